Source: an optimization exercise on an open RTL-to-GDS flow (aim: small area and few clock cycles). Production flows keep margins and buffers that such runs may drop. In this exercise RTL edits were held to simulation tests only and were not proved equivalent to the original. Order is by start time. A run may have started before the one above it ended, and the first run may already hold edits. The series may have gaps, and a smaller design here may also do less where the tests do not look.

[design/flow/config.mk]
export PLATFORM = sky130hd
export DESIGN_NAME = mac_pipe_array
export DESIGN_NICKNAME = mac_pipe_array
export VERILOG_FILES = /design/flow/design.v
export SDC_FILE = /design/flow/constraint.sdc
export NUM_CORES = 4
export LEC_CHECK = 0
export CAP_MARGIN = 20
export CORE_MARGIN = 2
export CORE_UTILIZATION = 40
export SLEW_MARGIN = 20
[design/flow/design.v]
package mac_pkg;
  typedef enum logic {
    MODE_PSUM = 1'b0,
    MODE_ACC  = 1'b1
  } mode_e;
  localparam int SAT_MAX_W = 64;
  function automatic logic [SAT_MAX_W:0] sat_add(
    input logic [SAT_MAX_W-1:0] a,
    input logic [SAT_MAX_W-1:0] b,
    input int unsigned          width
  );
    logic [SAT_MAX_W:0] w_one;
    logic [SAT_MAX_W:0] w_lim;
    logic [SAT_MAX_W:0] w_full;
    w_one  = {{SAT_MAX_W{1'b0}}, 1'b1};
    w_lim  = (w_one << width) - w_one;
    w_full = {1'b0, a} + {1'b0, b};
    if (w_full > w_lim) begin
      sat_add = {1'b1, w_lim[SAT_MAX_W-1:0]};
    end else begin
      sat_add = {1'b0, w_full[SAT_MAX_W-1:0]};
    end
  endfunction
endpackage
module mac_lane #(
  parameter int IN_BITWIDTH  = 16,
  parameter int OUT_BITWIDTH = 32
) (
  input  logic                    clk,
  input  logic                    rst,
  input  logic                    i_adv,
  input  logic                    i_s1_valid,
  input  mac_pkg::mode_e          i_s1_mode,
  input  logic                    i_s1_last,
  input  logic [IN_BITWIDTH-1:0]  i_a,
  input  logic [IN_BITWIDTH-1:0]  i_w,
  input  logic [OUT_BITWIDTH-1:0] i_sum,
  output logic [OUT_BITWIDTH-1:0] o_out,
  output logic                    o_sat
);
  localparam int PW = 2 * IN_BITWIDTH;
  localparam int EW = (PW > OUT_BITWIDTH) ? PW : OUT_BITWIDTH;
  localparam logic [EW-1:0] L_MAX_EXT = EW'({OUT_BITWIDTH{1'b1}});
  logic [PW-1:0]           r_prod;
  logic [OUT_BITWIDTH-1:0] r_sum;
  logic [OUT_BITWIDTH-1:0] r_acc;
  logic                    r_sticky;
  logic [OUT_BITWIDTH-1:0] r_out;
  logic                    r_out_sat;
  logic [EW-1:0]           w_prod_ext;
  logic                    w_prod_sat;
  logic [OUT_BITWIDTH-1:0] w_prod_c;
  logic [OUT_BITWIDTH-1:0] w_base;
  logic [mac_pkg::SAT_MAX_W:0]      w_add;
  logic [OUT_BITWIDTH-1:0] w_step_sum;
  logic                    w_step_sat;
  always_comb begin
    w_prod_ext = EW'(r_prod);
    w_prod_sat = (w_prod_ext > L_MAX_EXT);
    w_prod_c   = w_prod_sat ? {OUT_BITWIDTH{1'b1}} : w_prod_ext[OUT_BITWIDTH-1:0];
    w_base     = (i_s1_mode == mac_pkg::MODE_PSUM) ? r_sum : r_acc;
    w_add      = mac_pkg::sat_add(mac_pkg::SAT_MAX_W'(w_prod_c), mac_pkg::SAT_MAX_W'(w_base), OUT_BITWIDTH);
    w_step_sum = w_add[OUT_BITWIDTH-1:0];
    w_step_sat = w_add[mac_pkg::SAT_MAX_W] | (|w_add[mac_pkg::SAT_MAX_W-1:OUT_BITWIDTH]) | w_prod_sat;
  end
  always_ff @(posedge clk or posedge rst) begin
    if (rst) begin
      r_prod    <= '0;
      r_sum     <= '0;
      r_acc     <= '0;
      r_sticky  <= 1'b0;
      r_out     <= '0;
      r_out_sat <= 1'b0;
    end else if (i_adv) begin
      r_prod <= PW'(i_a) * PW'(i_w);
      r_sum  <= i_sum;
      if (i_s1_valid) begin
        if (i_s1_mode == mac_pkg::MODE_PSUM) begin
          r_out     <= w_step_sum;
          r_out_sat <= w_step_sat;
        end else if (i_s1_last) begin
          r_out     <= w_step_sum;
          r_out_sat <= r_sticky | w_step_sat;
          r_acc     <= '0;
          r_sticky  <= 1'b0;
        end else begin
          r_acc    <= w_step_sum;
          r_sticky <= r_sticky | w_step_sat;
        end
      end
    end
  end
  assign o_out = r_out;
  assign o_sat = r_out_sat;
endmodule
module mac_pipe_array #(
  parameter int LANES        = 4,
  parameter int IN_BITWIDTH  = 16,
  parameter int OUT_BITWIDTH = 32
) (
  input  logic                          clk,
  input  logic                          rst,
  input  logic                          in_valid,
  output logic                          in_ready,
  input  logic                          mode,
  input  logic                          in_last,
  input  logic [LANES*IN_BITWIDTH-1:0]  a_in,
  input  logic [LANES*IN_BITWIDTH-1:0]  w_in,
  input  logic [LANES*OUT_BITWIDTH-1:0] sum_in,
  output logic                          out_valid,
  input  logic                          out_ready,
  output logic [LANES*OUT_BITWIDTH-1:0] out,
  output logic [LANES-1:0]              out_sat
);
  logic  w_adv;
  logic  r_s1_valid;
  mac_pkg::mode_e r_s1_mode;
  logic  r_s1_last;
  logic  r_out_valid;
  assign w_adv    = !r_out_valid || out_ready;
  assign in_ready = w_adv;
  always_ff @(posedge clk or posedge rst) begin
    if (rst) begin
      r_s1_valid  <= 1'b0;
      r_s1_mode   <= mac_pkg::MODE_PSUM;
      r_s1_last   <= 1'b0;
      r_out_valid <= 1'b0;
    end else if (w_adv) begin
      r_s1_valid  <= in_valid;
      r_s1_mode   <= mac_pkg::mode_e'(mode);
      r_s1_last   <= in_last;
      r_out_valid <= r_s1_valid && ((r_s1_mode == mac_pkg::MODE_PSUM) || r_s1_last);
    end
  end
  assign out_valid = r_out_valid;
  for (genvar g = 0; g < LANES; g++) begin : g_lane
    mac_lane #(
      .IN_BITWIDTH (IN_BITWIDTH),
      .OUT_BITWIDTH(OUT_BITWIDTH)
    ) u_lane (
      .clk       (clk),
      .rst       (rst),
      .i_adv     (w_adv),
      .i_s1_valid(r_s1_valid),
      .i_s1_mode (r_s1_mode),
      .i_s1_last (r_s1_last),
      .i_a       (a_in[g*IN_BITWIDTH +: IN_BITWIDTH]),
      .i_w       (w_in[g*IN_BITWIDTH +: IN_BITWIDTH]),
      .i_sum     (sum_in[g*OUT_BITWIDTH +: OUT_BITWIDTH]),
      .o_out     (out[g*OUT_BITWIDTH +: OUT_BITWIDTH]),
      .o_sat     (out_sat[g])
    );
  end
endmodule
[design/flow/constraint.sdc]
create_clock -name core_clock -period 7.2 [get_ports {clk}]
set_input_delay 1.4400 -clock core_clock [delete_from_list [all_inputs] [get_ports {clk}]]
set_output_delay 1.4400 -clock core_clock [all_outputs]
set_load 0.01 [all_outputs]
[design/flow/run.sh]
#!/bin/bash
# synth_recipe.tcl (not shown) runs the flow's synth.tcl, then flattens the netlist and writes it again
# the make line also repeats each setting of config.mk as NAME=value (left out here)
make -C /OpenROAD-flow-scripts/flow DESIGN_CONFIG=/design/flow/config.mk WORK_HOME=/design/flow/orfs CLKGATE_MAP_FILE= SYNTH_SCRIPT=/design/flow/synth_recipe.tcl finish
==> results of run 1 <==
==> area by class of cell <==
type	count	area (sq um)	share of cell area (%)
clock buffer	73	1610	2.22
clock inverter	30	353	0.487
multi-input combinational	5024	43000	59.3
tap	2016	2520	3.48
antenna	2	5.00	0.00691
sequential	524	13100	18.1
inverter	959	3610	4.99
timing repair buffer	924	8240	11.4
==> worst max path at each step <==
stage	from	endpoint	slack, ns
global placement	w_in[6]	g_lane[0].u_lane.r_prod[31]	-0.78
floorplan	rst	g_lane[0].u_lane.r_acc[0]	-1.36
finish	w_in[40]	g_lane[2].u_lane.r_prod[30]	0.18
CTS	a_in[39]	g_lane[2].u_lane.r_prod[30]	-0.02
global route	a_in[23]	g_lane[1].u_lane.r_prod[29]	-0.07
detailed placement	w_in[38]	g_lane[2].u_lane.r_prod[30]	-0.82
==> metrics by stage <==
step | utilization [%] | instances | worst slack [ns] | hold WS [ns] | setup TNS (ns)
CTS | 47.9 | 9538 | -0.0238 | 0.467 | -0.0238
floorplan | - | 6798 | -1.36 | 0.435 | -712.73
finish | 48.4 | 9552 | 0.177 | 0.462 | 0
global route | 48.4 | 9551 | -0.0737 | 0.482 | -0.204
global placement | 46.5 | 9435 | -0.775 | 0.448 | -26.07
detailed placement | 46.5 | 9435 | -0.822 | 0.452 | -28.84
==> metal layers <==
metal	wire length (microns)	vias to the layer above	track usage, %
met5	67	-	0
met4	4280	10	5.20
met3	10800	206	4.08
met2	76300	1131	35.4
met1	76700	23800	31.3
li1	-	22900	-
==> worst max-delay path, cell delays in order <==
cell and delay, ns:
clkdlybuf4s50_1 0.48, buf_6 0.13, buf_6 0.12, nand2_1 0.07
fa_1 0.47, fa_1 0.52, inv_1 0.06, fa_1 0.51
fa_1 0.44, fa_1 0.55, inv_1 0.05, fa_1 0.53
inv_1 0.04, ha_1 0.30, a21o_1 0.17, or3_1 0.31
o31a_1 0.29, o31a_1 0.30, a31oi_4 0.23, a22oi_2 0.07
a21oi_1 0.19, xor2_1 0.17, o21ai_1 0.07
==> cells in the mapped netlist, types with 77 or more instances <==
library cell and n:
ha_1 544, a21o_1 123, nand2_1 1248, dfrtp_1 524, and2_1 479, nor2_1 390, o21ai_1 168, xor2_1 88
fa_1 780, a21oi_1 400, o21ai_0 77, mux2_2 129, clkbuf_1 281, inv_1 956, xnor2_1 123
==> cells in the final DEF, fill, tap and decap left out, drive strengths merged, types with 35 or more instances in the layout <==
cell / netlist / routed
and2: 479 / 479
xor2: 88 / 88
nor2: 391 / 391
dfrtp: 524 / 524
o21ai: 245 / 245
dlymetal6s2s: 0 / 41
ha: 544 / 544
mux2: 129 / 129
buf: 9 / 529
nand2: 1248 / 1248
o21bai: 35 / 35
clkdlybuf4s50: 0 / 336
fa: 780 / 780
a21oi: 400 / 400
inv: 959 / 965
a21o: 123 / 123
a31oi: 52 / 52
xnor2: 123 / 123
clkbuf: 282 / 75
==> registers in the layout, summed over array words and instances (netlist names) <==
signal	flops
r_s1_mode	1
g_lane.u_lane.r_sum	128
g_lane.u_lane.r_out_sat	4
r_s1_valid	1
g_lane.u_lane.r_sticky	4
r_out_valid	1
g_lane.u_lane.r_prod	128
g_lane.u_lane.r_acc	128
r_s1_last	1
g_lane.u_lane.r_out	128
==> cells by family after synthesis <==
kind of cell / after synthesis
and+or+nand+nor: 2318
adders and majority gates: 1324
buffers and inverters: 1250
AOI/OAI and AO/OA: 1042
DFF: 524
xor gates and xnor gates: 211
muxes: 129
==> repair_timing <==
item                       in CTS  in global routing
pin swaps                       3                115
setup buffers                   0                 13
setup endpoints to repair      16                 35
gates resized for setup        29                175
==> results_dict.tcl, run 1 <==
set metrics [dict create \
    yosysSeqAreaShare_pct 21.8 \
    wl_per_cell_microns 17.6 \
    ys_ff_latch 524 \
    timing.rr.start "r_s1_mode" \
    clock_latency_ns 0.64 \
    worstHoldPathType "reg2reg" \
    viasPerCell 5.03 \
    hold_path_end "g_lane[3].u_lane.r_sum[30]" \
    synthFlopType "dfrtp_1" \
    report.final.slew_viol_count 0 \
    yosys_warnings 2 \
    r2r_slack_ns 1.82 \
    synth_top_area_share_pct 25.9 \
    rsz0062_at_grt "yes" \
    fmax_ghz 0.142 \
    yosysUniqueCellTypes 76 \
    setup_viol 0 \
    cts_max_level 2 \
    drc 0 \
    synth-simple-area-share_pct 17.2 \
    globalplace.congestion 0.892 \
    synthCells 6798 \
    placed_area_sq_mm 0.0696 \
    synth_comb_area_leader "adder cells" \
    hold_depth 2 \
    die-area_sq_mm 0.154 \
    ctsHoldBuffers 0 \
    clock_skew_ns 0.0247 \
    die_w_microns 392 \
    path_clk_slew_ns 0.06 \
    cp.arrival_ns 7.52 \
    synthArstFlopShare_pct 100 \
    portBuffers 395 \
    ios 396 \
    cts.sinks 524 \
    min_from "g_lane[3].u_lane.r_sum[30]" \
    cp_max_fo 5 \
    root_buffer "clkbuf_16" \
    crit_type "in2reg" \
    numCtsBuffers 57 \
    gr-usage-all-layers_pct 22.2 \
    cts_tree "done" \
    synth_mux_area_share_pct 2.41 \
    drt-total-wl_microns 168000 \
    syn_area_sq_mm 0.0602 \
    fillers 14400 \
    cp-end-kind "flip-flop" \
    hpwlAfterDp_microns 135000 \
    worstMarginPinSlew_ns 1.08 \
    grt_start_max_net_pins 187 \
    synth_area_leaders "fa_1 (26%), dfrtp_1 (22%), ha_1 (11%)" \
    hold_violations 0 \
    synth_fa_ha_area_share_pct 37.3 \
    cts_max_path_buffers 3 \
    synth_compound_area_share_pct 10.4 \
    critical_path_required_ns 7.69 \
    rows 142 \
    outcome "finished clean" \
    dr.pass1.iters 6 \
    overflow 0 \
    grt_pass1_wl_microns 272000 \
    yosys.area.top_type "fa_1" \
    worst_r2r_endpoint "g_lane[0].u_lane.r_out[28]" \
    r2r.worst_path.cells 15 \
    finalCritPeriodShare_pct 97.5 \
    ant_nets 0 \
    start_kind "input pin" \
    synth-xor-area-share_pct 3.07 \
    cap_violations 0 \
    fin_crit_ns 7.02 \
    antenna_found_initial 9 \
    drt_iter0_drc 2533 \
    post-route-cell-area_sq_mm 0.0724 \
    drive_gt1_share_pct 11.8 \
    start_util_pct 40.2 \
    core_area_sq_mm 0.150 \
    grt_pass1_vias 49800 \
    syn_to_final_growth_pct 20.3 \
    vias 48000 \
    synth_edf_count 0 \
    die_y_microns 392 \
    nNetsFinal 9076 \
    slew_headroom_pct 27.9 \
    syn_avg_cell_area_sq_um 8.85 \
]
Testbench counts, summed over its fixed seeds: cycles 12,016.
Power of run 1 is not shown: the default activity estimate is doubtful for this run.
==> run 2: changes to the inputs <==
==> design/flow/design.v (replaced) <==
package mac_pkg;
  typedef enum logic {
    MODE_PSUM = 1'b0,
    MODE_ACC  = 1'b1
  } mode_e;
  localparam int SAT_MAX_W = 64;
  function automatic logic [SAT_MAX_W:0] sat_add(
    input logic [SAT_MAX_W-1:0] a,
    input logic [SAT_MAX_W-1:0] b,
    input int unsigned          width
  );
    logic [SAT_MAX_W:0] w_one;
    logic [SAT_MAX_W:0] w_lim;
    logic [SAT_MAX_W:0] w_full;
    w_one  = {{SAT_MAX_W{1'b0}}, 1'b1};
    w_lim  = (w_one << width) - w_one;
    w_full = {1'b0, a} + {1'b0, b};
    if (w_full > w_lim) begin
      sat_add = {1'b1, w_lim[SAT_MAX_W-1:0]};
    end else begin
      sat_add = {1'b0, w_full[SAT_MAX_W-1:0]};
    end
  endfunction
endpackage
module mac_lane #(
  parameter int IN_BITWIDTH  = 16,
  parameter int OUT_BITWIDTH = 32
) (
  input  logic                    clk,
  input  logic                    rst,
  input  logic                    i_adv,
  input  logic                    i_step,
  input  mac_pkg::mode_e          i_mode,
  input  logic                    i_last,
  input  logic [IN_BITWIDTH-1:0]  i_a,
  input  logic [IN_BITWIDTH-1:0]  i_w,
  input  logic [OUT_BITWIDTH-1:0] i_sum,
  output logic [OUT_BITWIDTH-1:0] o_out,
  output logic                    o_sat
);
  logic [OUT_BITWIDTH-1:0] r_acc;
  logic                    r_sticky;
  logic [OUT_BITWIDTH-1:0] r_out;
  logic                    r_out_sat;
  logic [OUT_BITWIDTH-1:0] w_base;
  logic [OUT_BITWIDTH:0]   w_tot;
  logic                    w_sat;
  logic [OUT_BITWIDTH-1:0] w_res;
  always_comb begin
    w_base = (i_mode == mac_pkg::MODE_PSUM) ? i_sum : r_acc;
    w_tot  = (OUT_BITWIDTH+1)'(i_a) * (OUT_BITWIDTH+1)'(i_w) + (OUT_BITWIDTH+1)'(w_base);
    w_sat  = w_tot[OUT_BITWIDTH];
    w_res  = w_sat ? {OUT_BITWIDTH{1'b1}} : w_tot[OUT_BITWIDTH-1:0];
  end
  always_ff @(posedge clk or posedge rst) begin
    if (rst) begin
      r_acc    <= '0;
      r_sticky <= 1'b0;
    end else if (i_step) begin
      if (i_last) begin
        r_acc    <= '0;
        r_sticky <= 1'b0;
      end else begin
        r_acc    <= w_res;
        r_sticky <= r_sticky | w_sat;
      end
    end
  end
  always_ff @(posedge clk) begin
    if (i_adv) begin
      r_out     <= w_res;
      r_out_sat <= w_sat | ((i_mode == mac_pkg::MODE_ACC) & r_sticky);
    end
  end
  assign o_out = r_out;
  assign o_sat = r_out_sat;
endmodule
module mac_pipe_array #(
  parameter int LANES        = 4,
  parameter int IN_BITWIDTH  = 16,
  parameter int OUT_BITWIDTH = 32
) (
  input  logic                          clk,
  input  logic                          rst,
  input  logic                          in_valid,
  output logic                          in_ready,
  input  logic                          mode,
  input  logic                          in_last,
  input  logic [LANES*IN_BITWIDTH-1:0]  a_in,
  input  logic [LANES*IN_BITWIDTH-1:0]  w_in,
  input  logic [LANES*OUT_BITWIDTH-1:0] sum_in,
  output logic                          out_valid,
  input  logic                          out_ready,
  output logic [LANES*OUT_BITWIDTH-1:0] out,
  output logic [LANES-1:0]              out_sat
);
  logic w_adv;
  logic w_acc_step;
  logic r_out_valid;
  assign w_adv      = !r_out_valid || out_ready;
  assign in_ready   = w_adv;
  assign w_acc_step = in_valid && w_adv && (mac_pkg::mode_e'(mode) == mac_pkg::MODE_ACC);
  always_ff @(posedge clk or posedge rst) begin
    if (rst) begin
      r_out_valid <= 1'b0;
    end else if (w_adv) begin
      r_out_valid <= in_valid && ((mac_pkg::mode_e'(mode) == mac_pkg::MODE_PSUM) || in_last);
    end
  end
  assign out_valid = r_out_valid;
  for (genvar g = 0; g < LANES; g++) begin : g_lane
    mac_lane #(
      .IN_BITWIDTH (IN_BITWIDTH),
      .OUT_BITWIDTH(OUT_BITWIDTH)
    ) u_lane (
      .clk       (clk),
      .rst       (rst),
      .i_adv     (w_adv),
      .i_step    (w_acc_step),
      .i_mode    (mac_pkg::mode_e'(mode)),
      .i_last    (in_last),
      .i_a       (a_in[g*IN_BITWIDTH +: IN_BITWIDTH]),
      .i_w       (w_in[g*IN_BITWIDTH +: IN_BITWIDTH]),
      .i_sum     (sum_in[g*OUT_BITWIDTH +: OUT_BITWIDTH]),
      .o_out     (out[g*OUT_BITWIDTH +: OUT_BITWIDTH]),
      .o_sat     (out_sat[g])
    );
  end
endmodule
==> run 2 against run 1 <==
Net effect: now fails the layout checks on setup timing; cell area decreased by 6.3%; synthesized cell count decreased by 21%; final cell count decreased by 12%; setup slack got worse by 1.4 ns; register-to-register slack improved by 1.4 ns; hold slack improved by 0.018 ns; routed wire length decreased by 11%; die area decreased by 17%; clock skew increased by 0.0034 ns; via count decreased by 13%; critical path depth increased by 11; flip-flop and latch count decreased by 259.
==> results_dict.tcl, run 2 <==
set metrics [dict create \
    clock_latency_ns 0.59 \
    setup_viol 264 \
    ctsHoldBuffers 0 \
    tns_ns -265.58 \
    portBuffers 395 \
    yosysSeqAreaShare_pct 14.6 \
    crit_family "adder cells" \
    overflow 0 \
    path_clk_slew_ns 0.06 \
    ant_nets 0 \
    crit_type "in2reg" \
    synthTopCellsByCount "inv_1 (939), fa_1 (780), nand2_1 (742)" \
    synthArstFlopShare_pct 50.2 \
    cts_max_path_buffers 3 \
    finalCritPeriodShare_pct 116 \
    cp_max_fo 5 \
    die_y_microns 358 \
    clock_skew_ns 0.0281 \
    grt_start_max_net_pins 117 \
    yosys_warnings 2 \
    synth_top_area_share_pct 31.2 \
    syn_to_final_growth_pct 35.6 \
    post-route-cell-area_sq_mm 0.0679 \
    nNetsFinal 8298 \
    cts.sinks 265 \
    globalplace.congestion 0.903 \
    ys_ff_latch 265 \
    fin_crit_ns 8.38 \
    rsz0062_at_grt "yes" \
    rows 129 \
    viasPerCell 4.98 \
    start_kind "input pin" \
    syn_area_sq_mm 0.0501 \
    cts_max_level 2 \
    grt_pass1_vias 44900 \
    synthFlopType "dfrtp_1" \
    yosysUniqueCellTypes 68 \
    root_buffer "clkbuf_16" \
    wl_per_cell_microns 17.8 \
    antenna_found_initial 16 \
    vias 41700 \
    start_util_pct 40.4 \
    numCtsBuffers 37 \
    largestRegisters "g_lane.u_lane.r_acc x128, g_lane.u_lane.r_out x128" \
    final_common_cell "buf_4" \
    fin_ws_ns -1.18 \
    worstHoldPathType "reg2reg" \
    failed_checks "setup timing" \
    gr-usage-all-layers_pct 23.6 \
    hpwlAfterDp_microns 121000 \
    worst-path-buf-inv 7 \
    max_stage_delay_ns 0.55 \
    placed_area_sq_mm 0.0630 \
    outcome "finished with violations" \
    syn_avg_cell_area_sq_um 9.28 \
    slew_headroom_pct 31.9 \
    grt_pass1_wl_microns 240000 \
    finalNonFillerCells 8376 \
    worstMarginPinSlew_ns 1.02 \
    synthCells 5393 \
    cts_tree "done" \
    drive_gt1_share_pct 27.1 \
    fillers 11100 \
    cap_violations 0 \
    die-area_sq_mm 0.128 \
    drt-total-wl_microns 149000 \
    ios 396 \
    critical_path_required_ns 7.65 \
    fmax_ghz 0.119 \
    multiInputGateArea_sq_mm 0.0410 \
    critPathMostFrequentCell "fa_1" \
    post-place-cells 8138 \
    dr.pass1.iters 7 \
    cp-end-kind "flip-flop" \
    pre_cts_slack_ns -2.22 \
    drc 0 \
    drt_iter0_drc 1954 \
    synth_area_leaders "fa_1 (31%), ha_1 (14%), edfxtp_1 (7.9%)" \
    final_cell_mix "buf_4 (937), inv_1 (888), fa_1 (747), nand2_1 (629), ha_1 (513)" \
    cp.arrival_ns 8.83 \
    synth_edf_count 132 \
    post-synth-top-count-cell "inv_1" \
    crit_path_top_delay_cell "fa_1" \
    yosys.area.top_type "fa_1" \
    hold_violations 0 \
    regArea_sq_mm 0.00729 \
    die_w_microns 358 \
    report.final.slew_viol_count 0 \
    core_area_sq_mm 0.124 \
]
-- run 2: cell types whose count changed in the layout (fill, tap and decap cells not counted), sizes merged, moves of 23 or more --
cell / previous run / this run
buf: 529 / 1135
nand2: 1248 / 742
dfrtp: 524 / 133
nor2: 391 / 112
a21oi: 400 / 200
edfxtp: 0 / 132
o21ai: 245 / 124
a22o: 12 / 114
clkdlybuf4s50: 336 / 272
dlymetal6s2s: 41 / 3
xnor2: 123 / 160
xor2: 88 / 57
nand2b: 30 / 56
a31oi: 52 / 29
-- run 2: final timing paths --
check	slack, ns	cells after the start	startpoint	to
worst max-delay path	-1.18	34	a_in[55]	g_lane[3].u_lane.r_acc[13]
worst min-delay path	0.48	2	g_lane[3].u_lane.r_acc[25]	g_lane[3].u_lane.r_acc[25]
worst max register to register	3.23	17	g_lane[0].u_lane.r_acc[0]	g_lane[0].u_lane.r_acc[20]
worst min register to register	0.48	2	g_lane[3].u_lane.r_acc[25]	g_lane[3].u_lane.r_acc[25]
max in group asynchronous	4.75	3	rst	g_lane[0].u_lane.r_acc[9]
min in group asynchronous	1.30	2	rst	g_lane[2].u_lane.r_acc[10]
-- run 2: final cells by class --
class | count | area share, %
multi-input combinational | 3989 | 60.3
timing repair buffer | 1472 | 19.0
sequential | 265 | 10.7
inverter | 939 | 5.20
tap | 1637 | 3.02
clock buffer | 46 | 1.44
clock inverter | 21 | 0.273
antenna | 7 | 0.0258
-- run 2: worst reg2reg max path: cells and delay by family, from the launching register on --
kind | cells | cell delay, ns
AOI/OAI and AO/OA | 10 | 1.92
adders and majority gates | 2 | 0.74
buffers and inverters | 3 | 0.48
DFF | 1 | 0.38
muxes | 1 | 0.28
and+or+nand+nor | 1 | 0.07
-- run 2: cell families (layout without fill, tap and decap cells) --
logic type / count (synthesis) / in the layout / synth area share [%]
buffers and inverters: 1140 / 2478 / 8.59
and+or+nand+nor: 1561 / 1561 / 15.1
xor gates and xnor gates: 217 / 217 / 3.80
adders and majority gates: 1332 / 1332 / 45.0
AOI/OAI and AO/OA: 750 / 751 / 10.1
DFF: 265 / 265 / 14.6
muxes: 128 / 128 / 2.88
other: 0 / 7 / 0
-- run 2: what timing repair did --
| action | 4_1_cts | 5_1_grt |
|---|---|---|
| gates resized for setup | 765 | 265 |
| endpoints found under the setup margin | 264 | 264 |
| setup buffers | 128 | 39 |
| endpoints found under the hold margin | 0 | 0 |
| gates cloned | 16 | 3 |
| pin swaps | 254 | 236 |
-- run 2: metal layers --
layer / global-route usage [%] / part of all wire, %
met1: 31.8 / 44
met2: 38.8 / 47
met3: 4.89 / 6.3
met4: 5.89 / 2.2
met5: 0 / 0.080
-- run 2: through the flow --
stage	utilization, %	hold slack [ns]
after floorplan	-	0.443
after global placement	50.8	0.455
after detailed placement	50.8	0.469
after CTS	54.1	0.484
after global routing	54.8	0.506
final	54.8	0.480
Testbench counts for the RTL of run 2, summed over its fixed seeds: cycles 12,008.
Power of run 2 is not shown: default switching activity piles up to over one toggle a cycle in this logic, so the estimate is an artifact.
==> run 3: changes to the inputs <==
--- a/design/flow/design.v
+++ b/design/flow/design.v
@@ -24,2 +24,21 @@
 endpackage
+module mac_fa (
+  input  logic a,
+  input  logic b,
+  input  logic c,
+  output logic s,
+  output logic co
+);
+  assign s  = a ^ b ^ c;
+  assign co = (a & b) | (a & c) | (b & c);
+endmodule
+module mac_ha_n (
+  input  logic a,
+  input  logic b,
+  output logic s,
+  output logic co
+);
+  assign s  = ~(a ^ b);
+  assign co = a | b;
+endmodule
 module mac_lane #(
@@ -45,2 +64,4 @@
   logic [OUT_BITWIDTH-1:0] w_base;
+  logic [OUT_BITWIDTH-1:0] w_base_n;
+  logic [OUT_BITWIDTH:0]   w_r0, w_r1;
   logic [OUT_BITWIDTH:0]   w_tot;
@@ -48,8 +69,493 @@
   logic [OUT_BITWIDTH-1:0] w_res;
-  always_comb begin
-    w_base = (i_mode == mac_pkg::MODE_PSUM) ? i_sum : r_acc;
-    w_tot  = (OUT_BITWIDTH+1)'(i_a) * (OUT_BITWIDTH+1)'(i_w) + (OUT_BITWIDTH+1)'(w_base);
-    w_sat  = w_tot[OUT_BITWIDTH];
-    w_res  = w_sat ? {OUT_BITWIDTH{1'b1}} : w_tot[OUT_BITWIDTH-1:0];
+  logic [IN_BITWIDTH-1:0]  pp_n [IN_BITWIDTH];
+  assign w_base   = (i_mode == mac_pkg::MODE_PSUM) ? i_sum : r_acc;
+  assign w_base_n = ~w_base;
+  for (genvar i = 0; i < IN_BITWIDTH; i++) begin : g_pp
+    assign pp_n[i] = ~(i_w & {IN_BITWIDTH{i_a[i]}});
   end
+  logic t239s, t239c;
+  logic t238s, t238c;
+  logic t237s, t237c;
+  logic t236s, t236c;
+  logic t235s, t235c;
+  logic t234s, t234c;
+  logic t233s, t233c;
+  logic t232s, t232c;
+  logic t231s, t231c;
+  logic t230s, t230c;
+  logic t229s, t229c;
+  logic t228s, t228c;
+  logic t227s, t227c;
+  logic t226s, t226c;
+  logic t225s, t225c;
+  logic t224s, t224c;
+  logic t223s, t223c;
+  logic t222s, t222c;
+  logic t221s, t221c;
+  logic t220s, t220c;
+  logic t219s, t219c;
+  logic t218s, t218c;
+  logic t217s, t217c;
+  logic t216s, t216c;
+  logic t215s, t215c;
+  logic t214s, t214c;
+  logic t213s, t213c;
+  logic t212s, t212c;
+  logic t211s, t211c;
+  logic t210s, t210c;
+  logic t209s, t209c;
+  logic t208s, t208c;
+  logic t207s, t207c;
+  logic t206s, t206c;
+  logic t205s, t205c;
+  logic t204s, t204c;
+  logic t203s, t203c;
+  logic t202s, t202c;
+  logic t201s, t201c;
+  logic t200s, t200c;
+  logic t199s, t199c;
+  logic t198s, t198c;
+  logic t197s, t197c;
+  logic t196s, t196c;
+  logic t195s, t195c;
+  logic t194s, t194c;
+  logic t193s, t193c;
+  logic t192s, t192c;
+  logic t191s, t191c;
+  logic t190s, t190c;
+  logic t189s, t189c;
+  logic t188s, t188c;
+  logic t187s, t187c;
+  logic t186s, t186c;
+  logic t185s, t185c;
+  logic t184s, t184c;
+  logic t183s, t183c;
+  logic t182s, t182c;
+  logic t181s, t181c;
+  logic t180s, t180c;
+  logic t179s, t179c;
+  logic t178s, t178c;
+  logic t177s, t177c;
+  logic t176s, t176c;
+  logic t175s, t175c;
+  logic t174s, t174c;
+  logic t173s, t173c;
+  logic t172s, t172c;
+  logic t171s, t171c;
+  logic t170s, t170c;
+  logic t169s, t169c;
+  logic t168s, t168c;
+  logic t167s, t167c;
+  logic t166s, t166c;
+  logic t165s, t165c;
+  logic t164s, t164c;
+  logic t163s, t163c;
+  logic t162s, t162c;
+  logic t161s, t161c;
+  logic t160s, t160c;
+  logic t159s, t159c;
+  logic t158s, t158c;
+  logic t157s, t157c;
+  logic t156s, t156c;
+  logic t155s, t155c;
+  logic t154s, t154c;
+  logic t153s, t153c;
+  logic t152s, t152c;
+  logic t151s, t151c;
+  logic t150s, t150c;
+  logic t149s, t149c;
+  logic t148s, t148c;
+  logic t147s, t147c;
+  logic t146s, t146c;
+  logic t145s, t145c;
+  logic t144s, t144c;
+  logic t143s, t143c;
+  logic t142s, t142c;
+  logic t141s, t141c;
+  logic t140s, t140c;
+  logic t139s, t139c;
+  logic t138s, t138c;
+  logic t137s, t137c;
+  logic t136s, t136c;
+  logic t135s, t135c;
+  logic t134s, t134c;
+  logic t133s, t133c;
+  logic t132s, t132c;
+  logic t131s, t131c;
+  logic t130s, t130c;
+  logic t129s, t129c;
+  logic t128s, t128c;
+  logic t127s, t127c;
+  logic t126s, t126c;
+  logic t125s, t125c;
+  logic t124s, t124c;
+  logic t123s, t123c;
+  logic t122s, t122c;
+  logic t121s, t121c;
+  logic t120s, t120c;
+  logic t119s, t119c;
+  logic t118s, t118c;
+  logic t117s, t117c;
+  logic t116s, t116c;
+  logic t115s, t115c;
+  logic t114s, t114c;
+  logic t113s, t113c;
+  logic t112s, t112c;
+  logic t111s, t111c;
+  logic t110s, t110c;
+  logic t109s, t109c;
+  logic t108s, t108c;
+  logic t107s, t107c;
+  logic t106s, t106c;
+  logic t105s, t105c;
+  logic t104s, t104c;
+  logic t103s, t103c;
+  logic t102s, t102c;
+  logic t101s, t101c;
+  logic t100s, t100c;
+  logic t99s, t99c;
+  logic t98s, t98c;
+  logic t97s, t97c;
+  logic t96s, t96c;
+  logic t95s, t95c;
+  logic t94s, t94c;
+  logic t93s, t93c;
+  logic t92s, t92c;
+  logic t91s, t91c;
+  logic t90s, t90c;
+  logic t89s, t89c;
+  logic t88s, t88c;
+  logic t87s, t87c;
+  logic t86s, t86c;
+  logic t85s, t85c;
+  logic t84s, t84c;
+  logic t83s, t83c;
+  logic t82s, t82c;
+  logic t81s, t81c;
+  logic t80s, t80c;
+  logic t79s, t79c;
+  logic t78s, t78c;
+  logic t77s, t77c;
+  logic t76s, t76c;
+  logic t75s, t75c;
+  logic t74s, t74c;
+  logic t73s, t73c;
+  logic t72s, t72c;
+  logic t71s, t71c;
+  logic t70s, t70c;
+  logic t69s, t69c;
+  logic t68s, t68c;
+  logic t67s, t67c;
+  logic t66s, t66c;
+  logic t65s, t65c;
+  logic t64s, t64c;
+  logic t63s, t63c;
+  logic t62s, t62c;
+  logic t61s, t61c;
+  logic t60s, t60c;
+  logic t59s, t59c;
+  logic t58s, t58c;
+  logic t57s, t57c;
+  logic t56s, t56c;
+  logic t55s, t55c;
+  logic t54s, t54c;
+  logic t53s, t53c;
+  logic t52s, t52c;
+  logic t51s, t51c;
+  logic t50s, t50c;
+  logic t49s, t49c;
+  logic t48s, t48c;
+  logic t47s, t47c;
+  logic t46s, t46c;
+  logic t45s, t45c;
+  logic t44s, t44c;
+  logic t43s, t43c;
+  logic t42s, t42c;
+  logic t41s, t41c;
+  logic t40s, t40c;
+  logic t39s, t39c;
+  logic t38s, t38c;
+  logic t37s, t37c;
+  logic t36s, t36c;
+  logic t35s, t35c;
+  logic t34s, t34c;
+  logic t33s, t33c;
+  logic t32s, t32c;
+  logic t31s, t31c;
+  logic t30s, t30c;
+  logic t29s, t29c;
+  logic t28s, t28c;
+  logic t27s, t27c;
+  logic t26s, t26c;
+  logic t25s, t25c;
+  logic t24s, t24c;
+  logic t23s, t23c;
+  logic t22s, t22c;
+  logic t21s, t21c;
+  logic t20s, t20c;
+  logic t19s, t19c;
+  logic t18s, t18c;
+  logic t17s, t17c;
+  logic t16s, t16c;
+  logic t15s, t15c;
+  logic t14s, t14c;
+  logic t13s, t13c;
+  logic t12s, t12c;
+  logic t11s, t11c;
+  logic t10s, t10c;
+  logic t9s, t9c;
+  logic t8s, t8c;
+  logic t7s, t7c;
+  logic t6s, t6c;
+  logic t5s, t5c;
+  logic t4s, t4c;
+  logic t3s, t3c;
+  logic t2s, t2c;
+  logic t1s, t1c;
+  logic t0s, t0c;
+  mac_ha_n u_ha0 (.a(pp_n[0][12]), .b(pp_n[10][2]), .s(t0s), .co(t0c));
+  mac_fa u_fa0 (.a(pp_n[0][13]), .b(pp_n[10][3]), .c(pp_n[11][2]), .s(t1s), .co(t1c));
+  mac_ha_n u_ha1 (.a(pp_n[12][1]), .b(pp_n[13][0]), .s(t2s), .co(t2c));
+  mac_fa u_fa1 (.a(pp_n[0][14]), .b(pp_n[10][4]), .c(pp_n[11][3]), .s(t3s), .co(t3c));
+  mac_fa u_fa2 (.a(pp_n[12][2]), .b(pp_n[13][1]), .c(pp_n[14][0]), .s(t4s), .co(t4c));
+  mac_ha_n u_ha2 (.a(pp_n[1][13]), .b(pp_n[2][12]), .s(t5s), .co(t5c));
+  mac_fa u_fa3 (.a(pp_n[0][15]), .b(pp_n[10][5]), .c(pp_n[11][4]), .s(t6s), .co(t6c));
+  mac_fa u_fa4 (.a(pp_n[12][3]), .b(pp_n[13][2]), .c(pp_n[14][1]), .s(t7s), .co(t7c));
+  mac_fa u_fa5 (.a(pp_n[15][0]), .b(pp_n[1][14]), .c(pp_n[2][13]), .s(t8s), .co(t8c));
+  mac_ha_n u_ha3 (.a(pp_n[3][12]), .b(pp_n[4][11]), .s(t9s), .co(t9c));
+  mac_fa u_fa6 (.a(pp_n[10][6]), .b(pp_n[11][5]), .c(pp_n[12][4]), .s(t10s), .co(t10c));
+  mac_fa u_fa7 (.a(pp_n[13][3]), .b(pp_n[14][2]), .c(pp_n[15][1]), .s(t11s), .co(t11c));
+  mac_fa u_fa8 (.a(pp_n[1][15]), .b(pp_n[2][14]), .c(pp_n[3][13]), .s(t12s), .co(t12c));
+  mac_ha_n u_ha4 (.a(pp_n[4][12]), .b(pp_n[5][11]), .s(t13s), .co(t13c));
+  mac_fa u_fa9 (.a(pp_n[10][7]), .b(pp_n[11][6]), .c(pp_n[12][5]), .s(t14s), .co(t14c));
+  mac_fa u_fa10 (.a(pp_n[13][4]), .b(pp_n[14][3]), .c(pp_n[15][2]), .s(t15s), .co(t15c));
+  mac_fa u_fa11 (.a(pp_n[2][15]), .b(pp_n[3][14]), .c(pp_n[4][13]), .s(t16s), .co(t16c));
+  mac_fa u_fa12 (.a(pp_n[10][8]), .b(pp_n[11][7]), .c(pp_n[12][6]), .s(t17s), .co(t17c));
+  mac_fa u_fa13 (.a(pp_n[13][5]), .b(pp_n[14][4]), .c(pp_n[15][3]), .s(t18s), .co(t18c));
+  mac_fa u_fa14 (.a(pp_n[10][9]), .b(pp_n[11][8]), .c(pp_n[12][7]), .s(t19s), .co(t19c));
+  mac_ha_n u_ha5 (.a(pp_n[0][8]), .b(pp_n[1][7]), .s(t20s), .co(t20c));
+  mac_fa u_fa15 (.a(pp_n[0][9]), .b(pp_n[1][8]), .c(pp_n[2][7]), .s(t21s), .co(t21c));
+  mac_ha_n u_ha6 (.a(pp_n[3][6]), .b(pp_n[4][5]), .s(t22s), .co(t22c));
+  mac_fa u_fa16 (.a(pp_n[0][10]), .b(pp_n[10][0]), .c(pp_n[1][9]), .s(t23s), .co(t23c));
+  mac_fa u_fa17 (.a(pp_n[2][8]), .b(pp_n[3][7]), .c(pp_n[4][6]), .s(t24s), .co(t24c));
+  mac_ha_n u_ha7 (.a(pp_n[5][5]), .b(pp_n[6][4]), .s(t25s), .co(t25c));
+  mac_fa u_fa18 (.a(pp_n[0][11]), .b(pp_n[10][1]), .c(pp_n[11][0]), .s(t26s), .co(t26c));
+  mac_fa u_fa19 (.a(pp_n[1][10]), .b(pp_n[2][9]), .c(pp_n[3][8]), .s(t27s), .co(t27c));
+  mac_fa u_fa20 (.a(pp_n[4][7]), .b(pp_n[5][6]), .c(pp_n[6][5]), .s(t28s), .co(t28c));
+  mac_ha_n u_ha8 (.a(pp_n[7][4]), .b(pp_n[8][3]), .s(t29s), .co(t29c));
+  mac_fa u_fa21 (.a(pp_n[11][1]), .b(pp_n[12][0]), .c(pp_n[1][11]), .s(t30s), .co(t30c));
+  mac_fa u_fa22 (.a(pp_n[2][10]), .b(pp_n[3][9]), .c(pp_n[4][8]), .s(t31s), .co(t31c));
+  mac_fa u_fa23 (.a(pp_n[5][7]), .b(pp_n[6][6]), .c(pp_n[7][5]), .s(t32s), .co(t32c));
+  mac_fa u_fa24 (.a(pp_n[8][4]), .b(pp_n[9][3]), .c(w_base_n[12]), .s(t33s), .co(t33c));
+  mac_fa u_fa25 (.a(pp_n[1][12]), .b(pp_n[2][11]), .c(pp_n[3][10]), .s(t34s), .co(t34c));
+  mac_fa u_fa26 (.a(pp_n[4][9]), .b(pp_n[5][8]), .c(pp_n[6][7]), .s(t35s), .co(t35c));
+  mac_fa u_fa27 (.a(pp_n[7][6]), .b(pp_n[8][5]), .c(pp_n[9][4]), .s(t36s), .co(t36c));
+  mac_fa u_fa28 (.a(w_base_n[13]), .b(t0c), .c(t2s), .s(t37s), .co(t37c));
+  mac_fa u_fa29 (.a(pp_n[3][11]), .b(pp_n[4][10]), .c(pp_n[5][9]), .s(t38s), .co(t38c));
+  mac_fa u_fa30 (.a(pp_n[6][8]), .b(pp_n[7][7]), .c(pp_n[8][6]), .s(t39s), .co(t39c));
+  mac_fa u_fa31 (.a(pp_n[9][5]), .b(w_base_n[14]), .c(t2c), .s(t40s), .co(t40c));
+  mac_fa u_fa32 (.a(t5s), .b(t1c), .c(t3s), .s(t41s), .co(t41c));
+  mac_fa u_fa33 (.a(pp_n[5][10]), .b(pp_n[6][9]), .c(pp_n[7][8]), .s(t42s), .co(t42c));
+  mac_fa u_fa34 (.a(pp_n[8][7]), .b(pp_n[9][6]), .c(w_base_n[15]), .s(t43s), .co(t43c));
+  mac_fa u_fa35 (.a(t5c), .b(t9s), .c(t3c), .s(t44s), .co(t44c));
+  mac_fa u_fa36 (.a(t4c), .b(t6s), .c(t7s), .s(t45s), .co(t45c));
+  mac_fa u_fa37 (.a(pp_n[6][10]), .b(pp_n[7][9]), .c(pp_n[8][8]), .s(t46s), .co(t46c));
+  mac_fa u_fa38 (.a(pp_n[9][7]), .b(w_base_n[16]), .c(t9c), .s(t47s), .co(t47c));
+  mac_fa u_fa39 (.a(t13s), .b(t6c), .c(t7c), .s(t48s), .co(t48c));
+  mac_fa u_fa40 (.a(t8c), .b(t10s), .c(t11s), .s(t49s), .co(t49c));
+  mac_fa u_fa41 (.a(pp_n[5][12]), .b(pp_n[6][11]), .c(pp_n[7][10]), .s(t50s), .co(t50c));
+  mac_fa u_fa42 (.a(pp_n[8][9]), .b(pp_n[9][8]), .c(w_base_n[17]), .s(t51s), .co(t51c));
+  mac_fa u_fa43 (.a(t13c), .b(t10c), .c(t11c), .s(t52s), .co(t52c));
+  mac_fa u_fa44 (.a(t12c), .b(t14s), .c(t15s), .s(t53s), .co(t53c));
+  mac_fa u_fa45 (.a(pp_n[3][15]), .b(pp_n[4][14]), .c(pp_n[5][13]), .s(t54s), .co(t54c));
+  mac_fa u_fa46 (.a(pp_n[6][12]), .b(pp_n[7][11]), .c(pp_n[8][10]), .s(t55s), .co(t55c));
+  mac_fa u_fa47 (.a(pp_n[9][9]), .b(w_base_n[18]), .c(t14c), .s(t56s), .co(t56c));
+  mac_fa u_fa48 (.a(t15c), .b(t16c), .c(t17s), .s(t57s), .co(t57c));
+  mac_fa u_fa49 (.a(pp_n[13][6]), .b(pp_n[14][5]), .c(pp_n[15][4]), .s(t58s), .co(t58c));
+  mac_fa u_fa50 (.a(pp_n[4][15]), .b(pp_n[5][14]), .c(pp_n[6][13]), .s(t59s), .co(t59c));
+  mac_fa u_fa51 (.a(pp_n[7][12]), .b(pp_n[8][11]), .c(pp_n[9][10]), .s(t60s), .co(t60c));
+  mac_fa u_fa52 (.a(w_base_n[19]), .b(t17c), .c(t18c), .s(t61s), .co(t61c));
+  mac_fa u_fa53 (.a(pp_n[10][10]), .b(pp_n[11][9]), .c(pp_n[12][8]), .s(t62s), .co(t62c));
+  mac_fa u_fa54 (.a(pp_n[13][7]), .b(pp_n[14][6]), .c(pp_n[15][5]), .s(t63s), .co(t63c));
+  mac_fa u_fa55 (.a(pp_n[5][15]), .b(pp_n[6][14]), .c(pp_n[7][13]), .s(t64s), .co(t64c));
+  mac_fa u_fa56 (.a(pp_n[8][12]), .b(pp_n[9][11]), .c(w_base_n[20]), .s(t65s), .co(t65c));
+  mac_fa u_fa57 (.a(pp_n[10][11]), .b(pp_n[11][10]), .c(pp_n[12][9]), .s(t66s), .co(t66c));
+  mac_fa u_fa58 (.a(pp_n[13][8]), .b(pp_n[14][7]), .c(pp_n[15][6]), .s(t67s), .co(t67c));
+  mac_fa u_fa59 (.a(pp_n[6][15]), .b(pp_n[7][14]), .c(pp_n[8][13]), .s(t68s), .co(t68c));
+  mac_fa u_fa60 (.a(pp_n[10][12]), .b(pp_n[11][11]), .c(pp_n[12][10]), .s(t69s), .co(t69c));
+  mac_fa u_fa61 (.a(pp_n[13][9]), .b(pp_n[14][8]), .c(pp_n[15][7]), .s(t70s), .co(t70c));
+  mac_fa u_fa62 (.a(pp_n[10][13]), .b(pp_n[11][12]), .c(pp_n[12][11]), .s(t71s), .co(t71c));
+  mac_ha_n u_ha9 (.a(pp_n[0][5]), .b(pp_n[1][4]), .s(t72s), .co(t72c));
+  mac_fa u_fa63 (.a(pp_n[0][6]), .b(pp_n[1][5]), .c(pp_n[2][4]), .s(t73s), .co(t73c));
+  mac_ha_n u_ha10 (.a(pp_n[3][3]), .b(pp_n[4][2]), .s(t74s), .co(t74c));
+  mac_fa u_fa64 (.a(pp_n[0][7]), .b(pp_n[1][6]), .c(pp_n[2][5]), .s(t75s), .co(t75c));
+  mac_fa u_fa65 (.a(pp_n[3][4]), .b(pp_n[4][3]), .c(pp_n[5][2]), .s(t76s), .co(t76c));
+  mac_ha_n u_ha11 (.a(pp_n[6][1]), .b(pp_n[7][0]), .s(t77s), .co(t77c));
+  mac_fa u_fa66 (.a(pp_n[2][6]), .b(pp_n[3][5]), .c(pp_n[4][4]), .s(t78s), .co(t78c));
+  mac_fa u_fa67 (.a(pp_n[5][3]), .b(pp_n[6][2]), .c(pp_n[7][1]), .s(t79s), .co(t79c));
+  mac_fa u_fa68 (.a(pp_n[8][0]), .b(w_base_n[8]), .c(t20s), .s(t80s), .co(t80c));
+  mac_fa u_fa69 (.a(pp_n[5][4]), .b(pp_n[6][3]), .c(pp_n[7][2]), .s(t81s), .co(t81c));
+  mac_fa u_fa70 (.a(pp_n[8][1]), .b(pp_n[9][0]), .c(w_base_n[9]), .s(t82s), .co(t82c));
+  mac_fa u_fa71 (.a(t20c), .b(t22s), .c(t21s), .s(t83s), .co(t83c));
+  mac_fa u_fa72 (.a(pp_n[7][3]), .b(pp_n[8][2]), .c(pp_n[9][1]), .s(t84s), .co(t84c));
+  mac_fa u_fa73 (.a(w_base_n[10]), .b(t22c), .c(t25s), .s(t85s), .co(t85c));
+  mac_fa u_fa74 (.a(t21c), .b(t23s), .c(t24s), .s(t86s), .co(t86c));
+  mac_fa u_fa75 (.a(pp_n[9][2]), .b(w_base_n[11]), .c(t25c), .s(t87s), .co(t87c));
+  mac_fa u_fa76 (.a(t29s), .b(t23c), .c(t24c), .s(t88s), .co(t88c));
+  mac_fa u_fa77 (.a(t26s), .b(t27s), .c(t28s), .s(t89s), .co(t89c));
+  mac_fa u_fa78 (.a(t29c), .b(t0s), .c(t26c), .s(t90s), .co(t90c));
+  mac_fa u_fa79 (.a(t27c), .b(t28c), .c(t30s), .s(t91s), .co(t91c));
+  mac_fa u_fa80 (.a(t31s), .b(t32s), .c(t33s), .s(t92s), .co(t92c));
+  mac_fa u_fa81 (.a(t30c), .b(t31c), .c(t32c), .s(t93s), .co(t93c));
+  mac_fa u_fa82 (.a(t33c), .b(t1s), .c(t34s), .s(t94s), .co(t94c));
+  mac_fa u_fa83 (.a(t35s), .b(t36s), .c(t37s), .s(t95s), .co(t95c));
+  mac_fa u_fa84 (.a(t34c), .b(t35c), .c(t36c), .s(t96s), .co(t96c));
+  mac_fa u_fa85 (.a(t38s), .b(t39s), .c(t4s), .s(t97s), .co(t97c));
+  mac_fa u_fa86 (.a(t37c), .b(t40s), .c(t41s), .s(t98s), .co(t98c));
+  mac_fa u_fa87 (.a(t38c), .b(t39c), .c(t40c), .s(t99s), .co(t99c));
+  mac_fa u_fa88 (.a(t42s), .b(t8s), .c(t43s), .s(t100s), .co(t100c));
+  mac_fa u_fa89 (.a(t44s), .b(t41c), .c(t45s), .s(t101s), .co(t101c));
+  mac_fa u_fa90 (.a(t42c), .b(t43c), .c(t12s), .s(t102s), .co(t102c));
+  mac_fa u_fa91 (.a(t46s), .b(t47s), .c(t44c), .s(t103s), .co(t103c));
+  mac_fa u_fa92 (.a(t48s), .b(t45c), .c(t49s), .s(t104s), .co(t104c));
+  mac_fa u_fa93 (.a(t46c), .b(t47c), .c(t16s), .s(t105s), .co(t105c));
+  mac_fa u_fa94 (.a(t50s), .b(t51s), .c(t48c), .s(t106s), .co(t106c));
+  mac_fa u_fa95 (.a(t52s), .b(t49c), .c(t53s), .s(t107s), .co(t107c));
+  mac_fa u_fa96 (.a(t50c), .b(t51c), .c(t18s), .s(t108s), .co(t108c));
+  mac_fa u_fa97 (.a(t54s), .b(t55s), .c(t52c), .s(t109s), .co(t109c));
+  mac_fa u_fa98 (.a(t56s), .b(t53c), .c(t57s), .s(t110s), .co(t110c));
+  mac_fa u_fa99 (.a(t54c), .b(t55c), .c(t19s), .s(t111s), .co(t111c));
+  mac_fa u_fa100 (.a(t58s), .b(t59s), .c(t60s), .s(t112s), .co(t112c));
+  mac_fa u_fa101 (.a(t56c), .b(t57c), .c(t61s), .s(t113s), .co(t113c));
+  mac_fa u_fa102 (.a(t19c), .b(t58c), .c(t59c), .s(t114s), .co(t114c));
+  mac_fa u_fa103 (.a(t60c), .b(t62s), .c(t63s), .s(t115s), .co(t115c));
+  mac_fa u_fa104 (.a(t64s), .b(t65s), .c(t61c), .s(t116s), .co(t116c));
+  mac_fa u_fa105 (.a(pp_n[9][12]), .b(w_base_n[21]), .c(t62c), .s(t117s), .co(t117c));
+  mac_fa u_fa106 (.a(t63c), .b(t64c), .c(t65c), .s(t118s), .co(t118c));
+  mac_fa u_fa107 (.a(t66s), .b(t67s), .c(t68s), .s(t119s), .co(t119c));
+  mac_fa u_fa108 (.a(pp_n[7][15]), .b(pp_n[8][14]), .c(pp_n[9][13]), .s(t120s), .co(t120c));
+  mac_fa u_fa109 (.a(w_base_n[22]), .b(t66c), .c(t67c), .s(t121s), .co(t121c));
+  mac_fa u_fa110 (.a(t68c), .b(t69s), .c(t70s), .s(t122s), .co(t122c));
+  mac_fa u_fa111 (.a(pp_n[13][10]), .b(pp_n[14][9]), .c(pp_n[15][8]), .s(t123s), .co(t123c));
+  mac_fa u_fa112 (.a(pp_n[8][15]), .b(pp_n[9][14]), .c(w_base_n[23]), .s(t124s), .co(t124c));
+  mac_fa u_fa113 (.a(t69c), .b(t70c), .c(t71s), .s(t125s), .co(t125c));
+  mac_fa u_fa114 (.a(pp_n[10][14]), .b(pp_n[11][13]), .c(pp_n[12][12]), .s(t126s), .co(t126c));
+  mac_fa u_fa115 (.a(pp_n[13][11]), .b(pp_n[14][10]), .c(pp_n[15][9]), .s(t127s), .co(t127c));
+  mac_fa u_fa116 (.a(pp_n[9][15]), .b(w_base_n[24]), .c(t71c), .s(t128s), .co(t128c));
+  mac_fa u_fa117 (.a(pp_n[10][15]), .b(pp_n[11][14]), .c(pp_n[12][13]), .s(t129s), .co(t129c));
+  mac_fa u_fa118 (.a(pp_n[13][12]), .b(pp_n[14][11]), .c(pp_n[15][10]), .s(t130s), .co(t130c));
+  mac_fa u_fa119 (.a(pp_n[11][15]), .b(pp_n[12][14]), .c(pp_n[13][13]), .s(t131s), .co(t131c));
+  mac_ha_n u_ha12 (.a(pp_n[0][3]), .b(pp_n[1][2]), .s(t132s), .co(t132c));
+  mac_fa u_fa120 (.a(pp_n[0][4]), .b(pp_n[1][3]), .c(pp_n[2][2]), .s(t133s), .co(t133c));
+  mac_ha_n u_ha13 (.a(pp_n[3][1]), .b(pp_n[4][0]), .s(t134s), .co(t134c));
+  mac_fa u_fa121 (.a(pp_n[2][3]), .b(pp_n[3][2]), .c(pp_n[4][1]), .s(t135s), .co(t135c));
+  mac_fa u_fa122 (.a(pp_n[5][0]), .b(w_base_n[5]), .c(t72s), .s(t136s), .co(t136c));
+  mac_fa u_fa123 (.a(pp_n[5][1]), .b(pp_n[6][0]), .c(w_base_n[6]), .s(t137s), .co(t137c));
+  mac_fa u_fa124 (.a(t72c), .b(t74s), .c(t73s), .s(t138s), .co(t138c));
+  mac_fa u_fa125 (.a(w_base_n[7]), .b(t74c), .c(t77s), .s(t139s), .co(t139c));
+  mac_fa u_fa126 (.a(t73c), .b(t75s), .c(t76s), .s(t140s), .co(t140c));
+  mac_fa u_fa127 (.a(t77c), .b(t75c), .c(t76c), .s(t141s), .co(t141c));
+  mac_fa u_fa128 (.a(t78s), .b(t79s), .c(t80s), .s(t142s), .co(t142c));
+  mac_fa u_fa129 (.a(t78c), .b(t79c), .c(t81s), .s(t143s), .co(t143c));
+  mac_fa u_fa130 (.a(t82s), .b(t80c), .c(t83s), .s(t144s), .co(t144c));
+  mac_fa u_fa131 (.a(t81c), .b(t82c), .c(t84s), .s(t145s), .co(t145c));
+  mac_fa u_fa132 (.a(t85s), .b(t83c), .c(t86s), .s(t146s), .co(t146c));
+  mac_fa u_fa133 (.a(t84c), .b(t85c), .c(t87s), .s(t147s), .co(t147c));
+  mac_fa u_fa134 (.a(t88s), .b(t86c), .c(t89s), .s(t148s), .co(t148c));
+  mac_fa u_fa135 (.a(t87c), .b(t88c), .c(t90s), .s(t149s), .co(t149c));
+  mac_fa u_fa136 (.a(t89c), .b(t91s), .c(t92s), .s(t150s), .co(t150c));
+  mac_fa u_fa137 (.a(t90c), .b(t91c), .c(t92c), .s(t151s), .co(t151c));
+  mac_fa u_fa138 (.a(t93s), .b(t94s), .c(t95s), .s(t152s), .co(t152c));
+  mac_fa u_fa139 (.a(t93c), .b(t94c), .c(t96s), .s(t153s), .co(t153c));
+  mac_fa u_fa140 (.a(t95c), .b(t97s), .c(t98s), .s(t154s), .co(t154c));
+  mac_fa u_fa141 (.a(t96c), .b(t97c), .c(t99s), .s(t155s), .co(t155c));
+  mac_fa u_fa142 (.a(t100s), .b(t98c), .c(t101s), .s(t156s), .co(t156c));
+  mac_fa u_fa143 (.a(t99c), .b(t100c), .c(t102s), .s(t157s), .co(t157c));
+  mac_fa u_fa144 (.a(t103s), .b(t101c), .c(t104s), .s(t158s), .co(t158c));
+  mac_fa u_fa145 (.a(t102c), .b(t105s), .c(t103c), .s(t159s), .co(t159c));
+  mac_fa u_fa146 (.a(t106s), .b(t104c), .c(t107s), .s(t160s), .co(t160c));
+  mac_fa u_fa147 (.a(t105c), .b(t108s), .c(t106c), .s(t161s), .co(t161c));
+  mac_fa u_fa148 (.a(t109s), .b(t107c), .c(t110s), .s(t162s), .co(t162c));
+  mac_fa u_fa149 (.a(t108c), .b(t111s), .c(t112s), .s(t163s), .co(t163c));
+  mac_fa u_fa150 (.a(t109c), .b(t110c), .c(t113s), .s(t164s), .co(t164c));
+  mac_fa u_fa151 (.a(t111c), .b(t112c), .c(t114s), .s(t165s), .co(t165c));
+  mac_fa u_fa152 (.a(t115s), .b(t116s), .c(t113c), .s(t166s), .co(t166c));
+  mac_fa u_fa153 (.a(t114c), .b(t117s), .c(t115c), .s(t167s), .co(t167c));
+  mac_fa u_fa154 (.a(t118s), .b(t119s), .c(t116c), .s(t168s), .co(t168c));
+  mac_fa u_fa155 (.a(t120s), .b(t117c), .c(t118c), .s(t169s), .co(t169c));
+  mac_fa u_fa156 (.a(t121s), .b(t119c), .c(t122s), .s(t170s), .co(t170c));
+  mac_fa u_fa157 (.a(t120c), .b(t123s), .c(t124s), .s(t171s), .co(t171c));
+  mac_fa u_fa158 (.a(t121c), .b(t122c), .c(t125s), .s(t172s), .co(t172c));
+  mac_fa u_fa159 (.a(t123c), .b(t124c), .c(t126s), .s(t173s), .co(t173c));
+  mac_fa u_fa160 (.a(t127s), .b(t128s), .c(t125c), .s(t174s), .co(t174c));
+  mac_fa u_fa161 (.a(w_base_n[25]), .b(t126c), .c(t127c), .s(t175s), .co(t175c));
+  mac_fa u_fa162 (.a(t129s), .b(t130s), .c(t128c), .s(t176s), .co(t176c));
+  mac_fa u_fa163 (.a(pp_n[14][12]), .b(pp_n[15][11]), .c(w_base_n[26]), .s(t177s), .co(t177c));
+  mac_fa u_fa164 (.a(t129c), .b(t130c), .c(t131s), .s(t178s), .co(t178c));
+  mac_fa u_fa165 (.a(pp_n[12][15]), .b(pp_n[13][14]), .c(pp_n[14][13]), .s(t179s), .co(t179c));
+  mac_fa u_fa166 (.a(pp_n[15][12]), .b(w_base_n[27]), .c(t131c), .s(t180s), .co(t180c));
+  mac_fa u_fa167 (.a(pp_n[13][15]), .b(pp_n[14][14]), .c(pp_n[15][13]), .s(t181s), .co(t181c));
+  mac_ha_n u_ha14 (.a(pp_n[0][2]), .b(pp_n[1][1]), .s(t182s), .co(t182c));
+  mac_fa u_fa168 (.a(pp_n[2][1]), .b(pp_n[3][0]), .c(w_base_n[3]), .s(t183s), .co(t183c));
+  mac_fa u_fa169 (.a(w_base_n[4]), .b(t132c), .c(t134s), .s(t184s), .co(t184c));
+  mac_fa u_fa170 (.a(t134c), .b(t133c), .c(t135s), .s(t185s), .co(t185c));
+  mac_fa u_fa171 (.a(t135c), .b(t137s), .c(t136c), .s(t186s), .co(t186c));
+  mac_fa u_fa172 (.a(t137c), .b(t139s), .c(t138c), .s(t187s), .co(t187c));
+  mac_fa u_fa173 (.a(t139c), .b(t141s), .c(t140c), .s(t188s), .co(t188c));
+  mac_fa u_fa174 (.a(t141c), .b(t143s), .c(t142c), .s(t189s), .co(t189c));
+  mac_fa u_fa175 (.a(t143c), .b(t145s), .c(t144c), .s(t190s), .co(t190c));
+  mac_fa u_fa176 (.a(t145c), .b(t147s), .c(t146c), .s(t191s), .co(t191c));
+  mac_fa u_fa177 (.a(t147c), .b(t149s), .c(t148c), .s(t192s), .co(t192c));
+  mac_fa u_fa178 (.a(t149c), .b(t151s), .c(t150c), .s(t193s), .co(t193c));
+  mac_fa u_fa179 (.a(t151c), .b(t153s), .c(t152c), .s(t194s), .co(t194c));
+  mac_fa u_fa180 (.a(t153c), .b(t155s), .c(t154c), .s(t195s), .co(t195c));
+  mac_fa u_fa181 (.a(t155c), .b(t157s), .c(t156c), .s(t196s), .co(t196c));
+  mac_fa u_fa182 (.a(t157c), .b(t159s), .c(t158c), .s(t197s), .co(t197c));
+  mac_fa u_fa183 (.a(t159c), .b(t161s), .c(t160c), .s(t198s), .co(t198c));
+  mac_fa u_fa184 (.a(t161c), .b(t163s), .c(t162c), .s(t199s), .co(t199c));
+  mac_fa u_fa185 (.a(t163c), .b(t165s), .c(t164c), .s(t200s), .co(t200c));
+  mac_fa u_fa186 (.a(t165c), .b(t167s), .c(t168s), .s(t201s), .co(t201c));
+  mac_fa u_fa187 (.a(t167c), .b(t169s), .c(t168c), .s(t202s), .co(t202c));
+  mac_fa u_fa188 (.a(t171s), .b(t169c), .c(t170c), .s(t203s), .co(t203c));
+  mac_fa u_fa189 (.a(t171c), .b(t173s), .c(t172c), .s(t204s), .co(t204c));
+  mac_fa u_fa190 (.a(t173c), .b(t175s), .c(t176s), .s(t205s), .co(t205c));
+  mac_fa u_fa191 (.a(t177s), .b(t175c), .c(t178s), .s(t206s), .co(t206c));
+  mac_fa u_fa192 (.a(t177c), .b(t179s), .c(t180s), .s(t207s), .co(t207c));
+  mac_fa u_fa193 (.a(w_base_n[28]), .b(t179c), .c(t181s), .s(t208s), .co(t208c));
+  mac_fa u_fa194 (.a(pp_n[14][15]), .b(pp_n[15][14]), .c(w_base_n[29]), .s(t209s), .co(t209c));
+  mac_ha_n u_ha15 (.a(pp_n[0][1]), .b(pp_n[1][0]), .s(t210s), .co(t210c));
+  mac_fa u_fa195 (.a(pp_n[2][0]), .b(w_base_n[2]), .c(t182s), .s(t211s), .co(t211c));
+  mac_fa u_fa196 (.a(t182c), .b(t132s), .c(t183s), .s(t212s), .co(t212c));
+  mac_fa u_fa197 (.a(t183c), .b(t133s), .c(t184s), .s(t213s), .co(t213c));
+  mac_fa u_fa198 (.a(t184c), .b(t136s), .c(t185s), .s(t214s), .co(t214c));
+  mac_fa u_fa199 (.a(t185c), .b(t138s), .c(t186s), .s(t215s), .co(t215c));
+  mac_fa u_fa200 (.a(t186c), .b(t140s), .c(t187s), .s(t216s), .co(t216c));
+  mac_fa u_fa201 (.a(t142s), .b(t187c), .c(t188s), .s(t217s), .co(t217c));
+  mac_fa u_fa202 (.a(t188c), .b(t144s), .c(t189s), .s(t218s), .co(t218c));
+  mac_fa u_fa203 (.a(t189c), .b(t146s), .c(t190s), .s(t219s), .co(t219c));
+  mac_fa u_fa204 (.a(t148s), .b(t190c), .c(t191s), .s(t220s), .co(t220c));
+  mac_fa u_fa205 (.a(t150s), .b(t191c), .c(t192s), .s(t221s), .co(t221c));
+  mac_fa u_fa206 (.a(t152s), .b(t192c), .c(t193s), .s(t222s), .co(t222c));
+  mac_fa u_fa207 (.a(t193c), .b(t154s), .c(t194s), .s(t223s), .co(t223c));
+  mac_fa u_fa208 (.a(t194c), .b(t156s), .c(t195s), .s(t224s), .co(t224c));
+  mac_fa u_fa209 (.a(t158s), .b(t195c), .c(t196s), .s(t225s), .co(t225c));
+  mac_fa u_fa210 (.a(t160s), .b(t196c), .c(t197s), .s(t226s), .co(t226c));
+  mac_fa u_fa211 (.a(t162s), .b(t197c), .c(t198s), .s(t227s), .co(t227c));
+  mac_fa u_fa212 (.a(t164s), .b(t198c), .c(t199s), .s(t228s), .co(t228c));
+  mac_fa u_fa213 (.a(t166s), .b(t199c), .c(t200s), .s(t229s), .co(t229c));
+  mac_fa u_fa214 (.a(t166c), .b(t201s), .c(t200c), .s(t230s), .co(t230c));
+  mac_fa u_fa215 (.a(t170s), .b(t201c), .c(t202s), .s(t231s), .co(t231c));
+  mac_fa u_fa216 (.a(t172s), .b(t202c), .c(t203s), .s(t232s), .co(t232c));
+  mac_fa u_fa217 (.a(t174s), .b(t203c), .c(t204s), .s(t233s), .co(t233c));
+  mac_fa u_fa218 (.a(t174c), .b(t205s), .c(t204c), .s(t234s), .co(t234c));
+  mac_fa u_fa219 (.a(t176c), .b(t206s), .c(t205c), .s(t235s), .co(t235c));
+  mac_fa u_fa220 (.a(t178c), .b(t207s), .c(t206c), .s(t236s), .co(t236c));
+  mac_fa u_fa221 (.a(t180c), .b(t208s), .c(t207c), .s(t237s), .co(t237c));
+  mac_fa u_fa222 (.a(t181c), .b(t209s), .c(t208c), .s(t238s), .co(t238c));
+  mac_fa u_fa223 (.a(pp_n[15][15]), .b(w_base_n[30]), .c(t209c), .s(t239s), .co(t239c));
+  assign w_r0 = {1'b1, w_base_n[31], t238c, t237c, t236c, t235c, t234c, t233c, t232c, t231c, t230c, t229c, t228c, t227c, t226c, t225c, t224c, t223c, t222c, t221c, t220c, t219c, t218c, t217c, t216c, t215c, t214c, t213c, t212c, t211c, t210c, w_base_n[1], pp_n[0][0]};
+  assign w_r1 = {1'b1, t239c, t239s, t238s, t237s, t236s, t235s, t234s, t233s, t232s, t231s, t230s, t229s, t228s, t227s, t226s, t225s, t224s, t223s, t222s, t221s, t220s, t219s, t218s, t217s, t216s, t215s, t214s, t213s, t212s, t211s, t210s, w_base_n[0]};
+  assign w_tot = (~w_r0) + (~w_r1);
+  assign w_sat = w_tot[OUT_BITWIDTH];
+  assign w_res = w_sat ? {OUT_BITWIDTH{1'b1}} : w_tot[OUT_BITWIDTH-1:0];
   always_ff @(posedge clk or posedge rst) begin
--- a/design/flow/config.mk
+++ b/design/flow/config.mk
@@ -11 +11,2 @@
 export SLEW_MARGIN = 20
+export SYNTH_HIERARCHICAL = 1
==> run 3 against run 2 <==
Net effect: now clean on timing, DRC and antenna; setup slack better by 1.5 ns; flip-flop and latch count unchanged; critical path type unchanged; largest cell class unchanged; first-iteration DRC count up 33%; fmax up 22%.
==> results_dict.tcl, run 3 <==
set metrics [dict create \
    outcome "finished clean" \
    synthFlopType "dfrtp_1" \
    use_met2_pct 41.5 \
    drive_gt1_share_pct 11.6 \
    vias 35100 \
    start_util_pct 40.4 \
    path_clk_slew_ns 0.06 \
    critical_path_required_ns 7.65 \
    worstHoldPathType "reg2reg" \
    antenna_found_initial 9 \
    final_cell_mix "nand2_1 (1208), fa_1 (900), inv_1 (528), buf_4 (443), clkdlybuf4s50_1 (393)" \
    fmax_ghz 0.145 \
    timing.rr.start "g_lane[2].u_lane.r_acc[16]" \
    ys_ff_latch 265 \
    drc 0 \
    yosys.area.top_type "fa_1" \
    cts.sinks 265 \
    overflow 0 \
    cp-end-kind "flip-flop" \
    clock_skew_ns 0.0202 \
    grt_start_max_net_pins 52 \
    rows 120 \
    synthTopCellsByCount "nand2_1 (1208), fa_1 (900), inv_1 (530)" \
    crit_type "in2reg" \
    dr.pass1.iters 7 \
    cp.arrival_ns 7.34 \
    finalCritPeriodShare_pct 95.7 \
    startpoint "a_in[42]" \
    drt_iter0_drc 2607 \
    fin_crit_ns 6.89 \
    yosysSeqAreaShare_pct 16.8 \
    min_from "g_lane[2].u_lane.r_acc[0]" \
    yosysUniqueCellTypes 52 \
    post-synth-top-count-cell "nand2_1" \
    root_buffer "clkbuf_16" \
    hpwlAfterDp_microns 116000 \
    start_kind "input pin" \
    synth_area_leaders "fa_1 (42%), nand2_1 (10%), edfxtp_1 (9.1%)" \
    synthCells 4539 \
    syn_to_final_growth_pct 23.0 \
    cts_resized 0 \
    cap_violations 0 \
    die_y_microns 333 \
    ctsHoldBuffers 0 \
    tns_ns 0 \
    die_w_microns 333 \
    viasPerCell 5.34 \
    die-area_sq_mm 0.111 \
    cts_max_path_buffers 3 \
    syn_avg_cell_area_sq_um 9.56 \
    hold_violations 0 \
    globalplace.congestion 0.938 \
    use_met3_pct 5.20 \
    cts_setup_buffers 0 \
    yosys_warnings 10 \
    synth_edf_count 132 \
    setup_viol 0 \
    core_area_sq_mm 0.107 \
    report.final.slew_viol_count 0 \
    cp_max_fo 9 \
    nNetsFinal 6488 \
    clock_latency_ns 0.58 \
    rsz0062_at_grt "no" \
    largestRegisters "g_lane.u_lane.r_acc x128, g_lane.u_lane.r_out x128" \
    ant_nets 0 \
    slew_headroom_pct 40.9 \
    antennaDiodeCount 0 \
    grt_pass1_vias 37500 \
    portBuffers 395 \
    final_common_cell "nand2_1" \
    cts_tree "done" \
    syn_area_sq_mm 0.0434 \
    ios 396 \
    busiest_layer "met2" \
    worstMarginPinSlew_ns 0.887 \
    cts_max_level 2 \
    grt_pass1_wl_microns 222000 \
    wl_per_cell_microns 21.5 \
    drt-total-wl_microns 141000 \
    numCtsBuffers 35 \
    synthArstFlopShare_pct 50.2 \
    synth_top_area_share_pct 41.5 \
    gr-usage-all-layers_pct 26.0 \
    use_met1_pct 36.1 \
]
## run 3: cell families after synthesis
| group | count (synthesis) | synth area share [%] |
|---|---|---|
| xor+xnor | 96 | 1.94 |
| mux | 132 | 3.11 |
| buf+inv | 862 | 7.56 |
| fa+ha+maj | 1092 | 47.0 |
| compound gates | 577 | 9.05 |
| simple gates | 1515 | 14.5 |
| flops | 265 | 16.8 |
## run 3: Yosys stat by module (local to each module, per instance), excerpt
| module | flops+latches | cells |
|---|---|---|
| mac_fa | 0 | 1 |
| mac_ha_n | 0 | 5 |
| mac_pipe_array | 1 | 7 |
## run 3: area by class of cell
type                            instances  area (sq um)
Fill cell                            9933         54000
Multi-Input combinational cell       3412         32900
Timing Repair Buffer                  890          8320
Sequential cell                       265          7290
Inverter                              530          1990
Tap cell                             1403          1760
Clock buffer                           42           943
Clock inverter                         22           235
## run 3: layer usage
| layer | vias up | routed length [microns] |
|---|---|---|
| li1 | 15600 | - |
| met1 | 17900 | 60100 |
| met2 | 1392 | 65700 |
| met3 | 205 | 11400 |
| met4 | 14 | 3830 |
| met5 | - | 89 |
## run 3: path summary, 6_finish.rpt
| kind | depth (start not counted) | to | slack (ns) |
|---|---|---|---|
| setup / recovery | 21 | g_lane[2].u_lane.r_acc[2] | 0.31 |
| hold / removal | 1 | g_lane[2].u_lane.r_acc[0] | 0.50 |
| setup reg to reg | 17 | g_lane[2].u_lane.r_acc[29] | 1.67 |
| hold reg to reg | 1 | g_lane[2].u_lane.r_acc[0] | 0.50 |
| max in group asynchronous | 3 | g_lane[3].u_lane.r_acc[15] | 4.91 |
| min in group asynchronous | 2 | r_out_valid | 1.33 |
## run 3: metrics by stage
stage	worst slack, ns	instances	hold WS [ns]	cell area, sq um	util [%]
CTS	0.360	6564	0.507	53400	49.7
finish	0.310	6564	0.504	53400	49.7
floorplan	0.269	4539	0.473	43400	-
global placement	-0.204	6500	0.488	52200	48.6
detailed placement	-0.258	6500	0.494	52200	48.6
global route	0.0202	6564	0.521	53400	49.7
## run 3: worst max-delay path, stage by stage
cell and delay, ns:
clkdlybuf4s50_1 0.52, buf_12 0.15, buf_4 0.11, nand2_1 0.06, fa_1 0.41, fa_1 0.54
fa_1 0.43, fa_1 0.42, fa_1 0.46, fa_1 0.51, inv_1 0.05, ha_1 0.32
a21oi_1 0.21, o21ai_0 0.15, a21oi_1 0.16, nand4_1 0.23, o21bai_1 0.33, o21a_2 0.29
buf_4 0.19, o21ai_1 0.11, a22o_1 0.21
Testbench counts for the RTL of run 3, summed over its fixed seeds: cycles 12,008.
Power of run 3 is left out for the same reason.
==> run 4: changes to the inputs <==
--- a/design/flow/design.v
+++ b/design/flow/design.v
@@ -34,11 +34,2 @@
 endmodule
-module mac_ha_n (
-  input  logic a,
-  input  logic b,
-  output logic s,
-  output logic co
-);
-  assign s  = ~(a ^ b);
-  assign co = a | b;
-endmodule
 module mac_lane #(
@@ -66,2 +57,3 @@
   logic [OUT_BITWIDTH:0]   w_r0, w_r1;
+  logic [OUT_BITWIDTH+1:0] w_sum_n;
   logic [OUT_BITWIDTH:0]   w_tot;
@@ -315,8 +307,8 @@
   logic t0s, t0c;
-  mac_ha_n u_ha0 (.a(pp_n[0][12]), .b(pp_n[10][2]), .s(t0s), .co(t0c));
+  mac_fa u_ha0 (.a(pp_n[0][12]), .b(pp_n[10][2]), .c(1'b1), .s(t0s), .co(t0c));
   mac_fa u_fa0 (.a(pp_n[0][13]), .b(pp_n[10][3]), .c(pp_n[11][2]), .s(t1s), .co(t1c));
-  mac_ha_n u_ha1 (.a(pp_n[12][1]), .b(pp_n[13][0]), .s(t2s), .co(t2c));
+  mac_fa u_ha1 (.a(pp_n[12][1]), .b(pp_n[13][0]), .c(1'b1), .s(t2s), .co(t2c));
   mac_fa u_fa1 (.a(pp_n[0][14]), .b(pp_n[10][4]), .c(pp_n[11][3]), .s(t3s), .co(t3c));
   mac_fa u_fa2 (.a(pp_n[12][2]), .b(pp_n[13][1]), .c(pp_n[14][0]), .s(t4s), .co(t4c));
-  mac_ha_n u_ha2 (.a(pp_n[1][13]), .b(pp_n[2][12]), .s(t5s), .co(t5c));
+  mac_fa u_ha2 (.a(pp_n[1][13]), .b(pp_n[2][12]), .c(1'b1), .s(t5s), .co(t5c));
   mac_fa u_fa3 (.a(pp_n[0][15]), .b(pp_n[10][5]), .c(pp_n[11][4]), .s(t6s), .co(t6c));
@@ -324,3 +316,3 @@
   mac_fa u_fa5 (.a(pp_n[15][0]), .b(pp_n[1][14]), .c(pp_n[2][13]), .s(t8s), .co(t8c));
-  mac_ha_n u_ha3 (.a(pp_n[3][12]), .b(pp_n[4][11]), .s(t9s), .co(t9c));
+  mac_fa u_ha3 (.a(pp_n[3][12]), .b(pp_n[4][11]), .c(1'b1), .s(t9s), .co(t9c));
   mac_fa u_fa6 (.a(pp_n[10][6]), .b(pp_n[11][5]), .c(pp_n[12][4]), .s(t10s), .co(t10c));
@@ -328,3 +320,3 @@
   mac_fa u_fa8 (.a(pp_n[1][15]), .b(pp_n[2][14]), .c(pp_n[3][13]), .s(t12s), .co(t12c));
-  mac_ha_n u_ha4 (.a(pp_n[4][12]), .b(pp_n[5][11]), .s(t13s), .co(t13c));
+  mac_fa u_ha4 (.a(pp_n[4][12]), .b(pp_n[5][11]), .c(1'b1), .s(t13s), .co(t13c));
   mac_fa u_fa9 (.a(pp_n[10][7]), .b(pp_n[11][6]), .c(pp_n[12][5]), .s(t14s), .co(t14c));
@@ -335,8 +327,8 @@
   mac_fa u_fa14 (.a(pp_n[10][9]), .b(pp_n[11][8]), .c(pp_n[12][7]), .s(t19s), .co(t19c));
-  mac_ha_n u_ha5 (.a(pp_n[0][8]), .b(pp_n[1][7]), .s(t20s), .co(t20c));
+  mac_fa u_ha5 (.a(pp_n[0][8]), .b(pp_n[1][7]), .c(1'b1), .s(t20s), .co(t20c));
   mac_fa u_fa15 (.a(pp_n[0][9]), .b(pp_n[1][8]), .c(pp_n[2][7]), .s(t21s), .co(t21c));
-  mac_ha_n u_ha6 (.a(pp_n[3][6]), .b(pp_n[4][5]), .s(t22s), .co(t22c));
+  mac_fa u_ha6 (.a(pp_n[3][6]), .b(pp_n[4][5]), .c(1'b1), .s(t22s), .co(t22c));
   mac_fa u_fa16 (.a(pp_n[0][10]), .b(pp_n[10][0]), .c(pp_n[1][9]), .s(t23s), .co(t23c));
   mac_fa u_fa17 (.a(pp_n[2][8]), .b(pp_n[3][7]), .c(pp_n[4][6]), .s(t24s), .co(t24c));
-  mac_ha_n u_ha7 (.a(pp_n[5][5]), .b(pp_n[6][4]), .s(t25s), .co(t25c));
+  mac_fa u_ha7 (.a(pp_n[5][5]), .b(pp_n[6][4]), .c(1'b1), .s(t25s), .co(t25c));
   mac_fa u_fa18 (.a(pp_n[0][11]), .b(pp_n[10][1]), .c(pp_n[11][0]), .s(t26s), .co(t26c));
@@ -344,3 +336,3 @@
   mac_fa u_fa20 (.a(pp_n[4][7]), .b(pp_n[5][6]), .c(pp_n[6][5]), .s(t28s), .co(t28c));
-  mac_ha_n u_ha8 (.a(pp_n[7][4]), .b(pp_n[8][3]), .s(t29s), .co(t29c));
+  mac_fa u_ha8 (.a(pp_n[7][4]), .b(pp_n[8][3]), .c(1'b1), .s(t29s), .co(t29c));
   mac_fa u_fa21 (.a(pp_n[11][1]), .b(pp_n[12][0]), .c(pp_n[1][11]), .s(t30s), .co(t30c));
@@ -356,11 +348,11 @@
   mac_fa u_fa31 (.a(pp_n[9][5]), .b(w_base_n[14]), .c(t2c), .s(t40s), .co(t40c));
-  mac_fa u_fa32 (.a(t5s), .b(t1c), .c(t3s), .s(t41s), .co(t41c));
+  mac_fa u_fa32 (.a(t1c), .b(t5s), .c(t3s), .s(t41s), .co(t41c));
   mac_fa u_fa33 (.a(pp_n[5][10]), .b(pp_n[6][9]), .c(pp_n[7][8]), .s(t42s), .co(t42c));
   mac_fa u_fa34 (.a(pp_n[8][7]), .b(pp_n[9][6]), .c(w_base_n[15]), .s(t43s), .co(t43c));
-  mac_fa u_fa35 (.a(t5c), .b(t9s), .c(t3c), .s(t44s), .co(t44c));
-  mac_fa u_fa36 (.a(t4c), .b(t6s), .c(t7s), .s(t45s), .co(t45c));
+  mac_fa u_fa35 (.a(t5c), .b(t3c), .c(t4c), .s(t44s), .co(t44c));
+  mac_fa u_fa36 (.a(t9s), .b(t6s), .c(t7s), .s(t45s), .co(t45c));
   mac_fa u_fa37 (.a(pp_n[6][10]), .b(pp_n[7][9]), .c(pp_n[8][8]), .s(t46s), .co(t46c));
   mac_fa u_fa38 (.a(pp_n[9][7]), .b(w_base_n[16]), .c(t9c), .s(t47s), .co(t47c));
-  mac_fa u_fa39 (.a(t13s), .b(t6c), .c(t7c), .s(t48s), .co(t48c));
-  mac_fa u_fa40 (.a(t8c), .b(t10s), .c(t11s), .s(t49s), .co(t49c));
+  mac_fa u_fa39 (.a(t6c), .b(t7c), .c(t8c), .s(t48s), .co(t48c));
+  mac_fa u_fa40 (.a(t13s), .b(t10s), .c(t11s), .s(t49s), .co(t49c));
   mac_fa u_fa41 (.a(pp_n[5][12]), .b(pp_n[6][11]), .c(pp_n[7][10]), .s(t50s), .co(t50c));
@@ -387,8 +379,8 @@
   mac_fa u_fa62 (.a(pp_n[10][13]), .b(pp_n[11][12]), .c(pp_n[12][11]), .s(t71s), .co(t71c));
-  mac_ha_n u_ha9 (.a(pp_n[0][5]), .b(pp_n[1][4]), .s(t72s), .co(t72c));
+  mac_fa u_ha9 (.a(pp_n[0][5]), .b(pp_n[1][4]), .c(1'b1), .s(t72s), .co(t72c));
   mac_fa u_fa63 (.a(pp_n[0][6]), .b(pp_n[1][5]), .c(pp_n[2][4]), .s(t73s), .co(t73c));
-  mac_ha_n u_ha10 (.a(pp_n[3][3]), .b(pp_n[4][2]), .s(t74s), .co(t74c));
+  mac_fa u_ha10 (.a(pp_n[3][3]), .b(pp_n[4][2]), .c(1'b1), .s(t74s), .co(t74c));
   mac_fa u_fa64 (.a(pp_n[0][7]), .b(pp_n[1][6]), .c(pp_n[2][5]), .s(t75s), .co(t75c));
   mac_fa u_fa65 (.a(pp_n[3][4]), .b(pp_n[4][3]), .c(pp_n[5][2]), .s(t76s), .co(t76c));
-  mac_ha_n u_ha11 (.a(pp_n[6][1]), .b(pp_n[7][0]), .s(t77s), .co(t77c));
+  mac_fa u_ha11 (.a(pp_n[6][1]), .b(pp_n[7][0]), .c(1'b1), .s(t77s), .co(t77c));
   mac_fa u_fa66 (.a(pp_n[2][6]), .b(pp_n[3][5]), .c(pp_n[4][4]), .s(t78s), .co(t78c));
@@ -400,9 +392,9 @@
   mac_fa u_fa72 (.a(pp_n[7][3]), .b(pp_n[8][2]), .c(pp_n[9][1]), .s(t84s), .co(t84c));
-  mac_fa u_fa73 (.a(w_base_n[10]), .b(t22c), .c(t25s), .s(t85s), .co(t85c));
-  mac_fa u_fa74 (.a(t21c), .b(t23s), .c(t24s), .s(t86s), .co(t86c));
+  mac_fa u_fa73 (.a(w_base_n[10]), .b(t22c), .c(t21c), .s(t85s), .co(t85c));
+  mac_fa u_fa74 (.a(t25s), .b(t23s), .c(t24s), .s(t86s), .co(t86c));
   mac_fa u_fa75 (.a(pp_n[9][2]), .b(w_base_n[11]), .c(t25c), .s(t87s), .co(t87c));
-  mac_fa u_fa76 (.a(t29s), .b(t23c), .c(t24c), .s(t88s), .co(t88c));
+  mac_fa u_fa76 (.a(t23c), .b(t24c), .c(t29s), .s(t88s), .co(t88c));
   mac_fa u_fa77 (.a(t26s), .b(t27s), .c(t28s), .s(t89s), .co(t89c));
-  mac_fa u_fa78 (.a(t29c), .b(t0s), .c(t26c), .s(t90s), .co(t90c));
-  mac_fa u_fa79 (.a(t27c), .b(t28c), .c(t30s), .s(t91s), .co(t91c));
+  mac_fa u_fa78 (.a(t29c), .b(t26c), .c(t27c), .s(t90s), .co(t90c));
+  mac_fa u_fa79 (.a(t28c), .b(t0s), .c(t30s), .s(t91s), .co(t91c));
   mac_fa u_fa80 (.a(t31s), .b(t32s), .c(t33s), .s(t92s), .co(t92c));
@@ -414,11 +406,11 @@
   mac_fa u_fa86 (.a(t37c), .b(t40s), .c(t41s), .s(t98s), .co(t98c));
-  mac_fa u_fa87 (.a(t38c), .b(t39c), .c(t40c), .s(t99s), .co(t99c));
-  mac_fa u_fa88 (.a(t42s), .b(t8s), .c(t43s), .s(t100s), .co(t100c));
-  mac_fa u_fa89 (.a(t44s), .b(t41c), .c(t45s), .s(t101s), .co(t101c));
+  mac_fa u_fa87 (.a(t38c), .b(t39c), .c(t42s), .s(t99s), .co(t99c));
+  mac_fa u_fa88 (.a(t8s), .b(t43s), .c(t40c), .s(t100s), .co(t100c));
+  mac_fa u_fa89 (.a(t41c), .b(t44s), .c(t45s), .s(t101s), .co(t101c));
   mac_fa u_fa90 (.a(t42c), .b(t43c), .c(t12s), .s(t102s), .co(t102c));
-  mac_fa u_fa91 (.a(t46s), .b(t47s), .c(t44c), .s(t103s), .co(t103c));
-  mac_fa u_fa92 (.a(t48s), .b(t45c), .c(t49s), .s(t104s), .co(t104c));
-  mac_fa u_fa93 (.a(t46c), .b(t47c), .c(t16s), .s(t105s), .co(t105c));
-  mac_fa u_fa94 (.a(t50s), .b(t51s), .c(t48c), .s(t106s), .co(t106c));
-  mac_fa u_fa95 (.a(t52s), .b(t49c), .c(t53s), .s(t107s), .co(t107c));
+  mac_fa u_fa91 (.a(t46s), .b(t44c), .c(t47s), .s(t103s), .co(t103c));
+  mac_fa u_fa92 (.a(t45c), .b(t48s), .c(t49s), .s(t104s), .co(t104c));
+  mac_fa u_fa93 (.a(t46c), .b(t16s), .c(t50s), .s(t105s), .co(t105c));
+  mac_fa u_fa94 (.a(t51s), .b(t47c), .c(t48c), .s(t106s), .co(t106c));
+  mac_fa u_fa95 (.a(t49c), .b(t52s), .c(t53s), .s(t107s), .co(t107c));
   mac_fa u_fa96 (.a(t50c), .b(t51c), .c(t18s), .s(t108s), .co(t108c));
@@ -447,5 +439,5 @@
   mac_fa u_fa119 (.a(pp_n[11][15]), .b(pp_n[12][14]), .c(pp_n[13][13]), .s(t131s), .co(t131c));
-  mac_ha_n u_ha12 (.a(pp_n[0][3]), .b(pp_n[1][2]), .s(t132s), .co(t132c));
+  mac_fa u_ha12 (.a(pp_n[0][3]), .b(pp_n[1][2]), .c(1'b1), .s(t132s), .co(t132c));
   mac_fa u_fa120 (.a(pp_n[0][4]), .b(pp_n[1][3]), .c(pp_n[2][2]), .s(t133s), .co(t133c));
-  mac_ha_n u_ha13 (.a(pp_n[3][1]), .b(pp_n[4][0]), .s(t134s), .co(t134c));
+  mac_fa u_ha13 (.a(pp_n[3][1]), .b(pp_n[4][0]), .c(1'b1), .s(t134s), .co(t134c));
   mac_fa u_fa121 (.a(pp_n[2][3]), .b(pp_n[3][2]), .c(pp_n[4][1]), .s(t135s), .co(t135c));
@@ -454,4 +446,4 @@
   mac_fa u_fa124 (.a(t72c), .b(t74s), .c(t73s), .s(t138s), .co(t138c));
-  mac_fa u_fa125 (.a(w_base_n[7]), .b(t74c), .c(t77s), .s(t139s), .co(t139c));
-  mac_fa u_fa126 (.a(t73c), .b(t75s), .c(t76s), .s(t140s), .co(t140c));
+  mac_fa u_fa125 (.a(w_base_n[7]), .b(t74c), .c(t73c), .s(t139s), .co(t139c));
+  mac_fa u_fa126 (.a(t77s), .b(t75s), .c(t76s), .s(t140s), .co(t140c));
   mac_fa u_fa127 (.a(t77c), .b(t75c), .c(t76c), .s(t141s), .co(t141c));
@@ -461,5 +453,5 @@
   mac_fa u_fa131 (.a(t81c), .b(t82c), .c(t84s), .s(t145s), .co(t145c));
-  mac_fa u_fa132 (.a(t85s), .b(t83c), .c(t86s), .s(t146s), .co(t146c));
+  mac_fa u_fa132 (.a(t83c), .b(t85s), .c(t86s), .s(t146s), .co(t146c));
   mac_fa u_fa133 (.a(t84c), .b(t85c), .c(t87s), .s(t147s), .co(t147c));
-  mac_fa u_fa134 (.a(t88s), .b(t86c), .c(t89s), .s(t148s), .co(t148c));
+  mac_fa u_fa134 (.a(t86c), .b(t88s), .c(t89s), .s(t148s), .co(t148c));
   mac_fa u_fa135 (.a(t87c), .b(t88c), .c(t90s), .s(t149s), .co(t149c));
@@ -469,6 +461,6 @@
   mac_fa u_fa139 (.a(t93c), .b(t94c), .c(t96s), .s(t153s), .co(t153c));
-  mac_fa u_fa140 (.a(t95c), .b(t97s), .c(t98s), .s(t154s), .co(t154c));
+  mac_fa u_fa140 (.a(t97s), .b(t95c), .c(t98s), .s(t154s), .co(t154c));
   mac_fa u_fa141 (.a(t96c), .b(t97c), .c(t99s), .s(t155s), .co(t155c));
   mac_fa u_fa142 (.a(t100s), .b(t98c), .c(t101s), .s(t156s), .co(t156c));
-  mac_fa u_fa143 (.a(t99c), .b(t100c), .c(t102s), .s(t157s), .co(t157c));
+  mac_fa u_fa143 (.a(t99c), .b(t102s), .c(t100c), .s(t157s), .co(t157c));
   mac_fa u_fa144 (.a(t103s), .b(t101c), .c(t104s), .s(t158s), .co(t158c));
@@ -497,3 +489,3 @@
   mac_fa u_fa167 (.a(pp_n[13][15]), .b(pp_n[14][14]), .c(pp_n[15][13]), .s(t181s), .co(t181c));
-  mac_ha_n u_ha14 (.a(pp_n[0][2]), .b(pp_n[1][1]), .s(t182s), .co(t182c));
+  mac_fa u_ha14 (.a(pp_n[0][2]), .b(pp_n[1][1]), .c(1'b1), .s(t182s), .co(t182c));
   mac_fa u_fa168 (.a(pp_n[2][1]), .b(pp_n[3][0]), .c(w_base_n[3]), .s(t183s), .co(t183c));
@@ -502,4 +494,4 @@
   mac_fa u_fa171 (.a(t135c), .b(t137s), .c(t136c), .s(t186s), .co(t186c));
-  mac_fa u_fa172 (.a(t137c), .b(t139s), .c(t138c), .s(t187s), .co(t187c));
-  mac_fa u_fa173 (.a(t139c), .b(t141s), .c(t140c), .s(t188s), .co(t188c));
+  mac_fa u_fa172 (.a(t137c), .b(t138c), .c(t139s), .s(t187s), .co(t187c));
+  mac_fa u_fa173 (.a(t139c), .b(t140c), .c(t141s), .s(t188s), .co(t188c));
   mac_fa u_fa174 (.a(t141c), .b(t143s), .c(t142c), .s(t189s), .co(t189c));
@@ -525,3 +517,3 @@
   mac_fa u_fa194 (.a(pp_n[14][15]), .b(pp_n[15][14]), .c(w_base_n[29]), .s(t209s), .co(t209c));
-  mac_ha_n u_ha15 (.a(pp_n[0][1]), .b(pp_n[1][0]), .s(t210s), .co(t210c));
+  mac_fa u_ha15 (.a(pp_n[0][1]), .b(pp_n[1][0]), .c(1'b1), .s(t210s), .co(t210c));
   mac_fa u_fa195 (.a(pp_n[2][0]), .b(w_base_n[2]), .c(t182s), .s(t211s), .co(t211c));
@@ -531,11 +523,11 @@
   mac_fa u_fa199 (.a(t185c), .b(t138s), .c(t186s), .s(t215s), .co(t215c));
-  mac_fa u_fa200 (.a(t186c), .b(t140s), .c(t187s), .s(t216s), .co(t216c));
-  mac_fa u_fa201 (.a(t142s), .b(t187c), .c(t188s), .s(t217s), .co(t217c));
+  mac_fa u_fa200 (.a(t140s), .b(t186c), .c(t187s), .s(t216s), .co(t216c));
+  mac_fa u_fa201 (.a(t187c), .b(t142s), .c(t188s), .s(t217s), .co(t217c));
   mac_fa u_fa202 (.a(t188c), .b(t144s), .c(t189s), .s(t218s), .co(t218c));
-  mac_fa u_fa203 (.a(t189c), .b(t146s), .c(t190s), .s(t219s), .co(t219c));
+  mac_fa u_fa203 (.a(t146s), .b(t189c), .c(t190s), .s(t219s), .co(t219c));
   mac_fa u_fa204 (.a(t148s), .b(t190c), .c(t191s), .s(t220s), .co(t220c));
   mac_fa u_fa205 (.a(t150s), .b(t191c), .c(t192s), .s(t221s), .co(t221c));
-  mac_fa u_fa206 (.a(t152s), .b(t192c), .c(t193s), .s(t222s), .co(t222c));
+  mac_fa u_fa206 (.a(t192c), .b(t152s), .c(t193s), .s(t222s), .co(t222c));
   mac_fa u_fa207 (.a(t193c), .b(t154s), .c(t194s), .s(t223s), .co(t223c));
-  mac_fa u_fa208 (.a(t194c), .b(t156s), .c(t195s), .s(t224s), .co(t224c));
+  mac_fa u_fa208 (.a(t156s), .b(t194c), .c(t195s), .s(t224s), .co(t224c));
   mac_fa u_fa209 (.a(t158s), .b(t195c), .c(t196s), .s(t225s), .co(t225c));
@@ -557,3 +549,4 @@
   assign w_r1 = {1'b1, t239c, t239s, t238s, t237s, t236s, t235s, t234s, t233s, t232s, t231s, t230s, t229s, t228s, t227s, t226s, t225s, t224s, t223s, t222s, t221s, t220s, t219s, t218s, t217s, t216s, t215s, t214s, t213s, t212s, t211s, t210s, w_base_n[0]};
-  assign w_tot = (~w_r0) + (~w_r1);
+  assign w_sum_n = {w_r0, 1'b1} + {w_r1, 1'b1};
+  assign w_tot   = ~w_sum_n[OUT_BITWIDTH+1:1];
   assign w_sat = w_tot[OUT_BITWIDTH];
--- a/design/flow/config.mk
+++ b/design/flow/config.mk
@@ -9,3 +9,3 @@
 export CORE_MARGIN = 2
-export CORE_UTILIZATION = 40
+export CORE_UTILIZATION = 60
 export SLEW_MARGIN = 20
==> run 4 against run 3 <==
Net effect: hold slack better by 0.0043 ns; largest cell class unchanged; non-clock buffer count decreased by 87; die area fell by 35%; utilization is 24 points higher; still clean on timing, DRC and antenna; register-to-register slack improved by 0.08 ns; final cell count is 15% lower; highest routed layer unchanged; critical endpoint is now g_lane[3].u_lane.r_acc[30]; synthesized area is 3.7% lower; critical path depth down 2; clock skew increased by 0.010 ns; synthesized cell count fell by 10%.
==> results_dict.tcl, run 4 <==
set metrics [dict create \
    yosys_warnings 10 \
    startpoint "w_in[60]" \
    path_clk_slew_ns 0.06 \
    globalplace.congestion 0.930 \
    outcome "finished clean" \
    worstMarginPinSlew_ns 1.04 \
    cp.arrival_ns 7.33 \
    drive_gt1_share_pct 10.7 \
    worstHoldPathType "reg2reg" \
    wl_per_cell_microns 23.6 \
    cts_setup_buffers 0 \
    fin_crit_ns 6.91 \
    final_common_cell "nand2_1" \
    synthArstFlopShare_pct 50.2 \
    post-place-cells 5536 \
    synth_edf_count 132 \
    cts.sinks 265 \
    cap_violations 0 \
    slew_headroom_pct 30.3 \
    cts_max_level 2 \
    tns_ns 0 \
    hold_violations 0 \
    portBuffers 395 \
    finalNonFillerCells 5608 \
    hold_depth 1 \
    final_cell_mix "nand2_1 (1220), fa_1 (964), clkdlybuf4s50_1 (392), buf_4 (361), a21oi_1 (164)" \
    start_kind "input pin" \
    synthFlopType "dfrtp_1" \
    die_y_microns 268 \
    largestRegisters "g_lane.u_lane.r_acc x128, g_lane.u_lane.r_out x128" \
    ctsHoldBuffers 0 \
    ant_nets 0 \
    clock_skew_ns 0.0304 \
    grt_start_max_net_pins 61 \
    syn_to_final_growth_pct 21.7 \
    yosys.area.top_type "fa_1" \
    timing.rr.start "g_lane[0].u_lane.r_acc[15]" \
    cp-end-kind "flip-flop" \
    yosysUniqueCellTypes 54 \
    nNetsFinal 6002 \
    min_from "g_lane[0].u_lane.r_acc[31]" \
    synth_area_leaders "fa_1 (46%), nand2_1 (11%), edfxtp_1 (9.5%)" \
    synth_top_area_share_pct 46.1 \
    crit_type "in2reg" \
    dr.pass1.iters 6 \
    grt_pass1_vias 36600 \
    fillers 5015 \
    clock_latency_ns 0.57 \
    cp_max_fo 5 \
    synthTopCellsByCount "nand2_1 (1220), fa_1 (964), clkbuf_1 (288)" \
    die-area_sq_mm 0.0718 \
    core_area_sq_mm 0.0688 \
    drt-total-wl_microns 132000 \
    vias 34200 \
    ys_ff_latch 265 \
    r2r_slack_ns 1.75 \
    grt_pass1_wl_microns 209000 \
    worst_r2r_endpoint "g_lane[0].u_lane.r_acc[31]" \
    numCtsBuffers 36 \
    hold_path_end "g_lane[0].u_lane.r_acc[31]" \
    syn_area_sq_mm 0.0418 \
    rsz0062_at_grt "no" \
    r2r.worst_path.cells 17 \
    rows 96 \
    antenna_found_initial 9 \
    finalCritPeriodShare_pct 96.0 \
    drt_iter0_drc 2985 \
    setup_viol 0 \
    cts_max_path_buffers 3 \
    synthCells 4067 \
    hpwlAfterDp_microns 107000 \
    drc 0 \
    whs_ns 0.508 \
    syn_avg_cell_area_sq_um 10.3 \
    viasPerCell 6.09 \
    root_buffer "clkbuf_16" \
    start_util_pct 60.8 \
    overflow 0 \
    report.final.slew_viol_count 0 \
    critical_path_required_ns 7.62 \
    post-synth-top-count-cell "nand2_1" \
    gr-usage-all-layers_pct 38.5 \
    fmax_ghz 0.145 \
    yosysSeqAreaShare_pct 17.4 \
    die_w_microns 268 \
    cts_tree "done" \
    ios 396 \
]
==> run 4: changes by cell type in the layout (fill, tap and decap cells not counted), sizes merged, moves of 20 or more <==
cell,change
xor2,-20
nand3,+24
fa,+64
a21oi,+20
conb,+64
ha,-60
nor2,+40
nor3,-20
buf,-88
inv,-478
a21o,-24
==> run 4: worst max-delay path by stage <==
| stage | slack, ns | cells after the start | endpoint |
|---|---|---|---|
| 3_5_place_dp | -0.35 | 19 | g_lane[3].u_lane.r_acc[21] |
| 4_1_cts | 0.26 | 19 | g_lane[3].u_lane.r_acc[21] |
| 6_report | 0.29 | 19 | g_lane[3].u_lane.r_acc[30] |
| 3_3_place_gp | -0.24 | 19 | g_lane[3].u_lane.r_acc[21] |
| 2_1_floorplan | 0.36 | 21 | g_lane[0].u_lane.r_out[30] |
| 5_1_grt | 0.01 | 19 | g_lane[0].u_lane.r_acc[30] |
==> run 4: modules after synthesis (local to each module, per instance), excerpt <==
module | area [sq um] | flip-flops and latches | cells inside | times used
mac_fa | 20.0 | 0 | 1 | 960
mac_pipe_array | 63.8 | 1 | 7 | 1
==> run 4: per-layer routing <==
metal,track usage [%],vias up,part of all wire (%)
met5,0,-,0.045
li1,-,14400,-
met3,9.65,415,11
met2,60.9,2018,46
met4,17.4,10,5.2
met1,50.6,17300,37
==> run 4: cells by family after synthesis <==
group	synth area share, %
simple gates	14.9
compound gates	8.94
other cells	0.0359
fa+ha+maj	50.1
flops	17.4
buf+inv	3.62
xor+xnor	1.93
mux	3.08
==> run 4: cell type report <==
type	count	area (sq um)	share of cell area [%]
Clock inverter	15	241	0.475
Antenna cell	7	17.5	0.0344
Clock buffer	49	1040	2.05
Tap cell	931	1160	2.29
Multi-Input combinational cell	3476	33300	65.4
Timing Repair Buffer	803	7620	15.0
Inverter	62	233	0.457
Sequential cell	265	7290	14.3
==> run 4: through the flow <==
stage                     cell area [sq um]  util [%]  setup WS [ns]
final                                 50900      73.9          0.287
after global routing                  50900      73.9         0.0103
after CTS                             50800      73.8          0.257
after detailed placement              49500      72.0         -0.348
after global placement                49500      72.0         -0.237
after floorplan                       42000         -          0.363
==> run 4: critical path, cell delays in order <==
cell	delay (ns)
clkdlybuf4s50_1	0.64
buf_4	0.18
nand2_1	0.08
fa_1	0.48
fa_1	0.56
fa_1	0.44
fa_1	0.39
fa_1	0.51
fa_1	0.43
ha_1	0.41
buf_4	0.14
nand3_1	0.08
nor3_1	0.31
nand2_1	0.09
a21oi_1	0.21
o211a_1	0.22
o21ai_0	0.16
a2111oi_0	0.47
nor3_1	0.09
==> run 4: timing repair <==
| action | 4_1_cts | 5_1_grt |
|---|---|---|
| endpoints found under the setup margin | 0 | 40 |
| resized for setup | 0 | 9 |
| endpoints found under the hold margin | 0 | 0 |
Testbench counts for the RTL of run 4, summed over its fixed seeds: cycles 12,008.
Power of run 4 is left out for the same reason.
==> run 5: changes to the inputs <==
--- a/design/flow/config.mk
+++ b/design/flow/config.mk
@@ -10,2 +10,3 @@
 export CORE_UTILIZATION = 60
+export GPL_TIMING_DRIVEN = 0
 export SLEW_MARGIN = 20
==> run 5 against run 4 <==
Net effect: largest cell class unchanged; critical path depth grew 3; synthesized area is the same; register-to-register slack lost 0.23 ns; still clean on timing, DRC and antenna; cell area shrank 6.0%; routed wire length grew 0.44%; fmax shrank 1.6%; global-route usage shrank 0.55 points; synthesized cell count is the same; non-clock buffer count shrank 204; critical endpoint is now g_lane[1].u_lane.r_acc[5]; setup slack lost 0.11 ns.
==> results_dict.tcl, run 5 <==
set metrics [dict create \
    crit_path_cell_trace "clkdlybuf4s18_2 -> buf_4 -> buf_8 -> mux2i_4 -> fa_1 -> fa_1 -> fa_1 -> fa_1 -> fa_1 -> ha_1 -> buf_2 -> nand4_1 -> nor3_2 -> o21ai_0 -> o211ai_1 -> a31oi_2 -> nor3_2 -> o21a_1 -> buf_4 -> buf_4 -> nand2_1 -> a22o_1" \
    drt_iter0_drc 2603 \
    critical_path_required_ns 7.65 \
    synthFlopType "dfrtp_1" \
    gr-usage-all-layers_pct 37.9 \
    die-area_sq_mm 0.0718 \
    placed_area_sq_mm 0.0461 \
    antenna_found_initial 6 \
    yosys_warnings 10 \
    globalplace.congestion 0.976 \
    post-synth-top-count-cell "nand2_1" \
    cap_violations 0 \
    syn_to_final_growth_pct 14.4 \
    final_common_cell "nand2_1" \
    finalCritPeriodShare_pct 97.6 \
    synthTopCellsByCount "nand2_1 (1220), fa_1 (964), clkbuf_1 (288)" \
    multiInputGateArea_sq_mm 0.0334 \
    worstMarginPinSlew_ns 0.968 \
    synth_compound_area_share_pct 8.94 \
    drt-total-wl_microns 133000 \
    yosysSeqAreaShare_pct 17.4 \
    largestRegisters "g_lane.u_lane.r_acc x128, g_lane.u_lane.r_out x128" \
    outcome "finished clean" \
    syn_avg_cell_area_sq_um 10.3 \
    viasPerCell 6.12 \
    vias 33000 \
    synth_top_area_share_pct 46.1 \
    synth-xor-area-share_pct 1.93 \
    cp_max_fo 10 \
    syn_area_sq_mm 0.0418 \
    drive_gt1_share_pct 7.75 \
    synthArstFlopShare_pct 50.2 \
    overflow 0 \
    core_area_sq_mm 0.0688 \
    die_w_microns 268 \
    yosys.area.top_type "fa_1" \
    grt_start_max_net_pins 46 \
    fin_crit_ns 7.02 \
    hpwlAfterDp_microns 109000 \
    cts_max_level 2 \
    critPathMostFrequentCell "fa_1" \
    grt_pass1_wl_microns 204000 \
    rows 96 \
    path_clk_slew_ns 0.06 \
    regArea_sq_mm 0.00729 \
    synth_fa_ha_area_share_pct 50.1 \
    fin_ws_ns 0.175 \
    cts_max_path_buffers 3 \
    synth_comb_area_leader "adder cells" \
    portBuffers 275 \
    crit_path_top_delay_cell "fa_1" \
    dr.pass1.iters 6 \
    clock_latency_ns 0.59 \
    crit_type "in2reg" \
    hold_violations 0 \
    die_y_microns 268 \
    fillers 5510 \
    fmax_ghz 0.142 \
    grt_pass1_vias 34900 \
    synth_area_leaders "fa_1 (46%), nand2_1 (11%), edfxtp_1 (9.5%)" \
    ios 396 \
    start_kind "input pin" \
    cts.sinks 265 \
    cts_tree "done" \
    drc 0 \
    whs_ns 0.508 \
    cp-end-kind "flip-flop" \
    slew_headroom_pct 35.5 \
    setup_viol 0 \
    numCtsBuffers 36 \
    start_util_pct 60.8 \
    max_stage_delay_ns 0.53 \
    ctsHoldBuffers 0 \
    worstHoldPathType "reg2reg" \
    ant_nets 0 \
    post-route-cell-area_sq_mm 0.0478 \
    clock_skew_ns 0.0673 \
    wl_per_cell_microns 24.6 \
    yosysUniqueCellTypes 54 \
    pre_cts_slack_ns -1.77 \
    nNetsFinal 5798 \
    root_buffer "clkbuf_16" \
    ys_ff_latch 265 \
    final_cell_mix "nand2_1 (1216), fa_1 (964), clkdlybuf4s50_1 (266), a21oi_1 (164), dfrtp_1 (133)" \
    synthCells 4067 \
    cp.arrival_ns 7.47 \
    tns_ns 0 \
    synth_mux_area_share_pct 3.08 \
    synth-simple-area-share_pct 14.9 \
    report.final.slew_viol_count 0 \
    synth_edf_count 132 \
]
## run 5: final cells by class
class                      count  share of cell area [%]
sequential                   265                    15.2
inverter                      62                   0.487
clock inverter                23                   0.473
antenna                        3                  0.0157
timing repair buffer         283                    6.06
buffer                       316                    3.44
multi-input combinational   3476                    69.9
tap                          931                    2.44
clock buffer                  42                    1.95
## run 5: cell families (layout without fill, tap and decap cells)
family | count (synthesis) | in the layout
and+or+nand+nor | 1527 | 1527
adders and majority gates | 1096 | 1096
AOI/OAI and AO/OA | 569 | 569
xor gates and xnor gates | 92 | 92
muxes | 128 | 128
DFF | 265 | 265
buffers and inverters | 386 | 726
other | 4 | 67
## run 5: metal layers
layer | GRT usage [%] | up-vias | share of wire (%)
li1 | - | 14000 | -
met1 | 50.9 | 16800 | 38
met2 | 58.6 | 1840 | 45
met3 | 9.15 | 399 | 11
met4 | 18.2 | 8 | 5.8
met5 | 0 | - | 0.043
## run 5: critical path: cells and delay by family
kind,cells,cell delay [ns]
AOI/OAI and AO/OA,5,0.79
adders and majority gates,6,2.68
buffers and inverters,6,1.33
muxes,1,0.30
and+or+nand+nor,4,0.88
## run 5: modules after synthesis, one instance, submodules excluded, a selection
module / cells inside / flops+latches / times used / area [sq um]
mac_pipe_array: 7 / 1 / 1 / 63.8
mac_fa: 1 / 0 / 960 / 20.0
## run 5: what timing repair did
item | in CTS | in global routing
endpoints found under the setup margin | 264 | 245
pin swaps | 1 | 1
gates cloned | 0 | 0
setup buffers | 0 | 1
gates resized for setup | 132 | 357
## run 5: through the flow
step / utilization, % / cells
finish: 69.5 / 5401
global route: 69.5 / 5399
CTS: 69.0 / 5403
detailed placement: 67.0 / 5340
global placement: 66.8 / 5333
floorplan: - / 4127
## run 5: final timing paths
check / cells after the start / from / end / slack [ns]
max in group asynchronous: 3 / rst / g_lane[1].u_lane.r_acc[15] / 5.33
min in group asynchronous: 2 / rst / r_out_valid / 1.17
worst min register to register: 1 / g_lane[0].u_lane.r_acc[1] / g_lane[0].u_lane.r_acc[1] / 0.51
worst min-delay path: 1 / g_lane[0].u_lane.r_acc[1] / g_lane[0].u_lane.r_acc[1] / 0.51
worst max register to register: 19 / g_lane[1].u_lane.r_acc[17] / g_lane[1].u_lane.r_acc[5] / 1.52
worst max-delay path: 22 / mode / g_lane[1].u_lane.r_acc[5] / 0.18
Power of run 5 is left out for the same reason.
==> run 6: changes to the inputs <==
--- a/design/flow/design.v
+++ b/design/flow/design.v
@@ -62,3 +62,3 @@
   logic [IN_BITWIDTH-1:0]  pp_n [IN_BITWIDTH];
-  assign w_base   = (i_mode == mac_pkg::MODE_PSUM) ? i_sum : r_acc;
+  assign w_base   = (i_mode == mac_pkg::MODE_PSUM) ? i_sum : (r_acc | {OUT_BITWIDTH{r_sticky}});
   assign w_base_n = ~w_base;
@@ -552,3 +552,3 @@
   assign w_sat = w_tot[OUT_BITWIDTH];
-  assign w_res = w_sat ? {OUT_BITWIDTH{1'b1}} : w_tot[OUT_BITWIDTH-1:0];
+  assign w_res = w_tot[OUT_BITWIDTH-1:0];
   always_ff @(posedge clk or posedge rst) begin
@@ -573,3 +573,3 @@
   end
-  assign o_out = r_out;
+  assign o_out = r_out | {OUT_BITWIDTH{r_out_sat}};
   assign o_sat = r_out_sat;
==> design/flow/flow/run.sh (new file) <==
#!/bin/bash
# The standard layout, with the port buffers made from the smallest buffer cell.
set -euo pipefail
bash standard.sh synth > synth.log 2>&1
bash standard.sh 'BUFFER_PORTS_ARGS=-buffer_cell sky130_fd_sc_hd__buf_1' finish > layout.log 2>&1
==> design/flow/standard.sh (new file) <==
#!/bin/bash
# synth_recipe.tcl (not shown) runs the flow's synth.tcl, then flattens the netlist and writes it again
# the make line also repeats each setting of config.mk as NAME=value (left out here)
make -C /OpenROAD-flow-scripts/flow DESIGN_CONFIG=/design/flow/config.mk WORK_HOME=/design/flow/orfs CLKGATE_MAP_FILE= SYNTH_SCRIPT=/design/flow/synth_recipe.tcl "${@:-finish}"
removed: design/flow/run.sh
==> run 6 against run 5 <==
Net effect: critical path depth down 5; synthesized cell count up 2.0%; critical endpoint is now g_lane[2].u_lane.r_out[31]; die area up 0.66%; routed wire length up 1.2%; register-to-register slack worse by 0.97 ns; still clean on timing, DRC and antenna; final cell count up 1.6%; synthesized area up 0.67%; setup slack worse by 0.015 ns; first-iteration DRC count up 15%; count of clock-buffer cells in the layout down 3; hold slack worse by 0.0035 ns; clock skew down 0.048 ns.
==> results_dict.tcl, run 6 <==
set metrics [dict create \
    outcome "finished clean" \
    setup_viol 0 \
    fin_ws_ns 0.160 \
    slew_headroom_pct 38.7 \
    cp.arrival_ns 7.35 \
    nNetsFinal 5869 \
    portBuffers 275 \
    grt_start_max_net_pins 48 \
    ant_nets 0 \
    fin_crit_ns 7.04 \
    path_clk_slew_ns 0.06 \
    hpwlAfterDp_microns 109000 \
    drc 0 \
    r2r.worst_path.cells 17 \
    syn_avg_cell_area_sq_um 10.2 \
    numCtsBuffers 27 \
    finalCritPeriodShare_pct 97.8 \
    cts.sinks 265 \
    cts_max_path_buffers 3 \
    cts_max_level 1 \
    vias 33900 \
    ios 396 \
    grt_pass1_wl_microns 204000 \
    worstMarginPinSlew_ns 0.917 \
    yosys.area.top_type "fa_1" \
    worst_r2r_endpoint "g_lane[3].u_lane.r_out[31]" \
    dr.pass1.iters 8 \
    report.final.slew_viol_count 0 \
    start_util_pct 60.3 \
    antenna_found_initial 14 \
    drt-total-wl_microns 134000 \
    clock_latency_ns 0.57 \
    synth_area_leaders "fa_1 (46%), nand2_1 (11%), edfxtp_1 (9.4%)" \
    core_area_sq_mm 0.0698 \
    yosysUniqueCellTypes 60 \
    overflow 0 \
    die_w_microns 269 \
    post-synth-top-count-cell "nand2_1" \
    synthArstFlopShare_pct 50.2 \
    synthTopCellsByCount "nand2_1 (1192), fa_1 (964), clkbuf_1 (304)" \
    crit_type "in2reg" \
    root_buffer "clkbuf_16" \
    die_y_microns 269 \
    r2r_slack_ns 0.55 \
    hold_depth 1 \
    grt_pass1_vias 34700 \
    viasPerCell 6.17 \
    synth_top_area_share_pct 45.8 \
    wl_per_cell_microns 24.5 \
    syn_to_final_growth_pct 8.43 \
    critical_path_required_ns 7.51 \
    hold_violations 0 \
    fmax_ghz 0.142 \
    timing.rr.start "g_lane[3].u_lane.r_sticky" \
    ys_ff_latch 265 \
    tns_ns 0 \
    synth_edf_count 132 \
    start_kind "input pin" \
    fillers 5915 \
    drive_gt1_share_pct 7.48 \
    final_cell_mix "nand2_1 (1192), fa_1 (964), buf_1 (289), clkbuf_1 (213), dfrtp_1 (133)" \
    synthFlopType "dfrtp_1" \
    gr-usage-all-layers_pct 37.7 \
    synthCells 4147 \
    syn_area_sq_mm 0.0421 \
    yosys_warnings 10 \
    pre_cts_slack_ns -0.851 \
    largestRegisters "g_lane.u_lane.r_acc x128, g_lane.u_lane.r_out x128" \
    min_from "g_lane[0].u_lane.r_acc[22]" \
    cp-end-kind "flip-flop" \
    final_common_cell "nand2_1" \
    clock_skew_ns 0.0192 \
    yosysSeqAreaShare_pct 17.3 \
    rsz0062_at_grt "yes" \
    globalplace.congestion 0.966 \
    die-area_sq_mm 0.0723 \
    rows 97 \
    cap_violations 0 \
    drt_iter0_drc 3003 \
    worstHoldPathType "reg2reg" \
    hold_path_end "g_lane[0].u_lane.r_acc[22]" \
    cts_tree "done" \
    cp_max_fo 10 \
]
run 6: logic make-up (layout without fill, tap and decap cells):
group           after synthesis  after routing  synth area share (%)
xor+xnor                    120            120                  2.50
buf+inv                     418            746                  3.74
flops                       265            265                  17.3
simple gates               1607           1607                  16.3
fa+ha+maj                  1092           1092                  49.6
compound gates              641            641                  10.5
other cells                   4             75                0.0356
run 6: how the worst max path moves through the flow:
stage                                       endpoint  cells after the start     start
after detailed placement  g_lane[2].u_lane.r_out[31]                     19      mode
after global placement    g_lane[2].u_lane.r_out[31]                     18      mode
after CTS                 g_lane[0].u_lane.r_out[31]                     17   a_in[3]
after floorplan           g_lane[0].u_lane.r_out[31]                     17   a_in[4]
final                     g_lane[2].u_lane.r_out[31]                     17  w_in[43]
after global routing      g_lane[0].u_lane.r_out[31]                     17   a_in[3]
run 6: metrics by stage:
stage	instances	hold WS [ns]	cell area, sq um	util, %
floorplan	4207	0.456	42300	-
global placement	5422	0.477	44500	63.8
detailed placement	5426	0.488	44600	63.9
CTS	5475	0.501	45500	65.2
global route	5486	0.517	45700	65.4
finish	5486	0.505	45700	65.4
run 6: final cells by class:
class / count / area [sq um] / area share, %
antenna: 11 / 27.5 / 0.0603
buffer: 332 / 1390 / 3.04
clock buffer: 39 / 741 / 1.62
clock inverter: 10 / 105 / 0.230
inverter: 86 / 323 / 0.707
multi-input combinational: 3524 / 33500 / 73.3
sequential: 265 / 7290 / 16.0
tap: 940 / 1180 / 2.58
timing repair buffer: 279 / 1130 / 2.47
run 6: worst max-delay path, cell delays in order:
cell and delay, ns:
clkbuf_1 0.43, clkbuf_2 0.38, nand2_1 0.12, fa_1 0.51, fa_1 0.58, fa_1 0.44
fa_1 0.41, fa_1 0.51, fa_1 0.45, ha_1 0.43, nand2_1 0.14, nor2_2 0.24
nand3_1 0.17, or4_4 0.58, a211oi_2 0.27, nor2_1 0.11, xor2_1 0.15
run 6: per-module statistics from Yosys (local to each module, per instance), a selection:
module | flip-flops and latches | cells | cell area, sq um | copies in the design
mac_pipe_array | 1 | 7 | 63.8 | 1
mac_fa | 0 | 1 | 20.0 | 960
run 6: repair_timing:
| action | CTS | global route |
|---|---|---|
| setup endpoints to repair | 14 | 62 |
| hold buffers | 0 | 0 |
| setup buffers | 0 | 0 |
| resized for setup | 31 | 167 |
run 6: layer usage:
layer	track usage, %	wire length, microns	vias up
met5	0	12	-
met4	17.3	6900	2
met3	8.16	14200	347
met2	57.1	60400	1964
met1	52.5	52800	17300
li1	-	-	14200
Testbench counts for the RTL of run 6, summed over its fixed seeds: cycles 12,008.
Power of run 6 is left out for the same reason.
==> run 7: changes to the inputs <==
==> design/flow/flow/run.sh (replaced) <==
#!/bin/bash
# The standard layout, with the port buffers made from the smallest buffer cell and the
# buffers that synthesis put in taken out at floorplan (placement's repair adds back what the
# slew and capacitance limits need).
set -euo pipefail
bash standard.sh synth > synth.log 2>&1
bash standard.sh 'BUFFER_PORTS_ARGS=-buffer_cell sky130_fd_sc_hd__buf_1' REMOVE_ABC_BUFFERS=1 finish > layout.log 2>&1
==> run 7 against run 6 <==
Net effect: cell area down 0.43%; synthesized area is the same; non-clock buffer count fell by 195; count of clock-buffer cells in the layout down 4; routed wire length down 4.0%; die area unchanged; critical path depth decreased by 1; global-route usage decreased by 0.96 points; fmax is 0.21% higher; via count down 3.1%; largest cell class unchanged.
==> results_dict.tcl, run 7 <==
set metrics [dict create \
    cts.sinks 265 \
    largestRegisters "g_lane.u_lane.r_acc x128, g_lane.u_lane.r_out x128" \
    yosysUniqueCellTypes 60 \
    grt_pass1_wl_microns 201000 \
    gr-usage-all-layers_pct 36.7 \
    cts_tree "done" \
    worstMarginPinSlew_ns 1.18 \
    fin_crit_ns 7.03 \
    synthCells 4147 \
    core_area_sq_mm 0.0698 \
    met3_length_microns 13400 \
    syn_to_final_growth_pct 7.97 \
    drt-total-wl_microns 129000 \
    rows 97 \
    cts_max_path_buffers 3 \
    startpoint "w_in[56]" \
    syn_area_sq_mm 0.0421 \
    start_util_pct 60.3 \
    root_buffer "clkbuf_16" \
    synth_top_area_share_pct 45.8 \
    met2RoutedLength_microns 59400 \
    dr.pass1.iters 6 \
    wl_per_cell_microns 24.4 \
    crit_type "in2reg" \
    cts_max_level 1 \
    synth_area_leaders "fa_1 (46%), nand2_1 (11%), edfxtp_1 (9.4%)" \
    cp_max_fo 16 \
    hold_violations 0 \
    numCtsBuffers 29 \
    cp.arrival_ns 7.35 \
    yosys.area.top_type "fa_1" \
    crit_family "adder cells" \
    ant_nets 0 \
    critPathMostFrequentCell "fa_1" \
    crit_path_cell_trace "buf_1 -> nand2_1 -> fa_1 -> fa_1 -> fa_1 -> fa_1 -> fa_1 -> fa_1 -> ha_1 -> nand2_1 -> nor2_1 -> nand3_1 -> or4_4 -> a211oi_2 -> nor2_1 -> xor2_1" \
    die-area_sq_mm 0.0723 \
    fmax_ghz 0.142 \
    syn_avg_cell_area_sq_um 10.2 \
    nNetsFinal 5676 \
    final_common_cell "nand2_1" \
    worstHoldPathType "reg2reg" \
    ys_ff_latch 265 \
    rsz0062_at_grt "no" \
    critical_path_required_ns 7.52 \
    slew_headroom_pct 21.3 \
    ios 396 \
    synth_edf_count 132 \
    cp-end-kind "flip-flop" \
    drc 0 \
    wl_met1_microns 50800 \
    timing.rr.start "g_lane[2].u_lane.r_sticky" \
    synthFlopType "dfrtp_1" \
    report.final.slew_viol_count 0 \
    maxUsedRoutingLayer "met5" \
    portBuffers 395 \
    cap_violations 0 \
    final_cell_mix "nand2_1 (1188), fa_1 (964), buf_1 (303), dfrtp_1 (133)" \
    die_y_microns 269 \
    start_kind "input pin" \
    clock_skew_ns 0.0167 \
    grt_start_max_net_pins 48 \
    vias 32800 \
    pre_cts_slack_ns -0.824 \
    post-synth-top-count-cell "nand2_1" \
    drive_gt1_share_pct 7.92 \
    yosysSeqAreaShare_pct 17.3 \
    finalCritPeriodShare_pct 97.6 \
    overflow 0 \
    cts_setup_buffers 0 \
    grt_pass1_vias 34700 \
    fin_util_pct 65.1 \
    clock_latency_ns 0.59 \
    crit_path_top_delay_cell "buf_1" \
    synthTopCellsByCount "nand2_1 (1192), fa_1 (964), clkbuf_1 (304)" \
    hpwlAfterDp_microns 98000 \
    fin_ws_ns 0.175 \
    yosys_warnings 10 \
    drt_iter0_drc 2528 \
    antenna_found_initial 7 \
    outcome "finished clean" \
    globalplace.congestion 0.946 \
    path_clk_slew_ns 0.06 \
    die_w_microns 269 \
    worst-path-buf-inv 1 \
    viasPerCell 6.20 \
    min_from "g_lane[0].u_lane.r_acc[0]" \
    setup_viol 0 \
    max_stage_delay_ns 0.75 \
    synthArstFlopShare_pct 50.2 \
]
run 7: kinds of logic after synthesis:
family | Yosys count | share of synthesized area (%)
and+or+nand+nor | 1607 | 16.3
adders and majority gates | 1092 | 49.6
AOI/OAI and AO/OA | 641 | 10.5
buffers and inverters | 418 | 3.74
DFF | 265 | 17.3
xor gates and xnor gates | 120 | 2.50
other | 4 | 0.0356
run 7: path summary, 6_finish.rpt:
| kind | endpoint | slack [ns] | cells after the start |
|---|---|---|---|
| hold / removal | g_lane[0].u_lane.r_acc[0] | 0.49 | 1 |
| hold reg to reg | g_lane[0].u_lane.r_acc[0] | 0.49 | 1 |
| min in group asynchronous | r_out_valid | 0.92 | 2 |
| setup reg to reg | g_lane[2].u_lane.r_out[31] | 0.43 | 16 |
| setup / recovery | g_lane[3].u_lane.r_out[31] | 0.17 | 16 |
| max in group asynchronous | g_lane[1].u_lane.r_acc[13] | 5.66 | 3 |
run 7: area by class of cell:
| type | instances | area [sq um] |
|---|---|---|
| Tap cell | 940 | 1180 |
| Fill cell | 5874 | 24300 |
| Sequential cell | 265 | 7290 |
| Clock inverter | 19 | 256 |
| Timing Repair Buffer | 416 | 2070 |
| Antenna cell | 7 | 17.5 |
| Clock buffer | 35 | 768 |
| Multi-Input combinational cell | 3524 | 33600 |
| Inverter | 86 | 323 |
run 7: per-stage QoR:
| step | std cells | instance area (sq um) | setup TNS (ns) | hold WS [ns] |
|---|---|---|---|---|
| final | 5292 | 45500 | 0 | 0.495 |
| after global routing | 5291 | 45500 | 0 | 0.506 |
| after CTS | 5281 | 45200 | 0 | 0.497 |
| after detailed placement | 5227 | 44100 | -55.39 | 0.483 |
| after global placement | 5210 | 43700 | -2501.74 | 0.472 |
| after floorplan | 3875 | 41100 | 0 | 0.456 |
run 7: per-module statistics from Yosys (local to each module, per instance), excerpt:
module | cells | times used | cell area [sq um]
mac_fa | 1 | 960 | 20.0
mac_pipe_array | 7 | 1 | 63.8
run 7: worst register-to-register path, delay by kind of cell (launching register included):
kind	cells	cell delay, ns
flip-flops	1	0.77
AO/OA/AOI/OAI	2	0.48
adder cells (fa/ha/maj)	6	2.72
AND/OR/NAND/NOR	6	1.79
buffers and inverters	1	0.60
XOR/XNOR	1	0.16
run 7: repair_timing:
item / CTS / global route
resized for setup: 6 / 167
hold buffers: 0 / 0
setup endpoints to repair: 27 / 52
run 7: metal layers:
metal | global-route usage (%) | vias up
met5 | 0.135 | -
met4 | 13.6 | 4
li1 | - | 13800
met3 | 9.17 | 296
met2 | 56.7 | 1769
met1 | 50.7 | 16900
Power of run 7 is left out for the same reason.
==> run 8: changes to the inputs <==
--- a/design/flow/config.mk
+++ b/design/flow/config.mk
@@ -11,2 +11,3 @@
 export GPL_TIMING_DRIVEN = 0
+export SETUP_SLACK_MARGIN = 0.1
 export SLEW_MARGIN = 20
==> run 8 against run 7 <==
Net effect: routed wire length grew 0.18%; critical path type unchanged; largest cell class unchanged; critical endpoint is now g_lane[2].u_lane.r_out[31]; final cell count about the same; cell area about the same; die area stayed put; synthesized area is the same; first-iteration DRC count is 0.44% lower; synthesized cell count unchanged; count of clock-buffer cells in the layout unchanged; global-route usage barely moved; non-clock buffer count is the same; fmax rose by 1.1%; setup slack improved by 0.076 ns.
==> results_dict.tcl, run 8 <==
set metrics [dict create \
    ctsHoldBuffers 0 \
    syn_area_sq_mm 0.0421 \
    crit_path_top_delay_cell "fa_1" \
    cp.arrival_ns 7.27 \
    crit_path_cell_trace "clkdlybuf4s15_2 -> nand2_1 -> fa_1 -> fa_1 -> fa_1 -> fa_1 -> fa_1 -> fa_1 -> ha_1 -> nand2_1 -> nor2_1 -> nand3_1 -> or4_4 -> a211oi_2 -> nor2_1 -> xor2_1" \
    die-area_sq_mm 0.0723 \
    outcome "finished clean" \
    report.final.slew_viol_count 0 \
    critPathMostFrequentCell "fa_1" \
    fmax_ghz 0.144 \
    antenna_found_initial 7 \
    start_util_pct 60.3 \
    grt_start_max_net_pins 48 \
    rsz0062_at_grt "yes" \
    vias 32900 \
    drive_gt1_share_pct 8.38 \
    ys_ff_latch 265 \
    slew_headroom_pct 18.4 \
    worstHoldPathType "reg2reg" \
    cts_setup_buffers 0 \
    yosys_warnings 10 \
    use_met1_pct 50.8 \
    finalCritPeriodShare_pct 96.5 \
    synthFlopType "dfrtp_1" \
    synthCells 4147 \
    numCtsBuffers 29 \
    max_stage_delay_ns 0.62 \
    syn_to_final_growth_pct 7.98 \
    cts_max_level 1 \
    critical_path_required_ns 7.52 \
    grt_pass1_vias 34800 \
    crit_type "in2reg" \
    post-route-cell-area_sq_mm 0.0455 \
    core_area_sq_mm 0.0698 \
    synthArstFlopShare_pct 50.2 \
    use_met3_pct 9.09 \
    cap_violations 0 \
    hold_violations 0 \
    dr.pass1.iters 6 \
    die_y_microns 269 \
    largestRegisters "g_lane.u_lane.r_acc x128, g_lane.u_lane.r_out x128" \
    gr-usage-all-layers_pct 36.7 \
    ios 396 \
    busiest_layer "met2" \
    wl_per_cell_microns 24.4 \
    synth_area_leaders "fa_1 (46%), nand2_1 (11%), edfxtp_1 (9.4%)" \
    hpwlAfterDp_microns 98000 \
    regArea_sq_mm 0.00729 \
    setup_viol 0 \
    fin_util_pct 65.1 \
    final_cell_mix "nand2_1 (1188), fa_1 (964), buf_1 (291), dfrtp_1 (133)" \
    synth_top_area_share_pct 45.8 \
    die_w_microns 269 \
    grt_pass1_wl_microns 201000 \
    yosys.area.top_type "fa_1" \
    cp-end-kind "flip-flop" \
    clock_skew_ns 0.0146 \
    post-synth-top-count-cell "nand2_1" \
    globalplace.congestion 0.946 \
    worstMarginPinSlew_ns 1.22 \
    use_met2_pct 56.6 \
    fin_crit_ns 6.95 \
    drt_iter0_drc 2517 \
    drc 0 \
    cts_max_path_buffers 3 \
    ant_nets 0 \
    cts.sinks 265 \
    placed_area_sq_mm 0.0441 \
    portBuffers 395 \
    synth_edf_count 132 \
    root_buffer "clkbuf_16" \
    overflow 0 \
    syn_avg_cell_area_sq_um 10.2 \
    fillers 5872 \
    clock_latency_ns 0.59 \
    yosysSeqAreaShare_pct 17.3 \
    viasPerCell 6.22 \
    rows 97 \
    final_common_cell "nand2_1" \
    path_clk_slew_ns 0.06 \
    cp_max_fo 16 \
    cts_tree "done" \
    synthTopCellsByCount "nand2_1 (1192), fa_1 (964), clkbuf_1 (304)" \
    nNetsFinal 5676 \
    drt-total-wl_microns 129000 \
    start_kind "input pin" \
    yosysUniqueCellTypes 60 \
    multiInputGateArea_sq_mm 0.0336 \
]
run 8: final timing paths:
check                                     startpoint                    endpoint  slack, ns  cells past startpoint
setup / recovery                            a_in[36]  g_lane[2].u_lane.r_out[31]       0.25                     16
hold / removal             g_lane[0].u_lane.r_acc[0]   g_lane[0].u_lane.r_acc[0]       0.49                      1
setup reg to reg           g_lane[2].u_lane.r_sticky  g_lane[2].u_lane.r_out[31]       0.45                     16
hold reg to reg            g_lane[0].u_lane.r_acc[0]   g_lane[0].u_lane.r_acc[0]       0.49                      1
max in group asynchronous                        rst  g_lane[1].u_lane.r_acc[11]       5.66                      3
min in group asynchronous                        rst                 r_out_valid       0.92                      2
run 8: metrics by stage:
| step | worst slack [ns] | std cells | setup TNS, ns | hold slack (ns) |
|---|---|---|---|---|
| final | 0.251 | 5291 | 0 | 0.495 |
| after global routing | 0.0189 | 5291 | 0 | 0.506 |
| after CTS | 0.0845 | 5281 | 0 | 0.497 |
| after detailed placement | -0.824 | 5227 | -55.39 | 0.483 |
| after global placement | -10.70 | 5210 | -2501.74 | 0.472 |
| after floorplan | 0.887 | 3875 | 0 | 0.456 |
run 8: timing repair:
action                                  CTS  global route
endpoints found under the setup margin   42            50
cloned                                    0             0
resized for setup                        28           188
run 8: critical path: cells and delay by family:
family | cells | cell delay [ns]
simple gates | 6 | 1.47
fa+ha+maj | 7 | 3.37
compound gates | 1 | 0.28
buf+inv | 1 | 0.54
xor+xnor | 1 | 0.16
run 8: per-layer routing:
layer	wire, microns	vias up
met5	60	-
met4	5490	4
met3	13000	338
met2	59600	1753
met1	51000	17000
li1	-	13800
run 8: Yosys stat by module (local to each module, per instance), a selection:
module,flip-flops and latches,area [sq um],cells,times used
mac_fa,0,20.0,1,960
mac_pipe_array,1,63.8,7,1
run 8: cell families after synthesis:
family	count (synthesis)	share of synthesized area, %
and+or+nand+nor	1607	16.3
adders and majority gates	1092	49.6
AOI/OAI and AO/OA	641	10.5
buffers and inverters	418	3.74
DFF	265	17.3
xor gates and xnor gates	120	2.50
other	4	0.0356
run 8: layout make-up:
class / instances / share of cell area [%]
tap: 940 / 2.59
multi-input combinational: 3524 / 73.8
inverter: 86 / 0.710
antenna: 6 / 0.0330
clock inverter: 19 / 0.564
sequential: 265 / 16.0
timing repair buffer: 416 / 4.57
clock buffer: 35 / 1.69
Power of run 8 is left out for the same reason.
==> run 9: changes to the inputs <==
--- a/design/flow/design.v
+++ b/design/flow/design.v
@@ -34,2 +34,13 @@
 endmodule
+module mac_ha_pp (
+  input  logic a0,
+  input  logic w0,
+  input  logic a1,
+  input  logic w1,
+  output logic s,
+  output logic co
+);
+  assign co = ~(a0 & w0 & a1 & w1);
+  assign s  = ~((a0 & w0) ^ (a1 & w1));
+endmodule
 module mac_lane #(
@@ -57,3 +68,3 @@
   logic [OUT_BITWIDTH:0]   w_r0, w_r1;
-  logic [OUT_BITWIDTH+1:0] w_sum_n;
+  logic [OUT_BITWIDTH:0]   w_sum_n, w_g, w_p, w_c;
   logic [OUT_BITWIDTH:0]   w_tot;
@@ -307,8 +318,8 @@
   logic t0s, t0c;
-  mac_fa u_ha0 (.a(pp_n[0][12]), .b(pp_n[10][2]), .c(1'b1), .s(t0s), .co(t0c));
+  mac_ha_pp u_ha0 (.a0(i_a[0]), .w0(i_w[12]), .a1(i_a[10]), .w1(i_w[2]), .s(t0s), .co(t0c));
   mac_fa u_fa0 (.a(pp_n[0][13]), .b(pp_n[10][3]), .c(pp_n[11][2]), .s(t1s), .co(t1c));
-  mac_fa u_ha1 (.a(pp_n[12][1]), .b(pp_n[13][0]), .c(1'b1), .s(t2s), .co(t2c));
+  mac_ha_pp u_ha1 (.a0(i_a[12]), .w0(i_w[1]), .a1(i_a[13]), .w1(i_w[0]), .s(t2s), .co(t2c));
   mac_fa u_fa1 (.a(pp_n[0][14]), .b(pp_n[10][4]), .c(pp_n[11][3]), .s(t3s), .co(t3c));
   mac_fa u_fa2 (.a(pp_n[12][2]), .b(pp_n[13][1]), .c(pp_n[14][0]), .s(t4s), .co(t4c));
-  mac_fa u_ha2 (.a(pp_n[1][13]), .b(pp_n[2][12]), .c(1'b1), .s(t5s), .co(t5c));
+  mac_ha_pp u_ha2 (.a0(i_a[1]), .w0(i_w[13]), .a1(i_a[2]), .w1(i_w[12]), .s(t5s), .co(t5c));
   mac_fa u_fa3 (.a(pp_n[0][15]), .b(pp_n[10][5]), .c(pp_n[11][4]), .s(t6s), .co(t6c));
@@ -316,3 +327,3 @@
   mac_fa u_fa5 (.a(pp_n[15][0]), .b(pp_n[1][14]), .c(pp_n[2][13]), .s(t8s), .co(t8c));
-  mac_fa u_ha3 (.a(pp_n[3][12]), .b(pp_n[4][11]), .c(1'b1), .s(t9s), .co(t9c));
+  mac_ha_pp u_ha3 (.a0(i_a[3]), .w0(i_w[12]), .a1(i_a[4]), .w1(i_w[11]), .s(t9s), .co(t9c));
   mac_fa u_fa6 (.a(pp_n[10][6]), .b(pp_n[11][5]), .c(pp_n[12][4]), .s(t10s), .co(t10c));
@@ -320,3 +331,3 @@
   mac_fa u_fa8 (.a(pp_n[1][15]), .b(pp_n[2][14]), .c(pp_n[3][13]), .s(t12s), .co(t12c));
-  mac_fa u_ha4 (.a(pp_n[4][12]), .b(pp_n[5][11]), .c(1'b1), .s(t13s), .co(t13c));
+  mac_ha_pp u_ha4 (.a0(i_a[4]), .w0(i_w[12]), .a1(i_a[5]), .w1(i_w[11]), .s(t13s), .co(t13c));
   mac_fa u_fa9 (.a(pp_n[10][7]), .b(pp_n[11][6]), .c(pp_n[12][5]), .s(t14s), .co(t14c));
@@ -327,8 +338,8 @@
   mac_fa u_fa14 (.a(pp_n[10][9]), .b(pp_n[11][8]), .c(pp_n[12][7]), .s(t19s), .co(t19c));
-  mac_fa u_ha5 (.a(pp_n[0][8]), .b(pp_n[1][7]), .c(1'b1), .s(t20s), .co(t20c));
+  mac_ha_pp u_ha5 (.a0(i_a[0]), .w0(i_w[8]), .a1(i_a[1]), .w1(i_w[7]), .s(t20s), .co(t20c));
   mac_fa u_fa15 (.a(pp_n[0][9]), .b(pp_n[1][8]), .c(pp_n[2][7]), .s(t21s), .co(t21c));
-  mac_fa u_ha6 (.a(pp_n[3][6]), .b(pp_n[4][5]), .c(1'b1), .s(t22s), .co(t22c));
+  mac_ha_pp u_ha6 (.a0(i_a[3]), .w0(i_w[6]), .a1(i_a[4]), .w1(i_w[5]), .s(t22s), .co(t22c));
   mac_fa u_fa16 (.a(pp_n[0][10]), .b(pp_n[10][0]), .c(pp_n[1][9]), .s(t23s), .co(t23c));
   mac_fa u_fa17 (.a(pp_n[2][8]), .b(pp_n[3][7]), .c(pp_n[4][6]), .s(t24s), .co(t24c));
-  mac_fa u_ha7 (.a(pp_n[5][5]), .b(pp_n[6][4]), .c(1'b1), .s(t25s), .co(t25c));
+  mac_ha_pp u_ha7 (.a0(i_a[5]), .w0(i_w[5]), .a1(i_a[6]), .w1(i_w[4]), .s(t25s), .co(t25c));
   mac_fa u_fa18 (.a(pp_n[0][11]), .b(pp_n[10][1]), .c(pp_n[11][0]), .s(t26s), .co(t26c));
@@ -336,3 +347,3 @@
   mac_fa u_fa20 (.a(pp_n[4][7]), .b(pp_n[5][6]), .c(pp_n[6][5]), .s(t28s), .co(t28c));
-  mac_fa u_ha8 (.a(pp_n[7][4]), .b(pp_n[8][3]), .c(1'b1), .s(t29s), .co(t29c));
+  mac_ha_pp u_ha8 (.a0(i_a[7]), .w0(i_w[4]), .a1(i_a[8]), .w1(i_w[3]), .s(t29s), .co(t29c));
   mac_fa u_fa21 (.a(pp_n[11][1]), .b(pp_n[12][0]), .c(pp_n[1][11]), .s(t30s), .co(t30c));
@@ -379,8 +390,8 @@
   mac_fa u_fa62 (.a(pp_n[10][13]), .b(pp_n[11][12]), .c(pp_n[12][11]), .s(t71s), .co(t71c));
-  mac_fa u_ha9 (.a(pp_n[0][5]), .b(pp_n[1][4]), .c(1'b1), .s(t72s), .co(t72c));
+  mac_ha_pp u_ha9 (.a0(i_a[0]), .w0(i_w[5]), .a1(i_a[1]), .w1(i_w[4]), .s(t72s), .co(t72c));
   mac_fa u_fa63 (.a(pp_n[0][6]), .b(pp_n[1][5]), .c(pp_n[2][4]), .s(t73s), .co(t73c));
-  mac_fa u_ha10 (.a(pp_n[3][3]), .b(pp_n[4][2]), .c(1'b1), .s(t74s), .co(t74c));
+  mac_ha_pp u_ha10 (.a0(i_a[3]), .w0(i_w[3]), .a1(i_a[4]), .w1(i_w[2]), .s(t74s), .co(t74c));
   mac_fa u_fa64 (.a(pp_n[0][7]), .b(pp_n[1][6]), .c(pp_n[2][5]), .s(t75s), .co(t75c));
   mac_fa u_fa65 (.a(pp_n[3][4]), .b(pp_n[4][3]), .c(pp_n[5][2]), .s(t76s), .co(t76c));
-  mac_fa u_ha11 (.a(pp_n[6][1]), .b(pp_n[7][0]), .c(1'b1), .s(t77s), .co(t77c));
+  mac_ha_pp u_ha11 (.a0(i_a[6]), .w0(i_w[1]), .a1(i_a[7]), .w1(i_w[0]), .s(t77s), .co(t77c));
   mac_fa u_fa66 (.a(pp_n[2][6]), .b(pp_n[3][5]), .c(pp_n[4][4]), .s(t78s), .co(t78c));
@@ -439,5 +450,5 @@
   mac_fa u_fa119 (.a(pp_n[11][15]), .b(pp_n[12][14]), .c(pp_n[13][13]), .s(t131s), .co(t131c));
-  mac_fa u_ha12 (.a(pp_n[0][3]), .b(pp_n[1][2]), .c(1'b1), .s(t132s), .co(t132c));
+  mac_ha_pp u_ha12 (.a0(i_a[0]), .w0(i_w[3]), .a1(i_a[1]), .w1(i_w[2]), .s(t132s), .co(t132c));
   mac_fa u_fa120 (.a(pp_n[0][4]), .b(pp_n[1][3]), .c(pp_n[2][2]), .s(t133s), .co(t133c));
-  mac_fa u_ha13 (.a(pp_n[3][1]), .b(pp_n[4][0]), .c(1'b1), .s(t134s), .co(t134c));
+  mac_ha_pp u_ha13 (.a0(i_a[3]), .w0(i_w[1]), .a1(i_a[4]), .w1(i_w[0]), .s(t134s), .co(t134c));
   mac_fa u_fa121 (.a(pp_n[2][3]), .b(pp_n[3][2]), .c(pp_n[4][1]), .s(t135s), .co(t135c));
@@ -489,3 +500,3 @@
   mac_fa u_fa167 (.a(pp_n[13][15]), .b(pp_n[14][14]), .c(pp_n[15][13]), .s(t181s), .co(t181c));
-  mac_fa u_ha14 (.a(pp_n[0][2]), .b(pp_n[1][1]), .c(1'b1), .s(t182s), .co(t182c));
+  mac_ha_pp u_ha14 (.a0(i_a[0]), .w0(i_w[2]), .a1(i_a[1]), .w1(i_w[1]), .s(t182s), .co(t182c));
   mac_fa u_fa168 (.a(pp_n[2][1]), .b(pp_n[3][0]), .c(w_base_n[3]), .s(t183s), .co(t183c));
@@ -517,3 +528,3 @@
   mac_fa u_fa194 (.a(pp_n[14][15]), .b(pp_n[15][14]), .c(w_base_n[29]), .s(t209s), .co(t209c));
-  mac_fa u_ha15 (.a(pp_n[0][1]), .b(pp_n[1][0]), .c(1'b1), .s(t210s), .co(t210c));
+  mac_ha_pp u_ha15 (.a0(i_a[0]), .w0(i_w[1]), .a1(i_a[1]), .w1(i_w[0]), .s(t210s), .co(t210c));
   mac_fa u_fa195 (.a(pp_n[2][0]), .b(w_base_n[2]), .c(t182s), .s(t211s), .co(t211c));
@@ -549,4 +560,204 @@
   assign w_r1 = {1'b1, t239c, t239s, t238s, t237s, t236s, t235s, t234s, t233s, t232s, t231s, t230s, t229s, t228s, t227s, t226s, t225s, t224s, t223s, t222s, t221s, t220s, t219s, t218s, t217s, t216s, t215s, t214s, t213s, t212s, t211s, t210s, w_base_n[0]};
-  assign w_sum_n = {w_r0, 1'b1} + {w_r1, 1'b1};
-  assign w_tot   = ~w_sum_n[OUT_BITWIDTH+1:1];
+  logic pg4_27, pp4_27;
+  logic pg4_26, pp4_26;
+  logic pg4_25, pp4_25;
+  logic pg4_24, pp4_24;
+  logic pg4_23, pp4_23;
+  logic pg4_22, pp4_22;
+  logic pg4_21, pp4_21;
+  logic pg4_20, pp4_20;
+  logic pg4_19, pp4_19;
+  logic pg4_18, pp4_18;
+  logic pg4_17, pp4_17;
+  logic pg4_16, pp4_16;
+  logic pg3_27, pp3_27;
+  logic pg3_26, pp3_26;
+  logic pg3_25, pp3_25;
+  logic pg3_24, pp3_24;
+  logic pg3_15, pp3_15;
+  logic pg3_14, pp3_14;
+  logic pg3_13, pp3_13;
+  logic pg3_12, pp3_12;
+  logic pg3_11, pp3_11;
+  logic pg3_10, pp3_10;
+  logic pg3_9, pp3_9;
+  logic pg3_8, pp3_8;
+  logic pg2_23, pp2_23;
+  logic pg2_22, pp2_22;
+  logic pg2_21, pp2_21;
+  logic pg2_20, pp2_20;
+  logic pg2_15, pp2_15;
+  logic pg2_14, pp2_14;
+  logic pg2_13, pp2_13;
+  logic pg2_12, pp2_12;
+  logic pg2_7, pp2_7;
+  logic pg2_6, pp2_6;
+  logic pg2_5, pp2_5;
+  logic pg2_4, pp2_4;
+  logic pg1_27, pp1_27;
+  logic pg1_26, pp1_26;
+  logic pg1_23, pp1_23;
+  logic pg1_22, pp1_22;
+  logic pg1_19, pp1_19;
+  logic pg1_18, pp1_18;
+  logic pg1_15, pp1_15;
+  logic pg1_14, pp1_14;
+  logic pg1_11, pp1_11;
+  logic pg1_10, pp1_10;
+  logic pg1_7, pp1_7;
+  logic pg1_6, pp1_6;
+  logic pg1_3, pp1_3;
+  logic pg1_2, pp1_2;
+  logic pg0_27, pp0_27;
+  logic pg0_25, pp0_25;
+  logic pg0_23, pp0_23;
+  logic pg0_21, pp0_21;
+  logic pg0_19, pp0_19;
+  logic pg0_17, pp0_17;
+  logic pg0_15, pp0_15;
+  logic pg0_13, pp0_13;
+  logic pg0_11, pp0_11;
+  logic pg0_9, pp0_9;
+  logic pg0_7, pp0_7;
+  logic pg0_5, pp0_5;
+  logic pg0_3, pp0_3;
+  logic pg0_1, pp0_1;
+  assign w_g = w_r0 & w_r1;
+  assign w_p = w_r0 ^ w_r1;
+  assign w_c[0] = 1'b1;
+  assign w_c[1] = w_g[0] | (w_p[0] & w_c[0]);
+  assign w_c[2] = w_g[1] | (w_p[1] & w_c[1]);
+  assign w_c[3] = w_g[2] | (w_p[2] & w_c[2]);
+  assign w_c[4] = w_g[3] | (w_p[3] & w_c[3]);
+  assign w_c[5] = w_g[4] | (w_p[4] & w_c[4]);
+  assign w_c[6] = w_g[5] | (w_p[5] & w_c[5]);
+  assign pg0_1 = w_g[6] | (w_p[6] & w_c[6]);
+  assign pg0_3 = w_g[8] | (w_p[8] & w_g[7]);
+  assign pp0_3 = w_p[8] & w_p[7];
+  assign pg0_5 = w_g[10] | (w_p[10] & w_g[9]);
+  assign pp0_5 = w_p[10] & w_p[9];
+  assign pg0_7 = w_g[12] | (w_p[12] & w_g[11]);
+  assign pp0_7 = w_p[12] & w_p[11];
+  assign pg0_9 = w_g[14] | (w_p[14] & w_g[13]);
+  assign pp0_9 = w_p[14] & w_p[13];
+  assign pg0_11 = w_g[16] | (w_p[16] & w_g[15]);
+  assign pp0_11 = w_p[16] & w_p[15];
+  assign pg0_13 = w_g[18] | (w_p[18] & w_g[17]);
+  assign pp0_13 = w_p[18] & w_p[17];
+  assign pg0_15 = w_g[20] | (w_p[20] & w_g[19]);
+  assign pp0_15 = w_p[20] & w_p[19];
+  assign pg0_17 = w_g[22] | (w_p[22] & w_g[21]);
+  assign pp0_17 = w_p[22] & w_p[21];
+  assign pg0_19 = w_g[24] | (w_p[24] & w_g[23]);
+  assign pp0_19 = w_p[24] & w_p[23];
+  assign pg0_21 = w_g[26] | (w_p[26] & w_g[25]);
+  assign pp0_21 = w_p[26] & w_p[25];
+  assign pg0_23 = w_g[28] | (w_p[28] & w_g[27]);
+  assign pp0_23 = w_p[28] & w_p[27];
+  assign pg0_25 = w_g[30] | (w_p[30] & w_g[29]);
+  assign pp0_25 = w_p[30] & w_p[29];
+  assign pg0_27 = w_g[32] | (w_p[32] & w_g[31]);
+  assign pp0_27 = w_p[32] & w_p[31];
+  assign pg1_2 = w_g[7] | (w_p[7] & pg0_1);
+  assign pg1_3 = pg0_3 | (pp0_3 & pg0_1);
+  assign pg1_6 = w_g[11] | (w_p[11] & pg0_5);
+  assign pp1_6 = w_p[11] & pp0_5;
+  assign pg1_7 = pg0_7 | (pp0_7 & pg0_5);
+  assign pp1_7 = pp0_7 & pp0_5;
+  assign pg1_10 = w_g[15] | (w_p[15] & pg0_9);
+  assign pp1_10 = w_p[15] & pp0_9;
+  assign pg1_11 = pg0_11 | (pp0_11 & pg0_9);
+  assign pp1_11 = pp0_11 & pp0_9;
+  assign pg1_14 = w_g[19] | (w_p[19] & pg0_13);
+  assign pp1_14 = w_p[19] & pp0_13;
+  assign pg1_15 = pg0_15 | (pp0_15 & pg0_13);
+  assign pp1_15 = pp0_15 & pp0_13;
+  assign pg1_18 = w_g[23] | (w_p[23] & pg0_17);
+  assign pp1_18 = w_p[23] & pp0_17;
+  assign pg1_19 = pg0_19 | (pp0_19 & pg0_17);
+  assign pp1_19 = pp0_19 & pp0_17;
+  assign pg1_22 = w_g[27] | (w_p[27] & pg0_21);
+  assign pp1_22 = w_p[27] & pp0_21;
+  assign pg1_23 = pg0_23 | (pp0_23 & pg0_21);
+  assign pp1_23 = pp0_23 & pp0_21;
+  assign pg1_26 = w_g[31] | (w_p[31] & pg0_25);
+  assign pp1_26 = w_p[31] & pp0_25;
+  assign pg1_27 = pg0_27 | (pp0_27 & pg0_25);
+  assign pp1_27 = pp0_27 & pp0_25;
+  assign pg2_4 = w_g[9] | (w_p[9] & pg1_3);
+  assign pg2_5 = pg0_5 | (pp0_5 & pg1_3);
+  assign pg2_6 = pg1_6 | (pp1_6 & pg1_3);
+  assign pg2_7 = pg1_7 | (pp1_7 & pg1_3);
+  assign pg2_12 = w_g[17] | (w_p[17] & pg1_11);
+  assign pp2_12 = w_p[17] & pp1_11;
+  assign pg2_13 = pg0_13 | (pp0_13 & pg1_11);
+  assign pp2_13 = pp0_13 & pp1_11;
+  assign pg2_14 = pg1_14 | (pp1_14 & pg1_11);
+  assign pp2_14 = pp1_14 & pp1_11;
+  assign pg2_15 = pg1_15 | (pp1_15 & pg1_11);
+  assign pp2_15 = pp1_15 & pp1_11;
+  assign pg2_20 = w_g[25] | (w_p[25] & pg1_19);
+  assign pp2_20 = w_p[25] & pp1_19;
+  assign pg2_21 = pg0_21 | (pp0_21 & pg1_19);
+  assign pp2_21 = pp0_21 & pp1_19;
+  assign pg2_22 = pg1_22 | (pp1_22 & pg1_19);
+  assign pp2_22 = pp1_22 & pp1_19;
+  assign pg2_23 = pg1_23 | (pp1_23 & pg1_19);
+  assign pp2_23 = pp1_23 & pp1_19;
+  assign pg3_8 = w_g[13] | (w_p[13] & pg2_7);
+  assign pg3_9 = pg0_9 | (pp0_9 & pg2_7);
+  assign pg3_10 = pg1_10 | (pp1_10 & pg2_7);
+  assign pg3_11 = pg1_11 | (pp1_11 & pg2_7);
+  assign pg3_12 = pg2_12 | (pp2_12 & pg2_7);
+  assign pg3_13 = pg2_13 | (pp2_13 & pg2_7);
+  assign pg3_14 = pg2_14 | (pp2_14 & pg2_7);
+  assign pg3_15 = pg2_15 | (pp2_15 & pg2_7);
+  assign pg3_24 = w_g[29] | (w_p[29] & pg2_23);
+  assign pp3_24 = w_p[29] & pp2_23;
+  assign pg3_25 = pg0_25 | (pp0_25 & pg2_23);
+  assign pp3_25 = pp0_25 & pp2_23;
+  assign pg3_26 = pg1_26 | (pp1_26 & pg2_23);
+  assign pp3_26 = pp1_26 & pp2_23;
+  assign pg3_27 = pg1_27 | (pp1_27 & pg2_23);
+  assign pp3_27 = pp1_27 & pp2_23;
+  assign pg4_16 = w_g[21] | (w_p[21] & pg3_15);
+  assign pg4_17 = pg0_17 | (pp0_17 & pg3_15);
+  assign pg4_18 = pg1_18 | (pp1_18 & pg3_15);
+  assign pg4_19 = pg1_19 | (pp1_19 & pg3_15);
+  assign pg4_20 = pg2_20 | (pp2_20 & pg3_15);
+  assign pg4_21 = pg2_21 | (pp2_21 & pg3_15);
+  assign pg4_22 = pg2_22 | (pp2_22 & pg3_15);
+  assign pg4_23 = pg2_23 | (pp2_23 & pg3_15);
+  assign pg4_24 = pg3_24 | (pp3_24 & pg3_15);
+  assign pg4_25 = pg3_25 | (pp3_25 & pg3_15);
+  assign pg4_26 = pg3_26 | (pp3_26 & pg3_15);
+  assign pg4_27 = pg3_27 | (pp3_27 & pg3_15);
+  assign w_c[7] = pg0_1;
+  assign w_c[8] = pg1_2;
+  assign w_c[9] = pg1_3;
+  assign w_c[10] = pg2_4;
+  assign w_c[11] = pg2_5;
+  assign w_c[12] = pg2_6;
+  assign w_c[13] = pg2_7;
+  assign w_c[14] = pg3_8;
+  assign w_c[15] = pg3_9;
+  assign w_c[16] = pg3_10;
+  assign w_c[17] = pg3_11;
+  assign w_c[18] = pg3_12;
+  assign w_c[19] = pg3_13;
+  assign w_c[20] = pg3_14;
+  assign w_c[21] = pg3_15;
+  assign w_c[22] = pg4_16;
+  assign w_c[23] = pg4_17;
+  assign w_c[24] = pg4_18;
+  assign w_c[25] = pg4_19;
+  assign w_c[26] = pg4_20;
+  assign w_c[27] = pg4_21;
+  assign w_c[28] = pg4_22;
+  assign w_c[29] = pg4_23;
+  assign w_c[30] = pg4_24;
+  assign w_c[31] = pg4_25;
+  assign w_c[32] = pg4_26;
+  assign w_sum_n = w_p ^ w_c;
+  assign w_tot   = ~w_sum_n;
   assign w_sat = w_tot[OUT_BITWIDTH];
==> run 9 against run 8 <==
Net effect: utilization increased by 1.0 points; final cell count decreased by 7.4%; via count decreased by 5.1%; die area decreased by 5.9%; first-iteration DRC count decreased by 0.99%; synthesized cell count decreased by 9.0%; critical path type unchanged; critical endpoint is now g_lane[1].u_lane.r_acc[22]; highest routed layer unchanged.
==> results_dict.tcl, run 9 <==
set metrics [dict create \
    yosysSeqAreaShare_pct 18.4 \
    critPathMostFrequentCell "fa_1" \
    core_area_sq_mm 0.0655 \
    synthArstFlopShare_pct 50.2 \
    critical_path_required_ns 7.66 \
    synthFlopType "dfrtp_1" \
    max_stage_delay_ns 0.57 \
    ios 396 \
    ctsHoldBuffers 0 \
    synthCells 3775 \
    drc 0 \
    setup_viol 0 \
    final_cell_mix "nand2_1 (1132), fa_1 (936), buf_1 (287), dfrtp_1 (133), edfxtp_1 (132)" \
    crit_path_top_delay_cell "fa_1" \
    grt_start_max_net_pins 49 \
    ys_ff_latch 265 \
    worstMarginPinSlew_ns 1.21 \
    antenna_found_initial 6 \
    crit_type "in2reg" \
    tns_ns 0 \
    synthTopCellsByCount "nand2_1 (1132), fa_1 (936), clkbuf_1 (228)" \
    globalplace.congestion 0.936 \
    wl_per_cell_microns 25.5 \
    die-area_sq_mm 0.0681 \
    report.final.slew_viol_count 0 \
    cap_violations 0 \
    dr.pass1.iters 6 \
    ant_nets 0 \
    post-place-cells 4831 \
    cts_max_level 2 \
    fin_util_pct 66.2 \
    cp_max_fo 16 \
    yosysUniqueCellTypes 46 \
    gr-usage-all-layers_pct 38.1 \
    cts.sinks 265 \
    clock_latency_ns 0.58 \
    portBuffers 395 \
    rows 94 \
    slew_headroom_pct 19.2 \
    drive_gt1_share_pct 8.90 \
    synth_top_area_share_pct 47.3 \
    largestRegisters "g_lane.u_lane.r_acc x128, g_lane.u_lane.r_out x128" \
    yosys_warnings 10 \
    synth_area_leaders "fa_1 (47%), nand2_1 (11%), edfxtp_1 (10%)" \
    nNetsFinal 5311 \
    cp.arrival_ns 7.39 \
    cts_tree "done" \
    rsz0062_at_grt "yes" \
    synth_edf_count 132 \
    clock_skew_ns 0.0170 \
    worstHoldPathType "reg2reg" \
    syn_to_final_growth_pct 9.51 \
    die_w_microns 261 \
    drt-total-wl_microns 125000 \
    fmax_ghz 0.144 \
    hold_violations 0 \
    hpwlAfterDp_microns 92300 \
    crit_path_cell_trace "buf_1 -> buf_6 -> nand2_1 -> fa_1 -> fa_1 -> fa_1 -> fa_1 -> fa_1 -> fa_1 -> ha_1 -> a21o_1 -> a21oi_1 -> nor3b_1 -> a21boi_4 -> nor2_1 -> fa_1 -> xnor2_1 -> a22o_1" \
    grt_pass1_wl_microns 195000 \
    whs_ns 0.482 \
    start_util_pct 60.4 \
    root_buffer "clkbuf_16" \
    crit_family "adder cells" \
    numCtsBuffers 35 \
    worst-path-buf-inv 2 \
    finalNonFillerCells 4899 \
    grt_pass1_vias 35200 \
    die_y_microns 261 \
    syn_avg_cell_area_sq_um 10.5 \
    start_kind "input pin" \
    cts_max_path_buffers 3 \
    vias 31200 \
    yosys.area.top_type "fa_1" \
    overflow 0 \
    path_clk_slew_ns 0.06 \
    fin_crit_ns 6.93 \
    drt_iter0_drc 2492 \
    final_common_cell "nand2_1" \
    outcome "finished clean" \
    viasPerCell 6.38 \
    post-synth-top-count-cell "nand2_1" \
    syn_area_sq_mm 0.0396 \
    cp-end-kind "flip-flop" \
    finalCritPeriodShare_pct 96.2 \
]
-- run 9: timing repair --
action / CTS / global route
setup buffers: 0 / 0
gates resized for setup: 77 / 142
setup endpoints to repair: 48 / 48
-- run 9: path summary, 6_finish.rpt --
kind,from,to,slack [ns],depth (start not counted)
worst min-delay path,g_lane[0].u_lane.r_acc[21],g_lane[0].u_lane.r_acc[21],0.48,2
min in group asynchronous,rst,r_out_valid,0.81,2
worst min register to register,g_lane[0].u_lane.r_acc[21],g_lane[0].u_lane.r_acc[21],0.48,2
worst max register to register,g_lane[1].u_lane.r_sticky,g_lane[1].u_lane.r_acc[22],0.73,16
max in group asynchronous,rst,g_lane[3].u_lane.r_acc[22],5.72,3
worst max-delay path,a_in[17],g_lane[1].u_lane.r_acc[22],0.27,18
-- run 9: metrics by stage --
stage | area [sq um] | setup WS, ns
after global placement | 41300 | -9.62
after CTS | 43300 | 0.0968
after global routing | 43400 | 0.0852
after floorplan | 38700 | 0.848
after detailed placement | 41900 | -0.897
final | 43400 | 0.274
-- run 9: worst reg2reg max path, cell delays in order (launching register included) --
cell      delay (ns)
dfrtp_1         0.84
nand2b_2        0.60
o22ai_1         0.20
fa_1            0.59
fa_1            0.43
fa_1            0.41
fa_1            0.51
fa_1            0.41
ha_1            0.38
a21oi_1         0.20
o21ai_0         0.22
nor3b_1         0.31
a21boi_4        0.41
nor2_1          0.11
fa_1            0.40
xnor2_1         0.16
a22o_1          0.20
-- run 9: layer usage --
| layer | routed length (microns) | vias to the layer above | global-route usage [%] |
|---|---|---|---|
| met5 | 61 | - | 0 |
| met4 | 6690 | 10 | 18.2 |
| met3 | 14500 | 504 | 10.8 |
| met2 | 59000 | 2011 | 61.0 |
| met1 | 44500 | 16000 | 48.2 |
| li1 | - | 12700 | - |
-- run 9: area by class of cell --
class	instances	area, sq um
diodes	1	2.50
clock buffers	45	976
clock inverters	17	165
fillers	5258	22100
inverters	90	343
multi-input cells	3192	31200
flip-flops and latches	265	7290
well taps	864	1080
repair buffers	425	2330
-- run 9: modules after synthesis, one instance, submodules excluded, excerpt --
module          cell area (sq um)  flip-flops and latches
mac_ha_pp                    22.5                       0
mac_fa                       20.0                       0
mac_pipe_array               63.8                       1
-- run 9: cells by family (layout without fill, tap and decap cells) --
family,Yosys count,count (layout),share of synthesized area (%)
adders and majority gates,1040,1040,50.6
and+or+nand+nor,1563,1563,16.8
xor gates and xnor gates,140,140,3.10
AOI/OAI and AO/OA,449,449,8.06
DFF,265,265,18.4
other,0,1,0
buffers and inverters,318,577,3.01
Testbench counts for the RTL of run 9, summed over its fixed seeds: cycles 12,008.
Power of run 9 is left out for the same reason.
==> run 10: changes to the inputs <==
--- a/design/flow/design.v
+++ b/design/flow/design.v
@@ -560,2 +560,4 @@
   assign w_r1 = {1'b1, t239c, t239s, t238s, t237s, t236s, t235s, t234s, t233s, t232s, t231s, t230s, t229s, t228s, t227s, t226s, t225s, t224s, t223s, t222s, t221s, t220s, t219s, t218s, t217s, t216s, t215s, t214s, t213s, t212s, t211s, t210s, w_base_n[0]};
+  logic pg4_29, pp4_29;
+  logic pg4_28, pp4_28;
   logic pg4_27, pp4_27;
@@ -572,2 +574,4 @@
   logic pg4_16, pp4_16;
+  logic pg3_29, pp3_29;
+  logic pg3_28, pp3_28;
   logic pg3_27, pp3_27;
@@ -584,2 +588,4 @@
   logic pg3_8, pp3_8;
+  logic pg2_29, pp2_29;
+  logic pg2_28, pp2_28;
   logic pg2_23, pp2_23;
@@ -610,2 +616,3 @@
   logic pg1_2, pp1_2;
+  logic pg0_29, pp0_29;
   logic pg0_27, pp0_27;
@@ -631,58 +638,58 @@
   assign w_c[4] = w_g[3] | (w_p[3] & w_c[3]);
-  assign w_c[5] = w_g[4] | (w_p[4] & w_c[4]);
-  assign w_c[6] = w_g[5] | (w_p[5] & w_c[5]);
-  assign pg0_1 = w_g[6] | (w_p[6] & w_c[6]);
-  assign pg0_3 = w_g[8] | (w_p[8] & w_g[7]);
-  assign pp0_3 = w_p[8] & w_p[7];
-  assign pg0_5 = w_g[10] | (w_p[10] & w_g[9]);
-  assign pp0_5 = w_p[10] & w_p[9];
-  assign pg0_7 = w_g[12] | (w_p[12] & w_g[11]);
-  assign pp0_7 = w_p[12] & w_p[11];
-  assign pg0_9 = w_g[14] | (w_p[14] & w_g[13]);
-  assign pp0_9 = w_p[14] & w_p[13];
-  assign pg0_11 = w_g[16] | (w_p[16] & w_g[15]);
-  assign pp0_11 = w_p[16] & w_p[15];
-  assign pg0_13 = w_g[18] | (w_p[18] & w_g[17]);
-  assign pp0_13 = w_p[18] & w_p[17];
-  assign pg0_15 = w_g[20] | (w_p[20] & w_g[19]);
-  assign pp0_15 = w_p[20] & w_p[19];
-  assign pg0_17 = w_g[22] | (w_p[22] & w_g[21]);
-  assign pp0_17 = w_p[22] & w_p[21];
-  assign pg0_19 = w_g[24] | (w_p[24] & w_g[23]);
-  assign pp0_19 = w_p[24] & w_p[23];
-  assign pg0_21 = w_g[26] | (w_p[26] & w_g[25]);
-  assign pp0_21 = w_p[26] & w_p[25];
-  assign pg0_23 = w_g[28] | (w_p[28] & w_g[27]);
-  assign pp0_23 = w_p[28] & w_p[27];
-  assign pg0_25 = w_g[30] | (w_p[30] & w_g[29]);
-  assign pp0_25 = w_p[30] & w_p[29];
-  assign pg0_27 = w_g[32] | (w_p[32] & w_g[31]);
-  assign pp0_27 = w_p[32] & w_p[31];
-  assign pg1_2 = w_g[7] | (w_p[7] & pg0_1);
+  assign pg0_1 = w_g[4] | (w_p[4] & w_c[4]);
+  assign pg0_3 = w_g[6] | (w_p[6] & w_g[5]);
+  assign pp0_3 = w_p[6] & w_p[5];
+  assign pg0_5 = w_g[8] | (w_p[8] & w_g[7]);
+  assign pp0_5 = w_p[8] & w_p[7];
+  assign pg0_7 = w_g[10] | (w_p[10] & w_g[9]);
+  assign pp0_7 = w_p[10] & w_p[9];
+  assign pg0_9 = w_g[12] | (w_p[12] & w_g[11]);
+  assign pp0_9 = w_p[12] & w_p[11];
+  assign pg0_11 = w_g[14] | (w_p[14] & w_g[13]);
+  assign pp0_11 = w_p[14] & w_p[13];
+  assign pg0_13 = w_g[16] | (w_p[16] & w_g[15]);
+  assign pp0_13 = w_p[16] & w_p[15];
+  assign pg0_15 = w_g[18] | (w_p[18] & w_g[17]);
+  assign pp0_15 = w_p[18] & w_p[17];
+  assign pg0_17 = w_g[20] | (w_p[20] & w_g[19]);
+  assign pp0_17 = w_p[20] & w_p[19];
+  assign pg0_19 = w_g[22] | (w_p[22] & w_g[21]);
+  assign pp0_19 = w_p[22] & w_p[21];
+  assign pg0_21 = w_g[24] | (w_p[24] & w_g[23]);
+  assign pp0_21 = w_p[24] & w_p[23];
+  assign pg0_23 = w_g[26] | (w_p[26] & w_g[25]);
+  assign pp0_23 = w_p[26] & w_p[25];
+  assign pg0_25 = w_g[28] | (w_p[28] & w_g[27]);
+  assign pp0_25 = w_p[28] & w_p[27];
+  assign pg0_27 = w_g[30] | (w_p[30] & w_g[29]);
+  assign pp0_27 = w_p[30] & w_p[29];
+  assign pg0_29 = w_g[32] | (w_p[32] & w_g[31]);
+  assign pp0_29 = w_p[32] & w_p[31];
+  assign pg1_2 = w_g[5] | (w_p[5] & pg0_1);
   assign pg1_3 = pg0_3 | (pp0_3 & pg0_1);
-  assign pg1_6 = w_g[11] | (w_p[11] & pg0_5);
-  assign pp1_6 = w_p[11] & pp0_5;
+  assign pg1_6 = w_g[9] | (w_p[9] & pg0_5);
+  assign pp1_6 = w_p[9] & pp0_5;
   assign pg1_7 = pg0_7 | (pp0_7 & pg0_5);
   assign pp1_7 = pp0_7 & pp0_5;
-  assign pg1_10 = w_g[15] | (w_p[15] & pg0_9);
-  assign pp1_10 = w_p[15] & pp0_9;
+  assign pg1_10 = w_g[13] | (w_p[13] & pg0_9);
+  assign pp1_10 = w_p[13] & pp0_9;
   assign pg1_11 = pg0_11 | (pp0_11 & pg0_9);
   assign pp1_11 = pp0_11 & pp0_9;
-  assign pg1_14 = w_g[19] | (w_p[19] & pg0_13);
-  assign pp1_14 = w_p[19] & pp0_13;
+  assign pg1_14 = w_g[17] | (w_p[17] & pg0_13);
+  assign pp1_14 = w_p[17] & pp0_13;
   assign pg1_15 = pg0_15 | (pp0_15 & pg0_13);
   assign pp1_15 = pp0_15 & pp0_13;
-  assign pg1_18 = w_g[23] | (w_p[23] & pg0_17);
-  assign pp1_18 = w_p[23] & pp0_17;
+  assign pg1_18 = w_g[21] | (w_p[21] & pg0_17);
+  assign pp1_18 = w_p[21] & pp0_17;
   assign pg1_19 = pg0_19 | (pp0_19 & pg0_17);
   assign pp1_19 = pp0_19 & pp0_17;
-  assign pg1_22 = w_g[27] | (w_p[27] & pg0_21);
-  assign pp1_22 = w_p[27] & pp0_21;
+  assign pg1_22 = w_g[25] | (w_p[25] & pg0_21);
+  assign pp1_22 = w_p[25] & pp0_21;
   assign pg1_23 = pg0_23 | (pp0_23 & pg0_21);
   assign pp1_23 = pp0_23 & pp0_21;
-  assign pg1_26 = w_g[31] | (w_p[31] & pg0_25);
-  assign pp1_26 = w_p[31] & pp0_25;
+  assign pg1_26 = w_g[29] | (w_p[29] & pg0_25);
+  assign pp1_26 = w_p[29] & pp0_25;
   assign pg1_27 = pg0_27 | (pp0_27 & pg0_25);
   assign pp1_27 = pp0_27 & pp0_25;
-  assign pg2_4 = w_g[9] | (w_p[9] & pg1_3);
+  assign pg2_4 = w_g[7] | (w_p[7] & pg1_3);
   assign pg2_5 = pg0_5 | (pp0_5 & pg1_3);
@@ -690,4 +697,4 @@
   assign pg2_7 = pg1_7 | (pp1_7 & pg1_3);
-  assign pg2_12 = w_g[17] | (w_p[17] & pg1_11);
-  assign pp2_12 = w_p[17] & pp1_11;
+  assign pg2_12 = w_g[15] | (w_p[15] & pg1_11);
+  assign pp2_12 = w_p[15] & pp1_11;
   assign pg2_13 = pg0_13 | (pp0_13 & pg1_11);
@@ -698,4 +705,4 @@
   assign pp2_15 = pp1_15 & pp1_11;
-  assign pg2_20 = w_g[25] | (w_p[25] & pg1_19);
-  assign pp2_20 = w_p[25] & pp1_19;
+  assign pg2_20 = w_g[23] | (w_p[23] & pg1_19);
+  assign pp2_20 = w_p[23] & pp1_19;
   assign pg2_21 = pg0_21 | (pp0_21 & pg1_19);
@@ -706,3 +713,7 @@
   assign pp2_23 = pp1_23 & pp1_19;
-  assign pg3_8 = w_g[13] | (w_p[13] & pg2_7);
+  assign pg2_28 = w_g[31] | (w_p[31] & pg1_27);
+  assign pp2_28 = w_p[31] & pp1_27;
+  assign pg2_29 = pg0_29 | (pp0_29 & pg1_27);
+  assign pp2_29 = pp0_29 & pp1_27;
+  assign pg3_8 = w_g[11] | (w_p[11] & pg2_7);
   assign pg3_9 = pg0_9 | (pp0_9 & pg2_7);
@@ -714,4 +725,4 @@
   assign pg3_15 = pg2_15 | (pp2_15 & pg2_7);
-  assign pg3_24 = w_g[29] | (w_p[29] & pg2_23);
-  assign pp3_24 = w_p[29] & pp2_23;
+  assign pg3_24 = w_g[27] | (w_p[27] & pg2_23);
+  assign pp3_24 = w_p[27] & pp2_23;
   assign pg3_25 = pg0_25 | (pp0_25 & pg2_23);
@@ -722,3 +733,7 @@
   assign pp3_27 = pp1_27 & pp2_23;
-  assign pg4_16 = w_g[21] | (w_p[21] & pg3_15);
+  assign pg3_28 = pg2_28 | (pp2_28 & pg2_23);
+  assign pp3_28 = pp2_28 & pp2_23;
+  assign pg3_29 = pg2_29 | (pp2_29 & pg2_23);
+  assign pp3_29 = pp2_29 & pp2_23;
+  assign pg4_16 = w_g[19] | (w_p[19] & pg3_15);
   assign pg4_17 = pg0_17 | (pp0_17 & pg3_15);
@@ -734,28 +749,32 @@
   assign pg4_27 = pg3_27 | (pp3_27 & pg3_15);
-  assign w_c[7] = pg0_1;
-  assign w_c[8] = pg1_2;
-  assign w_c[9] = pg1_3;
-  assign w_c[10] = pg2_4;
-  assign w_c[11] = pg2_5;
-  assign w_c[12] = pg2_6;
-  assign w_c[13] = pg2_7;
-  assign w_c[14] = pg3_8;
-  assign w_c[15] = pg3_9;
-  assign w_c[16] = pg3_10;
-  assign w_c[17] = pg3_11;
-  assign w_c[18] = pg3_12;
-  assign w_c[19] = pg3_13;
-  assign w_c[20] = pg3_14;
-  assign w_c[21] = pg3_15;
-  assign w_c[22] = pg4_16;
-  assign w_c[23] = pg4_17;
-  assign w_c[24] = pg4_18;
-  assign w_c[25] = pg4_19;
-  assign w_c[26] = pg4_20;
-  assign w_c[27] = pg4_21;
-  assign w_c[28] = pg4_22;
-  assign w_c[29] = pg4_23;
-  assign w_c[30] = pg4_24;
-  assign w_c[31] = pg4_25;
-  assign w_c[32] = pg4_26;
+  assign pg4_28 = pg3_28 | (pp3_28 & pg3_15);
+  assign pg4_29 = pg3_29 | (pp3_29 & pg3_15);
+  assign w_c[5] = pg0_1;
+  assign w_c[6] = pg1_2;
+  assign w_c[7] = pg1_3;
+  assign w_c[8] = pg2_4;
+  assign w_c[9] = pg2_5;
+  assign w_c[10] = pg2_6;
+  assign w_c[11] = pg2_7;
+  assign w_c[12] = pg3_8;
+  assign w_c[13] = pg3_9;
+  assign w_c[14] = pg3_10;
+  assign w_c[15] = pg3_11;
+  assign w_c[16] = pg3_12;
+  assign w_c[17] = pg3_13;
+  assign w_c[18] = pg3_14;
+  assign w_c[19] = pg3_15;
+  assign w_c[20] = pg4_16;
+  assign w_c[21] = pg4_17;
+  assign w_c[22] = pg4_18;
+  assign w_c[23] = pg4_19;
+  assign w_c[24] = pg4_20;
+  assign w_c[25] = pg4_21;
+  assign w_c[26] = pg4_22;
+  assign w_c[27] = pg4_23;
+  assign w_c[28] = pg4_24;
+  assign w_c[29] = pg4_25;
+  assign w_c[30] = pg4_26;
+  assign w_c[31] = pg4_27;
+  assign w_c[32] = pg4_28;
   assign w_sum_n = w_p ^ w_c;
==> run 10 against run 9 <==
Net effect: flip-flop and latch count stayed put; hold slack improved by 0.0057 ns; global-route usage is 0.36 points lower; via count is 0.34% higher; fmax fell by 1.2%; critical path depth up 2; synthesized cell count increased by 1.7%; critical path type unchanged; highest routed layer unchanged.
==> results_dict.tcl, run 10 <==
set metrics [dict create \
    outcome "finished clean" \
    synthCells 3839 \
    syn_to_final_growth_pct 8.03 \
    finalCritPeriodShare_pct 97.3 \
    worstHoldPathType "reg2reg" \
    drc 0 \
    setup_viol 0 \
    synth_area_leaders "fa_1 (46%), nand2_1 (11%), edfxtp_1 (9.9%)" \
    die_w_microns 262 \
    hold_depth 2 \
    finalNonFillerCells 4950 \
    clock_skew_ns 0.0205 \
    rsz0062_at_grt "no" \
    final_common_cell "nand2_1" \
    yosysUniqueCellTypes 54 \
    report.final.slew_viol_count 0 \
    cts_tree "done" \
    multiInputGateArea_sq_mm 0.0314 \
    vias 31300 \
    gr-usage-all-layers_pct 37.8 \
    fillers 5311 \
    fin_ws_ns 0.193 \
    ios 396 \
    fmax_ghz 0.143 \
    critical_path_required_ns 7.71 \
    cts_max_level 1 \
    drt-total-wl_microns 126000 \
    ant_nets 0 \
    wl_per_cell_microns 25.5 \
    path_clk_slew_ns 0.06 \
    yosysSeqAreaShare_pct 18.2 \
    viasPerCell 6.33 \
    rows 94 \
    ys_ff_latch 265 \
    syn_area_sq_mm 0.0400 \
    drive_gt1_share_pct 8.27 \
    final_cell_mix "nand2_1 (1152), fa_1 (928), buf_1 (314), dfrtp_1 (133), edfxtp_1 (132)" \
    cap_violations 0 \
    hpwlAfterDp_microns 93800 \
    r2r.worst_path.cells 17 \
    clock_latency_ns 0.59 \
    start_util_pct 60.7 \
    die_y_microns 262 \
    grt_pass1_vias 34500 \
    core_area_sq_mm 0.0659 \
    hold_path_end "g_lane[0].u_lane.r_acc[19]" \
    numCtsBuffers 29 \
    slew_headroom_pct 19.3 \
    crit_type "in2reg" \
    pre_cts_slack_ns -1.18 \
    die-area_sq_mm 0.0687 \
    cp_max_fo 42 \
    start_kind "input pin" \
    regArea_sq_mm 0.00729 \
    timing.rr.start "g_lane[0].u_lane.r_sticky" \
    synthTopCellsByCount "nand2_1 (1156), fa_1 (928), clkbuf_1 (224)" \
    dr.pass1.iters 6 \
    synthFlopType "dfrtp_1" \
    portBuffers 395 \
    r2r_slack_ns 0.70 \
    syn_avg_cell_area_sq_um 10.4 \
    post-place-cells 4881 \
    tns_ns 0 \
    worst_r2r_endpoint "g_lane[0].u_lane.r_acc[20]" \
    hold_violations 0 \
    synth_edf_count 132 \
    post-synth-top-count-cell "nand2_1" \
    yosys_warnings 10 \
    antenna_found_initial 12 \
    worstMarginPinSlew_ns 1.21 \
    globalplace.congestion 0.932 \
    min_from "g_lane[0].u_lane.r_acc[19]" \
    overflow 0 \
    cts.sinks 265 \
    yosys.area.top_type "fa_1" \
    synthArstFlopShare_pct 50.2 \
    drt_iter0_drc 2678 \
    root_buffer "clkbuf_16" \
    cp-end-kind "flip-flop" \
    grt_start_max_net_pins 48 \
    fin_crit_ns 7.01 \
    cp.arrival_ns 7.52 \
    cts_max_path_buffers 3 \
    synth_top_area_share_pct 46.5 \
    nNetsFinal 5355 \
    grt_pass1_wl_microns 196000 \
    largestRegisters "g_lane.u_lane.r_acc x128, g_lane.u_lane.r_out x128" \
]
-- run 10: cell types whose count changed in the layout (fill, tap and decap cells not counted), moves of 13 or more --
cell and delta:
a22o_1 -36, nor2_1 -32, nor2b_1 +28, buf_1 +27
o21ai_0 +25, inv_1 +24, nand3_1 +24, o31ai_1 -24
nand2_1 +20, a21oi_1 +16, a31o_2 +16, clkbuf_2 -13
-- run 10: worst max-delay path by stage --
stage / from / end / slack, ns / depth (start not counted)
2_1_floorplan: a_in[10] / g_lane[0].u_lane.r_acc[20] / 0.89 / 16
3_3_place_gp: mode / g_lane[2].u_lane.r_acc[20] / -9.50 / 17
3_5_place_dp: mode / g_lane[2].u_lane.r_acc[20] / -1.18 / 20
4_1_cts: w_in[7] / g_lane[0].u_lane.r_acc[29] / 0.11 / 16
5_1_grt: mode / g_lane[2].u_lane.r_acc[20] / 0.1 / 20
6_report: mode / g_lane[2].u_lane.r_sticky / 0.19 / 20
-- run 10: Yosys stat by module, one instance, submodules excluded, a selection --
| module | flip-flops and latches | cell area, sq um | copies in the design |
|---|---|---|---|
| mac_ha_pp | 0 | 22.5 | 64 |
| mac_fa | 0 | 20.0 | 896 |
| mac_pipe_array | 1 | 63.8 | 1 |
-- run 10: logic make-up (layout without fill, tap and decap cells) --
logic type                 Yosys count  after routing  share of synthesized area, %
and+or+nand+nor                   1579           1579                          16.9
adders and majority gates         1040           1040                          50.0
AOI/OAI and AO/OA                  453            453                          8.19
buffers and inverters              350            586                          3.41
DFF                                265            265                          18.2
xor gates and xnor gates           148            148                          3.24
muxes                                4              4                         0.100
other                                0             11                             0
-- run 10: what timing repair did --
item | 4_1_cts | 5_1_grt
endpoints found under the setup margin | 70 | 72
gates resized for setup | 5 | 68
setup buffers | 0 | 1
hold buffers | 0 | 0
pin swaps | 0 | 1
-- run 10: through the flow --
stage	instance area, sq um	hold WS, ns	utilization [%]
2_1_floorplan	39000	0.452	-
3_3_place_gp	41600	0.468	63.2
3_5_place_dp	42000	0.474	63.8
4_1_cts	42900	0.488	65.2
5_1_grt	43200	0.524	65.6
6_report	43200	0.488	65.6
-- run 10: layout make-up --
| cell class | count | area share (%) |
|---|---|---|
| multi-input cells | 3224 | 72.7 |
| clock inverters | 14 | 0.316 |
| flip-flops and latches | 265 | 16.9 |
| repair buffers | 419 | 4.77 |
| inverters | 114 | 0.991 |
| diodes | 11 | 0.0637 |
| clock buffers | 39 | 1.79 |
| well taps | 864 | 2.50 |
-- run 10: layer usage --
| layer | track usage (%) | wire [microns] |
|---|---|---|
| met1 | 49.2 | 46200 |
| met2 | 61.1 | 60000 |
| met3 | 8.81 | 14100 |
| met4 | 16.5 | 5720 |
| met5 | 0 | 36 |
-- run 10: worst max-delay path, stage by stage --
cell,delay (ns)
buf_8,0.22
buf_12,0.25
buf_12,0.23
buf_16,0.21
nand2_4,0.19
o22ai_2,0.26
fa_1,0.48
fa_1,0.40
fa_1,0.42
fa_1,0.57
fa_1,0.44
ha_1,0.37
a21oi_1,0.30
o21ai_1,0.17
a221oi_4,0.43
buf_4,0.19
a211oi_1,0.06
nand3b_1,0.28
a211oi_1,0.33
o21a_1,0.16
Testbench counts for the RTL of run 10, summed over its fixed seeds: cycles 12,008.
Power of run 10 is left out for the same reason.
==> run 11: changes to the inputs <==
--- a/design/flow/config.mk
+++ b/design/flow/config.mk
@@ -9,3 +9,3 @@
 export CORE_MARGIN = 2
-export CORE_UTILIZATION = 60
+export CORE_UTILIZATION = 70
 export GPL_TIMING_DRIVEN = 0
==> run 11 against run 10 <==
Net effect: still clean on timing, DRC and antenna; flip-flop and latch count stayed put; register-to-register slack worse by 0.11 ns; via count is 2.7% higher; first-iteration DRC count is 18% higher; cell area is 0.30% lower; hold slack hardly changed; utilization is 11 points higher; non-clock buffer count is 1 higher; routed wire length is 2.0% lower; global-route usage is 5.4 points higher; synthesized cell count stayed put; setup slack better by 0.0076 ns; critical endpoint is now g_lane[2].u_lane.r_acc[26].
==> results_dict.tcl, run 11 <==
set metrics [dict create \
    report.final.slew_viol_count 0 \
    critPathMostFrequentCell "fa_1" \
    crit_path_top_delay_cell "clkdlybuf4s15_1" \
    post-route-cell-area_sq_mm 0.0431 \
    crit_type "in2reg" \
    worstMarginPinSlew_ns 1.27 \
    fin_crit_ns 7.00 \
    cp.arrival_ns 7.51 \
    portBuffers 395 \
    die-area_sq_mm 0.0590 \
    drive_gt1_share_pct 8.17 \
    synth_top_area_share_pct 46.5 \
    syn_to_final_growth_pct 7.70 \
    ys_ff_latch 265 \
    outcome "finished clean" \
    placed_area_sq_mm 0.0418 \
    viasPerCell 6.65 \
    synthFlopType "dfrtp_1" \
    gr-usage-all-layers_pct 43.1 \
    clock_latency_ns 0.58 \
    final_cell_mix "nand2_1 (1153), fa_1 (928), buf_1 (319), dfrtp_1 (133), edfxtp_1 (132)" \
    synth_edf_count 132 \
    setup_viol 0 \
    syn_avg_cell_area_sq_um 10.4 \
    dr.pass1.iters 9 \
    slew_headroom_pct 15.6 \
    drt-total-wl_microns 123000 \
    grt_start_max_net_pins 55 \
    hpwlAfterDp_microns 91400 \
    vias 32200 \
    root_buffer "clkbuf_16" \
    final_common_cell "nand2_1" \
    pre_cts_slack_ns -1.05 \
    cts_max_path_buffers 3 \
    start_kind "input pin" \
    syn_area_sq_mm 0.0400 \
    synthCells 3839 \
    grt_pass1_wl_microns 194000 \
    ant_nets 0 \
    synth_area_leaders "fa_1 (46%), nand2_1 (11%), edfxtp_1 (9.9%)" \
    fin_ws_ns 0.200 \
    tns_ns 0 \
    start_util_pct 70.9 \
    hold_violations 0 \
    yosysUniqueCellTypes 54 \
    max_stage_delay_ns 0.79 \
    antenna_found_initial 12 \
    die_y_microns 243 \
    yosysSeqAreaShare_pct 18.2 \
    rows 87 \
    ios 396 \
    critical_path_required_ns 7.71 \
    cap_violations 0 \
    overflow 0 \
    drc 0 \
    grt_pass1_vias 35400 \
    clock_skew_ns 0.0198 \
    crit_path_cell_trace "clkdlybuf4s15_1 -> nand2_1 -> fa_1 -> fa_1 -> fa_1 -> fa_1 -> fa_1 -> fa_1 -> ha_1 -> a21o_1 -> a31o_1 -> a221oi_4 -> buf_4 -> o211ai_4 -> a211oi_2 -> xor2_1 -> a31o_1" \
    cts_tree "done" \
    nNetsFinal 5355 \
    fmax_ghz 0.143 \
    rsz0062_at_grt "yes" \
    cp-end-kind "flip-flop" \
    path_clk_slew_ns 0.07 \
    cts_max_level 1 \
    die_w_microns 243 \
    yosys_warnings 10 \
    wl_per_cell_microns 25.5 \
    worstHoldPathType "reg2reg" \
    synthTopCellsByCount "nand2_1 (1156), fa_1 (928), clkbuf_1 (224)" \
    cts.sinks 265 \
    cp_max_fo 16 \
    yosys.area.top_type "fa_1" \
    core_area_sq_mm 0.0564 \
    globalplace.congestion 0.955 \
    post-synth-top-count-cell "nand2_1" \
    numCtsBuffers 28 \
    finalCritPeriodShare_pct 97.2 \
    ctsHoldBuffers 0 \
    drt_iter0_drc 3166 \
    largestRegisters "g_lane.u_lane.r_acc x128, g_lane.u_lane.r_out x128" \
    synthArstFlopShare_pct 50.2 \
]
## run 11: cell counts after synthesis
No cell type changed its count.
## run 11: final timing paths
path                                                   end                       start  cells after the start  slack (ns)
worst max register to register  g_lane[0].u_lane.r_acc[20]   g_lane[0].u_lane.r_sticky                     17        0.59
min in group asynchronous                      r_out_valid                         rst                      2        0.93
worst max-delay path            g_lane[2].u_lane.r_acc[26]                    a_in[43]                     17        0.20
worst min register to register  g_lane[1].u_lane.r_acc[19]  g_lane[1].u_lane.r_acc[19]                      2        0.49
max in group asynchronous        g_lane[3].u_lane.r_acc[6]                         rst                      2        5.42
worst min-delay path            g_lane[1].u_lane.r_acc[19]  g_lane[1].u_lane.r_acc[19]                      2        0.49
## run 11: modules after synthesis (local to each module, per instance), excerpt
module / flops+latches / cells / area [sq um]
mac_pipe_array: 1 / 7 / 63.8
mac_ha_pp: 0 / 4 / 22.5
mac_fa: 0 / 1 / 20.0
## run 11: area by class of cell
cell class / count / area, sq um
Antenna cell: 11 / 27.5
Clock buffer: 41 / 821
Clock inverter: 11 / 139
Fill cell: 3934 / 13300
Inverter: 114 / 428
Multi-Input combinational cell: 3224 / 31400
Sequential cell: 265 / 7290
Tap cell: 756 / 946
Timing Repair Buffer: 420 / 2040
## run 11: metal layers
layer  up-vias  GRT usage, %  routed length [microns]
met3       553          11.6                    16300
met4        12          23.4                     6930
met1     16200          55.1                    41400
li1      12900             -                        -
met2      2538          68.0                    58800
met5         -         0.245                       66
## run 11: critical path, delay by kind of cell
kind,cells,cell delay [ns]
AO/OA/AOI/OAI,6,1.30
XOR/XNOR,1,0.29
AND/OR/NAND/NOR,1,0.18
buffers and inverters,2,0.99
adder cells (fa/ha/maj),7,3.29
## run 11: what timing repair did
action | 4_1_cts | 5_1_grt
resized for setup | 6 | 74
pin swaps | 0 | 1
setup endpoints to repair | 40 | 65
setup buffers | 0 | 1
## run 11: cells by family (layout without fill, tap and decap cells)
| logic type | Yosys count | in the layout | share of synthesized area [%] |
|---|---|---|---|
| AND/OR/NAND/NOR | 1579 | 1579 | 16.9 |
| adder cells (fa/ha/maj) | 1040 | 1040 | 50.0 |
| AO/OA/AOI/OAI | 453 | 453 | 8.19 |
| buffers and inverters | 350 | 586 | 3.41 |
| flip-flops | 265 | 265 | 18.2 |
| XOR/XNOR | 148 | 148 | 3.24 |
| multiplexers | 4 | 4 | 0.100 |
| other | 0 | 11 | 0 |
## run 11: per-stage QoR
step	hold slack, ns	utilization [%]	instances
final	0.488	76.4	4842
after CTS	0.486	75.9	4822
after floorplan	0.452	-	3603
after global placement	0.464	73.6	4754
after detailed placement	0.472	74.1	4770
after global routing	0.523	76.3	4837
Power of run 11 is left out for the same reason.

re-timing with driven ports:
In the flow no input, the clock included, has a driving cell. The finished layouts below were timed again as built, in two steps. Step 1 sets driving cells, clkbuf_16 on the clock port and buf_2 on the other inputs (assumed; they add their load-dependent delay and slew). Step 2 moves the port delays by t, midway between the first and last clock arrival at a register: inputs arrive t later, outputs are due t later. That takes back most of the time a late clock gives input paths. Slacks: no drivers / after step 1 / after step 2; pairs: no drivers / after step 1.
| run | t, ns | setup slack, ns | worst setup path at the end | worst register clock-pin slew, ns | worst slew at a driven data input, ns |
|---|---|---|---|---|---|
| run 1 | 0.695 | 0.177 / 0.219 / -0.475 | input to register | 0.07 / 0.07 | 0.17 |
| run 2 | 0.634 | -1.183 / -1.161 / -1.795 | input to register | 0.09 / 0.09 | 0.19 |
| run 3 | 0.635 | 0.310 / 0.337 / -0.297 | input to register | 0.07 / 0.07 | 0.15 |
| run 4 | 0.615 | 0.287 / 0.296 / -0.319 | input to register | 0.07 / 0.07 | 0.14 |
| run 5 | 0.615 | 0.175 / 0.197 / -0.418 | input to register | 0.07 / 0.07 | 0.14 |
| run 6 | 0.629 | 0.160 / 0.149 / -0.480 | input to register | 0.08 / 0.08 | 0.12 |
| run 7 | 0.643 | 0.175 / 0.205 / -0.438 | input to register | 0.07 / 0.07 | 0.13 |
| run 8 | 0.639 | 0.251 / 0.267 / -0.373 | input to register | 0.07 / 0.07 | 0.12 |
| run 9 | 0.636 | 0.274 / 0.316 / -0.320 | input to register | 0.07 / 0.07 | 0.13 |
| run 10 | 0.645 | 0.193 / 0.205 / -0.439 | input to register | 0.07 / 0.07 | 0.13 |
| run 11 | 0.638 | 0.200 / 0.239 / -0.399 | input to register | 0.07 / 0.07 | 0.13 |
Met with ideal ports but missed after step 2: setup timing in 10 of these runs. The setup slack of run 1, which loses most, moves by +0.042 ns with the drivers and by -0.652 ns with both steps.
